Source: an optimization exercise on an open RTL-to-GDS flow (aim: small area, a short achievable clock period and few clock cycles per item). Production flows keep margins and buffers that such runs may drop.
Where RTL was checked, it was by simulation tests only, not by an equivalence proof against the original.
The runs stand in the order in which they began. Some may have run side by side, so a run need not build on the results above it, and the first need not be the original design.
Some runs may be left out. An edit can pass the tests and still lose a function that they never use.
Function not checked in runs 5 to 12 and 15 to 17: the RTL went through the layout flow alone.
Power and IR drop assume default switching activity.

==> design/flow/design.v <==
package brt_pkg;
  localparam logic [15:0] SEC_PER_MIN     = 16'd60;
  localparam logic [15:0] RESET_COUNTDOWN = 16'd1200;
  localparam int          CFG_IDX_W       = 3;
  localparam int          CFG_DATA_W      = 22;
  localparam int          IN_TDATA_W      = 40;
  localparam int          OUT_TDATA_W     = 32;
  typedef enum logic [1:0] {
    PH_WORK  = 2'd0,
    PH_BREAK = 2'd1,
    PH_HOLD  = 2'd2,
    PH_GRACE = 2'd3
  } phase_t;
  typedef enum logic [2:0] {
    EV_NONE  = 3'd0,
    EV_START = 3'd1,
    EV_END   = 3'd2,
    EV_SKIP  = 3'd3,
    EV_WARN  = 3'd4
  } event_t;
  typedef enum logic [2:0] {
    REQ_TICK     = 3'd0,
    REQ_PAUSE    = 3'd1,
    REQ_SKIP     = 3'd2,
    REQ_BREAKNOW = 3'd3,
    REQ_CLAMP    = 3'd4,
    REQ_IVL_CHG  = 3'd5
  } req_t;
  typedef enum logic [CFG_IDX_W-1:0] {
    CFG_INTERVAL  = 3'd0,
    CFG_BREAK     = 3'd1,
    CFG_WARN      = 3'd2,
    CFG_IDLE      = 3'd3,
    CFG_MAX_HOLD  = 3'd4,
    CFG_GRACE     = 3'd5,
    CFG_MODE      = 3'd6,
    CFG_WINDOW    = 3'd7
  } cfg_idx_t;
  typedef struct packed {
    logic [9:0]  interval_min;
    logic [15:0] break_secs;
    logic [15:0] warn_level;
    logic [7:0]  idle_min;
    logic [7:0]  max_hold_min;
    logic [7:0]  grace_min;
    logic [8:0]  mode_bits;
    logic [21:0] work_window;
  } cfg_t;
  typedef struct packed {
    logic [2:0]  req_type;
    logic [15:0] idle_seconds;
    logic [3:0]  busy_reason;
    logic [2:0]  day_of_week;
    logic [10:0] minute_of_day;
  } item_t;
  typedef struct packed {
    phase_t      phase;
    logic [15:0] countdown;
    logic [15:0] hold_count;
    logic [3:0]  reason;
    logic        paused;
  } state_t;
  typedef struct packed {
    phase_t      phase;
    logic [15:0] seconds_left;
    logic        is_paused;
    logic [3:0]  hold_reason;
    event_t      event_code;
  } result_t;
  localparam cfg_t CFG_RESET = {10'd20, 16'd20, 16'd0, 8'd0, 8'd10, 8'd0, 9'd0, 22'd0};
  localparam state_t STATE_RESET = {PH_WORK, RESET_COUNTDOWN, 16'd0, 4'd0, 1'b0};
endpackage
module brt_cfg_regs (
  input  logic                            clk,
  input  logic                            rst_n,
  input  logic                            wr_en,
  input  logic [brt_pkg::CFG_IDX_W-1:0]   wr_index,
  input  logic [brt_pkg::CFG_DATA_W-1:0]  wr_data,
  output brt_pkg::cfg_t                   cfg
);
  brt_pkg::cfg_t cfg_r;
  brt_pkg::cfg_t cfg_nxt;
  always_comb begin
    cfg_nxt = cfg_r;
    if (wr_en) begin
      case (wr_index)
        brt_pkg::CFG_INTERVAL: cfg_nxt.interval_min = wr_data[9:0];
        brt_pkg::CFG_BREAK:    cfg_nxt.break_secs   = wr_data[15:0];
        brt_pkg::CFG_WARN:     cfg_nxt.warn_level   = wr_data[15:0];
        brt_pkg::CFG_IDLE:     cfg_nxt.idle_min     = wr_data[7:0];
        brt_pkg::CFG_MAX_HOLD: cfg_nxt.max_hold_min = wr_data[7:0];
        brt_pkg::CFG_GRACE:    cfg_nxt.grace_min    = wr_data[7:0];
        brt_pkg::CFG_MODE:     cfg_nxt.mode_bits    = wr_data[8:0];
        brt_pkg::CFG_WINDOW:   cfg_nxt.work_window  = wr_data[21:0];
        default:      cfg_nxt = cfg_r;
      endcase
    end
  end
  always_ff @(posedge clk) begin
    if (!rst_n) begin
      cfg_r <= brt_pkg::CFG_RESET;
    end else begin
      cfg_r <= cfg_nxt;
    end
  end
  assign cfg = cfg_r;
endmodule
module brt_step (
  input  brt_pkg::cfg_t    cfg,
  input  brt_pkg::state_t  st,
  input  brt_pkg::item_t   item,
  output brt_pkg::state_t  st_nxt,
  output brt_pkg::result_t res
);
  logic [15:0] ivl_secs;
  logic [15:0] idle_lim;
  logic [15:0] hold_lim;
  logic [15:0] grace_secs;
  logic        smart;
  logic        in_hours;
  logic [2:0]  day_bit;
  logic [10:0] win_from;
  logic [10:0] win_to;
  logic        win_hit;
  logic [15:0] cd_dec;
  logic        warn_hit;
  logic [15:0] hc_inc;
  logic [3:0]  smart_busy;
  brt_pkg::event_t      ev;
  brt_pkg::state_t      ns;
  assign ivl_secs   = 16'({6'd0, cfg.interval_min} * brt_pkg::SEC_PER_MIN);
  assign idle_lim   = 16'({8'd0, cfg.idle_min} * brt_pkg::SEC_PER_MIN);
  assign hold_lim   = 16'({8'd0, cfg.max_hold_min} * brt_pkg::SEC_PER_MIN);
  assign grace_secs = 16'({8'd0, cfg.grace_min} * brt_pkg::SEC_PER_MIN);
  assign smart      = cfg.mode_bits[0];
  assign smart_busy = smart ? item.busy_reason : 4'd0;
  assign day_bit  = (item.day_of_week == 3'd0 || item.day_of_week == 3'd7) ? 3'd6
                  : item.day_of_week - 3'd1;
  assign win_from = cfg.work_window[10:0];
  assign win_to   = cfg.work_window[21:11];
  assign win_hit  = (win_from <= win_to)
                  ? (item.minute_of_day >= win_from && item.minute_of_day < win_to)
                  : (item.minute_of_day >= win_from || item.minute_of_day < win_to);
  assign in_hours = !cfg.mode_bits[1] || (cfg.mode_bits[4'd2 + 4'(day_bit)] && win_hit);
  assign cd_dec   = (st.countdown != 16'd0) ? st.countdown - 16'd1 : 16'd0;
  assign warn_hit = (cfg.warn_level != 16'd0) && (cd_dec == cfg.warn_level);
  assign hc_inc   = (st.hold_count != 16'hFFFF) ? st.hold_count + 16'd1 : st.hold_count;
  always_comb begin
    ns = st;
    ev = brt_pkg::EV_NONE;
    case (item.req_type)
      brt_pkg::REQ_TICK: begin
        if (st.paused) begin
          ev = brt_pkg::EV_NONE;
        end else if (st.phase == brt_pkg::PH_BREAK) begin
          if (st.countdown <= 16'd1) begin
            ns.phase = brt_pkg::PH_WORK; ns.countdown = ivl_secs;
            ns.hold_count = 16'd0; ns.reason = 4'd0;
            ev = brt_pkg::EV_END;
          end else begin
            ns.countdown = st.countdown - 16'd1;
          end
        end else if (cfg.idle_min != 8'd0 && item.idle_seconds >= idle_lim) begin
          ns.phase = brt_pkg::PH_WORK; ns.countdown = ivl_secs;
          ns.hold_count = 16'd0; ns.reason = 4'd0;
        end else if (!in_hours) begin
          ev = brt_pkg::EV_NONE;
        end else if (st.phase == brt_pkg::PH_WORK) begin
          if (st.countdown != 16'd0) begin
            ns.countdown = cd_dec;
            ev = warn_hit ? brt_pkg::EV_WARN : brt_pkg::EV_NONE;
          end else if (smart_busy != 4'd0) begin
            ns.phase = brt_pkg::PH_HOLD; ns.hold_count = 16'd0; ns.reason = smart_busy;
          end else begin
            ns.phase = brt_pkg::PH_BREAK; ns.countdown = cfg.break_secs;
            ns.hold_count = 16'd0; ns.reason = 4'd0;
            ev = brt_pkg::EV_START;
          end
        end else begin
          ns.hold_count = hc_inc;
          if (hc_inc >= hold_lim) begin
            ns.phase = brt_pkg::PH_BREAK; ns.countdown = cfg.break_secs;
            ns.hold_count = 16'd0; ns.reason = 4'd0;
            ev = brt_pkg::EV_START;
          end else if (st.phase == brt_pkg::PH_HOLD) begin
            ns.reason = item.busy_reason;
            if (item.busy_reason == 4'd0) begin
              if (grace_secs == 16'd0) begin
                ns.phase = brt_pkg::PH_BREAK; ns.countdown = cfg.break_secs;
                ns.hold_count = 16'd0; ns.reason = 4'd0;
                ev = brt_pkg::EV_START;
              end else begin
                ns.phase = brt_pkg::PH_GRACE; ns.countdown = grace_secs;
              end
            end
          end else if (smart_busy != 4'd0) begin
            ns.phase = brt_pkg::PH_HOLD; ns.reason = smart_busy;
          end else if (cd_dec == 16'd0) begin
            ns.phase = brt_pkg::PH_BREAK; ns.countdown = cfg.break_secs;
            ns.hold_count = 16'd0; ns.reason = 4'd0;
            ev = brt_pkg::EV_START;
          end else begin
            ns.reason = 4'd0; ns.countdown = cd_dec;
            ev = warn_hit ? brt_pkg::EV_WARN : brt_pkg::EV_NONE;
          end
        end
      end
      brt_pkg::REQ_PAUSE: ns.paused = !st.paused;
      brt_pkg::REQ_SKIP: begin
        ev = (st.phase == brt_pkg::PH_BREAK) ? brt_pkg::EV_SKIP : brt_pkg::EV_NONE;
        ns.phase = brt_pkg::PH_WORK; ns.countdown = ivl_secs;
        ns.hold_count = 16'd0; ns.reason = 4'd0;
      end
      brt_pkg::REQ_BREAKNOW: begin
        ns.paused = 1'b0;
        if (st.phase != brt_pkg::PH_BREAK) begin
          ns.phase = brt_pkg::PH_BREAK; ns.countdown = cfg.break_secs;
          ns.hold_count = 16'd0; ns.reason = 4'd0;
          ev = brt_pkg::EV_START;
        end
      end
      brt_pkg::REQ_CLAMP: begin
        if (st.phase == brt_pkg::PH_WORK && st.countdown > ivl_secs) ns.countdown = ivl_secs;
      end
      brt_pkg::REQ_IVL_CHG: begin
        if (st.phase == brt_pkg::PH_WORK) ns.countdown = ivl_secs;
      end
      default: ns = st;
    endcase
  end
  assign st_nxt           = ns;
  assign res.phase        = ns.phase;
  assign res.seconds_left = ns.countdown;
  assign res.is_paused    = ns.paused;
  assign res.hold_reason  = ns.reason;
  assign res.event_code   = ev;
endmodule
module break_reminder_timer (
  input  logic                            clk,
  input  logic                            rst_n,
  input  logic                            in_tvalid,
  output logic                            in_tready,
  input  logic [brt_pkg::IN_TDATA_W-1:0]  in_tdata,
  input  logic [2:0]                      in_tuser,
  output logic                            out_tvalid,
  input  logic                            out_tready,
  output logic [brt_pkg::OUT_TDATA_W-1:0] out_tdata,
  input  logic                            cfg_valid,
  output logic                            cfg_ready,
  input  logic [brt_pkg::CFG_IDX_W-1:0]   cfg_index,
  input  logic [brt_pkg::CFG_DATA_W-1:0]  cfg_data
);
  brt_pkg::cfg_t    cfg;
  brt_pkg::item_t   item_r;
  logic    item_vld_r;
  brt_pkg::state_t  st_r;
  brt_pkg::state_t  st_nxt;
  brt_pkg::result_t res_nxt;
  brt_pkg::result_t res_r;
  logic    out_vld_r;
  logic    adv;
  assign cfg_ready = 1'b1;
  brt_cfg_regs u_cfg (
    .clk      (clk),
    .rst_n    (rst_n),
    .wr_en    (cfg_valid),
    .wr_index (cfg_index),
    .wr_data  (cfg_data),
    .cfg      (cfg)
  );
  brt_step u_step (
    .cfg    (cfg),
    .st     (st_r),
    .item   (item_r),
    .st_nxt (st_nxt),
    .res    (res_nxt)
  );
  assign adv       = item_vld_r && (!out_vld_r || out_tready);
  assign in_tready = !item_vld_r || adv;
  always_ff @(posedge clk) begin
    if (!rst_n) begin
      item_vld_r <= 1'b0;
      out_vld_r  <= 1'b0;
      st_r       <= brt_pkg::STATE_RESET;
    end else begin
      if (in_tready) item_vld_r <= in_tvalid;
      if (adv) begin
        out_vld_r <= 1'b1;
        st_r      <= st_nxt;
      end else if (out_tready) begin
        out_vld_r <= 1'b0;
      end
    end
  end
  always_ff @(posedge clk) begin
    if (in_tready && in_tvalid) begin
      item_r.req_type      <= in_tuser;
      item_r.idle_seconds  <= in_tdata[15:0];
      item_r.busy_reason   <= in_tdata[19:16];
      item_r.day_of_week   <= in_tdata[22:20];
      item_r.minute_of_day <= in_tdata[33:23];
    end
    if (adv) res_r <= res_nxt;
  end
  assign out_tvalid = out_vld_r;
  assign out_tdata  = {6'd0, res_r.event_code, res_r.hold_reason, res_r.is_paused,
                       res_r.seconds_left, res_r.phase};
endmodule
==> design/flow/run.sh <==
#!/bin/bash
# synth_recipe.tcl (not shown) runs the flow's synth.tcl, then flattens the netlist and writes it again
# the make line also repeats each setting of config.mk as NAME=value (left out here)
make -C /OpenROAD-flow-scripts/flow DESIGN_CONFIG=/design/flow/config.mk WORK_HOME=/design/flow/orfs CLKGATE_MAP_FILE= SYNTH_SCRIPT=/design/flow/synth_recipe.tcl finish
==> design/flow/config.mk <==
export PLATFORM = sky130hd
export DESIGN_NAME = break_reminder_timer
export DESIGN_NICKNAME = break_reminder_timer
export VERILOG_FILES = /design/flow/design.v
export SDC_FILE = /design/flow/constraint.sdc
export NUM_CORES = 4
export LEC_CHECK = 0
export CAP_MARGIN = 20
export CORE_MARGIN = 2
export CORE_UTILIZATION = 40
export SLEW_MARGIN = 20
==> design/flow/constraint.sdc <==
create_clock -name core_clock -period 6.5 [get_ports {clk}]
set_input_delay 1.3000 -clock core_clock [delete_from_list [all_inputs] [get_ports {clk}]]
set_output_delay 1.3000 -clock core_clock [all_outputs]
set_load 0.01 [all_outputs]
==> results of run 1 <==
[power groups by stage]
stage	clock [mW]	sequential (mW)	combinational (mW)
floorplan	0	1.40	0.538
global placement	0	1.44	0.796
detailed placement	0	1.44	0.807
CTS	1.48	1.41	0.813
global route	1.54	1.42	0.919
finish	1.45	1.41	0.833
[kinds of logic after synthesis]
group / share of synthesized area (%)
and+or+nand+nor: 19.9
AOI/OAI and AO/OA: 22.1
buffers and inverters: 6.41
adders and majority gates: 18.2
DFF: 28.9
xor gates and xnor gates: 3.43
muxes: 0.933
other: 0.0467
[critical path: cells and delay by family, from the launching register on]
kind            cells  cell delay [ns]
xor+xnor            1             0.22
fa+ha+maj           4             1.65
buf+inv             3             0.48
compound gates     11             2.00
flops               1             0.32
mux                 1             0.28
simple gates        9             0.92
[worst max path at each step]
stage / end / slack, ns
5_1_grt: res_r[10] / 0.002
3_5_place_dp: res_r[12] / 0.23
3_3_place_gp: res_r[23] / 0.34
4_1_cts: res_r[12] / 0.20
6_report: res_r[9] / 0.34
2_1_floorplan: res_r[22] / 0.85
[repair_timing]
| item | in CTS | in global routing |
|---|---|---|
| setup buffers | 0 | 1 |
| gates resized for setup | 0 | 12 |
| endpoints found under the setup margin | 0 | 43 |
| hold buffers | 0 | 0 |
[placed cells by master, fill, tap and decap left out, drive strengths merged, types with 8 or more instances in the layout]
| master | netlist | routed |
|---|---|---|
| a211oi | 20 | 20 |
| a21o | 18 | 18 |
| a21oi | 221 | 221 |
| a221oi | 10 | 10 |
| a22o | 8 | 8 |
| a31oi | 19 | 19 |
| and2 | 11 | 11 |
| and3 | 10 | 10 |
| buf | 19 | 48 |
| clkbuf | 91 | 39 |
| clkdlybuf4s50 | 0 | 94 |
| dfxtp | 138 | 138 |
| edfxtp | 63 | 63 |
| fa | 56 | 56 |
| ha | 144 | 144 |
| inv | 147 | 147 |
| mux2i | 9 | 9 |
| nand2 | 332 | 332 |
| nand2b | 23 | 23 |
| nand3 | 52 | 52 |
| nand4 | 27 | 27 |
| nor2 | 141 | 141 |
| nor2b | 20 | 20 |
| nor3 | 31 | 31 |
| nor4 | 19 | 19 |
| o2111ai | 8 | 8 |
| o211ai | 26 | 26 |
| o21a | 12 | 12 |
| o21ai | 113 | 113 |
| o221ai | 8 | 8 |
| o22ai | 9 | 9 |
| o2bb2ai | 8 | 8 |
| o31ai | 16 | 16 |
| xnor2 | 35 | 35 |
| xor2 | 28 | 28 |
[metal layers]
metal	GRT usage (%)	part of all wire, %
met1	33.2	44
met3	3.98	6.7
met2	40.6	45
met4	8.39	3.7
met5	0	0
[sequential cells by signal (all words and copies together), names as in the netlist]
register     flops
item_r          37
item_vld_r       1
out_vld_r        1
res_r           26
st_r            39
u_cfg.cfg_r     97
[layout make-up]
type | count | share of cell area [%]
Sequential cell | 201 | 25.1
Tap cell | 525 | 3.54
Clock inverter | 9 | 0.566
Inverter | 148 | 3.00
Timing Repair Buffer | 142 | 7.17
Clock buffer | 39 | 4.10
Multi-Input combinational cell | 1545 | 56.5
==> summary.txt, run 1 <==
status=no timing/DRC/antenna violations; Post-layout nets=between 2000 and 2500; CTS Root Buffer Type=sky130_fd_sc_hd__clkbuf_16; number of warning messages in the yosys log=3; antenna fix cells=0; Final Slew Violations=0; area of all sequential standard cells=between 4000 and 5000 um2; CTS tree=done; average instance area after synthesis=8.05 um2; Vias per Instance=5.76; worst relative slew slack=28.9%; max-capacitance violation count=0; highest cell delay on the worst timing path=about 0.59 ns; number of nets with antenna violations after detailed routing=0; Clock Skew=0.0183 ns; destination of the worst hold path=u_cfg.cfg_r[93]; share of total power in the clock network=approximately two fifths; Final Util=between 40 and 50%; setup repair after global routing missed its margin=no; Worst Setup SP=u_cfg.cfg_r[39]; Worst Tran Pin Value=around 1.1 ns; worst-case hold slack=~0.45 ns; average detailed-routed wire length per instance=roughly 20 um; Overall Power=around 3.7 mW; shortest period the worst path allows=slightly above 6 ns; required time of the critical path=slightly below 7 ns; most frequent cell after synthesis=sky130_fd_sc_hd__nand2_1; Final Hold Viols=0; Flop pwr share=between 30% and 40%; P_int=approximately 2.5 mW; Post-synth EDFFs=63; length in cells of the worst reg-to-reg path=29; Synth top cells by count=sky130_fd_sc_hd__nand2_1 (331), sky130_fd_sc_hd__a21oi_1 (215), sky130_fd_sc_hd__inv_1 (146); power share of the combinational group=between 20% and 30%; number of distinct library cells after synthesis=about 90; cell taking the most area after synthesis=sky130_fd_sc_hd__dfxtp_1; fraction of layout instances using a drive strength above 1=6.48%; antenna violations before repair=0; reg-to-reg startpoint=u_cfg.cfg_r[39]; register bit count reported by yosys=roughly 200; startpoint class of the critical path=flop; first-pass GRT wire length=approximately 80 mm; worst flop-to-flop path endpoint=res_r[9]; critical path arrival=about 6.5 ns; Most common cell on crit path=sky130_fd_sc_hd__buf_4; first drt pass iteration count=7; largest net degree at the start of global routing=73; sequential-to-total area share from yosys stat=28.9%; number of global-route vias before repair=14400; prevailing post-synth register cell=sky130_fd_sc_hd__dfxtp_1; later-pin clock latency in the skew report=0.58 ns; count of pins on the block boundary=108; period utilisation layout=between 90% and 100%; ranking of synthesized cells by area=sky130_fd_sc_hd__dfxtp_1 (17%), sky130_fd_sc_hd__edfxtp_1 (12%), sky130_fd_sc_hd__ha_1 (11%); placed cells=roughly 2600; Worst Setup Slack, final=between 0.3 and 0.4 ns; summed area of non-filler cells in the final layout=between 15000 and 20000 um2; non-filler cells, final=roughly 2600; leftover overflow at the end of global routing=0; critical path endpoint category=flop; kind of path behind the tightest hold check=flop to flop; Critical Path Slowest Stage Cell=sky130_fd_sc_hd__fa_1; core region area=approximately 40000 um2; highest achievable clock rate=roughly 160 MHz; Net Sw Frac=a little under a third; Post-Place Setup Slack=0.228 ns; total routing usage reported by global routing=about a quarter; sw power=between 1 and 1.5 mW; portion of synthesized cell area occupied by the leading cell type=approximately 17%; clock sink total=201; Clock Path Buffers=3; HPWL reported at the end of detailed placement=just under 40 mm; RD Place Congestion=slightly below 1; final sum of negative setup slack=0 ns; die area=approximately 42000 um2; area post-placement=between 15000 and 20000 um2; initial standard-cell utilization of the core=40.5%; vias=around 15000; depth of the worst hold-timing path=2; Cell Rows=73; input/output buffers=between 90 and 100; Crit Path Category=flop to flop; hold path startpoint=u_cfg.cfg_r[93]; r2r setup slk=0.34 ns; remaining routing DRC violations=0; number of levels in the clock H-tree=1; Syn Std Cell Area=16100 um2; standby leakage power=between 7 and 8 nW; number of inserted filler cells in the final layout=a little under 4000; clock slew at the register clock pins of the worst setup and hold paths=0.06 ns; ratio of total power to cell area=~200 nW/um2; layout overhead on the synthesized area=15.3%; final wirelength=52.3 mm; number of CTS-inserted buffers=26; die span in x=about 200 um; initial drt markers=1454; worst vdd rail ir drop=around 0.00018 V; final setup violation count=0; y dimension of the die=205 um; number of instances in the synthesized netlist=between 1500 and 2000; CP Max Fanout=5; Synth async-reset ratio=0%; Multi-input gate area=approximately 10000 um2
Testbench counts, summed over its fixed seeds: cycles 48,096, items 48,000.
==> run 2: changes to the inputs <==
==> design/flow/design.v (replaced) <==
package brt_pkg;
  localparam logic [15:0] SEC_PER_MIN     = 16'd60;
  localparam logic [15:0] RESET_COUNTDOWN = 16'd1200;
  localparam int          CFG_IDX_W       = 3;
  localparam int          CFG_DATA_W      = 22;
  localparam int          IN_TDATA_W      = 40;
  localparam int          OUT_TDATA_W     = 32;
  typedef enum logic [1:0] {
    PH_WORK  = 2'd0,
    PH_BREAK = 2'd1,
    PH_HOLD  = 2'd2,
    PH_GRACE = 2'd3
  } phase_t;
  typedef enum logic [2:0] {
    EV_NONE  = 3'd0,
    EV_START = 3'd1,
    EV_END   = 3'd2,
    EV_SKIP  = 3'd3,
    EV_WARN  = 3'd4
  } event_t;
  typedef enum logic [2:0] {
    REQ_TICK     = 3'd0,
    REQ_PAUSE    = 3'd1,
    REQ_SKIP     = 3'd2,
    REQ_BREAKNOW = 3'd3,
    REQ_CLAMP    = 3'd4,
    REQ_IVL_CHG  = 3'd5
  } req_t;
  typedef enum logic [CFG_IDX_W-1:0] {
    CFG_INTERVAL  = 3'd0,
    CFG_BREAK     = 3'd1,
    CFG_WARN      = 3'd2,
    CFG_IDLE      = 3'd3,
    CFG_MAX_HOLD  = 3'd4,
    CFG_GRACE     = 3'd5,
    CFG_MODE      = 3'd6,
    CFG_WINDOW    = 3'd7
  } cfg_idx_t;
  typedef struct packed {
    logic [9:0]  interval_min;
    logic [15:0] break_secs;
    logic [15:0] warn_level;
    logic [7:0]  idle_min;
    logic [7:0]  max_hold_min;
    logic [7:0]  grace_min;
    logic [8:0]  mode_bits;
    logic [21:0] work_window;
  } cfg_t;
  typedef struct packed {
    logic [2:0]  req_type;
    logic [15:0] idle_seconds;
    logic [3:0]  busy_reason;
    logic [2:0]  day_of_week;
    logic [10:0] minute_of_day;
  } item_t;
  typedef struct packed {
    phase_t      phase;
    logic [15:0] countdown;
    logic [15:0] hold_count;
    logic [3:0]  reason;
    logic        paused;
  } state_t;
  typedef struct packed {
    phase_t      phase;
    logic [15:0] seconds_left;
    logic        is_paused;
    logic [3:0]  hold_reason;
    event_t      event_code;
  } result_t;
  localparam cfg_t CFG_RESET = {10'd20, 16'd20, 16'd0, 8'd0, 8'd10, 8'd0, 9'd0, 22'd0};
  localparam state_t STATE_RESET = {PH_WORK, RESET_COUNTDOWN, 16'd0, 4'd0, 1'b0};
endpackage
module brt_cfg_regs (
  input  logic        clk,
  input  logic        rst_n,
  input  logic        wr_en,
  input  logic [2:0]  wr_index,
  input  logic [21:0] wr_data,
  output logic [13:0] ivl15,        
  output logic [15:0] break_secs,
  output logic [15:0] warn_level,
  output logic [7:0]  idle_min,
  output logic [7:0]  max_hold_min,
  output logic [7:0]  grace_min,
  output logic [8:0]  mode_bits,
  output logic [21:0] work_window
);
  logic [13:0] wr_ivl15;
  assign wr_ivl15 = {wr_data[9:0], 4'd0} - {4'd0, wr_data[9:0]};
  always_ff @(posedge clk) begin
    if (!rst_n) begin
      ivl15        <= 14'd300;
      break_secs   <= 16'd20;
      warn_level   <= 16'd0;
      idle_min     <= 8'd0;
      max_hold_min <= 8'd10;
      grace_min    <= 8'd0;
      mode_bits    <= 9'd0;
      work_window  <= 22'd0;
    end else if (wr_en) begin
      case (wr_index)
        3'd0: ivl15        <= wr_ivl15;
        3'd1: break_secs   <= wr_data[15:0];
        3'd2: warn_level   <= wr_data[15:0];
        3'd3: idle_min     <= wr_data[7:0];
        3'd4: max_hold_min <= wr_data[7:0];
        3'd5: grace_min    <= wr_data[7:0];
        3'd6: mode_bits    <= wr_data[8:0];
        default: work_window <= wr_data[21:0];
      endcase
    end
  end
endmodule
module brt_step (
  input  logic [13:0] ivl15,
  input  logic [15:0] break_secs,
  input  logic [15:0] warn_level,
  input  logic [7:0]  max_hold_min,
  input  logic [7:0]  grace_min,
  input  logic        smart,
  input  logic [2:0]  req,
  input  logic        idle_hit,
  input  logic        in_hours,
  input  logic [3:0]  busy,
  input  logic [1:0]  phase,
  input  logic [15:0] cd,
  input  logic [7:0]  hm,
  input  logic [5:0]  hs,
  input  logic [3:0]  reason,
  input  logic        paused,
  output logic [1:0]  n_phase,
  output logic [15:0] n_cd,
  output logic        n_hclr,      
  output logic        n_hinc,      
  output logic [3:0]  n_reason,
  output logic        n_paused,
  output logic [2:0]  n_ev
);
  localparam logic [1:0] PH_WORK = 2'd0, PH_BREAK = 2'd1, PH_HOLD = 2'd2, PH_GRACE = 2'd3;
  localparam logic [2:0] EV_NONE = 3'd0, EV_START = 3'd1, EV_END = 3'd2, EV_SKIP = 3'd3,
                         EV_WARN = 3'd4;
  logic [15:0] ivl_secs;
  logic [15:0] grace_secs;
  logic [15:0] cd_dec;
  logic        warn_hit;
  logic [7:0]  hm_inc;
  logic        hold_over;
  logic [3:0]  smart_busy;
  assign ivl_secs   = {ivl15, 2'b00};
  assign grace_secs = 16'({8'd0, grace_min} * 16'd60);
  assign smart_busy = smart ? busy : 4'd0;
  assign cd_dec     = cd - 16'd1;
  assign warn_hit   = (warn_level != 16'd0) && (cd_dec == warn_level);
  assign hm_inc     = hm + {7'd0, hs == 6'd59};
  assign hold_over  = hm_inc >= max_hold_min;
  always_comb begin
    n_phase  = phase;
    n_cd     = cd;
    n_reason = reason;
    n_paused = paused;
    n_ev     = EV_NONE;
    n_hclr   = (phase == PH_WORK);
    n_hinc   = 1'b0;
    case (req)
      3'd0: begin
        if (paused) begin
        end else if (phase == PH_BREAK) begin
          if (cd <= 16'd1) begin
            n_phase = PH_WORK; n_cd = ivl_secs; n_reason = 4'd0;
            n_ev = EV_END;
          end else begin
            n_cd = cd_dec;
          end
        end else if (idle_hit) begin
          n_phase = PH_WORK; n_cd = ivl_secs; n_reason = 4'd0;
        end else if (!in_hours) begin
        end else if (phase == PH_WORK) begin
          if (cd != 16'd0) begin
            n_cd = cd_dec;
            n_ev = warn_hit ? EV_WARN : EV_NONE;
          end else if (smart_busy != 4'd0) begin
            n_phase = PH_HOLD; n_reason = smart_busy;
          end else begin
            n_phase = PH_BREAK; n_cd = break_secs; n_reason = 4'd0;
            n_ev = EV_START;
          end
        end else begin
          n_hinc = 1'b1;
          if (hold_over) begin
            n_phase = PH_BREAK; n_cd = break_secs; n_reason = 4'd0;
            n_ev = EV_START;
          end else if (phase == PH_HOLD) begin
            n_reason = busy;
            if (busy == 4'd0) begin
              if (grace_min == 8'd0) begin
                n_phase = PH_BREAK; n_cd = break_secs; n_reason = 4'd0;
                n_ev = EV_START;
              end else begin
                n_phase = PH_GRACE; n_cd = grace_secs;
              end
            end
          end else if (smart_busy != 4'd0) begin
            n_phase = PH_HOLD; n_reason = smart_busy;
          end else if (cd <= 16'd1) begin
            n_phase = PH_BREAK; n_cd = break_secs; n_reason = 4'd0;
            n_ev = EV_START;
          end else begin
            n_reason = 4'd0; n_cd = cd_dec;
            n_ev = warn_hit ? EV_WARN : EV_NONE;
          end
        end
      end
      3'd1: n_paused = !paused;
      3'd2: begin
        n_ev = (phase == PH_BREAK) ? EV_SKIP : EV_NONE;
        n_phase = PH_WORK; n_cd = ivl_secs; n_reason = 4'd0;
      end
      3'd3: begin
        n_paused = 1'b0;
        if (phase != PH_BREAK) begin
          n_phase = PH_BREAK; n_cd = break_secs; n_reason = 4'd0;
          n_ev = EV_START;
        end
      end
      3'd4: if (phase == PH_WORK && cd > ivl_secs) n_cd = ivl_secs;
      3'd5: if (phase == PH_WORK) n_cd = ivl_secs;
      default: ;
    endcase
  end
endmodule
module break_reminder_timer (
  input  logic                            clk,
  input  logic                            rst_n,
  input  logic                            in_tvalid,
  output logic                            in_tready,
  input  logic [brt_pkg::IN_TDATA_W-1:0]  in_tdata,
  input  logic [2:0]                      in_tuser,
  output logic                            out_tvalid,
  input  logic                            out_tready,
  output logic [brt_pkg::OUT_TDATA_W-1:0] out_tdata,
  input  logic                            cfg_valid,
  output logic                            cfg_ready,
  input  logic [brt_pkg::CFG_IDX_W-1:0]   cfg_index,
  input  logic [brt_pkg::CFG_DATA_W-1:0]  cfg_data
);
  logic [13:0] ivl15;
  logic [15:0] break_secs;
  logic [15:0] warn_level;
  logic [7:0]  idle_min;
  logic [7:0]  max_hold_min;
  logic [7:0]  grace_min;
  logic [8:0]  mode_bits;
  logic [21:0] work_window;
  logic        s1_vld;
  logic [2:0]  s1_req;
  logic        s1_idle;
  logic        s1_inh;
  logic [3:0]  s1_busy;
  logic        out_vld;
  logic [1:0]  phase;
  logic [15:0] cd;
  logic [7:0]  hm;
  logic [5:0]  hs;
  logic [3:0]  reason;
  logic        paused;
  logic [2:0]  ev;
  logic [1:0]  n_phase;
  logic [15:0] n_cd;
  logic        n_hclr;
  logic        n_hinc;
  logic [3:0]  n_reason;
  logic        n_paused;
  logic [2:0]  n_ev;
  logic        adv;
  logic        take;
  assign cfg_ready = 1'b1;
  brt_cfg_regs u_cfg (
    .clk          (clk),
    .rst_n        (rst_n),
    .wr_en        (cfg_valid),
    .wr_index     (cfg_index),
    .wr_data      (cfg_data),
    .ivl15        (ivl15),
    .break_secs   (break_secs),
    .warn_level   (warn_level),
    .idle_min     (idle_min),
    .max_hold_min (max_hold_min),
    .grace_min    (grace_min),
    .mode_bits    (mode_bits),
    .work_window  (work_window)
  );
  logic [15:0] idle_secs;
  logic [2:0]  dow;
  logic [10:0] minute;
  logic [2:0]  day_bit;
  logic [10:0] win_from;
  logic [10:0] win_to;
  logic        win_hit;
  logic [15:0] idle_lim;
  logic        idle_hit;
  logic        in_hours;
  assign idle_secs = in_tdata[15:0];
  assign dow       = in_tdata[22:20];
  assign minute    = in_tdata[33:23];
  assign idle_lim  = 16'({8'd0, idle_min} * 16'd60);
  assign idle_hit  = (idle_min != 8'd0) && (idle_secs >= idle_lim);
  assign day_bit   = (dow == 3'd0 || dow == 3'd7) ? 3'd6 : dow - 3'd1;
  assign win_from  = work_window[10:0];
  assign win_to    = work_window[21:11];
  assign win_hit   = (win_from <= win_to)
                   ? (minute >= win_from && minute < win_to)
                   : (minute >= win_from || minute < win_to);
  assign in_hours  = !mode_bits[1] || (mode_bits[4'd2 + 4'(day_bit)] && win_hit);
  assign adv       = s1_vld && (!out_vld || out_tready);
  assign in_tready = !s1_vld || adv;
  assign take      = in_tready && in_tvalid;
  always_ff @(posedge clk) begin
    if (!rst_n) begin
      s1_vld <= 1'b0;
    end else if (in_tready) begin
      s1_vld <= in_tvalid;
    end
  end
  always_ff @(posedge clk) begin
    if (take) begin
      s1_req  <= in_tuser;
      s1_idle <= idle_hit;
      s1_inh  <= in_hours;
      s1_busy <= in_tdata[19:16];
    end
  end
  brt_step u_step (
    .ivl15        (ivl15),
    .break_secs   (break_secs),
    .warn_level   (warn_level),
    .max_hold_min (max_hold_min),
    .grace_min    (grace_min),
    .smart        (mode_bits[0]),
    .req          (s1_req),
    .idle_hit     (s1_idle),
    .in_hours     (s1_inh),
    .busy         (s1_busy),
    .phase        (phase),
    .cd           (cd),
    .hm           (hm),
    .hs           (hs),
    .reason       (reason),
    .paused       (paused),
    .n_phase      (n_phase),
    .n_cd         (n_cd),
    .n_hclr       (n_hclr),
    .n_hinc       (n_hinc),
    .n_reason     (n_reason),
    .n_paused     (n_paused),
    .n_ev         (n_ev)
  );
  always_ff @(posedge clk) begin
    if (!rst_n) begin
      out_vld <= 1'b0;
      phase   <= 2'd0;
      cd      <= brt_pkg::RESET_COUNTDOWN;
      reason  <= 4'd0;
      paused  <= 1'b0;
    end else if (adv) begin
      out_vld <= 1'b1;
      phase   <= n_phase;
      cd      <= n_cd;
      reason  <= n_reason;
      paused  <= n_paused;
    end else if (out_tready) begin
      out_vld <= 1'b0;
    end
  end
  always_ff @(posedge clk) begin
    if (adv) begin
      ev <= n_ev;
      if (n_hclr) begin
        hm <= 8'd0;
        hs <= 6'd0;
      end else if (n_hinc) begin
        if (hs == 6'd59) begin
          hm <= hm + 8'd1;
          hs <= 6'd0;
        end else begin
          hs <= hs + 6'd1;
        end
      end
    end
  end
  assign out_tvalid = out_vld;
  assign out_tdata  = {6'd0, ev, reason, paused, cd, phase};
endmodule
==> summary.txt, run 2 <==
combined buffer and inverter count along the critical path=2 (was 3); final setup violation count=0 (unchanged); area of all sequential standard cells=3300 um2 (was 4660 um2); core region area=28500 um2 (was 39700 um2); worst relative slew slack=31.8% (was 28.9%); count of pins on the block boundary=108 (unchanged); max-capacitance violation count=0 (unchanged); Overall Power=2.62 mW (was 3.70 mW); count of cell instances traversed by the critical path=17 (was 29); Clock Path Buffers=2 (was 3); critical path endpoint category=flop (unchanged); Flop pwr share=39.9% (was 38.2%); antenna violations before repair=0 (unchanged); number of levels in the clock H-tree=4 (was 1); CTS tree=done (unchanged); depth of the worst hold-timing path=2 (unchanged); destination of the worst hold path=reason[0] (was u_cfg.cfg_r[93]); critical path arrival=4.44 ns (was 6.47 ns); max reg flops=22 (was 97); power share of the combinational group=21.2% (was 22.5%); number of global-route vias before repair=10100 (was 14400); Post-synth EDFFs=26 (was 63); initial drt markers=873 (was 1454); Multi-input gate area=7530 um2 (was 10500 um2); share of total power in the clock network=39.0% (was 39.3%); sequential-to-total area share from yosys stat=28.6% (was 28.9%); CP Max Fanout=4 (was 5); sw power=0.826 mW (was 1.18 mW); number of buffers added to fix hold violations after cts=0 (unchanged); period utilisation layout=65.8% (was 94.7%); ranking of synthesized cells by area=sky130_fd_sc_hd__dfxtp_1 (22%), sky130_fd_sc_hd__ha_1 (13%), sky130_fd_sc_hd__nand2_1 (7.8%) (was sky130_fd_sc_hd__dfxtp_1 (17%), sky130_fd_sc_hd__edfxtp_1 (12%), sky130_fd_sc_hd__ha_1 (11%)); final wirelength=36.0 mm (was 52.3 mm); cells along the critical path=inv_1 > fa_1 > fa_1 > inv_1 > ha_1 > a21oi_1 > o21ai_0 > a21oi_1 > o21ai_0 > xnor2_1 > ha_1 > a21oi_1 > nor2b_1 > o21ai_0 > nand2_1 > a311oi_1 > nor3_1; RD Place Congestion=0.984 (was 0.975); Synth async-reset ratio=0% (unchanged); startpoint class of the critical path=flop (unchanged); CTS Root Buffer Type=sky130_fd_sc_hd__clkbuf_16 (unchanged); Met1 Wirelength=16.2 mm (was 23.1 mm); status=no timing/DRC/antenna violations (unchanged); vias=10800 (was 15000); input/output buffers=94 (unchanged); average instance area after synthesis=8.01 um2 (was 8.05 um2); worst vdd rail ir drop=0.000174 V (was 0.000184 V); Final Hold Viols=0 (unchanged); later-pin clock latency in the skew report=0.43 ns (was 0.58 ns); Vias per Instance=5.67 (was 5.76); clock slew at the register clock pins of the worst setup and hold paths=0.07 ns (was 0.06 ns); number of warning messages in the yosys log=3 (unchanged); highest cell delay on the worst timing path=0.52 ns (was 0.59 ns); r2r setup slk=2.22 ns (was 0.34 ns); kind of path behind the tightest hold check=flop to flop (unchanged); required time of the critical path=6.67 ns (was 6.81 ns); reg-to-reg startpoint=u_cfg.idle_min[2] (was u_cfg.cfg_r[39]); Clock Skew=0.0128 ns (was 0.0183 ns); Worst Tran Pin Value=1.02 ns (was 1.07 ns); layout overhead on the synthesized area=15.8% (was 15.3%); met3 layer wire length in the routed design=2.64 mm (was 3.50 mm); hold path startpoint=reason[0] (was u_cfg.cfg_r[93]); total routing usage reported by global routing=23.7% (was 24.8%); shortest period the worst path allows=4.28 ns (was 6.16 ns); length in cells of the worst reg-to-reg path=17 (was 29); first drt pass iteration count=5 (was 7); die area=30300 um2 (was 41900 um2); Cell Rows=62 (was 73); Critical Path Slowest Stage Cell=sky130_fd_sc_hd__fa_1 (unchanged); number of gates resized after CTS=0 (unchanged); P_int=1.79 mW (was 2.52 mW); commonest cells after routing, fill and taps aside=sky130_fd_sc_hd__nand2_1 (241), sky130_fd_sc_hd__a21oi_1 (145), sky130_fd_sc_hd__dfxtp_1 (126) (was sky130_fd_sc_hd__nand2_1 (329), sky130_fd_sc_hd__a21oi_1 (212), sky130_fd_sc_hd__inv_1 (146)); y dimension of the die=174 um (was 205 um); Syn Std Cell Area=11600 um2 (was 16100 um2); register bit count reported by yosys=152 (was 201); die span in x=174 um (was 205 um); largest net degree at the start of global routing=64 (was 73); prevailing post-synth register cell=sky130_fd_sc_hd__dfxtp_1 (unchanged); Biggest register=u_cfg.work_window (was u_cfg.cfg_r); most frequent cell after synthesis=sky130_fd_sc_hd__nand2_1 (unchanged); HPWL reported at the end of detailed placement=27.1 mm (was 38.8 mm); antenna fix cells=0 (unchanged); setup repair after global routing missed its margin=no (unchanged); portion of synthesized cell area occupied by the leading cell type=21.8% (was 17.2%); final sum of negative setup slack=0 ns (unchanged); average detailed-routed wire length per instance=19.0 um (was 20.0 um); Net Sw Frac=31.6% (was 31.8%); top cell family by delay on the critical path=adder cells (was compound AO/OA/AOI/OAI gates); standby leakage power=5.11 nW (was 7.25 nW); number of CTS-inserted buffers=17 (was 26); number of nets with antenna violations after detailed routing=0 (unchanged); Crit Path Category=flop to flop (unchanged); Final Slew Violations=0 (unchanged); leftover overflow at the end of global routing=0 (unchanged); commonest non-fill, non-tap cell in the layout=sky130_fd_sc_hd__nand2_1 (unchanged); DR top layer=met4 (unchanged); ratio of total power to cell area=195 nW/um2 (was 199 nW/um2); number of instances in the synthesized netlist=1443 (was 1999); clock sink total=152 (was 201); cell taking the most area after synthesis=sky130_fd_sc_hd__dfxtp_1 (unchanged); initial standard-cell utilization of the core=40.5% (about the same); worst flop-to-flop path endpoint=s1_idle (was res_r[9]); remaining routing DRC violations=0 (unchanged); first-pass GRT wire length=56.4 mm (was 81.3 mm); number of distinct library cells after synthesis=85 (was 89); fraction of layout instances using a drive strength above 1=4.89% (was 6.48%); Synth top cells by count=sky130_fd_sc_hd__nand2_1 (241), sky130_fd_sc_hd__a21oi_1 (145), sky130_fd_sc_hd__dfxtp_1 (126) (was sky130_fd_sc_hd__nand2_1 (331), sky130_fd_sc_hd__a21oi_1 (215), sky130_fd_sc_hd__inv_1 (146)); number of inserted filler cells in the final layout=2861 (was 3919); number of post-CTS setup repair buffers=0 (unchanged); highest achievable clock rate=234 MHz (was 162 MHz); met2 WL post-DR=16.0 mm (was 23.8 mm); Post-layout nets=1720 (was 2337)
-- run 2: cell count changes after synthesis, moves of 24 or more --
cell / previous run / this run
sky130_fd_sc_hd__a21oi_1: 215 / 145
sky130_fd_sc_hd__edfxtp_1: 63 / 26
sky130_fd_sc_hd__fa_1: 56 / 26
sky130_fd_sc_hd__ha_1: 144 / 120
sky130_fd_sc_hd__inv_1: 146 / 110
sky130_fd_sc_hd__nand2_1: 331 / 241
sky130_fd_sc_hd__nor2_1: 139 / 80
sky130_fd_sc_hd__o21ai_0: 103 / 56
-- run 2: worst max-delay path by stage --
stage	startpoint	endpoint	slack [ns]
6_report	u_cfg.idle_min[2]	s1_idle	2.22
3_5_place_dp	u_cfg.idle_min[2]	s1_idle	2.24
2_1_floorplan	u_cfg.idle_min[2]	s1_idle	2.70
3_3_place_gp	u_cfg.idle_min[2]	s1_idle	2.31
4_1_cts	u_cfg.idle_min[2]	s1_idle	2.18
5_1_grt	u_cfg.idle_min[2]	s1_idle	1.81
-- run 2: layout make-up --
class	instances	area share [%]
Inverter	111	3.12
Multi-Input combinational cell	1110	56.3
Sequential cell	152	24.7
Tap cell	384	3.59
Clock buffer	19	3.47
Timing Repair Buffer	109	7.90
Clock inverter	13	1.00
-- run 2: cells by family after synthesis --
kind of cell,share of synthesized area [%]
and+or+nand+nor,19.9
AOI/OAI and AO/OA,21.3
buffers and inverters,6.50
DFF,28.6
adders and majority gates,17.6
xor gates and xnor gates,5.30
muxes,0.823
other,0.0650
-- run 2: worst register-to-register path: stages, from the launching register on --
cell,delay (ns)
sky130_fd_sc_hd__dfxtp_1,0.40
sky130_fd_sc_hd__inv_1,0.13
sky130_fd_sc_hd__fa_1,0.50
sky130_fd_sc_hd__fa_1,0.52
sky130_fd_sc_hd__inv_1,0.04
sky130_fd_sc_hd__ha_1,0.32
sky130_fd_sc_hd__a21oi_1,0.22
sky130_fd_sc_hd__o21ai_0,0.11
sky130_fd_sc_hd__a21oi_1,0.23
sky130_fd_sc_hd__o21ai_0,0.22
sky130_fd_sc_hd__xnor2_1,0.19
sky130_fd_sc_hd__ha_1,0.31
sky130_fd_sc_hd__a21oi_1,0.06
sky130_fd_sc_hd__nor2b_1,0.11
sky130_fd_sc_hd__o21ai_0,0.08
sky130_fd_sc_hd__nand2_1,0.09
sky130_fd_sc_hd__a311oi_1,0.05
sky130_fd_sc_hd__nor3_1,0.42
-- run 2: stage by stage --
stage | instance area (um2) | util [%] | instances | worst slack, ns | hold slack, ns
2_1_floorplan | 11600 | - | 1448 | 2.70 | 0.432
3_3_place_gp | 12800 | 44.8 | 1865 | 2.31 | 0.437
3_5_place_dp | 12800 | 44.8 | 1865 | 2.24 | 0.447
4_1_cts | 13400 | 46.9 | 1897 | 2.18 | 0.454
5_1_grt | 13400 | 46.9 | 1898 | 1.81 | 0.478
6_report | 13400 | 46.9 | 1898 | 2.22 | 0.454
-- run 2: metal layers --
layer	vias to the layer above	global-route usage, %
met4	0	8.79
met1	5024	32.6
met2	436	37.2
met3	65	3.98
li1	5228	-
met5	-	0
-- run 2: power by group through the flow --
stage	Clock (mW)	Sequential [mW]	Combinational [mW]
floorplan	0	1.04	0.360
global placement	0	1.06	0.539
detailed placement	0	1.06	0.545
CTS	1.04	1.04	0.548
global route	1.07	1.05	0.610
finish	1.02	1.04	0.553
Testbench counts for the RTL of run 2, summed over its fixed seeds: cycles 48,096, items 48,000.
==> run 3: changes to the inputs <==
==> design/flow/design.v (replaced) <==
package brt_pkg;
  localparam logic [15:0] SEC_PER_MIN     = 16'd60;
  localparam logic [15:0] RESET_COUNTDOWN = 16'd1200;
  localparam int          CFG_IDX_W       = 3;
  localparam int          CFG_DATA_W      = 22;
  localparam int          IN_TDATA_W      = 40;
  localparam int          OUT_TDATA_W     = 32;
  localparam logic [1:0] PH_WORK  = 2'd0;
  localparam logic [1:0] PH_BREAK = 2'd1;
  localparam logic [1:0] PH_HOLD  = 2'd2;
  localparam logic [1:0] PH_GRACE = 2'd3;
  localparam logic [2:0] EV_NONE  = 3'd0;
  localparam logic [2:0] EV_START = 3'd1;
  localparam logic [2:0] EV_END   = 3'd2;
  localparam logic [2:0] EV_SKIP  = 3'd3;
  localparam logic [2:0] EV_WARN  = 3'd4;
  localparam logic [2:0] REQ_TICK     = 3'd0;
  localparam logic [2:0] REQ_PAUSE    = 3'd1;
  localparam logic [2:0] REQ_SKIP     = 3'd2;
  localparam logic [2:0] REQ_BREAKNOW = 3'd3;
  localparam logic [2:0] REQ_CLAMP    = 3'd4;
  localparam logic [2:0] REQ_IVL_CHG  = 3'd5;
  function automatic logic ge16(input logic [15:0] a, input logic [15:0] b);
    logic [15:0] g0, l0;
    logic [7:0]  g1, l1;
    logic [3:0]  g2, l2;
    logic [1:0]  g3, l3;
    logic        l4;
    g0 = a & ~b;
    l0 = ~a & b;
    for (int i = 0; i < 8; i++) begin
      g1[i] = g0[2*i+1] | (~l0[2*i+1] & g0[2*i]);
      l1[i] = l0[2*i+1] | (~g0[2*i+1] & l0[2*i]);
    end
    for (int i = 0; i < 4; i++) begin
      g2[i] = g1[2*i+1] | (~l1[2*i+1] & g1[2*i]);
      l2[i] = l1[2*i+1] | (~g1[2*i+1] & l1[2*i]);
    end
    for (int i = 0; i < 2; i++) begin
      g3[i] = g2[2*i+1] | (~l2[2*i+1] & g2[2*i]);
      l3[i] = l2[2*i+1] | (~g2[2*i+1] & l2[2*i]);
    end
    l4 = l3[1] | (~g3[1] & l3[0]);
    ge16 = ~l4;
  endfunction
endpackage
module brt_cfg_regs (
  input  logic        clk,
  input  logic        rst_n,
  input  logic        wr_en,
  input  logic [2:0]  wr_index,
  input  logic [21:0] wr_data,
  output logic [13:0] ivl15,        
  output logic [15:0] break_secs,
  output logic [15:0] warn_level,
  output logic [11:0] idle15,       
  output logic [7:0]  max_hold_min,
  output logic [11:0] grace15,      
  output logic [8:0]  mode_bits,
  output logic [21:0] work_window
);
  logic [9:0]  mul_in;
  logic [13:0] mul15;
  logic [21:0] d0;      
  logic [7:0]  we;
  assign mul_in = {wr_data[9:8] & {2{wr_index == 3'd0}}, wr_data[7:0]};
  assign mul15  = {mul_in, 4'd0} - {4'd0, mul_in};
  assign d0     = wr_data & {22{rst_n}};
  always_comb begin
    for (int k = 0; k < 8; k++) we[k] = !rst_n || (wr_en && wr_index == 3'(k));
  end
  always_ff @(posedge clk) begin
    if (we[0]) ivl15 <= rst_n ? mul15 : 14'd300;
    if (we[1]) break_secs <= {d0[15:5], d0[4] | !rst_n, d0[3], d0[2] | !rst_n, d0[1:0]};
    if (we[2]) warn_level <= d0[15:0];
    if (we[3]) idle15 <= mul15[11:0] & {12{rst_n}};
    if (we[4]) max_hold_min <= {d0[7:4], d0[3] | !rst_n, d0[2], d0[1] | !rst_n, d0[0]};
    if (we[5]) grace15 <= mul15[11:0] & {12{rst_n}};
    if (we[6]) mode_bits <= d0[8:0];
    if (we[7]) work_window <= d0[21:0];
  end
endmodule
module brt_step (
  input  logic [13:0] ivl15,
  input  logic [15:0] break_secs,
  input  logic [15:0] warn_level,
  input  logic [7:0]  max_hold_min,
  input  logic [11:0] grace15,
  input  logic        smart,
  input  logic [2:0]  req,
  input  logic        t_idle,
  input  logic        t_run,
  input  logic [3:0]  busy,
  input  logic [1:0]  phase,
  input  logic [15:0] cd,
  input  logic [7:0]  hm,
  input  logic [5:0]  hs,
  input  logic [3:0]  reason,
  input  logic        paused,
  output logic [1:0]  n_phase,
  output logic [15:0] n_cd,
  output logic        n_hclr,      
  output logic        n_hinc,      
  output logic [7:0]  hm_inc,      
  output logic [3:0]  n_reason,
  output logic        n_paused,
  output logic [2:0]  n_ev
);
  logic [15:0] ivl_secs;
  logic [15:0] grace_secs;
  logic [15:0] cd_dec;
  logic        cd_zero;
  logic        cd_le1;
  logic        warn_hit;
  logic        hold_over;
  logic        busy_nz;
  logic        sbusy_nz;
  assign ivl_secs   = {ivl15, 2'b00};
  assign grace_secs = {2'b00, grace15, 2'b00};
  assign busy_nz    = busy != 4'd0;
  assign sbusy_nz   = smart && busy_nz;
  assign cd_le1     = cd[15:1] == 15'd0;
  assign cd_zero    = cd_le1 && !cd[0];
  assign cd_dec     = cd - 16'd1;
  assign warn_hit   = (warn_level != 16'd0) && (cd_dec == warn_level);
  assign hm_inc     = hm + {7'd0, hs == 6'd59};
  assign hold_over  = brt_pkg::ge16({8'd0, hm_inc}, {8'd0, max_hold_min});
  logic tick, tk, run, ph_w, ph_b, ph_h, ph_g, ph_hg;
  logic r_pause, r_skip, r_bnow, r_clamp, r_ivl;
  logic clamp_hit;
  logic hg_go, h_stay, h_free, g_hold, g_dec;
  logic sel_dec, sel_ivl, sel_brk, sel_gr;
  logic to_hold, to_grace, to_work;
  assign tick    = req == brt_pkg::REQ_TICK;
  assign r_pause = req == brt_pkg::REQ_PAUSE;
  assign r_skip  = req == brt_pkg::REQ_SKIP;
  assign r_bnow  = req == brt_pkg::REQ_BREAKNOW;
  assign r_clamp = req == brt_pkg::REQ_CLAMP;
  assign r_ivl   = req == brt_pkg::REQ_IVL_CHG;
  assign ph_w    = phase == brt_pkg::PH_WORK;
  assign ph_b    = phase == brt_pkg::PH_BREAK;
  assign ph_h    = phase == brt_pkg::PH_HOLD;
  assign ph_g    = phase == brt_pkg::PH_GRACE;
  assign ph_hg   = phase[1];
  assign tk      = tick && !paused;
  assign run     = tk && t_run && !ph_b;        
  assign clamp_hit = !brt_pkg::ge16(ivl_secs, cd);
  assign hg_go   = run && ph_hg && !hold_over;
  assign h_stay  = hg_go && ph_h && busy_nz;              
  assign h_free  = hg_go && ph_h && !busy_nz;             
  assign g_hold  = hg_go && ph_g && sbusy_nz;             
  assign g_dec   = hg_go && ph_g && !sbusy_nz && !cd_le1;
  assign sel_dec = (tk && ph_b && !cd_le1) || (run && ph_w && !cd_zero) || g_dec;
  assign to_work = (tk && ph_b && cd_le1) || (tk && !ph_b && t_idle) || r_skip;
  assign sel_ivl = to_work || (ph_w && (r_ivl || (r_clamp && clamp_hit)));
  assign sel_brk = (run && ph_w && cd_zero && !sbusy_nz) || (run && ph_hg && hold_over)
                || (h_free && grace15 == 12'd0) || (hg_go && ph_g && !sbusy_nz && cd_le1)
                || (r_bnow && !ph_b);
  assign sel_gr  = h_free && grace15 != 12'd0;
  assign to_hold = (run && ph_w && cd_zero && sbusy_nz) || g_hold;
  assign to_grace = sel_gr;
  assign n_cd = ({16{sel_dec}} & cd_dec) | ({16{sel_ivl}} & ivl_secs)
              | ({16{sel_brk}} & break_secs) | ({16{sel_gr}} & grace_secs)
              | ({16{!(sel_dec || sel_ivl || sel_brk || sel_gr)}} & cd);
  always_comb begin
    if (sel_brk)       n_phase = brt_pkg::PH_BREAK;
    else if (to_work)  n_phase = brt_pkg::PH_WORK;
    else if (to_hold)  n_phase = brt_pkg::PH_HOLD;
    else if (to_grace) n_phase = brt_pkg::PH_GRACE;
    else               n_phase = phase;
  end
  always_comb begin
    if (to_hold || h_stay)                 n_reason = busy;
    else if (sel_brk || to_work || g_dec || h_free) n_reason = 4'd0;
    else                                   n_reason = reason;
  end
  assign n_paused = r_pause ? !paused : (r_bnow ? 1'b0 : paused);
  always_comb begin
    if (sel_brk && !r_bnow || r_bnow && !ph_b) n_ev = brt_pkg::EV_START;
    else if (tk && ph_b && cd_le1)             n_ev = brt_pkg::EV_END;
    else if (r_skip && ph_b)                   n_ev = brt_pkg::EV_SKIP;
    else if (((run && ph_w && !cd_zero) || g_dec) && warn_hit) n_ev = brt_pkg::EV_WARN;
    else                                       n_ev = brt_pkg::EV_NONE;
  end
  assign n_hclr = ph_w;
  assign n_hinc = run && ph_hg;
endmodule
module break_reminder_timer (
  input  logic                            clk,
  input  logic                            rst_n,
  input  logic                            in_tvalid,
  output logic                            in_tready,
  input  logic [brt_pkg::IN_TDATA_W-1:0]  in_tdata,
  input  logic [2:0]                      in_tuser,
  output logic                            out_tvalid,
  input  logic                            out_tready,
  output logic [brt_pkg::OUT_TDATA_W-1:0] out_tdata,
  input  logic                            cfg_valid,
  output logic                            cfg_ready,
  input  logic [brt_pkg::CFG_IDX_W-1:0]   cfg_index,
  input  logic [brt_pkg::CFG_DATA_W-1:0]  cfg_data
);
  logic [13:0] ivl15;
  logic [15:0] break_secs;
  logic [15:0] warn_level;
  logic [11:0] idle15;
  logic [7:0]  max_hold_min;
  logic [11:0] grace15;
  logic [8:0]  mode_bits;
  logic [21:0] work_window;
  logic        s1_vld;
  logic [2:0]  s1_req;
  logic        s1_idle;
  logic        s1_run;
  logic [3:0]  s1_busy;
  logic        out_vld;
  logic [1:0]  phase;
  logic [15:0] cd;
  logic [7:0]  hm;
  logic [5:0]  hs;
  logic [3:0]  reason;
  logic        paused;
  logic [2:0]  ev;
  logic [1:0]  n_phase;
  logic [15:0] n_cd;
  logic        n_hclr;
  logic        n_hinc;
  logic [7:0]  hm_inc;
  logic [3:0]  n_reason;
  logic        n_paused;
  logic [2:0]  n_ev;
  logic        adv;
  logic        take;
  assign cfg_ready = 1'b1;
  brt_cfg_regs u_cfg (
    .clk          (clk),
    .rst_n        (rst_n),
    .wr_en        (cfg_valid),
    .wr_index     (cfg_index),
    .wr_data      (cfg_data),
    .ivl15        (ivl15),
    .break_secs   (break_secs),
    .warn_level   (warn_level),
    .idle15       (idle15),
    .max_hold_min (max_hold_min),
    .grace15      (grace15),
    .mode_bits    (mode_bits),
    .work_window  (work_window)
  );
  logic [15:0] idle_secs;
  logic [2:0]  dow;
  logic [10:0] minute;
  logic [6:0]  day_mask;
  logic        day_on;
  logic [10:0] win_from;
  logic [10:0] win_to;
  logic        ge_from;
  logic        lt_to;
  logic        win_hit;
  logic        idle_hit;
  logic        in_hours;
  assign idle_secs = in_tdata[15:0];
  assign dow       = in_tdata[22:20];
  assign minute    = in_tdata[33:23];
  assign idle_hit  = (idle15 != 12'd0) && brt_pkg::ge16({2'b00, idle_secs[15:2]}, {4'd0, idle15});
  assign day_mask  = mode_bits[8:2];
  always_comb begin
    case (dow)
      3'd1: day_on = day_mask[0];
      3'd2: day_on = day_mask[1];
      3'd3: day_on = day_mask[2];
      3'd4: day_on = day_mask[3];
      3'd5: day_on = day_mask[4];
      3'd6: day_on = day_mask[5];
      default: day_on = day_mask[6];
    endcase
  end
  assign win_from  = work_window[10:0];
  assign win_to    = work_window[21:11];
  assign ge_from   = brt_pkg::ge16({5'd0, minute}, {5'd0, win_from});
  assign lt_to     = !brt_pkg::ge16({5'd0, minute}, {5'd0, win_to});
  assign win_hit   = brt_pkg::ge16({5'd0, win_to}, {5'd0, win_from})
                   ? (ge_from && lt_to) : (ge_from || lt_to);
  assign in_hours  = !mode_bits[1] || (day_on && win_hit);
  assign adv       = s1_vld && (!out_vld || out_tready);
  assign in_tready = !s1_vld || adv;
  assign take      = in_tready && in_tvalid;
  always_ff @(posedge clk) begin
    if (!rst_n) begin
      s1_vld <= 1'b0;
    end else if (in_tready) begin
      s1_vld <= in_tvalid;
    end
  end
  always_ff @(posedge clk) begin
    if (take) begin
      s1_req  <= in_tuser;
      s1_idle <= idle_hit;
      s1_run  <= !idle_hit && in_hours;
      s1_busy <= in_tdata[19:16];
    end
  end
  brt_step u_step (
    .ivl15        (ivl15),
    .break_secs   (break_secs),
    .warn_level   (warn_level),
    .max_hold_min (max_hold_min),
    .grace15      (grace15),
    .smart        (mode_bits[0]),
    .req          (s1_req),
    .t_idle       (s1_idle),
    .t_run        (s1_run),
    .busy         (s1_busy),
    .phase        (phase),
    .cd           (cd),
    .hm           (hm),
    .hs           (hs),
    .reason       (reason),
    .paused       (paused),
    .n_phase      (n_phase),
    .n_cd         (n_cd),
    .n_hclr       (n_hclr),
    .n_hinc       (n_hinc),
    .hm_inc       (hm_inc),
    .n_reason     (n_reason),
    .n_paused     (n_paused),
    .n_ev         (n_ev)
  );
  always_ff @(posedge clk) begin
    if (!rst_n) begin
      out_vld <= 1'b0;
      phase   <= brt_pkg::PH_WORK;
      cd      <= brt_pkg::RESET_COUNTDOWN;
      reason  <= 4'd0;
      paused  <= 1'b0;
    end else if (adv) begin
      out_vld <= 1'b1;
      phase   <= n_phase;
      cd      <= n_cd;
      reason  <= n_reason;
      paused  <= n_paused;
    end else if (out_tready) begin
      out_vld <= 1'b0;
    end
  end
  always_ff @(posedge clk) begin
    if (adv) begin
      ev <= n_ev;
      if (n_hclr) begin
        hm <= 8'd0;
        hs <= 6'd0;
      end else if (n_hinc) begin
        hm <= hm_inc;
        hs <= (hs == 6'd59) ? 6'd0 : hs + 6'd1;
      end
    end
  end
  assign out_tvalid = out_vld;
  assign out_tdata  = {6'd0, ev, reason, paused, cd, phase};
endmodule
==> summary.txt, run 3 <==
die span in x=152 um (was 174 um); cells along the critical path=clkdlybuf4s50_1 > nor2b_1 > nand2b_1 > clkinv_1 > nand2_1 > a21oi_1 > a221oi_1 > o21ai_1 (was inv_1 > fa_1 > fa_1 > inv_1 > ha_1 > a21oi_1 > o21ai_0 > a21oi_1 > o21ai_0 > xnor2_1 > ha_1 > a21oi_1 > nor2b_1 > o21ai_0 > nand2_1 > a311oi_1 > nor3_1); Post-Place Setup Slack=1.92 ns (was 2.24 ns); Vias per Instance=5.59 (was 5.67); leftover overflow at the end of global routing=0 (unchanged); critical path endpoint category=flop (unchanged); number of instances in the synthesized netlist=838 (was 1443); Net Sw Frac=27.8% (was 31.6%); average instance area after synthesis=10.5 um2 (was 8.01 um2); RD Place Congestion=0.938 (was 0.984); Clock Skew=0.00832 ns (was 0.0128 ns); later-pin clock latency in the skew report=0.44 ns (was 0.43 ns); Post-layout nets=1016 (was 1720); count of pins on the block boundary=108 (unchanged); Worst Setup SP=out_tready (was u_cfg.idle_min[2]); vias=6845 (was 10800); period utilisation layout=65.3% (was 65.8%); Post-synth EDFFs=135 (was 26); core region area=21700 um2 (was 28500 um2); sequential-to-total area share from yosys stat=51.9% (was 28.6%); Worst Tran Pin Value=1.09 ns (was 1.02 ns); required time of the critical path=6.82 ns (was 6.67 ns); Synth async-reset ratio=0% (unchanged); clock sink total=160 (was 152); input/output buffers=92 (was 94); first drt pass iteration count=6 (was 5); y dimension of the die=152 um (was 174 um); Flop pwr share=48.4% (was 39.9%); number of distinct library cells after synthesis=80 (was 85); worst vdd rail ir drop=0.000147 V (was 0.000174 V); number of post-CTS setup repair buffers=0 (unchanged); worst relative slew slack=26.7% (was 31.8%); fraction of layout instances using a drive strength above 1=7.20% (was 4.89%); commonest non-fill, non-tap cell in the layout=sky130_fd_sc_hd__edfxtp_1 (was sky130_fd_sc_hd__nand2_1); number of global-route vias before repair=6568 (was 10100); Synth top cells by count=sky130_fd_sc_hd__edfxtp_1 (135), sky130_fd_sc_hd__nor2_1 (82), sky130_fd_sc_hd__inv_1 (65) (was sky130_fd_sc_hd__nand2_1 (241), sky130_fd_sc_hd__a21oi_1 (145), sky130_fd_sc_hd__dfxtp_1 (126)); Crit Path Category=input port to flop (was flop to flop); number of nets with antenna violations after detailed routing=0 (unchanged); worst flop-to-flop path endpoint=cd[0] (was s1_idle); kind of path behind the tightest hold check=flop to flop (unchanged); setup repair after global routing missed its margin=no (unchanged); final wirelength=23.2 mm (was 36.0 mm); remaining routing DRC violations=0 (unchanged); Worst Setup Slack, final=2.26 ns (was 2.22 ns); CTS Root Buffer Type=sky130_fd_sc_hd__clkbuf_16 (unchanged); largest net degree at the start of global routing=45 (was 64); average detailed-routed wire length per instance=18.9 um (was 19.0 um); capturing instance or port of the critical path=cd[2] (was s1_idle); sw power=0.740 mW (was 0.826 mW); clock slew at the register clock pins of the worst setup and hold paths=0.07 ns (about the same); initial standard-cell utilization of the core=40.5% (about the same); die area=23100 um2 (was 30300 um2); register bit count reported by yosys=160 (was 152); Critical Path Slowest Stage Cell=sky130_fd_sc_hd__clkinv_1 (was sky130_fd_sc_hd__fa_1); Biggest register=u_cfg.work_window (unchanged); Final Util=48.9% (was 46.9%); final sum of negative setup slack=0 ns (unchanged); Syn Std Cell Area=8780 um2 (was 11600 um2); startpoint class of the critical path=input port (was flop); number of levels in the clock H-tree=4 (unchanged); share of total power in the clock network=37.9% (was 39.0%); highest cell delay on the worst timing path=0.69 ns (was 0.52 ns); fraction of met2 tracks used by global routing=32.7% (was 37.2%); most frequent cell after synthesis=sky130_fd_sc_hd__edfxtp_1 (was sky130_fd_sc_hd__nand2_1); number of warning messages in the yosys log=3 (unchanged); CP Max Fanout=15 (was 4); antenna fix cells=0 (unchanged); number of CTS-inserted buffers=17 (unchanged); Cell Rows=54 (was 62); GRT busiest layer=met2 (unchanged); shortest period the worst path allows=4.24 ns (was 4.28 ns); total routing usage reported by global routing=20.3% (was 23.7%); Clock Path Buffers=2 (unchanged); critical path arrival=4.56 ns (was 4.44 ns); initial drt markers=556 (was 873); number of gates resized after CTS=0 (unchanged); reg-to-reg startpoint=hs[0] (was u_cfg.idle_min[2]); max-capacitance violation count=0 (unchanged); CTS tree=done (unchanged); HPWL reported at the end of detailed placement=17.4 mm (was 27.1 mm); ranking of synthesized cells by area=sky130_fd_sc_hd__edfxtp_1 (46%), sky130_fd_sc_hd__dfxtp_1 (5.7%), sky130_fd_sc_hd__nor2_1 (3.5%) (was sky130_fd_sc_hd__dfxtp_1 (22%), sky130_fd_sc_hd__ha_1 (13%), sky130_fd_sc_hd__nand2_1 (7.8%)); Final Hold Viols=0 (unchanged); ratio of total power to cell area=251 nW/um2 (was 195 nW/um2); portion of synthesized cell area occupied by the leading cell type=46.2% (was 21.8%); length in cells of the worst reg-to-reg path=14 (was 17); cell taking the most area after synthesis=sky130_fd_sc_hd__edfxtp_1 (was sky130_fd_sc_hd__dfxtp_1); fraction of met3 tracks used by global routing=4.04% (was 3.98%); placed cells=1193 (was 1865); power share of the combinational group=13.7% (was 21.2%); prevailing post-synth register cell=sky130_fd_sc_hd__edfxtp_1 (was sky130_fd_sc_hd__dfxtp_1); P_int=1.92 mW (was 1.79 mW); highest achievable clock rate=236 MHz (was 234 MHz); first-pass GRT wire length=36.4 mm (was 56.4 mm); r2r setup slk=2.26 ns (was 2.22 ns); status=no timing/DRC/antenna violations (unchanged); max reg flops=22 (unchanged); non-filler cells, final=1225 (was 1898); number of buffers added to fix hold violations after cts=0 (unchanged); final setup violation count=0 (unchanged); layout overhead on the synthesized area=20.8% (was 15.8%); commonest cells after routing, fill and taps aside=sky130_fd_sc_hd__edfxtp_1 (135), sky130_fd_sc_hd__clkdlybuf4s50_1 (92), sky130_fd_sc_hd__nor2_1 (82) (was sky130_fd_sc_hd__nand2_1 (241), sky130_fd_sc_hd__a21oi_1 (145), sky130_fd_sc_hd__dfxtp_1 (126)); met1 track utilization from global routing=26.9% (was 32.6%); standby leakage power=3.73 nW (was 5.11 nW); Final Slew Violations=0 (unchanged); antenna violations before repair=0 (unchanged)
==> run 3: how the worst min path moves through the flow <==
stage / startpoint / end / cells past startpoint
5_1_grt: reason[3] / reason[3] / 2
6_report: reason[3] / reason[3] / 2
3_3_place_gp: reason[1] / reason[1] / 2
4_1_cts: reason[0] / reason[0] / 2
3_5_place_dp: reason[3] / reason[3] / 2
2_1_floorplan: u_cfg.break_secs[7] / cd[7] / 2
==> run 3: metal layers <==
metal  part of all wire, %  vias to the layer above
li1                      -                     3285
met1                    43                     3246
met2                    47                      263
met3                   6.2                       51
met4                   3.5                        0
met5                     0                        -
==> run 3: area by class of cell <==
cell class	instances	area, um2
clock buffer	17	425
clock inverter	15	171
fill	1994	11100
inverter	67	251
multi-input combinational	582	3840
sequential	160	4550
tap	280	350
timing repair buffer	104	1010
==> run 3: power by group through the flow <==
stage / Combinational, mW / Clock (mW) / Sequential, mW
2_1_floorplan: 0.240 / 0 / 1.27
6_report: 0.365 / 1.01 / 1.29
3_3_place_gp: 0.361 / 0 / 1.31
3_5_place_dp: 0.364 / 0 / 1.31
4_1_cts: 0.365 / 1.02 / 1.29
5_1_grt: 0.405 / 1.07 / 1.30
==> run 3: cells by family after synthesis <==
family / count (synthesis) / share of synthesized area [%]
AO/OA/AOI/OAI: 194 / 16.3
AND/OR/NAND/NOR: 296 / 17.7
flip-flops: 160 / 51.9
adder cells (fa/ha/maj): 34 / 4.19
XOR/XNOR: 50 / 4.99
multiplexers: 1 / 0.114
buffers and inverters: 101 / 4.79
other: 2 / 0.0855
==> run 3: worst max-delay path: cells and delay by family <==
family | cells | cell delay [ns]
compound gates | 3 | 0.69
buf+inv | 2 | 1.09
simple gates | 3 | 1.47
==> run 3: metrics by stage <==
step | hold WS [ns] | power, mW | cell area [um2]
final | 0.461 | 2.66 | 10600
after global routing | 0.491 | 2.77 | 10600
after CTS | 0.463 | 2.68 | 10600
after detailed placement | 0.452 | 1.67 | 10000
after global placement | 0.447 | 1.67 | 10000
after floorplan | 0.450 | 1.51 | 8800
Testbench counts for the RTL of run 3, summed over its fixed seeds: cycles 48,096, items 48,000.
==> run 4: changes to the inputs <==
--- a/design/flow/config.mk
+++ b/design/flow/config.mk
@@ -8,4 +8,5 @@
 export CAP_MARGIN = 20
 export CORE_MARGIN = 2
 export CORE_UTILIZATION = 40
+export SETUP_SLACK_MARGIN = 3.0
 export SLEW_MARGIN = 20
==> summary.txt, run 4 <==
status=no timing/DRC/antenna violations (unchanged); number of warning messages in the yosys log=3 (unchanged); commonest cells after routing, fill and taps aside=sky130_fd_sc_hd__edfxtp_1 (135), sky130_fd_sc_hd__clkdlybuf4s50_1 (86), sky130_fd_sc_hd__nor2_1 (78) (was sky130_fd_sc_hd__edfxtp_1 (135), sky130_fd_sc_hd__clkdlybuf4s50_1 (92), sky130_fd_sc_hd__nor2_1 (82)); Flop pwr share=48.7% (was 48.4%); required time of the critical path=6.83 ns (was 6.82 ns); dominant combinational cell family by area after synthesis=simple AND/OR/NAND/NOR gates (unchanged); ranking of synthesized cells by area=sky130_fd_sc_hd__edfxtp_1 (46%), sky130_fd_sc_hd__dfxtp_1 (5.7%), sky130_fd_sc_hd__nor2_1 (3.5%) (unchanged); die area=23100 um2 (unchanged); reg-to-reg startpoint=hs[0] (unchanged); total routing usage reported by global routing=20.9% (was 20.3%); die span in x=152 um (unchanged); synthesized-area fraction occupied by and/or/nand/nor cells=17.7% (unchanged); layout overhead on the synthesized area=26.3% (was 20.8%); Synth async-reset ratio=0% (unchanged); max reg flops=22 (unchanged); critical path arrival=3.92 ns (was 4.56 ns); standby leakage power=3.90 nW (was 3.73 nW); CTS Root Buffer Type=sky130_fd_sc_hd__clkbuf_16 (unchanged); Syn Std Cell Area=8780 um2 (unchanged); Vias per Instance=5.60 (was 5.59); share of total power in the clock network=35.8% (was 37.9%); Clock Path Buffers=2 (unchanged); Post-layout nets=1035 (was 1016); average instance area after synthesis=10.5 um2 (unchanged); final sum of negative setup slack=0 ns (unchanged); sw power=0.750 mW (was 0.740 mW); antenna fix cells=0 (unchanged); fraction of synthesized cell area in xor and xnor cells=4.99% (unchanged); hold path startpoint=reason[1] (was reason[3]); Biggest register=u_cfg.work_window (unchanged); most frequent cell after synthesis=sky130_fd_sc_hd__edfxtp_1 (unchanged); vias=6965 (was 6845); largest net degree at the start of global routing=45 (unchanged); register bit count reported by yosys=160 (unchanged); multiplexer share of the synthesized area=0.114% (unchanged); cell taking the most area after synthesis=sky130_fd_sc_hd__edfxtp_1 (unchanged); leftover overflow at the end of global routing=0 (unchanged); count of pins on the block boundary=108 (unchanged); highest achievable clock rate=279 MHz (was 236 MHz); average detailed-routed wire length per instance=19.5 um (was 18.9 um); prevailing post-synth register cell=sky130_fd_sc_hd__edfxtp_1 (unchanged); critical path endpoint category=flop (unchanged); number of nets with antenna violations after detailed routing=0 (unchanged); Worst Tran Pin Value=1.03 ns (was 1.09 ns); commonest non-fill, non-tap cell in the layout=sky130_fd_sc_hd__edfxtp_1 (unchanged); initial standard-cell utilization of the core=40.5% (unchanged); number of CTS-inserted buffers=17 (unchanged); Clock Skew=0.0103 ns (was 0.00832 ns); synthesized-area fraction occupied by adder cells=4.19% (unchanged); worst relative slew slack=31.1% (was 26.7%); y dimension of the die=152 um (unchanged); HPWL reported at the end of detailed placement=17.6 mm (was 17.4 mm); Cell Rows=54 (unchanged); CTS tree=done (unchanged); startpoint class of the critical path=flop (was input port); first drt pass iteration count=5 (was 6); Worst Setup SP=hs[0] (was out_tready); sequential-to-total area share from yosys stat=51.9% (unchanged); summed area of non-filler cells in the final layout=11100 um2 (was 10600 um2); number of instances in the synthesized netlist=838 (unchanged); remaining routing DRC violations=0 (unchanged); shortest period the worst path allows=3.59 ns (was 4.24 ns); core region area=21700 um2 (unchanged); kind of path behind the tightest hold check=flop to flop (unchanged); ratio of total power to cell area=239 nW/um2 (was 251 nW/um2); Final Slew Violations=0 (unchanged); worst vdd rail ir drop=0.000120 V (was 0.000147 V); area post-placement=10000 um2 (about the same); setup repair after global routing missed its margin=yes (was no); P_int=1.90 mW (was 1.92 mW); final setup violation count=0 (unchanged); number of distinct library cells after synthesis=80 (unchanged); Post-synth EDFFs=135 (unchanged); later-pin clock latency in the skew report=0.44 ns (about the same); initial drt markers=550 (was 556); fraction of layout instances using a drive strength above 1=15.8% (was 7.20%); clock slew at the register clock pins of the worst setup and hold paths=0.07 ns (about the same); power share of the combinational group=15.5% (was 13.7%); input/output buffers=92 (unchanged); Synth top cells by count=sky130_fd_sc_hd__edfxtp_1 (135), sky130_fd_sc_hd__nor2_1 (82), sky130_fd_sc_hd__inv_1 (65) (unchanged); number of levels in the clock H-tree=4 (unchanged); max-capacitance violation count=0 (unchanged); Final Hold Viols=0 (unchanged); synthesized-area fraction occupied by ao, oa, aoi and oai cells=16.3% (unchanged); CP Max Fanout=7 (was 15); number of global-route vias before repair=6748 (was 6568); Crit Path Category=flop to flop (was input port to flop); Net Sw Frac=28.3% (was 27.8%); period utilisation layout=55.2% (was 65.3%); RD Place Congestion=0.915 (was 0.938); portion of synthesized cell area occupied by the leading cell type=46.2% (unchanged); final wirelength=24.3 mm (was 23.2 mm); first-pass GRT wire length=37.4 mm (was 36.4 mm); antenna violations before repair=0 (unchanged); clock sink total=160 (unchanged)
run 4: cell counts after synthesis:
Identical to the previous run, type by type.
run 4: layout make-up:
| cell class | instances | area, um2 |
|---|---|---|
| Clock inverter | 14 | 125 |
| Multi-Input combinational cell | 582 | 4190 |
| Timing Repair Buffer | 123 | 1190 |
| Inverter | 67 | 253 |
| Sequential cell | 160 | 4560 |
| Tap cell | 280 | 350 |
| Fill cell | 1975 | 10600 |
| Clock buffer | 18 | 429 |
run 4: stage by stage:
| step | hold slack [ns] | cells | utilization [%] | setup slack, ns | total power, mW |
|---|---|---|---|---|---|
| 5_1_grt | 0.492 | 1244 | 51.1 | 2.76 | 2.75 |
| 6_report | 0.452 | 1244 | 51.1 | 2.91 | 2.65 |
| 4_1_cts | 0.458 | 1239 | 50.2 | 2.92 | 2.65 |
| 2_1_floorplan | 0.450 | 843 | - | 2.98 | 1.52 |
| 3_5_place_dp | 0.448 | 1193 | 46.2 | 1.94 | 1.68 |
| 3_3_place_gp | 0.449 | 1192 | 46.2 | 1.95 | 1.67 |
run 4: kinds of logic (layout without fill, tap and decap cells):
logic type | Yosys count | after routing
AOI/OAI and AO/OA | 194 | 194
other | 2 | 7
and+or+nand+nor | 296 | 296
DFF | 160 | 160
buffers and inverters | 101 | 222
muxes | 1 | 1
adders and majority gates | 34 | 34
xor gates and xnor gates | 50 | 50
run 4: metal layers:
metal	vias to the layer above	share of wire (%)	track usage, %
li1	3319	-	-
met1	3340	44	27.7
met2	253	47	33.9
met3	53	5.6	4.21
met4	0	3.5	7.83
met5	-	0	0
run 4: path summary, 6_finish.rpt:
path	endpoint	slack [ns]	depth (start not counted)
worst max-delay path	cd[11]	2.91	16
worst min-delay path	reason[1]	0.45	2
worst max register to register	cd[11]	2.91	16
worst min register to register	reason[1]	0.45	2
run 4: power groups by stage:
stage	sequential [mW]	combinational, mW	clock (mW)
after global placement	1.31	0.364	0
after CTS	1.29	0.395	0.963
final	1.29	0.411	0.950
after detailed placement	1.31	0.370	0
after floorplan	1.27	0.243	0
after global routing	1.30	0.450	1.00
run 4: critical path, cell delays in order (launching register included):
cell and delay, ns:
sky130_fd_sc_hd__edfxtp_1 0.36, sky130_fd_sc_hd__ha_2 0.19, sky130_fd_sc_hd__nand2_2 0.06, sky130_fd_sc_hd__nor3_4 0.22, sky130_fd_sc_hd__ha_4 0.20, sky130_fd_sc_hd__ha_4 0.18
sky130_fd_sc_hd__xnor2_4 0.09, sky130_fd_sc_hd__o22a_1 0.21, sky130_fd_sc_hd__a221o_1 0.28, sky130_fd_sc_hd__a222oi_1 0.28, sky130_fd_sc_hd__buf_4 0.19, sky130_fd_sc_hd__o211ai_4 0.12
sky130_fd_sc_hd__buf_12 0.19, sky130_fd_sc_hd__a31oi_4 0.20, sky130_fd_sc_hd__o31ai_4 0.11, sky130_fd_sc_hd__and2_4 0.23, sky130_fd_sc_hd__a221o_1 0.34
run 4: timing repair:
item,CTS,global route
gates cloned,0,0
hold buffers,0,0
pin swaps,29,26
endpoints found under the setup margin,27,30
resized for setup,49,38
setup buffers,14,5
==> run 5: changes to the inputs <==
--- a/design/flow/design.v
+++ b/design/flow/design.v
@@ -84,7 +84,6 @@
   input  logic [13:0] ivl15,
   input  logic [15:0] break_secs,
   input  logic [15:0] warn_level,
-  input  logic [7:0]  max_hold_min,
   input  logic [11:0] grace15,
   input  logic        smart,
   input  logic [2:0]  req,
@@ -93,15 +92,17 @@
   input  logic [3:0]  busy,
   input  logic [1:0]  phase,
   input  logic [15:0] cd,
-  input  logic [7:0]  hm,
-  input  logic [5:0]  hs,
+  input  logic        cd_zero,     
+  input  logic        cd_le1,      
+  input  logic        hold_over,   
   input  logic [3:0]  reason,
   input  logic        paused,
   output logic [1:0]  n_phase,
   output logic [15:0] n_cd,
+  output logic        n_zero,      
+  output logic        n_le1,       
   output logic        n_hclr,      
   output logic        n_hinc,      
-  output logic [7:0]  hm_inc,      
   output logic [3:0]  n_reason,
   output logic        n_paused,
   output logic [2:0]  n_ev
@@ -109,22 +110,27 @@
   logic [15:0] ivl_secs;
   logic [15:0] grace_secs;
   logic [15:0] cd_dec;
-  logic        cd_zero;
-  logic        cd_le1;
   logic        warn_hit;
-  logic        hold_over;
+  logic [15:0] nw;
+  logic        cd_hi0;
+  logic        cd_is1;
+  logic        cd_is2;
   logic        busy_nz;
   logic        sbusy_nz;
   assign ivl_secs   = {ivl15, 2'b00};
   assign grace_secs = {2'b00, grace15, 2'b00};
   assign busy_nz    = busy != 4'd0;
   assign sbusy_nz   = smart && busy_nz;
-  assign cd_le1     = cd[15:1] == 15'd0;
-  assign cd_zero    = cd_le1 && !cd[0];
   assign cd_dec     = cd - 16'd1;
-  assign warn_hit   = (warn_level != 16'd0) && (cd_dec == warn_level);
-  assign hm_inc     = hm + {7'd0, hs == 6'd59};
-  assign hold_over  = brt_pkg::ge16({8'd0, hm_inc}, {8'd0, max_hold_min});
+  assign nw         = ~warn_level;
+  always_comb begin
+    warn_hit = (warn_level != 16'd0) && !(cd[0] ^ nw[0]);
+    for (int i = 1; i < 16; i++)
+      warn_hit = warn_hit && ((cd[i] ^ nw[i]) == (cd[i-1] | nw[i-1]));
+  end
+  assign cd_hi0     = cd[15:2] == 14'd0;
+  assign cd_is1     = cd_hi0 && !cd[1] && cd[0];
+  assign cd_is2     = cd_hi0 && cd[1] && !cd[0];
   logic tick, tk, run, ph_w, ph_b, ph_h, ph_g, ph_hg;
   logic r_pause, r_skip, r_bnow, r_clamp, r_ivl;
   logic clamp_hit;
@@ -159,9 +165,15 @@
   assign sel_gr  = h_free && grace15 != 12'd0;
   assign to_hold = (run && ph_w && cd_zero && sbusy_nz) || g_hold;
   assign to_grace = sel_gr;
+  logic sel_keep;
+  assign sel_keep = !(sel_dec || sel_ivl || sel_brk || sel_gr);
   assign n_cd = ({16{sel_dec}} & cd_dec) | ({16{sel_ivl}} & ivl_secs)
               | ({16{sel_brk}} & break_secs) | ({16{sel_gr}} & grace_secs)
-              | ({16{!(sel_dec || sel_ivl || sel_brk || sel_gr)}} & cd);
+              | ({16{sel_keep}} & cd);
+  assign n_zero = (sel_dec && cd_is1) || (sel_ivl && ivl15 == 14'd0)
+               || (sel_brk && break_secs == 16'd0) || (sel_keep && cd_zero);
+  assign n_le1  = (sel_dec && (cd_is1 || cd_is2)) || (sel_ivl && ivl15 == 14'd0)
+               || (sel_brk && break_secs[15:1] == 15'd0) || (sel_keep && cd_le1);
   always_comb begin
     if (sel_brk)       n_phase = brt_pkg::PH_BREAK;
     else if (to_work)  n_phase = brt_pkg::PH_WORK;
@@ -225,7 +237,11 @@
   logic [15:0] n_cd;
   logic        n_hclr;
   logic        n_hinc;
-  logic [7:0]  hm_inc;
+  logic        n_zero;
+  logic        n_le1;
+  logic        cd_zero;
+  logic        cd_le1;
+  logic        hold_over;
   logic [3:0]  n_reason;
   logic        n_paused;
   logic [2:0]  n_ev;
@@ -304,7 +320,6 @@
     .ivl15        (ivl15),
     .break_secs   (break_secs),
     .warn_level   (warn_level),
-    .max_hold_min (max_hold_min),
     .grace15      (grace15),
     .smart        (mode_bits[0]),
     .req          (s1_req),
@@ -313,36 +328,40 @@
     .busy         (s1_busy),
     .phase        (phase),
     .cd           (cd),
-    .hm           (hm),
-    .hs           (hs),
+    .cd_zero      (cd_zero),
+    .cd_le1       (cd_le1),
+    .hold_over    (hold_over),
     .reason       (reason),
     .paused       (paused),
     .n_phase      (n_phase),
     .n_cd         (n_cd),
     .n_hclr       (n_hclr),
+    .n_zero       (n_zero),
+    .n_le1        (n_le1),
     .n_hinc       (n_hinc),
-    .hm_inc       (hm_inc),
     .n_reason     (n_reason),
     .n_paused     (n_paused),
     .n_ev         (n_ev)
   );
+  logic st_en;
+  assign st_en = adv || !rst_n;
   always_ff @(posedge clk) begin
-    if (!rst_n) begin
-      out_vld <= 1'b0;
-      phase   <= brt_pkg::PH_WORK;
-      cd      <= brt_pkg::RESET_COUNTDOWN;
-      reason  <= 4'd0;
-      paused  <= 1'b0;
-    end else if (adv) begin
-      out_vld <= 1'b1;
-      phase   <= n_phase;
-      cd      <= n_cd;
-      reason  <= n_reason;
-      paused  <= n_paused;
-    end else if (out_tready) begin
-      out_vld <= 1'b0;
+    if (!rst_n)          out_vld <= 1'b0;
+    else if (adv)        out_vld <= 1'b1;
+    else if (out_tready) out_vld <= 1'b0;
+  end
+  always_ff @(posedge clk) begin
+    if (st_en) begin
+      phase   <= n_phase & {2{rst_n}};
+      cd      <= rst_n ? n_cd : brt_pkg::RESET_COUNTDOWN;
+      cd_zero <= n_zero && rst_n;
+      cd_le1  <= n_le1 && rst_n;
+      reason  <= n_reason & {4{rst_n}};
+      paused  <= n_paused && rst_n;
     end
   end
+  logic [7:0] hm_inc;
+  assign hm_inc = hm + {7'd0, hs == 6'd59};
   always_ff @(posedge clk) begin
     if (adv) begin
       ev <= n_ev;
@@ -355,6 +374,16 @@
       end
     end
   end
+  logic hs_step;
+  logic ho_cmp;
+  assign hs_step = s1_vld && s1_req == brt_pkg::REQ_TICK && s1_run && !paused && phase[1];
+  assign ho_cmp  = brt_pkg::ge16({8'd0, hm + {7'd0, hs_step ? (hs[5:1] == 5'd29) : (hs == 6'd59)}},
+                                 {8'd0, max_hold_min});
+  always_ff @(posedge clk) begin
+    if (adv && n_hclr)      hold_over <= max_hold_min == 8'd0;
+    else if (adv ^ hs_step) hold_over <= hold_over;
+    else                    hold_over <= ho_cmp;
+  end
   assign out_tvalid = out_vld;
   assign out_tdata  = {6'd0, ev, reason, paused, cd, phase};
 endmodule
--- a/design/flow/config.mk
+++ b/design/flow/config.mk
@@ -5,8 +5,9 @@
 export SDC_FILE = /design/flow/constraint.sdc
 export NUM_CORES = 4
 export LEC_CHECK = 0
+export ABC_AREA = 1
 export CAP_MARGIN = 20
 export CORE_MARGIN = 2
 export CORE_UTILIZATION = 40
-export SETUP_SLACK_MARGIN = 3.0
+export SETUP_SLACK_MARGIN = 3.5
 export SLEW_MARGIN = 20
==> summary.txt, run 5 <==
average detailed-routed wire length per instance=15.9 um (was 19.5 um); largest net degree at the start of global routing=58 (was 45); number of nets with antenna violations after detailed routing=0 (unchanged); prevailing post-synth register cell=sky130_fd_sc_hd__edfxtp_1 (unchanged); max reg flops=22 (unchanged); HPWL reported at the end of detailed placement=18.8 mm (was 17.6 mm); status=no timing/DRC/antenna violations (unchanged); initial standard-cell utilization of the core=40.7% (was 40.5%); layout overhead on the synthesized area=22.1% (was 26.3%); vias=7887 (was 6965); remaining routing DRC violations=0 (unchanged); worst flop-to-flop path endpoint=hold_over (was cd[11]); max-capacitance violation count=0 (unchanged); Post-Place Setup Slack=2.65 ns (was 1.94 ns); Clock Skew=0.0119 ns (was 0.0103 ns); r2r setup slk=3.59 ns (was 2.91 ns); first-pass GRT wire length=38.5 mm (was 37.4 mm); worst-case hold slack=0.533 ns (was 0.452 ns); reg-to-reg startpoint=s1_req[1] (was hs[0]); placed cells=1516 (was 1193); antenna violations before repair=0 (unchanged); Clock Path Buffers=2 (unchanged); Vias per Instance=5.06 (was 5.60); number of instances in the synthesized netlist=1115 (was 838); Cell Rows=56 (was 54); number of buffers added to fix hold violations after cts=0 (unchanged); final sum of negative setup slack=0 ns (unchanged); y dimension of the die=159 um (was 152 um); clock slew at the register clock pins of the worst setup and hold paths=0.07 ns (about the same); number of distinct library cells after synthesis=52 (was 80); number of inserted filler cells in the final layout=2227 (was 1975); commonest cells after routing, fill and taps aside=sky130_fd_sc_hd__nand2_1 (229), sky130_fd_sc_hd__inv_1 (163), sky130_fd_sc_hd__edfxtp_1 (161) (was sky130_fd_sc_hd__edfxtp_1 (135), sky130_fd_sc_hd__clkdlybuf4s50_1 (86), sky130_fd_sc_hd__nor2_1 (78)); RD Place Congestion=0.922 (was 0.915); critical path arrival=1.65 ns (was 3.92 ns); final wirelength=24.9 mm (was 24.3 mm); ratio of total power to cell area=247 nW/um2 (was 239 nW/um2); number of levels in the clock H-tree=4 (unchanged); Worst Setup Slack, final=3.55 ns (was 2.91 ns); period utilisation layout=45.3% (was 55.2%); sequential-to-total area share from yosys stat=51.0% (was 51.9%); shortest period the worst path allows=2.95 ns (was 3.59 ns); count of pins on the block boundary=108 (unchanged); number of CTS-inserted buffers=17 (unchanged); CTS tree=done (unchanged); Post-layout nets=1329 (was 1035); register bit count reported by yosys=163 (was 160); later-pin clock latency in the skew report=0.44 ns (about the same); highest cell delay on the worst timing path=0.13 ns (was 0.36 ns); Crit Path Category=input port to output port (was flop to flop); antenna fix cells=0 (unchanged); CP Max Fanout=3 (was 7); capturing instance or port of the critical path=in_tready (was cd[11]); CTS Root Buffer Type=sky130_fd_sc_hd__clkbuf_16 (unchanged); fraction of layout instances using a drive strength above 1=11.0% (was 15.8%); input/output buffers=92 (unchanged); number of global-route vias before repair=7283 (was 6748); non-filler cells, final=1560 (was 1244); Final Hold Viols=0 (unchanged); cell taking the most area after synthesis=sky130_fd_sc_hd__edfxtp_1 (unchanged); critical path endpoint category=output port (was flop); Synth top cells by count=sky130_fd_sc_hd__nand2_1 (233), sky130_fd_sc_hd__inv_1 (165), sky130_fd_sc_hd__edfxtp_1 (161) (was sky130_fd_sc_hd__edfxtp_1 (135), sky130_fd_sc_hd__nor2_1 (82), sky130_fd_sc_hd__inv_1 (65)); length in cells of the worst reg-to-reg path=15 (was 16); clock sink total=163 (was 160); final setup violation count=0 (unchanged); Syn Std Cell Area=9550 um2 (was 8780 um2); average instance area after synthesis=8.57 um2 (was 10.5 um2); number of warning messages in the yosys log=3 (unchanged); startpoint class of the critical path=input port (was flop); portion of synthesized cell area occupied by the leading cell type=50.6% (was 46.2%); highest achievable clock rate=339 MHz (was 279 MHz); commonest non-fill, non-tap cell in the layout=sky130_fd_sc_hd__nand2_1 (was sky130_fd_sc_hd__edfxtp_1); most frequent cell after synthesis=sky130_fd_sc_hd__nand2_1 (was sky130_fd_sc_hd__edfxtp_1); core region area=23500 um2 (was 21700 um2); total routing usage reported by global routing=20.5% (was 20.9%); Worst Setup SP=out_tready (was hs[0]); required time of the critical path=5.20 ns (was 6.83 ns); Worst Tran Pin Value=0.725 ns (was 1.03 ns); Overall Power=2.88 mW (was 2.65 mW); Critical Path Slowest Stage Cell=sky130_fd_sc_hd__buf_6 (was sky130_fd_sc_hd__edfxtp_1); setup repair after global routing missed its margin=yes (unchanged); standby leakage power=4.99 nW (was 3.90 nW); worst vdd rail ir drop=0.000130 V (was 0.000120 V); Synth async-reset ratio=0% (unchanged); Post-synth EDFFs=161 (was 135); Final Slew Violations=0 (unchanged); initial drt markers=702 (was 550); die span in x=159 um (was 152 um); worst relative slew slack=51.6% (was 31.1%); kind of path behind the tightest hold check=flop to flop (unchanged); Biggest register=u_cfg.work_window (unchanged); ranking of synthesized cells by area=sky130_fd_sc_hd__edfxtp_1 (51%), sky130_fd_sc_hd__nand2_1 (9.2%), sky130_fd_sc_hd__inv_1 (6.5%) (was sky130_fd_sc_hd__edfxtp_1 (46%), sky130_fd_sc_hd__dfxtp_1 (5.7%), sky130_fd_sc_hd__nor2_1 (3.5%)); die area=25100 um2 (was 23100 um2); first drt pass iteration count=5 (unchanged); cells along the critical path=clkbuf_2 > inv_2 > nand3_2 > buf_6 (was ha_2 > nand2_2 > nor3_4 > ha_4 > ha_4 > xnor2_4 > o22a_1 > a221o_1 > a222oi_1 > buf_4 > o211ai_4 > buf_12 > a31oi_4 > o31ai_4 > and2_4 > a221o_1); leftover overflow at the end of global routing=0 (unchanged)
[run 5: worst min-delay path by stage]
stage / endpoint / depth (start not counted) / slack (ns) / start
after floorplan: out_vld / 2 / 0.52 / out_vld
after global placement: out_vld / 2 / 0.50 / out_vld
after detailed placement: out_vld / 2 / 0.50 / out_vld
after CTS: out_vld / 2 / 0.53 / out_vld
after global routing: out_vld / 2 / 0.56 / out_vld
final: out_vld / 2 / 0.53 / out_vld
[run 5: kinds of logic after synthesis]
kind of cell	count (synthesis)	share of synthesized area [%]
compound gates	182	11.2
fa+ha+maj	28	3.67
xor+xnor	18	1.65
other cells	2	0.0786
flops	163	51.0
buf+inv	197	8.37
simple gates	525	24.1
[run 5: final cells by class]
| class | count | area, um2 | share of cell area (%) |
|---|---|---|---|
| clock buffers | 18 | 429 | 3.68 |
| clock inverters | 14 | 151 | 1.30 |
| inverters | 173 | 649 | 5.57 |
| multi-input cells | 760 | 4100 | 35.1 |
| repair buffers | 113 | 1070 | 9.14 |
| flip-flops and latches | 163 | 4870 | 41.8 |
| well taps | 319 | 399 | 3.42 |
[run 5: routing by layer]
metal  share of wire (%)  up-vias  global-route usage, %
met3                 4.9       30                   3.38
met2                  46      254                   32.8
met1                  48     3617                   28.5
met5                   0        -                      0
met4                 1.8        0                   6.35
li1                    -     3986                      -
[run 5: worst max-delay path: cells and delay by family]
kind          cells  cell delay, ns
buf+inv           3            0.26
simple gates      1            0.08
[run 5: power breakdown]
part | switching, mW | total (mW) | internal [mW]
sequential | 0.0863 | 1.36 | 1.27
combinational | 0.319 | 0.529 | 0.210
clock | 0.453 | 0.992 | 0.540
[run 5: per-stage QoR]
stage	cell area (um2)	utilization [%]
after floorplan	9580	-
after global placement	10800	46.1
after detailed placement	10800	46.1
after CTS	11500	49.1
after global routing	11700	49.7
final	11700	49.7
[run 5: timing repair]
item / 4_1_cts / 5_1_grt
setup buffers: 6 / 6
hold endpoints to repair: 0 / 0
pin swaps: 4 / 8
resized for setup: 31 / 30
setup endpoints to repair: 14 / 18
==> run 6: changes to the inputs <==
--- a/design/flow/config.mk
+++ b/design/flow/config.mk
@@ -5,7 +5,6 @@
 export SDC_FILE = /design/flow/constraint.sdc
 export NUM_CORES = 4
 export LEC_CHECK = 0
-export ABC_AREA = 1
 export CAP_MARGIN = 20
 export CORE_MARGIN = 2
 export CORE_UTILIZATION = 40
==> summary.txt, run 6 <==
input/output buffers=92 (unchanged); final setup violation count=0 (unchanged); total routing usage reported by global routing=20.5% (about the same); fraction of synthesized cell area in xor and xnor cells=5.18% (was 1.65%); average detailed-routed wire length per instance=19.4 um (was 15.9 um); RD Place Congestion=0.942 (was 0.922); fraction of layout instances using a drive strength above 1=17.0% (was 11.0%); standby leakage power=4.05 nW (was 4.99 nW); required time of the critical path=6.75 ns (was 5.20 ns); antenna violations before repair=0 (unchanged); most frequent cell after synthesis=sky130_fd_sc_hd__edfxtp_1 (was sky130_fd_sc_hd__nand2_1); length in cells of the worst reg-to-reg path=16 (was 15); summed area of non-filler cells in the final layout=11500 um2 (was 11700 um2); Multi-input gate area=4250 um2 (was 4100 um2); highest cell delay on the worst timing path=0.43 ns (was 0.13 ns); register bit count reported by yosys=163 (unchanged); Post-layout nets=1054 (was 1329); r2r setup slk=2.70 ns (was 3.59 ns); first drt pass iteration count=5 (unchanged); Most common cell on crit path=sky130_fd_sc_hd__maj3_2; largest net degree at the start of global routing=43 (was 58); later-pin clock latency in the skew report=0.43 ns (was 0.44 ns); hold path startpoint=hs[0] (was out_vld); antenna fix cells=0 (unchanged); HPWL reported at the end of detailed placement=17.4 mm (was 18.8 mm); final sum of negative setup slack=0 ns (unchanged); portion of synthesized cell area occupied by the leading cell type=53.0% (was 50.6%); sequential-to-total area share from yosys stat=53.4% (was 51.0%); commonest cells after routing, fill and taps aside=sky130_fd_sc_hd__edfxtp_1 (161), sky130_fd_sc_hd__clkdlybuf4s50_1 (71), sky130_fd_sc_hd__nor2_1 (62) (was sky130_fd_sc_hd__nand2_1 (229), sky130_fd_sc_hd__inv_1 (163), sky130_fd_sc_hd__edfxtp_1 (161)); depth of the worst hold-timing path=1 (was 2); vias=6995 (was 7887); Final Util=51.0% (was 49.7%); destination of the worst hold path=hs[0] (was out_vld); shortest period the worst path allows=3.80 ns (was 2.95 ns); max reg flops=22 (unchanged); max-capacitance violation count=0 (unchanged); area post-placement=10400 um2 (was 10800 um2); CTS tree=done (unchanged); Synth top cells by count=sky130_fd_sc_hd__edfxtp_1 (161), sky130_fd_sc_hd__nor2_1 (66), sky130_fd_sc_hd__inv_1 (61) (was sky130_fd_sc_hd__nand2_1 (233), sky130_fd_sc_hd__inv_1 (165), sky130_fd_sc_hd__edfxtp_1 (161)); Synth async-reset ratio=0% (unchanged); count of pins on the block boundary=108 (unchanged); Critical Path Slowest Stage Cell=sky130_fd_sc_hd__edfxtp_1 (was sky130_fd_sc_hd__buf_6); ratio of total power to cell area=257 nW/um2 (was 247 nW/um2); kind of path behind the tightest hold check=flop to flop (unchanged); CTS Root Buffer Type=sky130_fd_sc_hd__clkbuf_16 (unchanged); core region area=22500 um2 (was 23500 um2); synthesized-area fraction occupied by ao, oa, aoi and oai cells=13.3% (was 11.2%); Cell Rows=55 (was 56); number of inserted filler cells in the final layout=2011 (was 2227); initial standard-cell utilization of the core=40.5% (was 40.7%); layout overhead on the synthesized area=25.7% (was 22.1%); number of warning messages in the yosys log=3 (unchanged); number of global-route vias before repair=6722 (was 7283); dominant combinational cell family by area after synthesis=simple AND/OR/NAND/NOR gates (unchanged); die span in x=155 um (was 159 um); y dimension of the die=155 um (was 159 um); CP Max Fanout=2 (was 3); average instance area after synthesis=10.9 um2 (was 8.57 um2); highest achievable clock rate=263 MHz (was 339 MHz); die area=24000 um2 (was 25100 um2); worst relative slew slack=32.5% (was 51.6%); number of CTS-inserted buffers=17 (unchanged); prevailing post-synth register cell=sky130_fd_sc_hd__edfxtp_1 (unchanged); cells along the critical path=nor2_2 > and3_4 > nand3_4 > mux2i_4 > nor4_4 > ha_2 > ha_1 > inv_1 > maj3_2 > maj3_2 > maj3_2 > maj3_2 > maj3_2 > o21ai_2 > a21oi_2 > a211oi_2 (was clkbuf_2 > inv_2 > nand3_2 > buf_6); final wirelength=24.3 mm (was 24.9 mm); critical path endpoint category=flop (was output port); number of nets with antenna violations after detailed routing=0 (unchanged); number of instances in the synthesized netlist=839 (was 1115); reg-to-reg startpoint=s1_req[1] (unchanged); number of levels in the clock H-tree=4 (unchanged); cell taking the most area after synthesis=sky130_fd_sc_hd__edfxtp_1 (unchanged); critical path arrival=4.05 ns (was 1.65 ns); Vias per Instance=5.59 (was 5.06); first-pass GRT wire length=37.4 mm (was 38.5 mm); initial drt markers=575 (was 702); remaining routing DRC violations=0 (unchanged); Post-synth EDFFs=161 (unchanged); worst vdd rail ir drop=0.000127 V (was 0.000130 V); Clock Skew=0.0111 ns (was 0.0119 ns); multiplexer share of the synthesized area=0.219% (was 0%); number of distinct library cells after synthesis=69 (was 52); status=no timing/DRC/antenna violations (unchanged); leftover overflow at the end of global routing=0 (unchanged); synthesized-area fraction occupied by and/or/nand/nor cells=16.5% (was 24.1%); commonest non-fill, non-tap cell in the layout=sky130_fd_sc_hd__edfxtp_1 (was sky130_fd_sc_hd__nand2_1); startpoint class of the critical path=flop (was input port); setup repair after global routing missed its margin=yes (unchanged); number of buffers added to fix hold violations after cts=0 (unchanged); clock sink total=163 (unchanged); Clock Path Buffers=2 (unchanged); Biggest register=u_cfg.work_window (unchanged); worst flop-to-flop path endpoint=hold_over (unchanged); area of all sequential standard cells=4870 um2 (unchanged); ranking of synthesized cells by area=sky130_fd_sc_hd__edfxtp_1 (53%), sky130_fd_sc_hd__xnor2_1 (3.9%), sky130_fd_sc_hd__ha_1 (3.8%) (was sky130_fd_sc_hd__edfxtp_1 (51%), sky130_fd_sc_hd__nand2_1 (9.2%), sky130_fd_sc_hd__inv_1 (6.5%)); period utilisation layout=58.5% (was 45.3%); Final Hold Viols=0 (unchanged); Worst Tran Pin Value=1.01 ns (was 0.725 ns); synthesized-area fraction occupied by adder cells=6.76% (was 3.67%); Crit Path Category=flop to flop (was input port to output port); Syn Std Cell Area=9120 um2 (was 9550 um2); clock slew at the register clock pins of the worst setup and hold paths=0.06 ns (was 0.07 ns); Final Slew Violations=0 (unchanged)
[run 6: final cells by class]
class                      instances  area share (%)
inverter                          62            2.06
clock inverter                    14            1.64
multi-input combinational        588            37.0
sequential                       163            42.5
tap                              285            3.11
timing repair inverter             1          0.0436
clock buffer                      18            3.74
timing repair buffer             120            9.87
[run 6: worst max path at each step]
stage                          from   endpoint  slack, ns  cells past startpoint
after global routing      s1_req[1]  hold_over       2.51                     16
after detailed placement     paused  hold_over       2.32                     16
final                     s1_req[1]  hold_over       2.70                     16
after global placement    s1_req[0]  hold_over       2.32                     16
after CTS                 s1_req[2]  hold_over       2.66                     16
after floorplan              paused  hold_over       2.93                     17
[run 6: critical path: cells and delay by family, from the launching register on]
kind	cells	cell delay [ns]
DFF	1	0.43
and+or+nand+nor	4	0.76
adders and majority gates	7	1.85
muxes	1	0.22
AOI/OAI and AO/OA	3	0.35
buffers and inverters	1	0.04
[run 6: layer usage]
metal | up-vias | wire length (um) | global-route usage [%]
li1 | 3331 | - | -
met1 | 3375 | 10900 | 27.9
met2 | 252 | 11200 | 32.4
met3 | 37 | 1620 | 4.54
met4 | 0 | 519 | 7.05
met5 | - | 0 | 0
[run 6: stage by stage]
| stage | worst slack, ns | hold slack (ns) | instances | total power [mW] |
|---|---|---|---|---|
| 2_1_floorplan | 2.93 | 0.521 | 844 | 1.67 |
| 3_3_place_gp | 2.32 | 0.549 | 1198 | 1.86 |
| 3_5_place_dp | 2.32 | 0.563 | 1198 | 1.86 |
| 4_1_cts | 2.66 | 0.575 | 1246 | 2.94 |
| 5_1_grt | 2.51 | 0.620 | 1251 | 3.07 |
| 6_report | 2.70 | 0.598 | 1251 | 2.95 |
[run 6: report_power, final]
group          leakage (nW)  internal [mW]  switching, mW
Combinational          2.15          0.244          0.272
Clock                 0.304          0.617          0.434
Sequential             1.59           1.27          0.104
[run 6: repair_timing]
| item | CTS | global route |
|---|---|---|
| cloned | 2 | 0 |
| pin swaps | 33 | 23 |
| endpoints found under the setup margin | 67 | 41 |
| resized for setup | 86 | 33 |
| setup buffers | 14 | 5 |
[run 6: logic make-up after synthesis]
kind of cell | Yosys count
simple gates | 292
compound gates | 178
flops | 163
buf+inv | 94
fa+ha+maj | 54
xor+xnor | 54
other cells | 2
mux | 2
==> run 7: changes to the inputs <==
==> design/flow/flow/run.sh (new file) <==
#!/bin/bash
# Layout flow: the standard flow (standard synthesis and ORFS layout),
# with the port buffers that buffer_ports inserts made plain buf_1 cells
# instead of the tool's default pick (a slow delay buffer).
# ORFS writes each step's log under orfs/logs; make's own output is kept in
# standard.log here.
set -euo pipefail
cd "$(dirname "$0")/.."
export BUFFER_PORTS_ARGS="-buffer_cell sky130_fd_sc_hd__buf_1"
bash standard.sh > standard.log 2>&1
==> design/flow/standard.sh (new file) <==
#!/bin/bash
# synth_recipe.tcl (not shown) runs the flow's synth.tcl, then flattens the netlist and writes it again
# the make line also repeats each setting of config.mk as NAME=value (left out here)
make -C /OpenROAD-flow-scripts/flow DESIGN_CONFIG=/design/flow/config.mk WORK_HOME=/design/flow/orfs CLKGATE_MAP_FILE= SYNTH_SCRIPT=/design/flow/synth_recipe.tcl "${@:-finish}"
--- a/design/flow/config.mk
+++ b/design/flow/config.mk
@@ -5,6 +5,7 @@
 export SDC_FILE = /design/flow/constraint.sdc
 export NUM_CORES = 4
 export LEC_CHECK = 0
+export ABC_AREA = 1
 export CAP_MARGIN = 20
 export CORE_MARGIN = 2
 export CORE_UTILIZATION = 40
removed: design/flow/run.sh
==> summary.txt, run 7 <==
status=no timing/DRC/antenna violations (unchanged); clock sink total=163 (unchanged); Synth async-reset ratio=0% (unchanged); shortest period the worst path allows=2.97 ns (was 3.80 ns); number of global-route vias before repair=7103 (was 6722); depth of the worst hold-timing path=2 (was 1); largest net degree at the start of global routing=58 (was 43); worst flop-to-flop path endpoint=hold_over (unchanged); number of buffers added to fix hold violations after cts=0 (unchanged); commonest non-fill, non-tap cell in the layout=sky130_fd_sc_hd__nand2_1 (was sky130_fd_sc_hd__edfxtp_1); Clock Skew=0.00882 ns (was 0.0111 ns); Clock Path Buffers=2 (unchanged); y dimension of the die=159 um (was 155 um); number of inserted filler cells in the final layout=2285 (was 2011); vias=7977 (was 6995); startpoint class of the critical path=input port (was flop); Worst Tran Pin Value=0.786 ns (was 1.01 ns); Final Slew Violations=0 (unchanged); clock slew at the register clock pins of the worst setup and hold paths=0.06 ns (about the same); layout overhead on the synthesized area=15.6% (was 25.7%); CTS tree=done (unchanged); critical path endpoint category=output port (was flop); length in cells of the worst reg-to-reg path=14 (was 16); Final Util=47.0% (was 51.0%); Biggest register=u_cfg.work_window (unchanged); max reg flops=22 (unchanged); average detailed-routed wire length per instance=16.1 um (was 19.4 um); portion of synthesized cell area occupied by the leading cell type=50.6% (was 53.0%); CTS Root Buffer Type=sky130_fd_sc_hd__clkbuf_16 (unchanged); standby leakage power=4.70 nW (was 4.05 nW); destination of the worst hold path=out_vld (was hs[0]); commonest cells after routing, fill and taps aside=sky130_fd_sc_hd__nand2_1 (231), sky130_fd_sc_hd__inv_1 (164), sky130_fd_sc_hd__edfxtp_1 (161) (was sky130_fd_sc_hd__edfxtp_1 (161), sky130_fd_sc_hd__clkdlybuf4s50_1 (71), sky130_fd_sc_hd__nor2_1 (62)); highest achievable clock rate=336 MHz (was 263 MHz); number of distinct library cells after synthesis=52 (was 69); fraction of layout instances using a drive strength above 1=9.79% (was 17.0%); die span in x=159 um (was 155 um); most frequent cell after synthesis=sky130_fd_sc_hd__nand2_1 (was sky130_fd_sc_hd__edfxtp_1); kind of path behind the tightest hold check=flop to flop (unchanged); setup repair after global routing missed its margin=yes (unchanged); sequential-to-total area share from yosys stat=51.0% (was 53.4%); initial drt markers=664 (was 575); final setup violation count=0 (unchanged); r2r setup slk=3.61 ns (was 2.70 ns); number of CTS-inserted buffers=17 (unchanged); first-pass GRT wire length=38.2 mm (was 37.4 mm); hold path startpoint=out_vld (was hs[0]); register bit count reported by yosys=163 (unchanged); period utilisation layout=45.7% (was 58.5%); average instance area after synthesis=8.57 um2 (was 10.9 um2); prevailing post-synth register cell=sky130_fd_sc_hd__edfxtp_1 (unchanged); cell taking the most area after synthesis=sky130_fd_sc_hd__edfxtp_1 (unchanged); max-capacitance violation count=0 (unchanged); HPWL reported at the end of detailed placement=18.7 mm (was 17.4 mm); Syn Std Cell Area=9550 um2 (was 9120 um2); Final Hold Viols=0 (unchanged); first drt pass iteration count=5 (unchanged); later-pin clock latency in the skew report=0.43 ns (about the same); Synth top cells by count=sky130_fd_sc_hd__nand2_1 (233), sky130_fd_sc_hd__inv_1 (165), sky130_fd_sc_hd__edfxtp_1 (161) (was sky130_fd_sc_hd__edfxtp_1 (161), sky130_fd_sc_hd__nor2_1 (66), sky130_fd_sc_hd__inv_1 (61)); worst-case hold slack=0.516 ns (was 0.598 ns); Post-layout nets=1325 (was 1054); required time of the critical path=5.20 ns (was 6.75 ns); final wirelength=25.0 mm (was 24.3 mm); CP Max Fanout=3 (was 2); input/output buffers=92 (unchanged); total routing usage reported by global routing=20.2% (was 20.5%); worst vdd rail ir drop=0.000176 V (was 0.000127 V); final sum of negative setup slack=0 ns (unchanged); number of warning messages in the yosys log=3 (unchanged); Crit Path Category=input port to output port (was flop to flop); antenna fix cells=0 (unchanged); Overall Power=2.89 mW (was 2.95 mW); ratio of total power to cell area=261 nW/um2 (was 257 nW/um2); antenna violations before repair=0 (unchanged); reg-to-reg startpoint=paused (was s1_req[1]); RD Place Congestion=0.951 (was 0.942); number of levels in the clock H-tree=4 (unchanged); count of pins on the block boundary=108 (unchanged); number of instances in the synthesized netlist=1115 (was 839); worst relative slew slack=47.2% (was 32.5%); initial standard-cell utilization of the core=40.7% (was 40.5%); Cell Rows=56 (was 55); number of nets with antenna violations after detailed routing=0 (unchanged); ranking of synthesized cells by area=sky130_fd_sc_hd__edfxtp_1 (51%), sky130_fd_sc_hd__nand2_1 (9.2%), sky130_fd_sc_hd__inv_1 (6.5%) (was sky130_fd_sc_hd__edfxtp_1 (53%), sky130_fd_sc_hd__xnor2_1 (3.9%), sky130_fd_sc_hd__ha_1 (3.8%)); remaining routing DRC violations=0 (unchanged); Post-synth EDFFs=161 (unchanged); critical path arrival=1.67 ns (was 4.05 ns); Vias per Instance=5.13 (was 5.59); die area=25100 um2 (was 24000 um2); leftover overflow at the end of global routing=0 (unchanged); core region area=23500 um2 (was 22500 um2)
## run 7: how the worst max path moves through the flow
| stage | startpoint | end | slack, ns | cells after the start |
|---|---|---|---|---|
| floorplan | cfg_index[2] | u_cfg.warn_level[0] | 3.50 | 3 |
| global placement | cfg_data[5] | u_cfg.idle15[10] | 3.04 | 11 |
| detailed placement | cfg_data[5] | u_cfg.idle15[10] | 3.04 | 11 |
| CTS | cfg_data[6] | u_cfg.grace15[10] | 3.51 | 11 |
| global route | paused | hold_over | 3.39 | 14 |
| finish | out_tready | in_tready | 3.53 | 4 |
## run 7: per-layer routing
metal / global-route usage [%] / up-vias / share of wire (%)
met5: 0 / - / 0
met2: 31.8 / 300 / 45
met4: 6.52 / 0 / 2.2
met3: 3.38 / 29 / 6.3
li1: - / 3988 / -
met1: 28.3 / 3660 / 46
## run 7: cells by family (layout without fill, tap and decap cells)
family          count (synthesis)  after routing  share of synthesized area [%]
xor+xnor                       18             18                           1.65
compound gates                182            182                           11.2
other cells                     2              7                         0.0786
buf+inv                       197            313                           8.37
fa+ha+maj                      28             28                           3.67
simple gates                  525            525                           24.1
flops                         163            163                           51.0
## run 7: timing repair
| action | CTS | global route |
|---|---|---|
| endpoints found under the setup margin | 3 | 20 |
| resized for setup | 5 | 30 |
| pin swaps | 1 | 10 |
| setup buffers | 3 | 5 |
## run 7: final cells by class
class	instances	area, um2	area share, %
well taps	319	399	3.62
multi-input cells	760	4030	36.5
clock inverters	13	174	1.58
flip-flops and latches	163	4870	44.2
inverters	173	649	5.88
repair buffers	109	487	4.41
clock buffers	18	429	3.89
## run 7: power breakdown
group          switching, mW  leakage, nW  internal, mW
Clock                  0.438        0.291         0.610
Combinational          0.314         2.82         0.163
Sequential            0.0874         1.59          1.27
## run 7: worst max-delay path, stage by stage
cell	delay, ns
sky130_fd_sc_hd__buf_1	0.07
sky130_fd_sc_hd__inv_1	0.07
sky130_fd_sc_hd__nand3_2	0.09
sky130_fd_sc_hd__buf_6	0.14
## run 7: through the flow
step           instances  worst slack (ns)  instance area, um2
2_1_floorplan       1120              3.50                9580
3_3_place_gp        1516              3.04               10200
3_5_place_dp        1516              3.04               10200
4_1_cts             1550              3.51               10900
5_1_grt             1555              3.39               11000
6_report            1555              3.53               11000
==> run 8: changes to the inputs <==
--- a/design/flow/config.mk
+++ b/design/flow/config.mk
@@ -9,5 +9,5 @@
 export CAP_MARGIN = 20
 export CORE_MARGIN = 2
 export CORE_UTILIZATION = 40
-export SETUP_SLACK_MARGIN = 3.5
+export SETUP_SLACK_MARGIN = 4.0
 export SLEW_MARGIN = 20
==> summary.txt, run 8 <==
Vias per Instance=5.10 (was 5.13); worst vdd rail ir drop=0.000171 V (was 0.000176 V); antenna fix cells=0 (unchanged); Syn Std Cell Area=9550 um2 (unchanged); initial standard-cell utilization of the core=40.7% (unchanged); worst relative slew slack=46.2% (was 47.2%); Overall Power=2.85 mW (was 2.89 mW); clock sink total=163 (unchanged); portion of synthesized cell area occupied by the leading cell type=50.6% (unchanged); commonest cells after routing, fill and taps aside=sky130_fd_sc_hd__nand2_1 (221), sky130_fd_sc_hd__edfxtp_1 (161), sky130_fd_sc_hd__inv_1 (146) (was sky130_fd_sc_hd__nand2_1 (231), sky130_fd_sc_hd__inv_1 (164), sky130_fd_sc_hd__edfxtp_1 (161)); Clock Path Buffers=2 (unchanged); average instance area after synthesis=8.57 um2 (unchanged); Final Hold Viols=0 (unchanged); Final Slew Violations=0 (unchanged); number of nets with antenna violations after detailed routing=0 (unchanged); CP Max Fanout=2 (was 3); core region area=23500 um2 (unchanged); number of levels in the clock H-tree=4 (unchanged); kind of path behind the tightest hold check=flop to flop (unchanged); number of global-route vias before repair=7520 (was 7103); y dimension of the die=159 um (unchanged); ratio of total power to cell area=243 nW/um2 (was 261 nW/um2); count of pins on the block boundary=108 (unchanged); critical path endpoint category=output port (unchanged); r2r setup slk=3.78 ns (was 3.61 ns); Post-layout nets=1362 (was 1325); total routing usage reported by global routing=20.5% (was 20.2%); worst-case hold slack=0.548 ns (was 0.516 ns); layout overhead on the synthesized area=22.9% (was 15.6%); RD Place Congestion=0.953 (was 0.951); critical path arrival=1.63 ns (was 1.67 ns); CTS tree=done (unchanged); final wirelength=25.8 mm (was 25.0 mm); leftover overflow at the end of global routing=0 (unchanged); Biggest register=u_cfg.work_window (unchanged); sequential-to-total area share from yosys stat=51.0% (unchanged); Worst Tran Pin Value=0.806 ns (was 0.786 ns); number of instances in the synthesized netlist=1115 (unchanged); clock slew at the register clock pins of the worst setup and hold paths=0.06 ns (about the same); top cell family by delay on the critical path=buffers and inverters (unchanged); standby leakage power=4.94 nW (was 4.70 nW); CTS Root Buffer Type=sky130_fd_sc_hd__clkbuf_16 (unchanged); register bit count reported by yosys=163 (unchanged); Cell Rows=56 (unchanged); Crit Path Category=input port to output port (unchanged); input/output buffers=92 (unchanged); cells along the critical path=buf_8 > inv_12 > nand3_4 > buf_6 (was buf_1 > inv_1 > nand3_2 > buf_6); vias=8117 (was 7977); prevailing post-synth register cell=sky130_fd_sc_hd__edfxtp_1 (unchanged); later-pin clock latency in the skew report=0.43 ns (about the same); startpoint class of the critical path=input port (unchanged); shortest period the worst path allows=2.93 ns (was 2.97 ns); cell taking the most area after synthesis=sky130_fd_sc_hd__edfxtp_1 (unchanged); initial drt markers=818 (was 664); average detailed-routed wire length per instance=16.2 um (was 16.1 um); Critical Path Slowest Stage Cell=sky130_fd_sc_hd__buf_6 (unchanged); highest cell delay on the worst timing path=0.12 ns (was 0.14 ns); max reg flops=22 (unchanged); HPWL reported at the end of detailed placement=18.5 mm (was 18.7 mm); most frequent cell after synthesis=sky130_fd_sc_hd__nand2_1 (unchanged); die span in x=159 um (unchanged); Post-synth EDFFs=161 (unchanged); period utilisation layout=45.0% (was 45.7%); max-capacitance violation count=0 (unchanged); setup repair after global routing missed its margin=yes (unchanged); die area=25100 um2 (unchanged); required time of the critical path=5.20 ns (about the same); Synth top cells by count=sky130_fd_sc_hd__nand2_1 (233), sky130_fd_sc_hd__inv_1 (165), sky130_fd_sc_hd__edfxtp_1 (161) (unchanged); remaining routing DRC violations=0 (unchanged); Final Util=50.0% (was 47.0%); combined buffer and inverter count along the critical path=3 (unchanged); final setup violation count=0 (unchanged); ranking of synthesized cells by area=sky130_fd_sc_hd__edfxtp_1 (51%), sky130_fd_sc_hd__nand2_1 (9.2%), sky130_fd_sc_hd__inv_1 (6.5%) (unchanged); number of warning messages in the yosys log=3 (unchanged); number of CTS-inserted buffers=17 (unchanged); number of distinct library cells after synthesis=52 (unchanged); commonest non-fill, non-tap cell in the layout=sky130_fd_sc_hd__nand2_1 (unchanged); antenna violations before repair=0 (unchanged); first-pass GRT wire length=39.2 mm (was 38.2 mm); final sum of negative setup slack=0 ns (unchanged); Clock Skew=0.0169 ns (was 0.00882 ns); first drt pass iteration count=6 (was 5); Synth async-reset ratio=0% (unchanged); highest achievable clock rate=342 MHz (was 336 MHz); status=no timing/DRC/antenna violations (unchanged); largest net degree at the start of global routing=57 (was 58); fraction of layout instances using a drive strength above 1=18.4% (was 9.79%)
run 8: cell counts after synthesis:
No cell type changed its count.
run 8: report_power, final:
part	switching, mW	internal, mW	total [mW]	leakage, nW
Sequential	0.0813	1.27	1.35	1.59
Combinational	0.356	0.209	0.565	3.10
Clock	0.438	0.492	0.930	0.251
Total	0.875	1.97	2.85	4.94
run 8: final timing paths:
path,from,endpoint,depth (start not counted)
setup / recovery,out_tready,in_tready,4
setup reg to reg,s1_req[0],hold_over,14
hold reg to reg,out_vld,out_vld,2
hold / removal,out_vld,out_vld,2
run 8: area by class of cell:
cell class	count	area, um2
clock buffer	18	429
clock inverter	14	103
fill	2187	11700
inverter	173	673
multi-input combinational	762	4440
sequential	163	4870
tap	319	399
timing repair buffer	143	820
timing repair inverter	1	5.00
run 8: metal layers:
metal	wire length, um	vias to the layer above	global-route usage [%]	part of all wire (%)
met5	0	-	0	0
met4	569	0	6.61	2.2
met3	1680	38	3.92	6.5
met2	11800	313	33.0	46
met1	11700	3697	28.0	46
li1	-	4069	-	-
run 8: what timing repair did:
action | in CTS | in global routing
setup buffers | 18 | 30
pin swaps | 28 | 31
resized for setup | 62 | 63
setup endpoints to repair | 89 | 42
gates cloned | 0 | 3
hold buffers | 0 | 0
run 8: cell families (layout without fill, tap and decap cells):
group | Yosys count | in the layout | share of synthesized area [%]
AO/OA/AOI/OAI | 182 | 182 | 11.2
XOR/XNOR | 18 | 18 | 1.65
adder cells (fa/ha/maj) | 28 | 28 | 3.67
buffers and inverters | 197 | 349 | 8.37
flip-flops | 163 | 163 | 51.0
other | 2 | 7 | 0.0786
AND/OR/NAND/NOR | 525 | 527 | 24.1
run 8: worst reg2reg max path: stages (launching register included):
cell and delay [ns]:
sky130_fd_sc_hd__edfxtp_1 0.44, sky130_fd_sc_hd__nor2_4 0.16, sky130_fd_sc_hd__nand3_2 0.12, sky130_fd_sc_hd__nor2_4 0.12, sky130_fd_sc_hd__nand2_2 0.08, sky130_fd_sc_hd__o41ai_2 0.22
sky130_fd_sc_hd__ha_2 0.28, sky130_fd_sc_hd__nand3_2 0.12, sky130_fd_sc_hd__nor3_4 0.25, sky130_fd_sc_hd__nand2_1 0.09, sky130_fd_sc_hd__xor2_1 0.17, sky130_fd_sc_hd__or2_2 0.13
sky130_fd_sc_hd__o21ai_0 0.06, sky130_fd_sc_hd__o21ai_1 0.16, sky130_fd_sc_hd__nand2_1 0.08
run 8: through the flow:
| step | setup WS [ns] | cells | cell area, um2 |
|---|---|---|---|
| after floorplan | 3.67 | 1120 | 9750 |
| after detailed placement | 3.16 | 1510 | 10400 |
| after global routing | 3.56 | 1593 | 11700 |
| final | 3.57 | 1593 | 11700 |
| after CTS | 3.57 | 1560 | 11300 |
| after global placement | 3.15 | 1510 | 10400 |
==> run 9: changes to the inputs <==
--- a/design/flow/config.mk
+++ b/design/flow/config.mk
@@ -9,5 +9,6 @@
 export CAP_MARGIN = 20
 export CORE_MARGIN = 2
 export CORE_UTILIZATION = 40
-export SETUP_SLACK_MARGIN = 4.0
+export CTS_BUF_LIST = sky130_fd_sc_hd__clkbuf_4 sky130_fd_sc_hd__clkbuf_8
+export SETUP_SLACK_MARGIN = 3.5
 export SLEW_MARGIN = 20
==> summary.txt, run 9 <==
initial drt markers=676 (was 818); leftover overflow at the end of global routing=0 (unchanged); antenna violations before repair=0 (unchanged); layout overhead on the synthesized area=13.0% (was 22.9%); number of global-route vias before repair=7080 (was 7520); antenna fix cells=0 (unchanged); number of instances in the synthesized netlist=1115 (unchanged); Post-synth EDFFs=161 (unchanged); HPWL reported at the end of detailed placement=18.7 mm (was 18.5 mm); die span in x=159 um (unchanged); Synth async-reset ratio=0% (unchanged); commonest cells after routing, fill and taps aside=sky130_fd_sc_hd__nand2_1 (231), sky130_fd_sc_hd__inv_1 (165), sky130_fd_sc_hd__edfxtp_1 (161) (was sky130_fd_sc_hd__nand2_1 (221), sky130_fd_sc_hd__edfxtp_1 (161), sky130_fd_sc_hd__inv_1 (146)); CTS Root Buffer Type=sky130_fd_sc_hd__clkbuf_8 (was sky130_fd_sc_hd__clkbuf_16); Post-Place Setup Slack=3.04 ns (was 3.16 ns); y dimension of the die=159 um (unchanged); number of warning messages in the yosys log=3 (unchanged); critical path arrival=1.68 ns (was 1.63 ns); Final Slew Violations=0 (unchanged); number of nets with antenna violations after detailed routing=0 (unchanged); reg-to-reg startpoint=paused (was s1_req[0]); Final Util=46.0% (was 50.0%); length in cells of the worst reg-to-reg path=14 (unchanged); RD Place Congestion=0.951 (was 0.953); Syn Std Cell Area=9550 um2 (unchanged); worst relative slew slack=42.3% (was 46.2%); worst-case hold slack=0.509 ns (was 0.548 ns); startpoint class of the critical path=input port (unchanged); first-pass GRT wire length=38.0 mm (was 39.2 mm); critical path endpoint category=output port (unchanged); Biggest register=u_cfg.work_window (unchanged); most frequent cell after synthesis=sky130_fd_sc_hd__nand2_1 (unchanged); clock slew at the register clock pins of the worst setup and hold paths=0.09 ns (was 0.06 ns); Worst Setup SP=out_tready (unchanged); number of buffers added to fix hold violations after cts=0 (unchanged); total routing usage reported by global routing=20.1% (was 20.5%); clock sink total=163 (unchanged); Worst Setup Slack, final=3.52 ns (was 3.57 ns); portion of synthesized cell area occupied by the leading cell type=50.6% (unchanged); Final Hold Viols=0 (unchanged); capturing instance or port of the critical path=in_tready (unchanged); ratio of total power to cell area=243 nW/um2 (about the same); CTS tree=done (unchanged); max reg flops=22 (unchanged); Synth top cells by count=sky130_fd_sc_hd__nand2_1 (233), sky130_fd_sc_hd__inv_1 (165), sky130_fd_sc_hd__edfxtp_1 (161) (unchanged); input/output buffers=92 (unchanged); max-capacitance violation count=0 (unchanged); area post-placement=10200 um2 (was 10400 um2); vias=7879 (was 8117); shortest period the worst path allows=2.98 ns (was 2.93 ns); standby leakage power=4.60 nW (was 4.94 nW); worst flop-to-flop path endpoint=hold_over (unchanged); remaining routing DRC violations=0 (unchanged); status=no timing/DRC/antenna violations (unchanged); kind of path behind the tightest hold check=flop to flop (unchanged); setup repair after global routing missed its margin=yes (unchanged); average instance area after synthesis=8.57 um2 (unchanged); sequential-to-total area share from yosys stat=51.0% (unchanged); prevailing post-synth register cell=sky130_fd_sc_hd__edfxtp_1 (unchanged); Clock Skew=0.0125 ns (was 0.0169 ns); ranking of synthesized cells by area=sky130_fd_sc_hd__edfxtp_1 (51%), sky130_fd_sc_hd__nand2_1 (9.2%), sky130_fd_sc_hd__inv_1 (6.5%) (unchanged); final sum of negative setup slack=0 ns (unchanged); count of pins on the block boundary=108 (unchanged); Post-layout nets=1322 (was 1362); cell taking the most area after synthesis=sky130_fd_sc_hd__edfxtp_1 (unchanged); Crit Path Category=input port to output port (unchanged); period utilisation layout=45.9% (was 45.0%); number of CTS-inserted buffers=17 (unchanged); CP Max Fanout=3 (was 2); number of distinct library cells after synthesis=52 (unchanged); Clock Path Buffers=2 (unchanged); Vias per Instance=5.08 (was 5.10); summed area of non-filler cells in the final layout=10800 um2 (was 11700 um2); final wirelength=24.7 mm (was 25.8 mm); number of levels in the clock H-tree=4 (unchanged); r2r setup slk=3.63 ns (was 3.78 ns); worst vdd rail ir drop=0.000133 V (was 0.000171 V); final setup violation count=0 (unchanged); commonest non-fill, non-tap cell in the layout=sky130_fd_sc_hd__nand2_1 (unchanged); Worst Tran Pin Value=0.858 ns (was 0.806 ns); core region area=23500 um2 (unchanged); register bit count reported by yosys=163 (unchanged); later-pin clock latency in the skew report=0.47 ns (was 0.43 ns); first drt pass iteration count=4 (was 6); initial standard-cell utilization of the core=40.7% (unchanged); Cell Rows=56 (unchanged); placed cells=1516 (was 1510); fraction of layout instances using a drive strength above 1=9.08% (was 18.4%); highest achievable clock rate=335 MHz (was 342 MHz); Overall Power=2.63 mW (was 2.85 mW); average detailed-routed wire length per instance=15.9 um (was 16.2 um); required time of the critical path=5.20 ns (about the same); largest net degree at the start of global routing=58 (was 57); non-filler cells, final=1552 (was 1593); die area=25100 um2 (unchanged)
## run 9: cell types whose count changed in the layout (fill, tap and decap cells not counted), sizes merged
cell      delta
buf         -37
bufinv       +3
clkinvlp     -7
inv          +2
nand2        -1
nand3        -1
## run 9: power by group
part,switching (mW),internal (mW),total (mW)
clock,0.406,0.389,0.795
combinational,0.313,0.162,0.475
sequential,0.0861,1.27,1.36
## run 9: logic make-up (layout without fill, tap and decap cells)
| group | Yosys count | in the layout | share of synthesized area (%) |
|---|---|---|---|
| fa+ha+maj | 28 | 28 | 3.67 |
| other cells | 2 | 7 | 0.0786 |
| buf+inv | 197 | 310 | 8.37 |
| compound gates | 182 | 182 | 11.2 |
| xor+xnor | 18 | 18 | 1.65 |
| flops | 163 | 163 | 51.0 |
| simple gates | 525 | 525 | 24.1 |
## run 9: how the worst min path moves through the flow
stage	start	to	slack, ns	cells after the start
3_3_place_gp	out_vld	out_vld	0.50	2
2_1_floorplan	out_vld	out_vld	0.52	2
3_5_place_dp	out_vld	out_vld	0.50	2
4_1_cts	out_vld	out_vld	0.51	2
6_report	out_vld	out_vld	0.51	2
5_1_grt	out_vld	out_vld	0.56	2
## run 9: area by class of cell
cell class / instances / area [um2]
fill: 2310 / 12700
clock inverter: 13 / 174
timing repair buffer: 106 / 455
clock buffer: 18 / 241
inverter: 173 / 649
sequential: 163 / 4870
tap: 319 / 399
multi-input combinational: 760 / 4000
## run 9: per-layer routing
layer,vias up,wire length [um],part of all wire [%],GRT usage [%]
li1,3974,-,-,-
met1,3630,11600,47,28.3
met2,244,11100,45,31.6
met3,31,1460,5.9,3.78
met4,0,501,2.0,5.75
met5,-,0,0,0
## run 9: worst max-delay path: stages
cell and delay [ns]:
sky130_fd_sc_hd__buf_1 0.07, sky130_fd_sc_hd__inv_1 0.06, sky130_fd_sc_hd__nand3_1 0.10, sky130_fd_sc_hd__clkbuf_2 0.15
## run 9: timing repair
action,4_1_cts,5_1_grt
setup buffers,3,2
gates resized for setup,1,22
setup endpoints to repair,1,19
pin swaps,0,6
==> run 10: changes to the inputs <==
--- a/design/flow/config.mk
+++ b/design/flow/config.mk
@@ -8,7 +8,7 @@
 export ABC_AREA = 1
 export CAP_MARGIN = 20
 export CORE_MARGIN = 2
-export CORE_UTILIZATION = 40
+export CORE_UTILIZATION = 65
 export CTS_BUF_LIST = sky130_fd_sc_hd__clkbuf_4 sky130_fd_sc_hd__clkbuf_8
 export SETUP_SLACK_MARGIN = 3.5
 export SLEW_MARGIN = 20
==> summary.txt, run 10 <==
total routing usage reported by global routing=29.6% (was 20.1%); input/output buffers=92 (unchanged); setup repair after global routing missed its margin=yes (unchanged); prevailing post-synth register cell=sky130_fd_sc_hd__edfxtp_1 (unchanged); summed area of non-filler cells in the final layout=10600 um2 (was 10800 um2); Flop pwr share=53.1% (was 51.7%); die area=15700 um2 (was 25100 um2); Final Hold Viols=0 (unchanged); startpoint class of the critical path=input port (unchanged); area of all sequential standard cells=4870 um2 (unchanged); number of levels in the clock H-tree=4 (unchanged); Post-synth EDFFs=161 (unchanged); status=no timing/DRC/antenna violations (unchanged); Vias per Instance=5.65 (was 5.08); commonest non-fill, non-tap cell in the layout=sky130_fd_sc_hd__nand2_1 (unchanged); kind of path behind the tightest hold check=flop to flop (unchanged); register bit count reported by yosys=163 (unchanged); final setup violation count=0 (unchanged); HPWL reported at the end of detailed placement=17.3 mm (was 18.7 mm); Final Slew Violations=0 (unchanged); fraction of layout instances using a drive strength above 1=9.40% (was 9.08%); count of pins on the block boundary=108 (unchanged); remaining routing DRC violations=0 (unchanged); Clock Skew=0.0107 ns (was 0.0125 ns); die span in x=125 um (was 159 um); initial standard-cell utilization of the core=66.2% (was 40.7%); vias=8006 (was 7879); commonest cells after routing, fill and taps aside=sky130_fd_sc_hd__nand2_1 (231), sky130_fd_sc_hd__inv_1 (162), sky130_fd_sc_hd__edfxtp_1 (161) (was sky130_fd_sc_hd__nand2_1 (231), sky130_fd_sc_hd__inv_1 (165), sky130_fd_sc_hd__edfxtp_1 (161)); critical path endpoint category=output port (unchanged); number of warning messages in the yosys log=3 (unchanged); cell taking the most area after synthesis=sky130_fd_sc_hd__edfxtp_1 (unchanged); Synth async-reset ratio=0% (unchanged); clock sink total=163 (unchanged); max reg flops=22 (unchanged); number of distinct library cells after synthesis=52 (unchanged); CTS Root Buffer Type=sky130_fd_sc_hd__clkbuf_8 (unchanged); most frequent cell after synthesis=sky130_fd_sc_hd__nand2_1 (unchanged); Biggest register=u_cfg.work_window (unchanged); area post-placement=10100 um2 (was 10200 um2); RD Place Congestion=0.948 (was 0.951); CP Max Fanout=3 (unchanged); CTS tree=done (unchanged); final wirelength=22.8 mm (was 24.7 mm); Cell Rows=44 (was 56); r2r setup slk=3.68 ns (was 3.63 ns); clock slew at the register clock pins of the worst setup and hold paths=0.10 ns (was 0.09 ns); number of inserted filler cells in the final layout=1160 (was 2310); Synth top cells by count=sky130_fd_sc_hd__nand2_1 (233), sky130_fd_sc_hd__inv_1 (165), sky130_fd_sc_hd__edfxtp_1 (161) (unchanged); shortest period the worst path allows=2.95 ns (was 2.98 ns); later-pin clock latency in the skew report=0.48 ns (was 0.47 ns); number of instances in the synthesized netlist=1115 (unchanged); Syn Std Cell Area=9550 um2 (unchanged); Multi-input gate area=3990 um2 (was 4000 um2); required time of the critical path=5.20 ns (about the same); number of nets with antenna violations after detailed routing=0 (unchanged); highest achievable clock rate=339 MHz (was 335 MHz); critical path arrival=1.65 ns (was 1.68 ns); Net Sw Frac=32.6% (was 30.6%); leftover overflow at the end of global routing=0 (unchanged); share of total power in the clock network=28.5% (was 30.3%); Post-layout nets=1322 (unchanged); average detailed-routed wire length per instance=16.1 um (was 15.9 um); initial drt markers=722 (was 676); Worst Tran Pin Value=0.723 ns (was 0.858 ns); Final Util=73.4% (was 46.0%); period utilisation layout=45.4% (was 45.9%); Crit Path Category=input port to output port (unchanged); sequential-to-total area share from yosys stat=51.0% (unchanged); worst vdd rail ir drop=0.000149 V (was 0.000133 V); y dimension of the die=125 um (was 159 um); max-capacitance violation count=0 (unchanged); Overall Power=2.55 mW (was 2.63 mW); layout overhead on the synthesized area=10.9% (was 13.0%); Worst Setup Slack, final=3.55 ns (was 3.52 ns); power share of the combinational group=18.4% (was 18.1%); sw power=0.831 mW (was 0.805 mW); P_int=1.72 mW (was 1.82 mW); ranking of synthesized cells by area=sky130_fd_sc_hd__edfxtp_1 (51%), sky130_fd_sc_hd__nand2_1 (9.2%), sky130_fd_sc_hd__inv_1 (6.5%) (unchanged); ratio of total power to cell area=241 nW/um2 (was 243 nW/um2); first-pass GRT wire length=36.2 mm (was 38.0 mm); worst relative slew slack=51.4% (was 42.3%); number of global-route vias before repair=7270 (was 7080); standby leakage power=4.57 nW (was 4.60 nW); number of CTS-inserted buffers=17 (unchanged); core region area=14400 um2 (was 23500 um2); first drt pass iteration count=5 (was 4); number of buffers added to fix hold violations after cts=0 (unchanged); antenna fix cells=0 (unchanged); final sum of negative setup slack=0 ns (unchanged); largest net degree at the start of global routing=58 (unchanged); average instance area after synthesis=8.57 um2 (unchanged); Post-Place Setup Slack=3.04 ns (about the same); antenna violations before repair=0 (unchanged); portion of synthesized cell area occupied by the leading cell type=50.6% (unchanged); Clock Path Buffers=2 (unchanged)
==> run 10: cell type report <==
cell class                      instances  area share (%)
Multi-Input combinational cell        760            37.6
Clock buffer                           17            2.21
Inverter                              173            6.17
Sequential cell                       163            46.0
Tap cell                              184            2.17
Clock inverter                         15            1.51
Timing Repair Buffer                  106            4.29
==> run 10: final timing paths <==
kind,endpoint,cells after the start,startpoint
worst max-delay path,in_tready,4,out_tready
worst min-delay path,out_vld,2,out_vld
worst max register to register,hold_over,15,paused
worst min register to register,out_vld,2,out_vld
==> run 10: through the flow <==
stage	cells	hold WS, ns
floorplan	1120	0.521
CTS	1416	0.529
detailed placement	1381	0.515
finish	1418	0.536
global placement	1381	0.493
global route	1418	0.566
==> run 10: repair_timing <==
action | CTS | global route
setup buffers | 3 | 2
resized for setup | 1 | 21
pin swaps | 0 | 3
endpoints found under the setup margin | 1 | 9
==> run 10: per-layer routing <==
metal  track usage (%)  up-vias  wire length [um]
met3              5.95       65              1900
met5                 0        -                 0
met4              13.2        0               862
met2              47.3      357             10400
li1                  -     3977                 -
met1              39.6     3607              9670
==> run 10: logic make-up after synthesis <==
logic type	share of synthesized area [%]
AO/OA/AOI/OAI	11.2
XOR/XNOR	1.65
adder cells (fa/ha/maj)	3.67
buffers and inverters	8.37
flip-flops	51.0
other	0.0786
AND/OR/NAND/NOR	24.1
==> run 10: critical path: stages <==
cell	delay (ns)
sky130_fd_sc_hd__buf_1	0.08
sky130_fd_sc_hd__inv_2	0.06
sky130_fd_sc_hd__nand3_2	0.08
sky130_fd_sc_hd__clkbuf_2	0.14
==> run 10: power groups by stage <==
stage	Combinational (mW)	Clock (mW)	Sequential, mW
3_5_place_dp	0.457	0	1.38
4_1_cts	0.462	0.740	1.35
5_1_grt	0.533	0.777	1.37
3_3_place_gp	0.447	0	1.37
2_1_floorplan	0.332	0	1.35
6_report	0.470	0.728	1.36
==> run 11: changes to the inputs <==
--- a/design/flow/config.mk
+++ b/design/flow/config.mk
@@ -8,7 +8,9 @@
 export ABC_AREA = 1
 export CAP_MARGIN = 20
 export CORE_MARGIN = 2
-export CORE_UTILIZATION = 65
+export CORE_UTILIZATION = 40
 export CTS_BUF_LIST = sky130_fd_sc_hd__clkbuf_4 sky130_fd_sc_hd__clkbuf_8
+export CTS_CLUSTER_DIAMETER = 100
+export CTS_CLUSTER_SIZE = 30
 export SETUP_SLACK_MARGIN = 3.5
 export SLEW_MARGIN = 20
==> summary.txt, run 11 <==
average instance area after synthesis=8.57 um2 (unchanged); largest net degree at the start of global routing=58 (unchanged); combined buffer and inverter count along the critical path=3 (unchanged); period utilisation layout=45.9% (was 45.4%); commonest cells after routing, fill and taps aside=sky130_fd_sc_hd__nand2_1 (231), sky130_fd_sc_hd__inv_1 (165), sky130_fd_sc_hd__edfxtp_1 (161) (was sky130_fd_sc_hd__nand2_1 (231), sky130_fd_sc_hd__inv_1 (162), sky130_fd_sc_hd__edfxtp_1 (161)); worst flop-to-flop path endpoint=hold_over (unchanged); commonest non-fill, non-tap cell in the layout=sky130_fd_sc_hd__nand2_1 (unchanged); non-filler cells, final=1552 (was 1418); number of global-route vias before repair=7080 (was 7270); Vias per Instance=5.08 (was 5.65); portion of synthesized cell area occupied by the leading cell type=50.6% (unchanged); required time of the critical path=5.20 ns (about the same); later-pin clock latency in the skew report=0.47 ns (was 0.48 ns); ratio of total power to cell area=243 nW/um2 (was 241 nW/um2); HPWL reported at the end of detailed placement=18.7 mm (was 17.3 mm); Clock Skew=0.0125 ns (was 0.0107 ns); leftover overflow at the end of global routing=0 (unchanged); vias=7879 (was 8006); first drt pass iteration count=4 (was 5); r2r setup slk=3.63 ns (was 3.68 ns); destination of the worst hold path=out_vld (unchanged); setup repair after global routing missed its margin=yes (unchanged); sequential-to-total area share from yosys stat=51.0% (unchanged); hold path startpoint=out_vld (unchanged); number of nets with antenna violations after detailed routing=0 (unchanged); Cell Rows=56 (was 44); Met1 Wirelength=11.6 mm (was 9.67 mm); y dimension of the die=159 um (was 125 um); cells along the critical path=buf_1 > inv_1 > nand3_1 > clkbuf_2 (was buf_1 > inv_2 > nand3_2 > clkbuf_2); number of buffers added to fix hold violations after cts=0 (unchanged); status=no timing/DRC/antenna violations (unchanged); shortest period the worst path allows=2.98 ns (was 2.95 ns); die area=25100 um2 (was 15700 um2); prevailing post-synth register cell=sky130_fd_sc_hd__edfxtp_1 (unchanged); number of distinct library cells after synthesis=52 (unchanged); area post-placement=10200 um2 (was 10100 um2); core region area=23500 um2 (was 14400 um2); top cell family by delay on the critical path=buffers and inverters (unchanged); remaining routing DRC violations=0 (unchanged); max reg flops=22 (unchanged); final wirelength=24.7 mm (was 22.8 mm); Final Slew Violations=0 (unchanged); highest cell delay on the worst timing path=0.15 ns (was 0.14 ns); Crit Path Category=input port to output port (unchanged); register bit count reported by yosys=163 (unchanged); number of instances in the synthesized netlist=1115 (unchanged); CP Max Fanout=3 (unchanged); ranking of synthesized cells by area=sky130_fd_sc_hd__edfxtp_1 (51%), sky130_fd_sc_hd__nand2_1 (9.2%), sky130_fd_sc_hd__inv_1 (6.5%) (unchanged); met2 WL post-DR=11.1 mm (was 10.4 mm); most frequent cell after synthesis=sky130_fd_sc_hd__nand2_1 (unchanged); highest achievable clock rate=335 MHz (was 339 MHz); count of pins on the block boundary=108 (unchanged); final sum of negative setup slack=0 ns (unchanged); Worst Tran Pin Value=0.858 ns (was 0.723 ns); total routing usage reported by global routing=20.1% (was 29.6%); clock slew at the register clock pins of the worst setup and hold paths=0.09 ns (was 0.10 ns); met3 layer wire length in the routed design=1.46 mm (was 1.90 mm); worst vdd rail ir drop=0.000133 V (was 0.000149 V); clock sink total=163 (unchanged); average detailed-routed wire length per instance=15.9 um (was 16.1 um); kind of path behind the tightest hold check=flop to flop (unchanged); CTS tree=done (unchanged); reg-to-reg startpoint=paused (unchanged); placed cells=1516 (was 1381); fraction of layout instances using a drive strength above 1=9.08% (was 9.40%); cell taking the most area after synthesis=sky130_fd_sc_hd__edfxtp_1 (unchanged); critical path arrival=1.68 ns (was 1.65 ns); Synth async-reset ratio=0% (unchanged); summed area of non-filler cells in the final layout=10800 um2 (was 10600 um2); standby leakage power=4.60 nW (was 4.57 nW); first-pass GRT wire length=38.0 mm (was 36.2 mm); number of warning messages in the yosys log=3 (unchanged); worst relative slew slack=42.3% (was 51.4%); CTS Root Buffer Type=sky130_fd_sc_hd__clkbuf_8 (unchanged); final setup violation count=0 (unchanged); worst-case hold slack=0.509 ns (was 0.536 ns); number of inserted filler cells in the final layout=2310 (was 1160); length in cells of the worst reg-to-reg path=14 (was 15); die span in x=159 um (was 125 um); initial drt markers=676 (was 722); number of CTS-inserted buffers=17 (unchanged); initial standard-cell utilization of the core=40.7% (was 66.2%); layout overhead on the synthesized area=13.0% (was 10.9%); antenna violations before repair=0 (unchanged); Post-synth EDFFs=161 (unchanged); Synth top cells by count=sky130_fd_sc_hd__nand2_1 (233), sky130_fd_sc_hd__inv_1 (165), sky130_fd_sc_hd__edfxtp_1 (161) (unchanged); Biggest register=u_cfg.work_window (unchanged); Post-layout nets=1322 (unchanged); DR top layer=met4 (unchanged); Final Hold Viols=0 (unchanged); max-capacitance violation count=0 (unchanged); startpoint class of the critical path=input port (unchanged); Clock Path Buffers=2 (unchanged); Critical Path Slowest Stage Cell=sky130_fd_sc_hd__clkbuf_2 (unchanged); depth of the worst hold-timing path=2 (unchanged); critical path endpoint category=output port (unchanged); Syn Std Cell Area=9550 um2 (unchanged); number of levels in the clock H-tree=4 (unchanged); input/output buffers=92 (unchanged); antenna fix cells=0 (unchanged); RD Place Congestion=0.951 (was 0.948)
-- run 11: cell types whose count changed in the layout (fill, tap and decap cells not counted), sizes merged --
| cell | delta |
|---|---|
| clkbuf | +2 |
| clkinvlp | -1 |
| inv | -4 |
| bufinv | +3 |
| buf | -1 |
-- run 11: repair_timing --
action	in CTS	in global routing
setup buffers	3	2
pin swaps	0	6
setup endpoints to repair	1	19
resized for setup	1	22
-- run 11: where the power goes --
group          internal, mW  total, mW  switching [mW]
clock                 0.389      0.795           0.406
combinational         0.162      0.475           0.313
sequential             1.27       1.36          0.0861
-- run 11: metal layers --
metal / track usage, % / up-vias
met3: 3.78 / 31
met1: 28.3 / 3630
met5: 0 / -
li1: - / 3974
met2: 31.6 / 244
met4: 5.75 / 0
-- run 11: logic make-up after synthesis --
logic type / Yosys count / synth area share [%]
other: 2 / 0.0786
AND/OR/NAND/NOR: 525 / 24.1
AO/OA/AOI/OAI: 182 / 11.2
buffers and inverters: 197 / 8.37
adder cells (fa/ha/maj): 28 / 3.67
XOR/XNOR: 18 / 1.65
flip-flops: 163 / 51.0
-- run 11: per-stage QoR --
stage | setup slack, ns | power, mW | util [%]
2_1_floorplan | 3.50 | 1.68 | -
3_5_place_dp | 3.04 | 1.84 | 43.7
3_3_place_gp | 3.04 | 1.84 | 43.7
4_1_cts | 3.51 | 2.64 | 45.6
5_1_grt | 3.40 | 2.77 | 46.0
6_report | 3.52 | 2.63 | 46.0
-- run 11: worst max path at each step --
| stage | start | to | slack (ns) | cells after the start |
|---|---|---|---|---|
| after floorplan | cfg_index[2] | u_cfg.warn_level[0] | 3.50 | 3 |
| after global placement | cfg_data[5] | u_cfg.idle15[10] | 3.04 | 11 |
| after detailed placement | cfg_data[5] | u_cfg.idle15[10] | 3.04 | 11 |
| after CTS | s1_req[1] | hold_over | 3.51 | 14 |
| after global routing | paused | hold_over | 3.40 | 14 |
| final | out_tready | in_tready | 3.52 | 4 |
-- run 11: cell type report --
class / count / area, um2 / area share, %
well taps: 319 / 399 / 3.70
inverters: 173 / 649 / 6.02
clock inverters: 13 / 174 / 1.61
multi-input cells: 760 / 4000 / 37.1
repair buffers: 106 / 455 / 4.22
flip-flops and latches: 163 / 4870 / 45.2
clock buffers: 18 / 241 / 2.24
-- run 11: worst reg2reg max path: cells and delay by family, from the launching register on --
family | cells | cell delay [ns]
xor gates and xnor gates | 1 | 0.21
DFF | 1 | 0.46
AOI/OAI and AO/OA | 5 | 0.80
and+or+nand+nor | 6 | 0.74
adders and majority gates | 2 | 0.44
==> run 12: changes to the inputs <==
--- a/design/flow/design.v
+++ b/design/flow/design.v
@@ -86,6 +86,8 @@
   input  logic [15:0] warn_level,
   input  logic [11:0] grace15,
   input  logic        smart,
+  input  logic        go,          
+  input  logic        rst,         
   input  logic [2:0]  req,
   input  logic        t_idle,
   input  logic        t_run,
@@ -165,28 +167,34 @@
   assign sel_gr  = h_free && grace15 != 12'd0;
   assign to_hold = (run && ph_w && cd_zero && sbusy_nz) || g_hold;
   assign to_grace = sel_gr;
-  logic sel_keep;
-  assign sel_keep = !(sel_dec || sel_ivl || sel_brk || sel_gr);
-  assign n_cd = ({16{sel_dec}} & cd_dec) | ({16{sel_ivl}} & ivl_secs)
-              | ({16{sel_brk}} & break_secs) | ({16{sel_gr}} & grace_secs)
-              | ({16{sel_keep}} & cd);
-  assign n_zero = (sel_dec && cd_is1) || (sel_ivl && ivl15 == 14'd0)
-               || (sel_brk && break_secs == 16'd0) || (sel_keep && cd_zero);
-  assign n_le1  = (sel_dec && (cd_is1 || cd_is2)) || (sel_ivl && ivl15 == 14'd0)
-               || (sel_brk && break_secs[15:1] == 15'd0) || (sel_keep && cd_le1);
-  always_comb begin
-    if (sel_brk)       n_phase = brt_pkg::PH_BREAK;
-    else if (to_work)  n_phase = brt_pkg::PH_WORK;
-    else if (to_hold)  n_phase = brt_pkg::PH_HOLD;
-    else if (to_grace) n_phase = brt_pkg::PH_GRACE;
-    else               n_phase = phase;
-  end
-  always_comb begin
-    if (to_hold || h_stay)                 n_reason = busy;
-    else if (sel_brk || to_work || g_dec || h_free) n_reason = 4'd0;
-    else                                   n_reason = reason;
-  end
-  assign n_paused = r_pause ? !paused : (r_bnow ? 1'b0 : paused);
+  logic g;
+  logic s_dec, s_ivl, s_brk, s_gr, s_keep;
+  assign g      = go && !rst;
+  assign s_dec  = g && sel_dec;
+  assign s_ivl  = g && sel_ivl;
+  assign s_brk  = g && sel_brk;
+  assign s_gr   = g && sel_gr;
+  assign s_keep = !rst && !(s_dec || s_ivl || s_brk || s_gr);
+  assign n_cd = ({16{s_dec}} & cd_dec) | ({16{s_ivl}} & ivl_secs)
+              | ({16{s_brk}} & break_secs) | ({16{s_gr}} & grace_secs)
+              | ({16{s_keep}} & cd) | ({16{rst}} & brt_pkg::RESET_COUNTDOWN);
+  assign n_zero = (s_dec && cd_is1) || (s_ivl && ivl15 == 14'd0)
+               || (s_brk && break_secs == 16'd0) || (s_keep && cd_zero);
+  assign n_le1  = (s_dec && (cd_is1 || cd_is2)) || (s_ivl && ivl15 == 14'd0)
+               || (s_brk && break_secs[15:1] == 15'd0) || (s_keep && cd_le1);
+  logic p_brk, p_work, p_hold, p_grace, p_keep;
+  assign p_brk   = s_brk;
+  assign p_work  = g && !sel_brk && to_work;
+  assign p_hold  = g && !sel_brk && !to_work && to_hold;
+  assign p_grace = g && !sel_brk && !to_work && !to_hold && to_grace;
+  assign p_keep  = !rst && !(p_brk || p_work || p_hold || p_grace);
+  assign n_phase = {p_hold || p_grace || (p_keep && phase[1]),
+                    p_brk || p_grace || (p_keep && phase[0])};
+  logic r_busy, r_keep;
+  assign r_busy = g && (to_hold || h_stay);
+  assign r_keep = !rst && !(g && (to_hold || h_stay || sel_brk || to_work || g_dec || h_free));
+  assign n_reason = ({4{r_busy}} & busy) | ({4{r_keep}} & reason);
+  assign n_paused = !rst && (g ? (r_pause ? !paused : (!r_bnow && paused)) : paused);
   always_comb begin
     if (sel_brk && !r_bnow || r_bnow && !ph_b) n_ev = brt_pkg::EV_START;
     else if (tk && ph_b && cd_le1)             n_ev = brt_pkg::EV_END;
@@ -317,6 +325,8 @@
     end
   end
   brt_step u_step (
+    .go           (adv),
+    .rst          (!rst_n),
     .ivl15        (ivl15),
     .break_secs   (break_secs),
     .warn_level   (warn_level),
@@ -343,36 +353,33 @@
     .n_paused     (n_paused),
     .n_ev         (n_ev)
   );
-  logic st_en;
-  assign st_en = adv || !rst_n;
   always_ff @(posedge clk) begin
     if (!rst_n)          out_vld <= 1'b0;
     else if (adv)        out_vld <= 1'b1;
     else if (out_tready) out_vld <= 1'b0;
   end
   always_ff @(posedge clk) begin
-    if (st_en) begin
-      phase   <= n_phase & {2{rst_n}};
-      cd      <= rst_n ? n_cd : brt_pkg::RESET_COUNTDOWN;
-      cd_zero <= n_zero && rst_n;
-      cd_le1  <= n_le1 && rst_n;
-      reason  <= n_reason & {4{rst_n}};
-      paused  <= n_paused && rst_n;
-    end
+    phase   <= n_phase;
+    cd      <= n_cd;
+    cd_zero <= n_zero;
+    cd_le1  <= n_le1;
+    reason  <= n_reason;
+    paused  <= n_paused;
   end
   logic [7:0] hm_inc;
+  logic [5:0] hs_inc;
+  logic       h_clr;
+  logic       h_inc;
+  logic       h_keep;
   assign hm_inc = hm + {7'd0, hs == 6'd59};
+  assign hs_inc = (hs == 6'd59) ? 6'd0 : hs + 6'd1;
+  assign h_clr  = adv && n_hclr;
+  assign h_inc  = adv && n_hinc;
+  assign h_keep = !(h_clr || h_inc);
   always_ff @(posedge clk) begin
-    if (adv) begin
-      ev <= n_ev;
-      if (n_hclr) begin
-        hm <= 8'd0;
-        hs <= 6'd0;
-      end else if (n_hinc) begin
-        hm <= hm_inc;
-        hs <= (hs == 6'd59) ? 6'd0 : hs + 6'd1;
-      end
-    end
+    if (adv) ev <= n_ev;
+    hm <= ({8{h_inc}} & hm_inc) | ({8{h_keep}} & hm);
+    hs <= ({6{h_inc}} & hs_inc) | ({6{h_keep}} & hs);
   end
   logic hs_step;
   logic ho_cmp;
--- a/design/flow/config.mk
+++ b/design/flow/config.mk
@@ -8,9 +8,7 @@
 export ABC_AREA = 1
 export CAP_MARGIN = 20
 export CORE_MARGIN = 2
-export CORE_UTILIZATION = 40
+export CORE_UTILIZATION = 65
 export CTS_BUF_LIST = sky130_fd_sc_hd__clkbuf_4 sky130_fd_sc_hd__clkbuf_8
-export CTS_CLUSTER_DIAMETER = 100
-export CTS_CLUSTER_SIZE = 30
 export SETUP_SLACK_MARGIN = 3.5
 export SLEW_MARGIN = 20
==> summary.txt, run 12 <==
CP Max Fanout=3 (unchanged); cells along the critical path=buf_6 > nor2_4 > nand2_2 > buf_6 (was buf_1 > inv_1 > nand3_1 > clkbuf_2); initial drt markers=553 (was 676); GRT busiest layer=met2 (unchanged); number of levels in the clock H-tree=4 (unchanged); synthesized-area fraction occupied by and/or/nand/nor cells=25.9% (was 24.1%); combined buffer and inverter count along the critical path=2 (was 3); fraction of met3 tracks used by global routing=6.59% (was 3.78%); final sum of negative setup slack=0 ns (unchanged); Cell Rows=43 (was 56); fraction of synthesized cell area in xor and xnor cells=2.80% (was 1.65%); die area=15400 um2 (was 25100 um2); kind of path behind the tightest hold check=flop to flop (unchanged); Clock Path Buffers=2 (unchanged); fraction of met2 tracks used by global routing=50.1% (was 31.6%); final wirelength=22.7 mm (was 24.7 mm); synthesized-area fraction occupied by ao, oa, aoi and oai cells=10.4% (was 11.2%); met1 track utilization from global routing=39.5% (was 28.3%); clock sink total=163 (unchanged); cell taking the most area after synthesis=sky130_fd_sc_hd__edfxtp_1 (unchanged); worst flop-to-flop path endpoint=hold_over (unchanged); Post-layout nets=1343 (was 1322); average detailed-routed wire length per instance=15.8 um (was 15.9 um); sequential-to-total area share from yosys stat=47.8% (was 51.0%); number of nets with antenna violations after detailed routing=0 (unchanged); HPWL reported at the end of detailed placement=16.8 mm (was 18.7 mm); Final Slew Violations=0 (unchanged); clock slew at the register clock pins of the worst setup and hold paths=0.10 ns (was 0.09 ns); prevailing post-synth register cell=sky130_fd_sc_hd__edfxtp_1 (unchanged); highest cell delay on the worst timing path=0.12 ns (was 0.15 ns); shortest period the worst path allows=3.00 ns (was 2.98 ns); Post-Place Setup Slack=2.68 ns (was 3.04 ns); core region area=14000 um2 (was 23500 um2); Overall Power=2.41 mW (was 2.63 mW); Clock Skew=0.0159 ns (was 0.0125 ns); remaining routing DRC violations=0 (unchanged); portion of synthesized cell area occupied by the leading cell type=39.0% (was 50.6%); Most common cell on crit path=sky130_fd_sc_hd__buf_6; worst vdd rail ir drop=0.000189 V (was 0.000133 V); r2r setup slk=3.66 ns (was 3.63 ns); later-pin clock latency in the skew report=0.47 ns (about the same); commonest cells after routing, fill and taps aside=sky130_fd_sc_hd__nand2_1 (228), sky130_fd_sc_hd__inv_1 (173), sky130_fd_sc_hd__edfxtp_1 (122) (was sky130_fd_sc_hd__nand2_1 (231), sky130_fd_sc_hd__inv_1 (165), sky130_fd_sc_hd__edfxtp_1 (161)); Final Hold Viols=0 (unchanged); commonest non-fill, non-tap cell in the layout=sky130_fd_sc_hd__nand2_1 (unchanged); Synth async-reset ratio=0% (unchanged); die span in x=124 um (was 159 um); dominant combinational cell family by area after synthesis=simple AND/OR/NAND/NOR gates (unchanged); RD Place Congestion=0.974 (was 0.951); number of instances in the synthesized netlist=1139 (was 1115); highest achievable clock rate=333 MHz (was 335 MHz); Synth top cells by count=sky130_fd_sc_hd__nand2_1 (229), sky130_fd_sc_hd__inv_1 (174), sky130_fd_sc_hd__edfxtp_1 (122) (was sky130_fd_sc_hd__nand2_1 (233), sky130_fd_sc_hd__inv_1 (165), sky130_fd_sc_hd__edfxtp_1 (161)); worst relative slew slack=37.0% (was 42.3%); first drt pass iteration count=6 (was 4); antenna fix cells=0 (unchanged); total routing usage reported by global routing=30.3% (was 20.1%); non-filler cells, final=1435 (was 1552); initial standard-cell utilization of the core=67.1% (was 40.7%); Syn Std Cell Area=9390 um2 (was 9550 um2); ratio of total power to cell area=232 nW/um2 (was 243 nW/um2); Biggest register=u_cfg.work_window (unchanged); reg-to-reg startpoint=s1_req[1] (was paused); max reg flops=22 (unchanged); number of distinct library cells after synthesis=47 (was 52); depth of the worst hold-timing path=2 (unchanged); register bit count reported by yosys=163 (unchanged); y dimension of the die=124 um (was 159 um); placed cells=1400 (was 1516); setup repair after global routing missed its margin=yes (unchanged); Post-synth EDFFs=122 (was 161); destination of the worst hold path=reason[0] (was out_vld); number of warning messages in the yosys log=3 (unchanged); largest net degree at the start of global routing=52 (was 58); input/output buffers=92 (unchanged); Crit Path Category=input port to output port (unchanged); count of pins on the block boundary=108 (unchanged); vias=7963 (was 7879); critical path arrival=1.70 ns (was 1.68 ns); period utilisation layout=46.2% (was 45.9%); average instance area after synthesis=8.24 um2 (was 8.57 um2); final setup violation count=0 (unchanged); top cell family by delay on the critical path=buffers and inverters (unchanged); Vias per Instance=5.55 (was 5.08); critical path endpoint category=output port (unchanged); first-pass GRT wire length=34.6 mm (was 38.0 mm); leftover overflow at the end of global routing=0 (unchanged); Worst Tran Pin Value=0.939 ns (was 0.858 ns); CTS Root Buffer Type=sky130_fd_sc_hd__clkbuf_8 (unchanged); antenna violations before repair=0 (unchanged); CTS tree=done (unchanged); required time of the critical path=5.20 ns (about the same); layout overhead on the synthesized area=10.7% (was 13.0%); synthesized-area fraction occupied by adder cells=3.73% (was 3.67%); standby leakage power=4.59 nW (was 4.60 nW); ranking of synthesized cells by area=sky130_fd_sc_hd__edfxtp_1 (39%), sky130_fd_sc_hd__nand2_1 (9.2%), sky130_fd_sc_hd__dfxtp_1 (8.7%) (was sky130_fd_sc_hd__edfxtp_1 (51%), sky130_fd_sc_hd__nand2_1 (9.2%), sky130_fd_sc_hd__inv_1 (6.5%)); most frequent cell after synthesis=sky130_fd_sc_hd__nand2_1 (unchanged); status=no timing/DRC/antenna violations (unchanged); number of global-route vias before repair=6999 (was 7080); number of CTS-inserted buffers=17 (unchanged); Worst Setup Slack, final=3.50 ns (was 3.52 ns); multiplexer share of the synthesized area=0% (unchanged); hold path startpoint=reason[0] (was out_vld); length in cells of the worst reg-to-reg path=18 (was 14); fraction of layout instances using a drive strength above 1=9.48% (was 9.08%); Critical Path Slowest Stage Cell=sky130_fd_sc_hd__buf_6 (was sky130_fd_sc_hd__clkbuf_2); max-capacitance violation count=0 (unchanged); startpoint class of the critical path=input port (unchanged)
==> run 12: cell types whose count changed in the layout (fill, tap and decap cells not counted), moves of 10 or more <==
cell,delta
sky130_fd_sc_hd__a21oi_1,-12
sky130_fd_sc_hd__dfxtp_1,+39
sky130_fd_sc_hd__edfxtp_1,-39
sky130_fd_sc_hd__nand3_1,+22
sky130_fd_sc_hd__inv_2,+10
sky130_fd_sc_hd__xor2_1,+14
sky130_fd_sc_hd__nand3_2,+15
sky130_fd_sc_hd__nor2_1,-18
==> run 12: worst max-delay path by stage <==
| stage | startpoint | to | cells past startpoint |
|---|---|---|---|
| floorplan | cfg_index[2] | u_cfg.warn_level[0] | 3 |
| global placement | rst_n | cd[13] | 10 |
| detailed placement | rst_n | cd[1] | 7 |
| CTS | out_tready | in_tready | 4 |
| global route | s1_req[0] | hold_over | 18 |
| finish | out_tready | in_tready | 4 |
==> run 12: power breakdown <==
part           internal, mW  leakage (nW)  switching [mW]
combinational         0.120          2.86           0.233
clock                 0.390         0.205           0.397
sequential             1.21          1.52          0.0610
total                  1.72          4.59           0.691
==> run 12: layer usage <==
layer / wire [um] / vias to the layer above
li1: - / 4008
met1: 9720 / 3609
met2: 10800 / 304
met3: 1650 / 42
met4: 525 / 0
met5: 0 / -
==> run 12: tightest hold or removal path, stage by stage, from the launching register on <==
cell and delay (ns):
sky130_fd_sc_hd__dfxtp_1 0.32, sky130_fd_sc_hd__inv_1 0.05, sky130_fd_sc_hd__o22ai_1 0.06
==> run 12: metrics by stage <==
stage               instance area [um2]  hold WS (ns)  util, %
floorplan                          9410         0.445        -
global placement                   9880         0.454     70.7
detailed placement                 9880         0.454     70.7
CTS                               10300         0.472     73.8
global route                      10400         0.492     74.3
finish                            10400         0.467     74.3
==> run 12: cells by family after synthesis <==
family	after synthesis
simple gates	529
other cells	2
fa+ha+maj	28
flops	163
buf+inv	215
xor+xnor	30
compound gates	172
==> run 12: timing repair <==
item / in CTS / in global routing
gates cloned: 1 / 0
endpoints found under the setup margin: 25 / 29
pin swaps: 2 / 1
hold buffers: 0 / 0
setup buffers: 2 / 0
resized for setup: 2 / 18
==> run 12: layout make-up <==
| type | instances | area [um2] |
|---|---|---|
| flip-flops and latches | 163 | 4480 |
| multi-input cells | 767 | 4110 |
| fillers | 1109 | 3590 |
| inverters | 192 | 727 |
| repair buffers | 101 | 434 |
| clock buffers | 18 | 241 |
| well taps | 180 | 225 |
| clock inverters | 14 | 176 |
==> run 13: changes to the inputs <==
--- a/design/flow/design.v
+++ b/design/flow/design.v
@@ -43,6 +43,30 @@
     l4 = l3[1] | (~g3[1] & l3[0]);
     ge16 = ~l4;
   endfunction
+  function automatic logic carry16(input logic [15:0] a, input logic [15:0] nb, input logic cin);
+    logic [15:0] g0, p0;
+    logic [7:0]  g1, p1;
+    logic [3:0]  g2, p2;
+    logic [1:0]  g3, p3;
+    logic        g4, p4;
+    g0 = a & nb;
+    p0 = a | nb;
+    for (int i = 0; i < 8; i++) begin
+      g1[i] = g0[2*i+1] | (p0[2*i+1] & g0[2*i]);
+      p1[i] = p0[2*i+1] & p0[2*i];
+    end
+    for (int i = 0; i < 4; i++) begin
+      g2[i] = g1[2*i+1] | (p1[2*i+1] & g1[2*i]);
+      p2[i] = p1[2*i+1] & p1[2*i];
+    end
+    for (int i = 0; i < 2; i++) begin
+      g3[i] = g2[2*i+1] | (p2[2*i+1] & g2[2*i]);
+      p3[i] = p2[2*i+1] & p2[2*i];
+    end
+    g4 = g3[1] | (p3[1] & g3[0]);
+    p4 = p3[1] & p3[0];
+    carry16 = g4 | (p4 & cin);
+  endfunction
 endpackage
 module brt_cfg_regs (
   input  logic        clk,
@@ -52,38 +76,48 @@
   input  logic [21:0] wr_data,
   output logic [13:0] ivl15,        
   output logic [15:0] break_secs,
-  output logic [15:0] warn_level,
-  output logic [11:0] idle15,       
-  output logic [7:0]  max_hold_min,
+  output logic [15:0] n_warn,       
+  output logic [11:0] n_idle15,     
+  output logic [7:0]  n_hold,       
   output logic [11:0] grace15,      
   output logic [8:0]  mode_bits,
-  output logic [21:0] work_window
+  output logic [21:0] n_window      
 );
   logic [9:0]  mul_in;
   logic [13:0] mul15;
-  logic [21:0] d0;      
+  logic [13:0] n_m;     
+  logic [21:0] n_d;     
   logic [7:0]  we;
+  logic [13:0] r_ivl;
+  logic [15:0] r_break;
+  logic [11:0] r_grace;
+  logic [8:0]  r_mode;
   assign mul_in = {wr_data[9:8] & {2{wr_index == 3'd0}}, wr_data[7:0]};
   assign mul15  = {mul_in, 4'd0} - {4'd0, mul_in};
-  assign d0     = wr_data & {22{rst_n}};
+  assign n_m    = ~(mul15 & {14{rst_n}});
+  assign n_d    = ~(wr_data & {22{rst_n}});
   always_comb begin
     for (int k = 0; k < 8; k++) we[k] = !rst_n || (wr_en && wr_index == 3'(k));
   end
   always_ff @(posedge clk) begin
-    if (we[0]) ivl15 <= rst_n ? mul15 : 14'd300;
-    if (we[1]) break_secs <= {d0[15:5], d0[4] | !rst_n, d0[3], d0[2] | !rst_n, d0[1:0]};
-    if (we[2]) warn_level <= d0[15:0];
-    if (we[3]) idle15 <= mul15[11:0] & {12{rst_n}};
-    if (we[4]) max_hold_min <= {d0[7:4], d0[3] | !rst_n, d0[2], d0[1] | !rst_n, d0[0]};
-    if (we[5]) grace15 <= mul15[11:0] & {12{rst_n}};
-    if (we[6]) mode_bits <= d0[8:0];
-    if (we[7]) work_window <= d0[21:0];
-  end
+    if (we[0]) r_ivl <= n_m & ~({14{!rst_n}} & 14'd300);
+    if (we[1]) r_break <= n_d[15:0] & ~({16{!rst_n}} & 16'd20);
+    if (we[2]) n_warn <= n_d[15:0];
+    if (we[3]) n_idle15 <= n_m[11:0];
+    if (we[4]) n_hold <= n_d[7:0] & ~({8{!rst_n}} & 8'd10);
+    if (we[5]) r_grace <= n_m[11:0];
+    if (we[6]) r_mode <= n_d[8:0];
+    if (we[7]) n_window <= n_d[21:0];
+  end
+  assign ivl15      = ~r_ivl;
+  assign break_secs = ~r_break;
+  assign grace15    = ~r_grace;
+  assign mode_bits  = ~r_mode;
 endmodule
 module brt_step (
   input  logic [13:0] ivl15,
   input  logic [15:0] break_secs,
-  input  logic [15:0] warn_level,
+  input  logic [15:0] n_warn,       
   input  logic [11:0] grace15,
   input  logic        smart,
   input  logic        go,          
@@ -124,9 +158,9 @@
   assign busy_nz    = busy != 4'd0;
   assign sbusy_nz   = smart && busy_nz;
   assign cd_dec     = cd - 16'd1;
-  assign nw         = ~warn_level;
+  assign nw         = n_warn;
   always_comb begin
-    warn_hit = (warn_level != 16'd0) && !(cd[0] ^ nw[0]);
+    warn_hit = (n_warn != 16'hFFFF) && !(cd[0] ^ nw[0]);
     for (int i = 1; i < 16; i++)
       warn_hit = warn_hit && ((cd[i] ^ nw[i]) == (cd[i-1] | nw[i-1]));
   end
@@ -152,7 +186,7 @@
   assign ph_hg   = phase[1];
   assign tk      = tick && !paused;
   assign run     = tk && t_run && !ph_b;        
-  assign clamp_hit = !brt_pkg::ge16(ivl_secs, cd);
+  assign clamp_hit = brt_pkg::carry16(cd, ~ivl_secs, 1'b0);
   assign hg_go   = run && ph_hg && !hold_over;
   assign h_stay  = hg_go && ph_h && busy_nz;              
   assign h_free  = hg_go && ph_h && !busy_nz;             
@@ -222,12 +256,12 @@
 );
   logic [13:0] ivl15;
   logic [15:0] break_secs;
-  logic [15:0] warn_level;
-  logic [11:0] idle15;
-  logic [7:0]  max_hold_min;
+  logic [15:0] n_warn;
+  logic [11:0] n_idle15;
+  logic [7:0]  n_hold;
   logic [11:0] grace15;
   logic [8:0]  mode_bits;
-  logic [21:0] work_window;
+  logic [21:0] n_window;
   logic        s1_vld;
   logic [2:0]  s1_req;
   logic        s1_idle;
@@ -264,20 +298,20 @@
     .wr_data      (cfg_data),
     .ivl15        (ivl15),
     .break_secs   (break_secs),
-    .warn_level   (warn_level),
-    .idle15       (idle15),
-    .max_hold_min (max_hold_min),
+    .n_warn       (n_warn),
+    .n_idle15     (n_idle15),
+    .n_hold       (n_hold),
     .grace15      (grace15),
     .mode_bits    (mode_bits),
-    .work_window  (work_window)
+    .n_window     (n_window)
   );
   logic [15:0] idle_secs;
   logic [2:0]  dow;
   logic [10:0] minute;
   logic [6:0]  day_mask;
   logic        day_on;
-  logic [10:0] win_from;
-  logic [10:0] win_to;
+  logic [10:0] n_from;
+  logic [10:0] n_to;
   logic        ge_from;
   logic        lt_to;
   logic        win_hit;
@@ -286,7 +320,8 @@
   assign idle_secs = in_tdata[15:0];
   assign dow       = in_tdata[22:20];
   assign minute    = in_tdata[33:23];
-  assign idle_hit  = (idle15 != 12'd0) && brt_pkg::ge16({2'b00, idle_secs[15:2]}, {4'd0, idle15});
+  assign idle_hit  = (n_idle15 != 12'hFFF)
+                   && brt_pkg::carry16({2'b00, idle_secs[15:2]}, {4'hF, n_idle15}, 1'b1);
   assign day_mask  = mode_bits[8:2];
   always_comb begin
     case (dow)
@@ -299,11 +334,11 @@
       default: day_on = day_mask[6];
     endcase
   end
-  assign win_from  = work_window[10:0];
-  assign win_to    = work_window[21:11];
-  assign ge_from   = brt_pkg::ge16({5'd0, minute}, {5'd0, win_from});
-  assign lt_to     = !brt_pkg::ge16({5'd0, minute}, {5'd0, win_to});
-  assign win_hit   = brt_pkg::ge16({5'd0, win_to}, {5'd0, win_from})
+  assign n_from    = n_window[10:0];
+  assign n_to      = n_window[21:11];
+  assign ge_from   = brt_pkg::carry16({5'd0, minute}, {5'h1F, n_from}, 1'b1);
+  assign lt_to     = !brt_pkg::carry16({5'd0, minute}, {5'h1F, n_to}, 1'b1);
+  assign win_hit   = brt_pkg::carry16({5'd0, ~n_to}, {5'h1F, n_from}, 1'b1)
                    ? (ge_from && lt_to) : (ge_from || lt_to);
   assign in_hours  = !mode_bits[1] || (day_on && win_hit);
   assign adv       = s1_vld && (!out_vld || out_tready);
@@ -329,7 +364,7 @@
     .rst          (!rst_n),
     .ivl15        (ivl15),
     .break_secs   (break_secs),
-    .warn_level   (warn_level),
+    .n_warn       (n_warn),
     .grace15      (grace15),
     .smart        (mode_bits[0]),
     .req          (s1_req),
@@ -384,10 +419,10 @@
   logic hs_step;
   logic ho_cmp;
   assign hs_step = s1_vld && s1_req == brt_pkg::REQ_TICK && s1_run && !paused && phase[1];
-  assign ho_cmp  = brt_pkg::ge16({8'd0, hm + {7'd0, hs_step ? (hs[5:1] == 5'd29) : (hs == 6'd59)}},
-                                 {8'd0, max_hold_min});
+  assign ho_cmp  = brt_pkg::carry16({8'd0, hm + {7'd0, hs_step ? (hs[5:1] == 5'd29) : (hs == 6'd59)}},
+                                    {8'hFF, n_hold}, 1'b1);
   always_ff @(posedge clk) begin
-    if (adv && n_hclr)      hold_over <= max_hold_min == 8'd0;
+    if (adv && n_hclr)      hold_over <= n_hold == 8'hFF;
     else if (adv ^ hs_step) hold_over <= hold_over;
     else                    hold_over <= ho_cmp;
   end
==> summary.txt, run 13 <==
sequential-to-total area share from yosys stat=48.5% (was 47.8%); Clock Path Buffers=2 (unchanged); Cell Rows=43 (unchanged); HPWL reported at the end of detailed placement=17.1 mm (was 16.8 mm); Post-synth EDFFs=122 (unchanged); y dimension of the die=123 um (was 124 um); worst relative slew slack=29.4% (was 37.0%); Worst Setup SP=out_tready (unchanged); commonest non-fill, non-tap cell in the layout=sky130_fd_sc_hd__nand2_1 (unchanged); fraction of layout instances using a drive strength above 1=8.72% (was 9.48%); number of levels in the clock H-tree=4 (unchanged); first-pass GRT wire length=35.1 mm (was 34.6 mm); input/output buffers=92 (unchanged); reg-to-reg startpoint=hs[0] (was s1_req[1]); antenna violations before repair=0 (unchanged); first drt pass iteration count=6 (unchanged); leftover overflow at the end of global routing=0 (unchanged); register bit count reported by yosys=163 (unchanged); cells along the critical path=buf_1 > nor2_2 > nand2_2 > clkbuf_2 (was buf_6 > nor2_4 > nand2_2 > buf_6); Final Hold Viols=0 (unchanged); CTS tree=done (unchanged); max-capacitance violation count=0 (unchanged); required time of the critical path=5.20 ns (about the same); max reg flops=22 (unchanged); area post-placement=9710 um2 (was 9880 um2); final sum of negative setup slack=0 ns (unchanged); number of distinct library cells after synthesis=54 (was 47); vias=7943 (was 7963); worst flop-to-flop path endpoint=hold_over (unchanged); Post-layout nets=1281 (was 1343); prevailing post-synth register cell=sky130_fd_sc_hd__edfxtp_1 (unchanged); CTS Root Buffer Type=sky130_fd_sc_hd__clkbuf_8 (unchanged); number of global-route vias before repair=7010 (was 6999); Synth top cells by count=sky130_fd_sc_hd__nand2_1 (200), sky130_fd_sc_hd__inv_1 (143), sky130_fd_sc_hd__edfxtp_1 (122), sky130_fd_sc_hd__nor2_1 (122), sky130_fd_sc_hd__nand3_1 (80) (was sky130_fd_sc_hd__nand2_1 (229), sky130_fd_sc_hd__inv_1 (174), sky130_fd_sc_hd__edfxtp_1 (122)); Syn Std Cell Area=9240 um2 (was 9390 um2); number of nets with antenna violations after detailed routing=0 (unchanged); worst vdd rail ir drop=0.000178 V (was 0.000189 V); average instance area after synthesis=8.55 um2 (was 8.24 um2); later-pin clock latency in the skew report=0.45 ns (was 0.47 ns); RD Place Congestion=0.990 (was 0.974); clock sink total=163 (unchanged); Synth async-reset ratio=0% (unchanged); average detailed-routed wire length per instance=16.6 um (was 15.8 um); Critical Path Slowest Stage Cell=sky130_fd_sc_hd__clkbuf_2 (was sky130_fd_sc_hd__buf_6); r2r setup slk=3.73 ns (was 3.66 ns); period utilisation layout=45.9% (was 46.2%); remaining routing DRC violations=0 (unchanged); Vias per Instance=5.79 (was 5.55); ratio of total power to cell area=226 nW/um2 (was 232 nW/um2); critical path arrival=1.68 ns (was 1.70 ns); kind of path behind the tightest hold check=flop to flop (unchanged); layout overhead on the synthesized area=9.80% (was 10.7%); Worst Tran Pin Value=1.05 ns (was 0.939 ns); startpoint class of the critical path=input port (unchanged); largest net degree at the start of global routing=46 (was 52); shortest period the worst path allows=2.98 ns (was 3.00 ns); critical path endpoint category=output port (unchanged); number of instances in the synthesized netlist=1081 (was 1139); hold path startpoint=reason[0] (unchanged); final setup violation count=0 (unchanged); total routing usage reported by global routing=30.6% (was 30.3%); length in cells of the worst reg-to-reg path=16 (was 18); portion of synthesized cell area occupied by the leading cell type=39.6% (was 39.0%); initial drt markers=811 (was 553); final wirelength=22.8 mm (was 22.7 mm); antenna fix cells=0 (unchanged); clock slew at the register clock pins of the worst setup and hold paths=0.09 ns (was 0.10 ns); core region area=13900 um2 (was 14000 um2); highest achievable clock rate=335 MHz (was 333 MHz); most frequent cell after synthesis=sky130_fd_sc_hd__nand2_1 (unchanged); number of CTS-inserted buffers=17 (unchanged); die span in x=123 um (was 124 um); Biggest register=u_cfg.n_window (was u_cfg.work_window); die area=15200 um2 (was 15400 um2); setup repair after global routing missed its margin=yes (unchanged); number of warning messages in the yosys log=3 (unchanged); Clock Skew=0.0143 ns (was 0.0159 ns); commonest cells after routing, fill and taps aside=sky130_fd_sc_hd__nand2_1 (197), sky130_fd_sc_hd__inv_1 (143), sky130_fd_sc_hd__edfxtp_1 (122) (was sky130_fd_sc_hd__nand2_1 (228), sky130_fd_sc_hd__inv_1 (173), sky130_fd_sc_hd__edfxtp_1 (122)); count of pins on the block boundary=108 (unchanged); Crit Path Category=input port to output port (unchanged); cell taking the most area after synthesis=sky130_fd_sc_hd__edfxtp_1 (unchanged); initial standard-cell utilization of the core=66.6% (was 67.1%); capturing instance or port of the critical path=in_tready (unchanged); Final Slew Violations=0 (unchanged); CP Max Fanout=3 (unchanged); status=no timing/DRC/antenna violations (unchanged); highest cell delay on the worst timing path=0.13 ns (was 0.12 ns); ranking of synthesized cells by area=sky130_fd_sc_hd__edfxtp_1 (40%), sky130_fd_sc_hd__dfxtp_1 (8.9%), sky130_fd_sc_hd__nand2_1 (8.1%) (was sky130_fd_sc_hd__edfxtp_1 (39%), sky130_fd_sc_hd__nand2_1 (9.2%), sky130_fd_sc_hd__dfxtp_1 (8.7%)); standby leakage power=4.17 nW (was 4.59 nW); summed area of non-filler cells in the final layout=10100 um2 (was 10400 um2)
## run 13: changes by cell type after synthesis, moves of 6 or more
cell / delta
sky130_fd_sc_hd__a21oi_1: -14
sky130_fd_sc_hd__a31oi_1: -7
sky130_fd_sc_hd__inv_1: -31
sky130_fd_sc_hd__inv_2: -9
sky130_fd_sc_hd__nand2_1: -29
sky130_fd_sc_hd__nand3b_1: +7
sky130_fd_sc_hd__nand4_1: +12
sky130_fd_sc_hd__nor4_1: -9
sky130_fd_sc_hd__o21ai_0: +12
sky130_fd_sc_hd__o21ai_1: -6
sky130_fd_sc_hd__o22ai_1: +7
## run 13: power breakdown
group          internal, mW  switching (mW)
combinational         0.118           0.219
clock                 0.303           0.368
sequential             1.21          0.0714
## run 13: worst min path at each step
stage                end  slack [ns]  depth (start not counted)
2_1_floorplan  reason[1]        0.45                          2
3_3_place_gp   reason[3]        0.45                          2
3_5_place_dp   reason[1]        0.46                          2
4_1_cts        reason[1]        0.47                          2
5_1_grt        reason[3]        0.49                          2
6_report       reason[0]        0.47                          2
## run 13: cells by family (layout without fill, tap and decap cells)
| kind of cell | Yosys count | count (layout) | synth area share [%] |
|---|---|---|---|
| compound gates | 159 | 159 | 9.77 |
| xor+xnor | 34 | 34 | 3.22 |
| fa+ha+maj | 28 | 28 | 3.79 |
| buf+inv | 179 | 285 | 8.16 |
| flops | 163 | 163 | 48.5 |
| other cells | 2 | 7 | 0.0812 |
| simple gates | 516 | 516 | 26.5 |
## run 13: critical path, delay by kind of cell
family / cells / cell delay (ns)
simple gates: 2 / 0.18
buf+inv: 2 / 0.21
## run 13: cell type report
| cell class | count | area, um2 |
|---|---|---|
| clock buffer | 18 | 241 |
| clock inverter | 13 | 113 |
| fill | 1100 | 3730 |
| inverter | 153 | 577 |
| multi-input combinational | 744 | 4090 |
| sequential | 163 | 4480 |
| tap | 180 | 225 |
| timing repair buffer | 101 | 419 |
## run 13: timing repair
item                       CTS  global route
setup buffers                1             2
setup endpoints to repair   24            31
hold endpoints to repair     0             0
resized for setup            4            12
hold buffers                 0             0
pin swaps                    1             1
## run 13: layer usage
layer	part of all wire, %	GRT usage [%]	vias to the layer above	routed length (um)
li1	-	-	3861	-
met1	43	42.6	3667	9730
met5	0	0	-	0
met2	46	48.4	369	10500
met3	7.5	4.47	46	1700
met4	3.6	12.9	0	817
## run 13: through the flow
step	instances	util [%]	setup slack [ns]	total power [mW]	hold WS (ns)
2_1_floorplan	1086	-	3.50	1.51	0.447
3_3_place_gp	1338	69.9	2.66	1.62	0.453
3_5_place_dp	1338	69.9	2.57	1.63	0.459
4_1_cts	1370	72.6	3.51	2.29	0.473
5_1_grt	1372	73.1	3.48	2.39	0.488
6_report	1372	73.1	3.52	2.29	0.468
Testbench counts for the RTL of run 13, summed over its fixed seeds: cycles 48,096, items 48,000.
==> run 14: changes to the inputs <==
--- a/design/flow/config.mk
+++ b/design/flow/config.mk
@@ -10,5 +10,5 @@
 export CORE_MARGIN = 2
 export CORE_UTILIZATION = 65
 export CTS_BUF_LIST = sky130_fd_sc_hd__clkbuf_4 sky130_fd_sc_hd__clkbuf_8
-export SETUP_SLACK_MARGIN = 3.5
+export SETUP_SLACK_MARGIN = 3.3
 export SLEW_MARGIN = 20
==> summary.txt, run 14 <==
status=no timing/DRC/antenna violations (unchanged); initial standard-cell utilization of the core=66.6% (unchanged); startpoint class of the critical path=input port (unchanged); number of buffers added to fix hold violations after cts=0 (unchanged); ratio of total power to cell area=227 nW/um2 (was 226 nW/um2); Synth async-reset ratio=0% (unchanged); P_int=1.63 mW (about the same); most frequent cell after synthesis=sky130_fd_sc_hd__nand2_1 (unchanged); clock slew at the register clock pins of the worst setup and hold paths=0.09 ns (about the same); highest achievable clock rate=321 MHz (was 335 MHz); average detailed-routed wire length per instance=16.7 um (was 16.6 um); required time of the critical path=5.20 ns (about the same); final setup violation count=0 (unchanged); first drt pass iteration count=5 (was 6); number of CTS-inserted buffers=17 (unchanged); Worst Tran Pin Value=1.05 ns (about the same); die area=15200 um2 (unchanged); clock sink total=163 (unchanged); CP Max Fanout=4 (was 3); count of pins on the block boundary=108 (unchanged); Worst Setup SP=out_tready (unchanged); initial drt markers=789 (was 811); Synth top cells by count=sky130_fd_sc_hd__nand2_1 (200), sky130_fd_sc_hd__inv_1 (143), sky130_fd_sc_hd__edfxtp_1 (122), sky130_fd_sc_hd__nor2_1 (122), sky130_fd_sc_hd__nand3_1 (80) (unchanged); CTS tree=done (unchanged); die span in x=123 um (unchanged); Worst Setup Slack, final=3.38 ns (was 3.52 ns); portion of synthesized cell area occupied by the leading cell type=39.6% (unchanged); leftover overflow at the end of global routing=0 (unchanged); sequential-to-total area share from yosys stat=48.5% (unchanged); largest net degree at the start of global routing=46 (unchanged); ranking of synthesized cells by area=sky130_fd_sc_hd__edfxtp_1 (40%), sky130_fd_sc_hd__dfxtp_1 (8.9%), sky130_fd_sc_hd__nand2_1 (8.1%) (unchanged); number of warning messages in the yosys log=3 (unchanged); commonest cells after routing, fill and taps aside=sky130_fd_sc_hd__nand2_1 (199), sky130_fd_sc_hd__inv_1 (143), sky130_fd_sc_hd__edfxtp_1 (122) (was sky130_fd_sc_hd__nand2_1 (197), sky130_fd_sc_hd__inv_1 (143), sky130_fd_sc_hd__edfxtp_1 (122)); Flop pwr share=56.0% (about the same); y dimension of the die=123 um (unchanged); first-pass GRT wire length=36.0 mm (was 35.1 mm); number of inserted filler cells in the final layout=1122 (was 1100); worst flop-to-flop path endpoint=hold_over (unchanged); critical path endpoint category=output port (unchanged); number of instances in the synthesized netlist=1081 (unchanged); total routing usage reported by global routing=31.6% (was 30.6%); average instance area after synthesis=8.55 um2 (unchanged); setup repair after global routing missed its margin=yes (unchanged); remaining routing DRC violations=0 (unchanged); antenna fix cells=0 (unchanged); period utilisation layout=47.9% (was 45.9%); kind of path behind the tightest hold check=flop to flop (unchanged); prevailing post-synth register cell=sky130_fd_sc_hd__edfxtp_1 (unchanged); later-pin clock latency in the skew report=0.46 ns (was 0.45 ns); number of distinct library cells after synthesis=54 (unchanged); critical path arrival=1.82 ns (was 1.68 ns); commonest non-fill, non-tap cell in the layout=sky130_fd_sc_hd__nand2_1 (unchanged); max-capacitance violation count=0 (unchanged); final sum of negative setup slack=0 ns (unchanged); Cell Rows=43 (unchanged); worst vdd rail ir drop=0.000176 V (was 0.000178 V); number of post-CTS setup repair buffers=0 (was 1); Clock Skew=0.0169 ns (was 0.0143 ns); sw power=0.663 mW (was 0.659 mW); Biggest register=u_cfg.n_window (unchanged); max reg flops=22 (unchanged); standby leakage power=4.16 nW (was 4.17 nW); Clock Path Buffers=2 (unchanged); Final Slew Violations=0 (unchanged); number of global-route vias before repair=7164 (was 7010); final wirelength=22.9 mm (was 22.8 mm); Final Hold Viols=0 (unchanged); reg-to-reg startpoint=hs[0] (unchanged); fraction of layout instances using a drive strength above 1=7.99% (was 8.72%); CTS Root Buffer Type=sky130_fd_sc_hd__clkbuf_8 (unchanged); Post-Place Setup Slack=2.40 ns (was 2.57 ns); Net Sw Frac=28.9% (was 28.8%); power share of the combinational group=14.5% (was 14.7%); capturing instance or port of the critical path=in_tready (unchanged); vias=7951 (was 7943); Vias per Instance=5.81 (was 5.79); number of levels in the clock H-tree=4 (unchanged); Syn Std Cell Area=9240 um2 (unchanged); layout overhead on the synthesized area=9.14% (was 9.80%); r2r setup slk=3.57 ns (was 3.73 ns); input/output buffers=92 (unchanged); RD Place Congestion=0.994 (was 0.990); Post-layout nets=1278 (was 1281); HPWL reported at the end of detailed placement=17.5 mm (was 17.1 mm); Crit Path Category=input port to output port (unchanged); core region area=13900 um2 (unchanged); shortest period the worst path allows=3.12 ns (was 2.98 ns); Post-synth EDFFs=122 (unchanged); worst relative slew slack=29.6% (was 29.4%); length in cells of the worst reg-to-reg path=16 (unchanged); antenna violations before repair=0 (unchanged); share of total power in the clock network=29.5% (was 29.3%); cell taking the most area after synthesis=sky130_fd_sc_hd__edfxtp_1 (unchanged); number of nets with antenna violations after detailed routing=0 (unchanged); register bit count reported by yosys=163 (unchanged)
run 14: kinds of logic (layout without fill, tap and decap cells):
group | after synthesis | after routing | synth area share [%]
flops | 163 | 163 | 48.5
xor+xnor | 34 | 34 | 3.22
simple gates | 516 | 516 | 26.5
fa+ha+maj | 28 | 28 | 3.79
buf+inv | 179 | 282 | 8.16
other cells | 2 | 7 | 0.0812
compound gates | 159 | 159 | 9.77
run 14: timing repair:
action | 4_1_cts | 5_1_grt
pin swaps | 0 | 0
cloned | 0 | 0
resized for setup | 2 | 6
hold endpoints to repair | 0 | 0
endpoints found under the setup margin | 21 | 27
run 14: per-layer routing:
layer | wire (um) | GRT usage [%] | vias to the layer above
met2 | 10500 | 49.4 | 359
met5 | 0 | 0 | -
met3 | 1670 | 5.40 | 54
met4 | 862 | 15.0 | 0
met1 | 9830 | 43.0 | 3679
li1 | - | - | 3859
run 14: critical path, cell delays in order:
cell                      delay, ns
sky130_fd_sc_hd__buf_1         0.08
sky130_fd_sc_hd__nor2_2        0.18
sky130_fd_sc_hd__nand2_1       0.11
sky130_fd_sc_hd__buf_1         0.14
run 14: final cells by class:
type,count,area (um2),area share (%)
Inverter,153,582,5.77
Timing Repair Buffer,98,392,3.88
Clock buffer,18,241,2.39
Tap cell,180,225,2.23
Sequential cell,163,4480,44.5
Multi-Input combinational cell,744,4050,40.1
Clock inverter,13,114,1.13
run 14: worst min-delay path by stage:
stage	from	to	slack [ns]	cells past startpoint
finish	reason[1]	reason[1]	0.47	2
global route	reason[0]	reason[0]	0.50	2
CTS	reason[1]	reason[1]	0.47	2
detailed placement	reason[1]	reason[1]	0.46	2
global placement	reason[3]	reason[3]	0.45	2
floorplan	s1_busy[1]	reason[1]	0.45	2
run 14: power by group through the flow:
stage,combinational (mW),sequential [mW],clock (mW)
after floorplan,0.237,1.28,0
after global placement,0.319,1.30,0
after detailed placement,0.326,1.30,0
after CTS,0.328,1.28,0.685
after global routing,0.377,1.29,0.728
final,0.333,1.28,0.676
run 14: through the flow:
stage / util [%] / total power, mW / area (um2) / std cells / hold WS [ns]
floorplan: - / 1.51 / 9260 / 1086 / 0.447
global placement: 69.9 / 1.62 / 9710 / 1338 / 0.453
detailed placement: 69.9 / 1.63 / 9710 / 1338 / 0.458
CTS: 72.5 / 2.29 / 10100 / 1369 / 0.473
global route: 72.7 / 2.40 / 10100 / 1369 / 0.500
finish: 72.7 / 2.29 / 10100 / 1369 / 0.474
==> run 15: changes to the inputs <==
--- a/design/flow/design.v
+++ b/design/flow/design.v
@@ -20,29 +20,6 @@
   localparam logic [2:0] REQ_BREAKNOW = 3'd3;
   localparam logic [2:0] REQ_CLAMP    = 3'd4;
   localparam logic [2:0] REQ_IVL_CHG  = 3'd5;
-  function automatic logic ge16(input logic [15:0] a, input logic [15:0] b);
-    logic [15:0] g0, l0;
-    logic [7:0]  g1, l1;
-    logic [3:0]  g2, l2;
-    logic [1:0]  g3, l3;
-    logic        l4;
-    g0 = a & ~b;
-    l0 = ~a & b;
-    for (int i = 0; i < 8; i++) begin
-      g1[i] = g0[2*i+1] | (~l0[2*i+1] & g0[2*i]);
-      l1[i] = l0[2*i+1] | (~g0[2*i+1] & l0[2*i]);
-    end
-    for (int i = 0; i < 4; i++) begin
-      g2[i] = g1[2*i+1] | (~l1[2*i+1] & g1[2*i]);
-      l2[i] = l1[2*i+1] | (~g1[2*i+1] & l1[2*i]);
-    end
-    for (int i = 0; i < 2; i++) begin
-      g3[i] = g2[2*i+1] | (~l2[2*i+1] & g2[2*i]);
-      l3[i] = l2[2*i+1] | (~g2[2*i+1] & l2[2*i]);
-    end
-    l4 = l3[1] | (~g3[1] & l3[0]);
-    ge16 = ~l4;
-  endfunction
   function automatic logic carry16(input logic [15:0] a, input logic [15:0] nb, input logic cin);
     logic [15:0] g0, p0;
     logic [7:0]  g1, p1;
@@ -128,15 +105,11 @@
   input  logic [3:0]  busy,
   input  logic [1:0]  phase,
   input  logic [15:0] cd,
-  input  logic        cd_zero,     
-  input  logic        cd_le1,      
   input  logic        hold_over,   
   input  logic [3:0]  reason,
   input  logic        paused,
   output logic [1:0]  n_phase,
   output logic [15:0] n_cd,
-  output logic        n_zero,      
-  output logic        n_le1,       
   output logic        n_hclr,      
   output logic        n_hinc,      
   output logic [3:0]  n_reason,
@@ -147,10 +120,8 @@
   logic [15:0] grace_secs;
   logic [15:0] cd_dec;
   logic        warn_hit;
-  logic [15:0] nw;
-  logic        cd_hi0;
-  logic        cd_is1;
-  logic        cd_is2;
+  logic        cd_zero;
+  logic        cd_le1;
   logic        busy_nz;
   logic        sbusy_nz;
   assign ivl_secs   = {ivl15, 2'b00};
@@ -158,15 +129,9 @@
   assign busy_nz    = busy != 4'd0;
   assign sbusy_nz   = smart && busy_nz;
   assign cd_dec     = cd - 16'd1;
-  assign nw         = n_warn;
-  always_comb begin
-    warn_hit = (n_warn != 16'hFFFF) && !(cd[0] ^ nw[0]);
-    for (int i = 1; i < 16; i++)
-      warn_hit = warn_hit && ((cd[i] ^ nw[i]) == (cd[i-1] | nw[i-1]));
-  end
-  assign cd_hi0     = cd[15:2] == 14'd0;
-  assign cd_is1     = cd_hi0 && !cd[1] && cd[0];
-  assign cd_is2     = cd_hi0 && cd[1] && !cd[0];
+  assign warn_hit   = (n_warn != 16'hFFFF) && ((cd_dec ^ n_warn) == 16'hFFFF);
+  assign cd_le1     = cd[15:1] == 15'd0;
+  assign cd_zero    = cd_le1 && !cd[0];
   logic tick, tk, run, ph_w, ph_b, ph_h, ph_g, ph_hg;
   logic r_pause, r_skip, r_bnow, r_clamp, r_ivl;
   logic clamp_hit;
@@ -212,10 +177,6 @@
   assign n_cd = ({16{s_dec}} & cd_dec) | ({16{s_ivl}} & ivl_secs)
               | ({16{s_brk}} & break_secs) | ({16{s_gr}} & grace_secs)
               | ({16{s_keep}} & cd) | ({16{rst}} & brt_pkg::RESET_COUNTDOWN);
-  assign n_zero = (s_dec && cd_is1) || (s_ivl && ivl15 == 14'd0)
-               || (s_brk && break_secs == 16'd0) || (s_keep && cd_zero);
-  assign n_le1  = (s_dec && (cd_is1 || cd_is2)) || (s_ivl && ivl15 == 14'd0)
-               || (s_brk && break_secs[15:1] == 15'd0) || (s_keep && cd_le1);
   logic p_brk, p_work, p_hold, p_grace, p_keep;
   assign p_brk   = s_brk;
   assign p_work  = g && !sel_brk && to_work;
@@ -279,10 +240,6 @@
   logic [15:0] n_cd;
   logic        n_hclr;
   logic        n_hinc;
-  logic        n_zero;
-  logic        n_le1;
-  logic        cd_zero;
-  logic        cd_le1;
   logic        hold_over;
   logic [3:0]  n_reason;
   logic        n_paused;
@@ -373,16 +330,12 @@
     .busy         (s1_busy),
     .phase        (phase),
     .cd           (cd),
-    .cd_zero      (cd_zero),
-    .cd_le1       (cd_le1),
     .hold_over    (hold_over),
     .reason       (reason),
     .paused       (paused),
     .n_phase      (n_phase),
     .n_cd         (n_cd),
     .n_hclr       (n_hclr),
-    .n_zero       (n_zero),
-    .n_le1        (n_le1),
     .n_hinc       (n_hinc),
     .n_reason     (n_reason),
     .n_paused     (n_paused),
@@ -396,8 +349,6 @@
   always_ff @(posedge clk) begin
     phase   <= n_phase;
     cd      <= n_cd;
-    cd_zero <= n_zero;
-    cd_le1  <= n_le1;
     reason  <= n_reason;
     paused  <= n_paused;
   end
@@ -416,16 +367,7 @@
     hm <= ({8{h_inc}} & hm_inc) | ({8{h_keep}} & hm);
     hs <= ({6{h_inc}} & hs_inc) | ({6{h_keep}} & hs);
   end
-  logic hs_step;
-  logic ho_cmp;
-  assign hs_step = s1_vld && s1_req == brt_pkg::REQ_TICK && s1_run && !paused && phase[1];
-  assign ho_cmp  = brt_pkg::carry16({8'd0, hm + {7'd0, hs_step ? (hs[5:1] == 5'd29) : (hs == 6'd59)}},
-                                    {8'hFF, n_hold}, 1'b1);
-  always_ff @(posedge clk) begin
-    if (adv && n_hclr)      hold_over <= n_hold == 8'hFF;
-    else if (adv ^ hs_step) hold_over <= hold_over;
-    else                    hold_over <= ho_cmp;
-  end
+  assign hold_over = brt_pkg::carry16({8'd0, hm_inc}, {8'hFF, n_hold}, 1'b1);
   assign out_tvalid = out_vld;
   assign out_tdata  = {6'd0, ev, reason, paused, cd, phase};
 endmodule
--- a/design/flow/config.mk
+++ b/design/flow/config.mk
@@ -10,5 +10,5 @@
 export CORE_MARGIN = 2
 export CORE_UTILIZATION = 65
 export CTS_BUF_LIST = sky130_fd_sc_hd__clkbuf_4 sky130_fd_sc_hd__clkbuf_8
-export SETUP_SLACK_MARGIN = 3.3
+export SETUP_SLACK_MARGIN = 3.5
 export SLEW_MARGIN = 20
==> summary.txt, run 15 <==
Final Util=78.3% (was 72.7%); summed area of non-filler cells in the final layout=9920 um2 (was 10100 um2); Clock Skew=0.0122 ns (was 0.0169 ns); worst relative slew slack=40.9% (was 29.6%); Net Sw Frac=26.6% (was 28.9%); final sum of negative setup slack=0 ns (unchanged); ranking of synthesized cells by area=sky130_fd_sc_hd__edfxtp_1 (43%), sky130_fd_sc_hd__nand2_1 (9.9%), sky130_fd_sc_hd__dfxtp_1 (9.2%) (was sky130_fd_sc_hd__edfxtp_1 (40%), sky130_fd_sc_hd__dfxtp_1 (8.9%), sky130_fd_sc_hd__nand2_1 (8.1%)); commonest cells after routing, fill and taps aside=sky130_fd_sc_hd__nand2_1 (213), sky130_fd_sc_hd__nor2_1 (126), sky130_fd_sc_hd__edfxtp_1 (121) (was sky130_fd_sc_hd__nand2_1 (199), sky130_fd_sc_hd__inv_1 (143), sky130_fd_sc_hd__edfxtp_1 (122)); CTS tree=done (unchanged); highest achievable clock rate=335 MHz (was 321 MHz); P_int=1.69 mW (was 1.63 mW); r2r setup slk=3.51 ns (was 3.57 ns); first drt pass iteration count=5 (unchanged); Post-Place Setup Slack=2.21 ns (was 2.40 ns); later-pin clock latency in the skew report=0.45 ns (was 0.46 ns); initial standard-cell utilization of the core=66.9% (was 66.6%); y dimension of the die=118 um (was 123 um); Clock Path Buffers=2 (unchanged); cells along the critical path=ha_4 > nand4_1 > inv_1 > ha_4 > ha_4 > nand2_4 > nor2_4 > nand2_2 > nand2_4 > nand3_2 > nand2_2 > inv_1 > nand2_2 > nand3_4 > nor2_4 > nand4_1 > nand3_4 > buf_6 > nand2_4 > nor2_2 > nor2_1 > nand2_1 (was buf_1 > nor2_2 > nand2_1 > buf_1); commonest non-fill, non-tap cell in the layout=sky130_fd_sc_hd__nand2_1 (unchanged); Worst Tran Pin Value=0.878 ns (was 1.05 ns); number of inserted filler cells in the final layout=905 (was 1122); max reg flops=22 (unchanged); average instance area after synthesis=8.48 um2 (was 8.55 um2); Cell Rows=41 (was 43); required time of the critical path=6.89 ns (was 5.20 ns); number of nets with antenna violations after detailed routing=0 (unchanged); core region area=12700 um2 (was 13900 um2); Final Hold Viols=0 (unchanged); critical path arrival=3.38 ns (was 1.82 ns); layout overhead on the synthesized area=17.1% (was 9.14%); GRT busiest layer=met2 (unchanged); sw power=0.610 mW (was 0.663 mW); worst vdd rail ir drop=0.000138 V (was 0.000176 V); period utilisation layout=46.0% (was 47.9%); Worst Setup Slack, final=3.51 ns (was 3.38 ns); antenna violations before repair=0 (unchanged); number of warning messages in the yosys log=3 (unchanged); most frequent cell after synthesis=sky130_fd_sc_hd__nand2_1 (unchanged); Critical Path Slowest Stage Cell=sky130_fd_sc_hd__dfxtp_4 (was sky130_fd_sc_hd__nor2_2); HPWL reported at the end of detailed placement=14.5 mm (was 17.5 mm); met1 track utilization from global routing=38.3% (was 43.0%); Synth async-reset ratio=0% (unchanged); initial drt markers=631 (was 789); count of pins on the block boundary=108 (unchanged); worst-case hold slack=0.464 ns (was 0.474 ns); Post-synth EDFFs=121 (was 122); die span in x=118 um (was 123 um); combined buffer and inverter count along the critical path=3 (was 2); Flop pwr share=54.5% (was 56.0%); Final Slew Violations=0 (unchanged); kind of path behind the tightest hold check=flop to flop (unchanged); number of global-route vias before repair=6722 (was 7164); vias=7437 (was 7951); total routing usage reported by global routing=30.0% (was 31.6%); share of total power in the clock network=32.2% (was 29.5%); max-capacitance violation count=0 (unchanged); placed cells=1251 (was 1338); fraction of layout instances using a drive strength above 1=13.0% (was 7.99%); number of distinct library cells after synthesis=45 (was 54); number of instances in the synthesized netlist=999 (was 1081); final wirelength=21.1 mm (was 22.9 mm); power share of the combinational group=13.3% (was 14.5%); number of levels in the clock H-tree=4 (unchanged); register bit count reported by yosys=160 (was 163); average detailed-routed wire length per instance=16.2 um (was 16.7 um); ratio of total power to cell area=231 nW/um2 (was 227 nW/um2); top cell family by delay on the critical path=simple AND/OR/NAND/NOR gates (unchanged); highest cell delay on the worst timing path=0.37 ns (was 0.18 ns); critical path endpoint category=flop (was output port); Overall Power=2.29 mW (about the same); fraction of met2 tracks used by global routing=49.9% (was 49.4%); sequential-to-total area share from yosys stat=52.1% (was 48.5%); setup repair after global routing missed its margin=yes (unchanged); length in cells of the worst reg-to-reg path=22 (was 16); first-pass GRT wire length=32.5 mm (was 36.0 mm); Biggest register=u_cfg.n_window (unchanged); depth of the worst hold-timing path=2 (unchanged); portion of synthesized cell area occupied by the leading cell type=42.9% (was 39.6%); status=no timing/DRC/antenna violations (unchanged); CTS Root Buffer Type=sky130_fd_sc_hd__clkbuf_8 (unchanged); cell taking the most area after synthesis=sky130_fd_sc_hd__edfxtp_1 (unchanged); RD Place Congestion=0.961 (was 0.994); largest net degree at the start of global routing=41 (was 46); standby leakage power=4.10 nW (was 4.16 nW); area post-placement=8970 um2 (was 9710 um2); antenna fix cells=0 (unchanged); Synth top cells by count=sky130_fd_sc_hd__nand2_1 (223), sky130_fd_sc_hd__nor2_1 (134), sky130_fd_sc_hd__edfxtp_1 (121) (was sky130_fd_sc_hd__nand2_1 (200), sky130_fd_sc_hd__inv_1 (143), sky130_fd_sc_hd__edfxtp_1 (122), sky130_fd_sc_hd__nor2_1 (122), sky130_fd_sc_hd__nand3_1 (80)); input/output buffers=92 (unchanged); die area=14000 um2 (was 15200 um2); Syn Std Cell Area=8470 um2 (was 9240 um2); Post-layout nets=1207 (was 1278); clock sink total=160 (was 163); CP Max Fanout=8 (was 4); clock slew at the register clock pins of the worst setup and hold paths=0.08 ns (was 0.09 ns); non-filler cells, final=1307 (was 1369); fraction of met3 tracks used by global routing=5.84% (was 5.40%); prevailing post-synth register cell=sky130_fd_sc_hd__edfxtp_1 (unchanged); leftover overflow at the end of global routing=0 (unchanged); Vias per Instance=5.69 (was 5.81); number of CTS-inserted buffers=17 (unchanged); Crit Path Category=flop to flop (was input port to output port); startpoint class of the critical path=flop (was input port); final setup violation count=0 (unchanged); shortest period the worst path allows=2.99 ns (was 3.12 ns); count of cell instances traversed by the critical path=22 (was 4); remaining routing DRC violations=0 (unchanged)
==> run 15: cell count changes in the layout (fill, tap and decap cells not counted), sizes merged, moves of 9 or more <==
| cell | previous run | this run |
|---|---|---|
| buf | 97 | 118 |
| ha | 28 | 11 |
| inv | 153 | 118 |
| nand2 | 207 | 227 |
| nand3 | 97 | 79 |
| nor2 | 130 | 139 |
| nor3 | 27 | 16 |
| o21ai | 74 | 65 |
==> run 15: final cells by class <==
class | count | area [um2] | area share, %
flip-flops and latches | 160 | 4420 | 44.6
repair inverters | 1 | 5.00 | 0.0505
well taps | 172 | 215 | 2.17
multi-input cells | 703 | 3800 | 38.3
clock buffers | 20 | 256 | 2.59
clock inverters | 11 | 141 | 1.43
inverters | 119 | 450 | 4.54
repair buffers | 121 | 623 | 6.28
==> run 15: timing repair <==
item / in CTS / in global routing
setup endpoints to repair: 23 / 35
hold buffers: 0 / 0
gates resized for setup: 32 / 60
cloned: 2 / 1
setup buffers: 9 / 13
pin swaps: 9 / 16
==> run 15: path summary, 6_finish.rpt <==
path,from,endpoint
max reg2reg,hs[1],cd[14]
min,reason[2],reason[2]
max,hs[1],cd[14]
min reg2reg,reason[2],reason[2]
==> run 15: kinds of logic (layout without fill, tap and decap cells) <==
group | Yosys count | count (layout) | synth area share, %
AOI/OAI and AO/OA | 146 | 147 | 9.88
xor gates and xnor gates | 29 | 29 | 3.00
adders and majority gates | 11 | 11 | 1.62
buffers and inverters | 143 | 272 | 7.09
DFF | 160 | 160 | 52.1
muxes | 1 | 1 | 0.118
other | 2 | 7 | 0.0886
and+or+nand+nor | 507 | 508 | 26.1
==> run 15: worst min-delay path: cells and delay by family, from the launching register on <==
kind,cells,cell delay (ns)
simple gates,2,0.11
flops,1,0.31
==> run 15: power by group through the flow <==
stage	logic, mW	clock network (mW)	registers, mW
6_report	0.305	0.739	1.25
2_1_floorplan	0.194	0	1.25
3_3_place_gp	0.271	0	1.27
3_5_place_dp	0.277	0	1.27
4_1_cts	0.288	0.744	1.25
5_1_grt	0.345	0.784	1.26
==> run 15: routing by layer <==
layer | wire, um | vias up
met3 | 1700 | 54
met5 | 0 | -
li1 | - | 3622
met4 | 764 | 0
met2 | 10300 | 338
met1 | 8390 | 3423
==> run 16: changes to the inputs <==
==> design/flow/flow/run.sh (replaced) <==
#!/bin/bash
# Layout flow: the standard flow (standard synthesis and ORFS layout),
# with two changes: the port buffers that buffer_ports inserts are plain buf_1
# cells instead of the tool's default pick (a slow delay buffer), and clock
# tree synthesis inserts no dummy loads.
# ORFS writes each step's log under orfs/logs; make's own output is kept in
# standard.log here.
set -euo pipefail
cd "$(dirname "$0")/.."
export BUFFER_PORTS_ARGS="-buffer_cell sky130_fd_sc_hd__buf_1"
export CTS_ARGS="-sink_clustering_enable -repair_clock_nets -buf_list {sky130_fd_sc_hd__clkbuf_4 sky130_fd_sc_hd__clkbuf_8} -dont_use_dummy_load"
bash standard.sh > standard.log 2>&1
--- a/design/flow/config.mk
+++ b/design/flow/config.mk
@@ -9,6 +9,5 @@
 export CAP_MARGIN = 20
 export CORE_MARGIN = 2
 export CORE_UTILIZATION = 65
-export CTS_BUF_LIST = sky130_fd_sc_hd__clkbuf_4 sky130_fd_sc_hd__clkbuf_8
 export SETUP_SLACK_MARGIN = 3.5
 export SLEW_MARGIN = 20
==> summary.txt, run 16 <==
CP Max Fanout=3 (was 8); Critical Path Slowest Stage Cell=sky130_fd_sc_hd__clkbuf_2 (was sky130_fd_sc_hd__dfxtp_4); first drt pass iteration count=6 (was 5); leftover overflow at the end of global routing=0 (unchanged); number of levels in the clock H-tree=4 (unchanged); average instance area after synthesis=8.48 um2 (unchanged); worst vdd rail ir drop=0.000140 V (was 0.000138 V); number of warning messages in the yosys log=3 (unchanged); fraction of layout instances using a drive strength above 1=13.0% (about the same); Final Slew Violations=0 (unchanged); ranking of synthesized cells by area=sky130_fd_sc_hd__edfxtp_1 (43%), sky130_fd_sc_hd__nand2_1 (9.9%), sky130_fd_sc_hd__dfxtp_1 (9.2%) (unchanged); portion of synthesized cell area occupied by the leading cell type=42.9% (unchanged); HPWL reported at the end of detailed placement=14.5 mm (unchanged); non-filler cells, final=1289 (was 1307); Biggest register=u_cfg.n_window (unchanged); Post-layout nets=1203 (was 1207); die span in x=118 um (unchanged); max reg flops=22 (unchanged); startpoint class of the critical path=input port (was flop); layout overhead on the synthesized area=15.5% (was 17.1%); combined buffer and inverter count along the critical path=3 (unchanged); first-pass GRT wire length=32.0 mm (was 32.5 mm); initial drt markers=664 (was 631); setup repair after global routing missed its margin=yes (unchanged); final wirelength=20.8 mm (was 21.1 mm); number of nets with antenna violations after detailed routing=0 (unchanged); cell taking the most area after synthesis=sky130_fd_sc_hd__edfxtp_1 (unchanged); antenna violations before repair=0 (unchanged); final sum of negative setup slack=0 ns (unchanged); highest achievable clock rate=338 MHz (was 335 MHz); max-capacitance violation count=0 (unchanged); Cell Rows=41 (unchanged); placed cells=1251 (unchanged); number of buffers added to fix hold violations after cts=0 (unchanged); number of instances in the synthesized netlist=999 (unchanged); required time of the critical path=5.20 ns (was 6.89 ns); summed area of non-filler cells in the final layout=9790 um2 (was 9920 um2); number of inserted filler cells in the final layout=931 (was 905); worst relative slew slack=31.2% (was 40.9%); Syn Std Cell Area=8470 um2 (unchanged); y dimension of the die=118 um (unchanged); total routing usage reported by global routing=29.5% (was 30.0%); status=no timing/DRC/antenna violations (unchanged); commonest cells after routing, fill and taps aside=sky130_fd_sc_hd__nand2_1 (212), sky130_fd_sc_hd__nor2_1 (127), sky130_fd_sc_hd__edfxtp_1 (121) (was sky130_fd_sc_hd__nand2_1 (213), sky130_fd_sc_hd__nor2_1 (126), sky130_fd_sc_hd__edfxtp_1 (121)); number of global-route vias before repair=6593 (was 6722); final setup violation count=0 (unchanged); initial standard-cell utilization of the core=66.9% (unchanged); core region area=12700 um2 (unchanged); Worst Tran Pin Value=1.02 ns (was 0.878 ns); clock slew at the register clock pins of the worst setup and hold paths=0.05 ns (was 0.08 ns); largest net degree at the start of global routing=41 (unchanged); Clock Path Buffers=2 (unchanged); antenna fix cells=0 (unchanged); number of CTS-inserted buffers=17 (unchanged); ratio of total power to cell area=214 nW/um2 (was 231 nW/um2); Multi-input gate area=3880 um2 (was 3800 um2); area post-placement=8970 um2 (unchanged); CTS tree=done (unchanged); period utilisation layout=45.5% (was 46.0%); shortest period the worst path allows=2.96 ns (was 2.99 ns); RD Place Congestion=0.961 (unchanged); sequential-to-total area share from yosys stat=52.1% (unchanged); kind of path behind the tightest hold check=flop to flop (unchanged); CTS Root Buffer Type=sky130_fd_sc_hd__clkbuf_8 (unchanged); Overall Power=2.09 mW (was 2.29 mW); critical path arrival=1.66 ns (was 3.38 ns); r2r setup slk=3.58 ns (was 3.51 ns); vias=7352 (was 7437); number of distinct library cells after synthesis=45 (unchanged); later-pin clock latency in the skew report=0.46 ns (was 0.45 ns); most frequent cell after synthesis=sky130_fd_sc_hd__nand2_1 (unchanged); remaining routing DRC violations=0 (unchanged); Post-synth EDFFs=121 (unchanged); prevailing post-synth register cell=sky130_fd_sc_hd__edfxtp_1 (unchanged); critical path endpoint category=output port (was flop); area of all sequential standard cells=4420 um2 (about the same); input/output buffers=92 (unchanged); die area=14000 um2 (unchanged); highest cell delay on the worst timing path=0.14 ns (was 0.37 ns); Clock Skew=0.0230 ns (was 0.0122 ns); clock sink total=160 (unchanged); commonest non-fill, non-tap cell in the layout=sky130_fd_sc_hd__nand2_1 (unchanged); register bit count reported by yosys=160 (unchanged); Synth async-reset ratio=0% (unchanged); top cell family by delay on the critical path=buffers and inverters (was simple AND/OR/NAND/NOR gates); count of pins on the block boundary=108 (unchanged); average detailed-routed wire length per instance=16.1 um (was 16.2 um); standby leakage power=4.02 nW (was 4.10 nW); cells along the critical path=buf_1 > inv_1 > nand3_2 > clkbuf_2 (was ha_4 > nand4_1 > inv_1 > ha_4 > ha_4 > nand2_4 > nor2_4 > nand2_2 > nand2_4 > nand3_2 > nand2_2 > inv_1 > nand2_2 > nand3_4 > nor2_4 > nand4_1 > nand3_4 > buf_6 > nand2_4 > nor2_2 > nor2_1 > nand2_1); Vias per Instance=5.70 (was 5.69); Crit Path Category=input port to output port (was flop to flop); Synth top cells by count=sky130_fd_sc_hd__nand2_1 (223), sky130_fd_sc_hd__nor2_1 (134), sky130_fd_sc_hd__edfxtp_1 (121) (unchanged); Final Hold Viols=0 (unchanged)
[run 16: cell count changes in the layout (fill, tap and decap cells not counted), moves of 2 or more]
| cell | change |
|---|---|
| sky130_fd_sc_hd__buf_6 | -3 |
| sky130_fd_sc_hd__clkbuf_4 | -3 |
| sky130_fd_sc_hd__nand3_2 | +12 |
| sky130_fd_sc_hd__clkinv_1 | -2 |
| sky130_fd_sc_hd__bufinv_16 | -3 |
| sky130_fd_sc_hd__nand3_1 | -13 |
| sky130_fd_sc_hd__clkinv_4 | -3 |
| sky130_fd_sc_hd__clkinv_2 | -2 |
| sky130_fd_sc_hd__buf_4 | -2 |
[run 16: power breakdown]
part           internal (mW)  total [mW]  switching [mW]
registers               1.19        1.25          0.0623
logic                  0.109       0.307           0.198
clock network          0.230       0.535           0.305
[run 16: final cells by class]
type | count | area share (%)
Sequential cell | 160 | 45.2
Multi-Input combinational cell | 703 | 39.7
Timing Repair Buffer | 117 | 5.87
Inverter | 119 | 4.60
Clock buffer | 17 | 2.39
Tap cell | 172 | 2.20
Timing Repair inverter | 1 | 0.0511
[run 16: per-stage QoR]
stage | util, % | hold WS, ns | setup WS (ns)
detailed placement | 70.8 | 0.458 | 2.21
finish | 77.2 | 0.461 | 3.54
floorplan | - | 0.445 | 3.50
global route | 77.2 | 0.486 | 3.39
CTS | 74.4 | 0.466 | 3.50
global placement | 70.8 | 0.454 | 2.30
[run 16: worst paths after layout]
| kind | start | endpoint | depth (start not counted) |
|---|---|---|---|
| max | out_tready | in_tready | 4 |
| min | reason[2] | reason[2] | 2 |
| max reg2reg | hs[0] | cd[14] | 21 |
| min reg2reg | reason[2] | reason[2] | 2 |
[run 16: worst register-to-register path, cell delays in order (launching register included)]
cell,delay [ns]
sky130_fd_sc_hd__dfxtp_4,0.36
sky130_fd_sc_hd__ha_4,0.14
sky130_fd_sc_hd__nand4_1,0.11
sky130_fd_sc_hd__inv_1,0.11
sky130_fd_sc_hd__ha_4,0.16
sky130_fd_sc_hd__ha_4,0.15
sky130_fd_sc_hd__nand2_4,0.06
sky130_fd_sc_hd__nor2_4,0.13
sky130_fd_sc_hd__nand2_2,0.07
sky130_fd_sc_hd__nand2_4,0.08
sky130_fd_sc_hd__nand3_2,0.07
sky130_fd_sc_hd__nand2_2,0.08
sky130_fd_sc_hd__nor2_2,0.04
sky130_fd_sc_hd__nand2_2,0.07
sky130_fd_sc_hd__nand3_4,0.11
sky130_fd_sc_hd__nor2_4,0.19
sky130_fd_sc_hd__nand4_1,0.21
sky130_fd_sc_hd__nand3_4,0.27
sky130_fd_sc_hd__nand2_8,0.13
sky130_fd_sc_hd__nor2_2,0.14
sky130_fd_sc_hd__nor2_1,0.09
sky130_fd_sc_hd__nand2_1,0.08
[run 16: repair_timing]
action / in CTS / in global routing
pin swaps: 9 / 37
setup buffers: 10 / 8
setup endpoints to repair: 23 / 35
resized for setup: 29 / 77
endpoints found under the hold margin: 0 / 0
cloned: 2 / 1
[run 16: logic make-up (layout without fill, tap and decap cells)]
| kind of cell | after synthesis | in the layout | synth area share [%] |
|---|---|---|---|
| xor gates and xnor gates | 29 | 29 | 3.00 |
| DFF | 160 | 160 | 52.1 |
| other | 2 | 7 | 0.0886 |
| buffers and inverters | 143 | 254 | 7.09 |
| and+or+nand+nor | 507 | 508 | 26.1 |
| AOI/OAI and AO/OA | 146 | 147 | 9.88 |
| adders and majority gates | 11 | 11 | 1.62 |
| muxes | 1 | 1 | 0.118 |
[run 16: metal layers]
metal	track usage, %	routed length [um]	share of wire, %	vias to the layer above
met3	5.55	1620	7.8	60
li1	-	-	-	3585
met1	38.4	8430	41	3366
met5	0	0	0	-
met4	12.8	838	4.0	0
met2	48.6	9900	48	341
==> run 17: changes to the inputs <==
==> design/flow/flow/run.sh (replaced) <==
#!/bin/bash
# Layout flow: the standard flow (standard synthesis and ORFS layout),
# with two changes: the port buffers that buffer_ports inserts are plain buf_1
# cells instead of the tool's default pick (a slow delay buffer), and clock
# tree synthesis uses larger sink clusters and inserts no dummy loads.
# ORFS writes each step's log under orfs/logs; make's own output is kept in
# standard.log here.
set -euo pipefail
cd "$(dirname "$0")/.."
export BUFFER_PORTS_ARGS="-buffer_cell sky130_fd_sc_hd__buf_1"
export CTS_ARGS="-sink_clustering_enable -sink_clustering_size 40 -sink_clustering_max_diameter 400 -sink_clustering_levels 1 -repair_clock_nets -buf_list {sky130_fd_sc_hd__clkbuf_8 sky130_fd_sc_hd__clkbuf_16} -dont_use_dummy_load"
bash standard.sh > standard.log 2>&1
==> summary.txt, run 17 <==
status=no timing/DRC/antenna violations (unchanged); depth of the worst hold-timing path=2 (unchanged); count of cell instances traversed by the critical path=23 (was 4); ratio of total power to cell area=236 nW/um2 (was 214 nW/um2); clock sink total=160 (unchanged); Post-Place Setup Slack=2.21 ns (unchanged); Worst Setup SP=hs[1] (was out_tready); register bit count reported by yosys=160 (unchanged); portion of synthesized cell area occupied by the leading cell type=42.9% (unchanged); number of levels in the clock H-tree=4 (unchanged); hold path startpoint=reason[2] (unchanged); core region area=12700 um2 (unchanged); CTS Root Buffer Type=sky130_fd_sc_hd__clkbuf_16 (was sky130_fd_sc_hd__clkbuf_8); final sum of negative setup slack=0 ns (unchanged); number of nets with antenna violations after detailed routing=0 (unchanged); remaining routing DRC violations=0 (unchanged); number of warning messages in the yosys log=3 (unchanged); total routing usage reported by global routing=30.7% (was 29.5%); synthesized-area fraction occupied by and/or/nand/nor cells=26.1% (unchanged); layout overhead on the synthesized area=17.8% (was 15.5%); final setup violation count=0 (unchanged); number of CTS-inserted buffers=17 (unchanged); max-capacitance violation count=0 (unchanged); Vias per Instance=5.74 (was 5.70); Crit Path Category=flop to flop (was input port to output port); shortest period the worst path allows=3.01 ns (was 2.96 ns); input/output buffers=92 (unchanged); Final Slew Violations=0 (unchanged); critical path arrival=3.32 ns (was 1.66 ns); reg-to-reg startpoint=hs[1] (was hs[0]); antenna violations before repair=0 (unchanged); synthesized-area fraction occupied by adder cells=1.62% (unchanged); combined buffer and inverter count along the critical path=4 (was 3); top cell family by delay on the critical path=simple AND/OR/NAND/NOR gates (was buffers and inverters); CTS tree=done (unchanged); die span in x=118 um (unchanged); die area=14000 um2 (unchanged); CP Max Fanout=6 (was 3); RD Place Congestion=0.961 (unchanged); ranking of synthesized cells by area=sky130_fd_sc_hd__edfxtp_1 (43%), sky130_fd_sc_hd__nand2_1 (9.9%), sky130_fd_sc_hd__dfxtp_1 (9.2%) (unchanged); commonest cells after routing, fill and taps aside=sky130_fd_sc_hd__nand2_1 (211), sky130_fd_sc_hd__nor2_1 (127), sky130_fd_sc_hd__edfxtp_1 (121) (was sky130_fd_sc_hd__nand2_1 (212), sky130_fd_sc_hd__nor2_1 (127), sky130_fd_sc_hd__edfxtp_1 (121)); kind of path behind the tightest hold check=flop to flop (unchanged); Biggest register=u_cfg.n_window (unchanged); Critical Path Slowest Stage Cell=sky130_fd_sc_hd__dfxtp_4 (was sky130_fd_sc_hd__clkbuf_2); period utilisation layout=46.3% (was 45.5%); cell taking the most area after synthesis=sky130_fd_sc_hd__edfxtp_1 (unchanged); Overall Power=2.35 mW (was 2.09 mW); worst relative slew slack=21.4% (was 31.2%); worst vdd rail ir drop=0.000173 V (was 0.000140 V); length in cells of the worst reg-to-reg path=23 (was 21); Synth async-reset ratio=0% (unchanged); Final Hold Viols=0 (unchanged); number of distinct library cells after synthesis=45 (unchanged); startpoint class of the critical path=flop (was input port); number of inserted filler cells in the final layout=906 (was 931); average instance area after synthesis=8.48 um2 (unchanged); vias=7410 (was 7352); dominant combinational cell family by area after synthesis=simple AND/OR/NAND/NOR gates (unchanged); Syn Std Cell Area=8470 um2 (unchanged); HPWL reported at the end of detailed placement=14.5 mm (unchanged); first drt pass iteration count=6 (unchanged); cells along the critical path=ha_4 > nand4_1 > inv_1 > ha_4 > ha_4 > buf_6 > nand3_1 > nand2_1 > nand2_1 > inv_2 > nand2_1 > nand2_1 > nor2_2 > nand2_2 > nand3_4 > nor2_4 > nand4_1 > nand3_4 > nor2_1 > nand3_1 > nand2_2 > inv_2 > o21ai_1 (was buf_1 > inv_1 > nand3_2 > clkbuf_2); largest net degree at the start of global routing=41 (unchanged); fraction of layout instances using a drive strength above 1=13.1% (was 13.0%); Cell Rows=41 (unchanged); first-pass GRT wire length=33.0 mm (was 32.0 mm); highest cell delay on the worst timing path=0.37 ns (was 0.14 ns); area post-placement=8970 um2 (unchanged); initial drt markers=659 (was 664); clock slew at the register clock pins of the worst setup and hold paths=0.05 ns (about the same); prevailing post-synth register cell=sky130_fd_sc_hd__edfxtp_1 (unchanged); highest achievable clock rate=332 MHz (was 338 MHz); later-pin clock latency in the skew report=0.43 ns (was 0.46 ns); final wirelength=21.4 mm (was 20.8 mm); most frequent cell after synthesis=sky130_fd_sc_hd__nand2_1 (unchanged); number of instances in the synthesized netlist=999 (unchanged); summed area of non-filler cells in the final layout=9980 um2 (was 9790 um2); Worst Setup Slack, final=3.49 ns (was 3.54 ns); Clock Skew=0.0165 ns (was 0.0230 ns); synthesized-area fraction occupied by ao, oa, aoi and oai cells=9.88% (unchanged); required time of the critical path=6.81 ns (was 5.20 ns); Synth top cells by count=sky130_fd_sc_hd__nand2_1 (223), sky130_fd_sc_hd__nor2_1 (134), sky130_fd_sc_hd__edfxtp_1 (121) (unchanged); antenna fix cells=0 (unchanged); count of pins on the block boundary=108 (unchanged); number of global-route vias before repair=6733 (was 6593); max reg flops=22 (unchanged); commonest non-fill, non-tap cell in the layout=sky130_fd_sc_hd__nand2_1 (unchanged); Clock Path Buffers=2 (unchanged); fraction of synthesized cell area in xor and xnor cells=3.00% (unchanged); Most common cell on crit path=sky130_fd_sc_hd__nand2_1; sequential-to-total area share from yosys stat=52.1% (unchanged); Final Util=78.8% (was 77.2%); critical path endpoint category=flop (was output port); multiplexer share of the synthesized area=0.118% (unchanged); standby leakage power=4.10 nW (was 4.02 nW); setup repair after global routing missed its margin=yes (unchanged); y dimension of the die=118 um (unchanged); Worst Tran Pin Value=1.17 ns (was 1.02 ns); Post-layout nets=1205 (was 1203); average detailed-routed wire length per instance=16.6 um (was 16.1 um); Post-synth EDFFs=121 (unchanged); leftover overflow at the end of global routing=0 (unchanged); initial standard-cell utilization of the core=66.9% (unchanged)
==> run 17: cells by family after synthesis <==
kind of cell / after synthesis
simple gates: 507
flops: 160
fa+ha+maj: 11
buf+inv: 143
xor+xnor: 29
other cells: 2
mux: 1
compound gates: 146
==> run 17: path summary, 6_finish.rpt <==
kind / slack (ns) / end
hold / removal: 0.45 / reason[2]
setup / recovery: 3.49 / phase[0]
setup reg to reg: 3.49 / phase[0]
hold reg to reg: 0.45 / reason[2]
==> run 17: power breakdown <==
part / leakage (nW) / switching [mW] / internal (mW)
Sequential: 1.51 / 0.0625 / 1.19
Combinational: 2.38 / 0.199 / 0.108
Clock: 0.209 / 0.339 / 0.452
Total: 4.10 / 0.600 / 1.75
==> run 17: worst register-to-register path, cell delays in order (launching register included) <==
cell                      delay, ns
sky130_fd_sc_hd__dfxtp_4       0.37
sky130_fd_sc_hd__ha_4          0.13
sky130_fd_sc_hd__nand4_1       0.11
sky130_fd_sc_hd__inv_1         0.12
sky130_fd_sc_hd__ha_4          0.16
sky130_fd_sc_hd__ha_4          0.15
sky130_fd_sc_hd__buf_6         0.11
sky130_fd_sc_hd__nand3_1       0.06
sky130_fd_sc_hd__nand2_1       0.09
sky130_fd_sc_hd__nand2_1       0.08
sky130_fd_sc_hd__inv_2         0.08
sky130_fd_sc_hd__nand2_1       0.05
sky130_fd_sc_hd__nand2_1       0.08
sky130_fd_sc_hd__nor2_2        0.05
sky130_fd_sc_hd__nand2_2       0.07
sky130_fd_sc_hd__nand3_4       0.09
sky130_fd_sc_hd__nor2_4        0.20
sky130_fd_sc_hd__nand4_1       0.23
sky130_fd_sc_hd__nand3_4       0.25
sky130_fd_sc_hd__nor2_1        0.11
sky130_fd_sc_hd__nand3_1       0.10
sky130_fd_sc_hd__nand2_2       0.08
sky130_fd_sc_hd__inv_2         0.07
sky130_fd_sc_hd__o21ai_1       0.06
==> run 17: what timing repair did <==
action	in CTS	in global routing
endpoints found under the setup margin	23	36
hold buffers	0	0
pin swaps	11	20
gates resized for setup	33	73
cloned	2	0
setup buffers	13	8
==> run 17: area by class of cell <==
type                       count  area [um2]  area share, %
sequential                   160        4420           44.3
clock buffer                  17         425           4.26
multi-input combinational    702        3860           38.7
timing repair inverter         1        5.00         0.0502
tap                          172         215           2.16
inverter                     119         450           4.51
timing repair buffer         120         599           6.01
==> run 17: through the flow <==
stage | hold WS (ns) | cells
floorplan | 0.445 | 1004
global placement | 0.454 | 1251
detailed placement | 0.458 | 1251
CTS | 0.455 | 1283
global route | 0.478 | 1291
finish | 0.452 | 1291
==> run 17: metal layers <==
layer	GRT usage [%]	up-vias	routed length (um)
met2	51.0	343	10500
met4	13.6	0	765
met3	6.66	66	1630
met1	38.6	3405	8570
met5	0	-	0
li1	-	3596	-
==> run 18: changes to the inputs <==
--- a/design/flow/design.v
+++ b/design/flow/design.v
@@ -367,7 +367,11 @@
     hm <= ({8{h_inc}} & hm_inc) | ({8{h_keep}} & hm);
     hs <= ({6{h_inc}} & hs_inc) | ({6{h_keep}} & hs);
   end
-  assign hold_over = brt_pkg::carry16({8'd0, hm_inc}, {8'hFF, n_hold}, 1'b1);
+  logic ge0;
+  logic ge1;
+  assign ge0 = brt_pkg::carry16({8'd0, hm}, {8'hFF, n_hold}, 1'b1);
+  assign ge1 = brt_pkg::carry16({7'd0, {1'b0, hm} + 9'd1}, {8'hFF, n_hold}, 1'b1);
+  assign hold_over = (hs == 6'd59) ? ge1 : ge0;
   assign out_tvalid = out_vld;
   assign out_tdata  = {6'd0, ev, reason, paused, cd, phase};
 endmodule
==> design/flow/flow/run.sh (replaced) <==
#!/bin/bash
# Layout flow: the standard flow (standard synthesis and ORFS layout),
# with two changes: the port buffers that buffer_ports inserts are plain buf_1
# cells instead of the tool's default pick (a slow delay buffer), and clock
# tree synthesis inserts no dummy loads.
# ORFS writes each step's log under orfs/logs; make's own output is kept in
# standard.log here.
set -euo pipefail
cd "$(dirname "$0")/.."
export BUFFER_PORTS_ARGS="-buffer_cell sky130_fd_sc_hd__buf_1"
export CTS_ARGS="-sink_clustering_enable -repair_clock_nets -buf_list {sky130_fd_sc_hd__clkbuf_4 sky130_fd_sc_hd__clkbuf_8} -dont_use_dummy_load"
bash standard.sh > standard.log 2>&1
--- a/design/flow/config.mk
+++ b/design/flow/config.mk
@@ -9,5 +9,5 @@
 export CAP_MARGIN = 20
 export CORE_MARGIN = 2
 export CORE_UTILIZATION = 65
-export SETUP_SLACK_MARGIN = 3.5
+export SETUP_SLACK_MARGIN = 3.55
 export SLEW_MARGIN = 20
==> summary.txt, run 18 <==
status=no timing/DRC/antenna violations (unchanged); CP Max Fanout=2 (was 6); startpoint class of the critical path=input port (was flop); area of all sequential standard cells=4420 um2 (about the same); max-capacitance violation count=0 (unchanged); CTS tree=done (unchanged); final wirelength=20.9 mm (was 21.4 mm); commonest cells after routing, fill and taps aside=sky130_fd_sc_hd__nand2_1 (229), sky130_fd_sc_hd__inv_1 (137), sky130_fd_sc_hd__edfxtp_1 (121) (was sky130_fd_sc_hd__nand2_1 (211), sky130_fd_sc_hd__nor2_1 (127), sky130_fd_sc_hd__edfxtp_1 (121)); Net Sw Frac=26.9% (was 25.5%); Post-layout nets=1236 (was 1205); Flop pwr share=59.8% (was 53.3%); period utilisation layout=45.1% (was 46.3%); Cell Rows=42 (was 41); average instance area after synthesis=8.35 um2 (was 8.48 um2); first-pass GRT wire length=33.4 mm (was 33.0 mm); Worst Tran Pin Value=0.804 ns (was 1.17 ns); critical path endpoint category=output port (was flop); sequential-to-total area share from yosys stat=50.5% (was 52.1%); antenna violations before repair=0 (unchanged); die span in x=120 um (was 118 um); Vias per Instance=5.59 (was 5.74); ranking of synthesized cells by area=sky130_fd_sc_hd__edfxtp_1 (42%), sky130_fd_sc_hd__nand2_1 (9.9%), sky130_fd_sc_hd__dfxtp_1 (8.9%) (was sky130_fd_sc_hd__edfxtp_1 (43%), sky130_fd_sc_hd__nand2_1 (9.9%), sky130_fd_sc_hd__dfxtp_1 (9.2%)); kind of path behind the tightest hold check=flop to flop (unchanged); P_int=1.52 mW (was 1.75 mW); number of warning messages in the yosys log=3 (unchanged); depth of the worst hold-timing path=2 (unchanged); highest achievable clock rate=341 MHz (was 332 MHz); cell taking the most area after synthesis=sky130_fd_sc_hd__edfxtp_1 (unchanged); layout overhead on the synthesized area=10.0% (was 17.8%); number of distinct library cells after synthesis=53 (was 45); prevailing post-synth register cell=sky130_fd_sc_hd__edfxtp_1 (unchanged); antenna fix cells=0 (unchanged); Synth async-reset ratio=0% (unchanged); Syn Std Cell Area=8740 um2 (was 8470 um2); input/output buffers=92 (unchanged); remaining routing DRC violations=0 (unchanged); clock sink total=160 (unchanged); Synth top cells by count=sky130_fd_sc_hd__nand2_1 (230), sky130_fd_sc_hd__inv_1 (139), sky130_fd_sc_hd__edfxtp_1 (121) (was sky130_fd_sc_hd__nand2_1 (223), sky130_fd_sc_hd__nor2_1 (134), sky130_fd_sc_hd__edfxtp_1 (121)); RD Place Congestion=0.950 (was 0.961); Crit Path Category=input port to output port (was flop to flop); portion of synthesized cell area occupied by the leading cell type=41.6% (was 42.9%); first drt pass iteration count=5 (was 6); power share of the combinational group=14.4% (was 13.1%); Clock Path Buffers=2 (unchanged); length in cells of the worst reg-to-reg path=15 (was 23); largest net degree at the start of global routing=45 (was 41); commonest non-fill, non-tap cell in the layout=sky130_fd_sc_hd__nand2_1 (unchanged); max reg flops=22 (unchanged); Final Slew Violations=0 (unchanged); y dimension of the die=120 um (was 118 um); die area=14400 um2 (was 14000 um2); standby leakage power=3.93 nW (was 4.10 nW); final setup violation count=0 (unchanged); final sum of negative setup slack=0 ns (unchanged); count of pins on the block boundary=108 (unchanged); number of inserted filler cells in the final layout=1027 (was 906); setup repair after global routing missed its margin=no (was yes); critical path arrival=1.63 ns (was 3.32 ns); worst relative slew slack=45.9% (was 21.4%); later-pin clock latency in the skew report=0.46 ns (was 0.43 ns); fraction of layout instances using a drive strength above 1=6.70% (was 13.1%); Clock Skew=0.0229 ns (was 0.0165 ns); sw power=0.560 mW (was 0.600 mW); Final Hold Viols=0 (unchanged); vias=7410 (unchanged); HPWL reported at the end of detailed placement=15.8 mm (was 14.5 mm); worst vdd rail ir drop=0.000139 V (was 0.000173 V); number of instances in the synthesized netlist=1046 (was 999); required time of the critical path=5.20 ns (was 6.81 ns); Biggest register=u_cfg.n_window (unchanged); number of buffers added to fix hold violations after cts=0 (unchanged); core region area=13200 um2 (was 12700 um2); number of global-route vias before repair=6808 (was 6733); register bit count reported by yosys=160 (unchanged); Multi-input gate area=3720 um2 (was 3860 um2); average detailed-routed wire length per instance=15.7 um (was 16.6 um); most frequent cell after synthesis=sky130_fd_sc_hd__nand2_1 (unchanged); shortest period the worst path allows=2.93 ns (was 3.01 ns); ratio of total power to cell area=217 nW/um2 (was 236 nW/um2); number of CTS-inserted buffers=17 (unchanged); total routing usage reported by global routing=30.1% (was 30.7%); share of total power in the clock network=25.8% (was 33.6%); CTS Root Buffer Type=sky130_fd_sc_hd__clkbuf_8 (was sky130_fd_sc_hd__clkbuf_16); clock slew at the register clock pins of the worst setup and hold paths=0.07 ns (was 0.05 ns); number of nets with antenna violations after detailed routing=0 (unchanged); initial standard-cell utilization of the core=66.2% (was 66.9%); worst-case hold slack=0.463 ns (was 0.452 ns); number of levels in the clock H-tree=4 (unchanged); Final Util=72.9% (was 78.8%); initial drt markers=716 (was 659); leftover overflow at the end of global routing=0 (unchanged); Post-synth EDFFs=121 (unchanged)
[run 18: per-stage QoR]
stage	total power, mW	instances	cell area, um2	setup slack [ns]
global route	2.18	1325	9620	3.55
global placement	1.55	1305	9270	2.63
detailed placement	1.56	1305	9270	2.62
CTS	2.09	1324	9560	3.56
finish	2.08	1325	9620	3.57
floorplan	1.45	1051	8790	3.57
[run 18: worst paths after layout]
kind / from / end / slack (ns)
worst min-delay path: reason[2] / reason[2] / 0.46
worst min register to register: reason[2] / reason[2] / 0.46
worst max-delay path: out_tready / in_tready / 3.57
worst max register to register: cd[0] / cd[6] / 3.74
[run 18: power by group through the flow]
stage	Clock, mW	Combinational, mW	Sequential [mW]
after detailed placement	0	0.290	1.27
after floorplan	0	0.203	1.25
after CTS	0.548	0.295	1.25
after global routing	0.588	0.339	1.26
after global placement	0	0.284	1.27
final	0.537	0.300	1.25
[run 18: worst max-delay path, stage by stage]
cell and delay (ns):
sky130_fd_sc_hd__buf_1 0.08, sky130_fd_sc_hd__inv_2 0.05, sky130_fd_sc_hd__nand3_2 0.07, sky130_fd_sc_hd__buf_6 0.13
[run 18: cell type report]
type                            count  share of cell area [%]
Multi-Input combinational cell    723                    38.7
Clock buffer                       17                    2.43
Timing Repair Buffer              104                    4.93
Tap cell                          176                    2.29
Inverter                          145                    5.74
Sequential cell                   160                    45.9
[run 18: cell families (layout without fill, tap and decap cells)]
kind of cell	Yosys count	after routing	share of synthesized area [%]
adders and majority gates	12	12	1.72
and+or+nand+nor	496	496	25.0
xor gates and xnor gates	29	29	2.91
other	2	7	0.0859
AOI/OAI and AO/OA	179	179	11.8
DFF	160	160	50.5
buffers and inverters	168	266	8.03
[run 18: routing by layer]
metal / global-route usage, % / wire [um]
met5: 0 / 0
met4: 12.3 / 570
met3: 5.94 / 1520
met2: 48.6 / 9820
met1: 40.0 / 8960
[run 18: what timing repair did]
action | CTS | global route
pin swaps | 1 | 2
setup endpoints to repair | 24 | 25
setup buffers | 2 | 1
resized for setup | 8 | 16
hold endpoints to repair | 0 | 0
Testbench counts for the RTL of run 18, summed over its fixed seeds: cycles 48,096, items 48,000.
==> run 19: changes to the inputs <==
--- a/design/flow/config.mk
+++ b/design/flow/config.mk
@@ -8,6 +8,7 @@
 export ABC_AREA = 1
 export CAP_MARGIN = 20
 export CORE_MARGIN = 2
-export CORE_UTILIZATION = 65
+export CORE_UTILIZATION = 75
+export PLACE_DENSITY = 0.8
 export SETUP_SLACK_MARGIN = 3.55
 export SLEW_MARGIN = 20
==> summary.txt, run 19 <==
layout overhead on the synthesized area=9.26% (was 10.0%); clock sink total=160 (unchanged); Post-synth EDFFs=121 (unchanged); synthesized-area fraction occupied by adder cells=1.72% (unchanged); length in cells of the worst reg-to-reg path=20 (was 15); count of pins on the block boundary=108 (unchanged); number of distinct library cells after synthesis=53 (unchanged); multiplexer share of the synthesized area=0% (unchanged); number of nets with antenna violations after detailed routing=0 (unchanged); number of warning messages in the yosys log=3 (unchanged); antenna fix cells=0 (unchanged); average instance area after synthesis=8.35 um2 (unchanged); area post-placement=9210 um2 (was 9270 um2); initial drt markers=1006 (was 716); Synth async-reset ratio=0% (unchanged); Flop pwr share=59.8% (about the same); critical path endpoint category=output port (unchanged); summed area of non-filler cells in the final layout=9550 um2 (was 9620 um2); number of levels in the clock H-tree=4 (unchanged); status=no timing/DRC/antenna violations (unchanged); highest achievable clock rate=338 MHz (was 341 MHz); Clock Skew=0.0375 ns (was 0.0229 ns); count of cell instances traversed by the critical path=4 (unchanged); ratio of total power to cell area=219 nW/um2 (was 217 nW/um2); synthesized-area fraction occupied by and/or/nand/nor cells=25.0% (unchanged); Cell Rows=39 (was 42); highest cell delay on the worst timing path=0.14 ns (was 0.13 ns); period utilisation layout=45.5% (was 45.1%); cells along the critical path=buf_1 > inv_2 > nand3_2 > buf_6 (unchanged); remaining routing DRC violations=0 (unchanged); max-capacitance violation count=0 (unchanged); portion of synthesized cell area occupied by the leading cell type=41.6% (unchanged); first drt pass iteration count=6 (was 5); die area=12500 um2 (was 14400 um2); Vias per Instance=6.00 (was 5.59); sw power=0.567 mW (was 0.560 mW); kind of path behind the tightest hold check=flop to flop (unchanged); ranking of synthesized cells by area=sky130_fd_sc_hd__edfxtp_1 (42%), sky130_fd_sc_hd__nand2_1 (9.9%), sky130_fd_sc_hd__dfxtp_1 (8.9%) (unchanged); Worst Tran Pin Value=1.07 ns (was 0.804 ns); reg-to-reg startpoint=hm[0] (was cd[0]); synthesized-area fraction occupied by ao, oa, aoi and oai cells=11.8% (unchanged); vias=7743 (was 7410); CP Max Fanout=2 (unchanged); number of buffers added to fix hold violations after cts=0 (unchanged); prevailing post-synth register cell=sky130_fd_sc_hd__edfxtp_1 (unchanged); die span in x=112 um (was 120 um); commonest cells after routing, fill and taps aside=sky130_fd_sc_hd__nand2_1 (228), sky130_fd_sc_hd__inv_1 (138), sky130_fd_sc_hd__edfxtp_1 (121) (was sky130_fd_sc_hd__nand2_1 (229), sky130_fd_sc_hd__inv_1 (137), sky130_fd_sc_hd__edfxtp_1 (121)); worst vdd rail ir drop=0.000204 V (was 0.000139 V); RD Place Congestion=0.971 (was 0.950); register bit count reported by yosys=160 (unchanged); leftover overflow at the end of global routing=0 (unchanged); Syn Std Cell Area=8740 um2 (unchanged); worst flop-to-flop path endpoint=cd[6] (unchanged); core region area=11400 um2 (was 13200 um2); max reg flops=22 (unchanged); most frequent cell after synthesis=sky130_fd_sc_hd__nand2_1 (unchanged); CTS tree=done (unchanged); Net Sw Frac=27.1% (was 26.9%); Crit Path Category=input port to output port (unchanged); power share of the combinational group=14.6% (was 14.4%); Post-layout nets=1235 (was 1236); P_int=1.52 mW (about the same); setup repair after global routing missed its margin=yes (was no); Clock Path Buffers=2 (unchanged); share of total power in the clock network=25.6% (was 25.8%); Final Hold Viols=0 (unchanged); cell taking the most area after synthesis=sky130_fd_sc_hd__edfxtp_1 (unchanged); Worst Setup SP=out_tready (unchanged); fraction of layout instances using a drive strength above 1=6.62% (was 6.70%); Biggest register=u_cfg.n_window (unchanged); average detailed-routed wire length per instance=17.0 um (was 15.7 um); y dimension of the die=112 um (was 120 um); capturing instance or port of the critical path=in_tready (unchanged); first-pass GRT wire length=35.1 mm (was 33.4 mm); number of global-route vias before repair=7436 (was 6808); HPWL reported at the end of detailed placement=16.1 mm (was 15.8 mm); r2r setup slk=3.83 ns (was 3.74 ns); input/output buffers=92 (unchanged); sequential-to-total area share from yosys stat=50.5% (unchanged); standby leakage power=3.91 nW (was 3.93 nW); final wirelength=21.9 mm (was 20.9 mm); clock slew at the register clock pins of the worst setup and hold paths=0.07 ns (about the same); Synth top cells by count=sky130_fd_sc_hd__nand2_1 (230), sky130_fd_sc_hd__inv_1 (139), sky130_fd_sc_hd__edfxtp_1 (121) (unchanged); critical path arrival=1.66 ns (was 1.63 ns); number of instances in the synthesized netlist=1046 (unchanged); CTS Root Buffer Type=sky130_fd_sc_hd__clkbuf_8 (unchanged); total routing usage reported by global routing=35.9% (was 30.1%); initial standard-cell utilization of the core=76.5% (was 66.2%); required time of the critical path=5.20 ns (about the same); antenna violations before repair=0 (unchanged); startpoint class of the critical path=input port (unchanged); combined buffer and inverter count along the critical path=3 (unchanged); Critical Path Slowest Stage Cell=sky130_fd_sc_hd__buf_6 (unchanged); worst relative slew slack=28.6% (was 45.9%); commonest non-fill, non-tap cell in the layout=sky130_fd_sc_hd__nand2_1 (unchanged); final setup violation count=0 (unchanged); dominant combinational cell family by area after synthesis=simple AND/OR/NAND/NOR gates (unchanged); final sum of negative setup slack=0 ns (unchanged); later-pin clock latency in the skew report=0.47 ns (was 0.46 ns); number of CTS-inserted buffers=17 (unchanged); largest net degree at the start of global routing=45 (unchanged); top cell family by delay on the critical path=buffers and inverters (unchanged); fraction of synthesized cell area in xor and xnor cells=2.91% (unchanged); shortest period the worst path allows=2.96 ns (was 2.93 ns); Final Slew Violations=0 (unchanged)
==> run 19: cell counts after synthesis <==
Identical to the previous run, type by type.
==> run 19: how the worst min path moves through the flow <==
stage | from | to | slack [ns] | depth (start not counted)
6_report | reason[0] | reason[0] | 0.46 | 2
5_1_grt | reason[0] | reason[0] | 0.49 | 2
4_1_cts | reason[0] | reason[0] | 0.47 | 2
3_5_place_dp | reason[0] | reason[0] | 0.45 | 2
3_3_place_gp | reason[2] | reason[2] | 0.45 | 2
2_1_floorplan | s1_busy[1] | reason[1] | 0.45 | 2
==> run 19: power groups by stage <==
stage | Sequential, mW | Clock, mW | Combinational, mW
3_3_place_gp | 1.27 | 0 | 0.279
6_report | 1.25 | 0.535 | 0.305
4_1_cts | 1.25 | 0.537 | 0.295
5_1_grt | 1.26 | 0.577 | 0.339
2_1_floorplan | 1.25 | 0 | 0.203
3_5_place_dp | 1.27 | 0 | 0.289
==> run 19: metrics by stage <==
step,hold WS (ns),power (mW),cells,utilization (%),setup slack (ns)
finish,0.463,2.09,1291,83.6,3.54
global route,0.488,2.17,1291,83.6,3.52
CTS,0.465,2.08,1289,83.1,3.56
detailed placement,0.453,1.56,1269,80.6,2.24
global placement,0.450,1.54,1269,80.6,2.35
floorplan,0.445,1.45,1051,-,3.57
==> run 19: area by class of cell <==
type                    count  area (um2)
inverters                 145         547
repair buffers            103         448
flip-flops and latches    160        4420
well taps                 143         179
fillers                   714        1870
clock buffers              17         234
multi-input cells         723        3720
==> run 19: metal layers <==
layer	track usage (%)	up-vias	routed length [um]
met4	16.2	0	923
met1	44.9	3490	8430
met5	0	-	0
met2	59.8	461	10500
li1	-	3717	-
met3	8.98	75	2140
==> run 19: worst min-delay path: cells and delay by family (launching register included) <==
family | cells | cell delay [ns]
simple gates | 2 | 0.11
flops | 1 | 0.31
==> run 19: what timing repair did <==
item,in CTS,in global routing
hold endpoints to repair,0,0
setup buffers,3,2
gates cloned,0,0
resized for setup,8,14
pin swaps,1,2
setup endpoints to repair,27,31
==> run 19: logic make-up (layout without fill, tap and decap cells) <==
logic type	count (synthesis)	after routing
buffers and inverters	168	265
flip-flops	160	160
adder cells (fa/ha/maj)	12	12
AND/OR/NAND/NOR	496	496
XOR/XNOR	29	29
AO/OA/AOI/OAI	179	179
other	2	7
==> run 20: changes to the inputs <==
--- a/design/flow/config.mk
+++ b/design/flow/config.mk
@@ -6,9 +6,8 @@
 export NUM_CORES = 4
 export LEC_CHECK = 0
 export ABC_AREA = 1
-export CAP_MARGIN = 20
+export CAP_MARGIN = 5
 export CORE_MARGIN = 2
-export CORE_UTILIZATION = 75
-export PLACE_DENSITY = 0.8
+export CORE_UTILIZATION = 65
 export SETUP_SLACK_MARGIN = 3.55
-export SLEW_MARGIN = 20
+export SLEW_MARGIN = 5
==> summary.txt, run 20 <==
status=no timing/DRC/antenna violations (unchanged); Syn Std Cell Area=8740 um2 (unchanged); setup repair after global routing missed its margin=no (was yes); RD Place Congestion=0.950 (was 0.971); highest cell delay on the worst timing path=0.13 ns (was 0.14 ns); Worst Tran Pin Value=1.08 ns (was 1.07 ns); commonest cells after routing, fill and taps aside=sky130_fd_sc_hd__nand2_1 (229), sky130_fd_sc_hd__inv_1 (137), sky130_fd_sc_hd__edfxtp_1 (121) (was sky130_fd_sc_hd__nand2_1 (228), sky130_fd_sc_hd__inv_1 (138), sky130_fd_sc_hd__edfxtp_1 (121)); clock sink total=160 (unchanged); later-pin clock latency in the skew report=0.46 ns (was 0.47 ns); share of total power in the clock network=25.8% (was 25.6%); CTS tree=done (unchanged); Flop pwr share=59.8% (about the same); shortest period the worst path allows=2.93 ns (was 2.96 ns); HPWL reported at the end of detailed placement=15.8 mm (was 16.1 mm); cells along the critical path=buf_1 > inv_2 > nand3_2 > buf_6 (unchanged); Overall Power=2.08 mW (was 2.09 mW); Vias per Instance=5.56 (was 6.00); Final Slew Violations=0 (unchanged); prevailing post-synth register cell=sky130_fd_sc_hd__edfxtp_1 (unchanged); die area=14400 um2 (was 12500 um2); number of buffers added to fix hold violations after cts=0 (unchanged); combined buffer and inverter count along the critical path=3 (unchanged); period utilisation layout=45.1% (was 45.5%); count of pins on the block boundary=108 (unchanged); antenna violations before repair=0 (unchanged); number of CTS-inserted buffers=17 (unchanged); die span in x=120 um (was 112 um); count of cell instances traversed by the critical path=4 (unchanged); portion of synthesized cell area occupied by the leading cell type=41.6% (unchanged); vias=7372 (was 7743); CTS Root Buffer Type=sky130_fd_sc_hd__clkbuf_8 (unchanged); placed cells=1305 (was 1269); power share of the combinational group=14.4% (was 14.6%); largest net degree at the start of global routing=45 (unchanged); Post-synth EDFFs=121 (unchanged); remaining routing DRC violations=0 (unchanged); number of global-route vias before repair=6808 (was 7436); worst relative slew slack=28.2% (was 28.6%); worst vdd rail ir drop=0.000139 V (was 0.000204 V); first drt pass iteration count=7 (was 6); Net Sw Frac=26.9% (was 27.1%); antenna fix cells=0 (unchanged); initial drt markers=714 (was 1006); final wirelength=20.8 mm (was 21.9 mm); Final Hold Viols=0 (unchanged); ratio of total power to cell area=217 nW/um2 (was 219 nW/um2); Synth async-reset ratio=0% (unchanged); startpoint class of the critical path=input port (unchanged); average instance area after synthesis=8.35 um2 (unchanged); core region area=13200 um2 (was 11400 um2); number of instances in the synthesized netlist=1046 (unchanged); sw power=0.560 mW (was 0.567 mW); number of levels in the clock H-tree=4 (unchanged); depth of the worst hold-timing path=2 (unchanged); CP Max Fanout=2 (unchanged); register bit count reported by yosys=160 (unchanged); highest achievable clock rate=341 MHz (was 338 MHz); leftover overflow at the end of global routing=0 (unchanged); critical path arrival=1.63 ns (was 1.66 ns); max reg flops=22 (unchanged); number of distinct library cells after synthesis=53 (unchanged); non-filler cells, final=1325 (was 1291); Clock Path Buffers=2 (unchanged); number of nets with antenna violations after detailed routing=0 (unchanged); layout overhead on the synthesized area=9.95% (was 9.26%); cell taking the most area after synthesis=sky130_fd_sc_hd__edfxtp_1 (unchanged); Cell Rows=42 (was 39); kind of path behind the tightest hold check=flop to flop (unchanged); Critical Path Slowest Stage Cell=sky130_fd_sc_hd__buf_6 (unchanged); input/output buffers=92 (unchanged); initial standard-cell utilization of the core=66.2% (was 76.5%); standby leakage power=3.93 nW (was 3.91 nW); final setup violation count=0 (unchanged); clock slew at the register clock pins of the worst setup and hold paths=0.07 ns (about the same); Biggest register=u_cfg.n_window (unchanged); total routing usage reported by global routing=30.1% (was 35.9%); max-capacitance violation count=0 (unchanged); y dimension of the die=120 um (was 112 um); number of inserted filler cells in the final layout=1029 (was 714); Synth top cells by count=sky130_fd_sc_hd__nand2_1 (230), sky130_fd_sc_hd__inv_1 (139), sky130_fd_sc_hd__edfxtp_1 (121) (unchanged); commonest non-fill, non-tap cell in the layout=sky130_fd_sc_hd__nand2_1 (unchanged); average detailed-routed wire length per instance=15.7 um (was 17.0 um); first-pass GRT wire length=33.4 mm (was 35.1 mm); final sum of negative setup slack=0 ns (unchanged); Multi-input gate area=3710 um2 (was 3720 um2); P_int=1.52 mW (about the same); fraction of layout instances using a drive strength above 1=6.70% (was 6.62%); Crit Path Category=input port to output port (unchanged); critical path endpoint category=output port (unchanged); sequential-to-total area share from yosys stat=50.5% (unchanged); number of warning messages in the yosys log=3 (unchanged); ranking of synthesized cells by area=sky130_fd_sc_hd__edfxtp_1 (42%), sky130_fd_sc_hd__nand2_1 (9.9%), sky130_fd_sc_hd__dfxtp_1 (8.9%) (unchanged); Clock Skew=0.0244 ns (was 0.0375 ns); top cell family by delay on the critical path=buffers and inverters (unchanged); most frequent cell after synthesis=sky130_fd_sc_hd__nand2_1 (unchanged); Post-layout nets=1236 (was 1235); length in cells of the worst reg-to-reg path=15 (was 20); required time of the critical path=5.20 ns (about the same); area of all sequential standard cells=4420 um2 (about the same)
run 20: worst paths after layout:
kind | start | end | slack [ns]
setup / recovery | out_tready | in_tready | 3.57
setup reg to reg | cd[0] | cd[6] | 3.77
hold / removal | reason[2] | reason[2] | 0.46
hold reg to reg | reason[2] | reason[2] | 0.46
run 20: cell type report:
cell class / count / area share (%)
clock buffer: 17 / 2.44
inverter: 145 / 5.74
multi-input combinational: 723 / 38.6
sequential: 160 / 46.0
tap: 176 / 2.29
timing repair buffer: 104 / 4.94
run 20: cell families (layout without fill, tap and decap cells):
logic type	count (synthesis)	after routing	share of synthesized area [%]
adder cells (fa/ha/maj)	12	12	1.72
other	2	7	0.0859
XOR/XNOR	29	29	2.91
buffers and inverters	168	266	8.03
AND/OR/NAND/NOR	496	496	25.0
flip-flops	160	160	50.5
AO/OA/AOI/OAI	179	179	11.8
run 20: metrics by stage:
stage	cell area (um2)	hold WS, ns	util (%)	setup WS [ns]
floorplan	8790	0.445	-	3.57
global placement	9270	0.453	70.3	2.63
detailed placement	9270	0.456	70.3	2.62
CTS	9560	0.468	72.5	3.56
global route	9610	0.503	72.8	3.55
finish	9610	0.463	72.8	3.57
run 20: metal layers:
layer	wire length (um)	global-route usage [%]
met5	0	0
met4	532	12.3
met3	1330	5.94
met2	9770	48.6
met1	9140	40.0
run 20: what timing repair did:
item	4_1_cts	5_1_grt
setup buffers	2	1
pin swaps	1	2
setup endpoints to repair	24	24
resized for setup	8	15
run 20: worst reg2reg max path: stages, from the launching register on:
cell and delay [ns]:
sky130_fd_sc_hd__dfxtp_1 0.46, sky130_fd_sc_hd__inv_1 0.11, sky130_fd_sc_hd__ha_1 0.28, sky130_fd_sc_hd__o21ai_0 0.21, sky130_fd_sc_hd__nand3_1 0.09, sky130_fd_sc_hd__nand2_1 0.12
sky130_fd_sc_hd__nand3_1 0.08, sky130_fd_sc_hd__nand2_1 0.12, sky130_fd_sc_hd__nand2_1 0.06, sky130_fd_sc_hd__nand2_1 0.06, sky130_fd_sc_hd__nand2_1 0.05, sky130_fd_sc_hd__nand2_1 0.31
sky130_fd_sc_hd__nand2_1 0.31, sky130_fd_sc_hd__o21ai_0 0.27, sky130_fd_sc_hd__nor2_1 0.07, sky130_fd_sc_hd__nand2_1 0.07
run 20: power groups by stage:
stage	clock network [mW]	registers, mW	logic [mW]
after CTS	0.548	1.25	0.295
after global placement	0	1.27	0.284
final	0.537	1.25	0.300
after floorplan	0	1.25	0.203
after global routing	0.588	1.26	0.339
after detailed placement	0	1.27	0.290
==> run 21: changes to the inputs <==
--- a/design/flow/config.mk
+++ b/design/flow/config.mk
@@ -5,9 +5,8 @@
 export SDC_FILE = /design/flow/constraint.sdc
 export NUM_CORES = 4
 export LEC_CHECK = 0
-export ABC_AREA = 1
-export CAP_MARGIN = 5
+export CAP_MARGIN = 20
 export CORE_MARGIN = 2
 export CORE_UTILIZATION = 65
 export SETUP_SLACK_MARGIN = 3.55
-export SLEW_MARGIN = 5
+export SLEW_MARGIN = 20
==> summary.txt, run 21 <==
number of buffers added to fix hold violations after cts=0 (unchanged); Critical Path Slowest Stage Cell=sky130_fd_sc_hd__buf_2 (was sky130_fd_sc_hd__buf_6); final wirelength=23.0 mm (was 20.8 mm); Crit Path Category=input port to output port (unchanged); ratio of total power to cell area=212 nW/um2 (was 217 nW/um2); critical path endpoint category=output port (unchanged); most frequent cell after synthesis=sky130_fd_sc_hd__edfxtp_1 (was sky130_fd_sc_hd__nand2_1); Multi-input gate area=4220 um2 (was 3710 um2); antenna violations before repair=1 (was 0); input/output buffers=92 (unchanged); Worst Tran Pin Value=1.04 ns (was 1.08 ns); P_int=1.56 mW (was 1.52 mW); area of all sequential standard cells=4460 um2 (was 4420 um2); max reg flops=22 (unchanged); remaining routing DRC violations=0 (unchanged); Clock Path Buffers=2 (unchanged); Vias per Instance=6.56 (was 5.56); number of levels in the clock H-tree=4 (unchanged); Synth async-reset ratio=0% (unchanged); critical path arrival=1.70 ns (was 1.63 ns); later-pin clock latency in the skew report=0.46 ns (about the same); die area=13900 um2 (was 14400 um2); share of total power in the clock network=25.3% (was 25.8%); RD Place Congestion=0.913 (was 0.950); number of nets with antenna violations after detailed routing=0 (unchanged); first drt pass iteration count=5 (was 7); kind of path behind the tightest hold check=flop to flop (unchanged); register bit count reported by yosys=160 (unchanged); die span in x=118 um (was 120 um); clock sink total=160 (unchanged); summed area of non-filler cells in the final layout=10000 um2 (was 9610 um2); final sum of negative setup slack=0 ns (unchanged); average detailed-routed wire length per instance=20.4 um (was 15.7 um); highest cell delay on the worst timing path=0.15 ns (was 0.13 ns); status=no timing/DRC/antenna violations (unchanged); sequential-to-total area share from yosys stat=52.3% (was 50.5%); largest net degree at the start of global routing=68 (was 45); total routing usage reported by global routing=31.5% (was 30.1%); area post-placement=8970 um2 (was 9270 um2); CTS Root Buffer Type=sky130_fd_sc_hd__clkbuf_8 (unchanged); Syn Std Cell Area=8430 um2 (was 8740 um2); number of warning messages in the yosys log=3 (unchanged); setup repair after global routing missed its margin=yes (was no); number of global-route vias before repair=6938 (was 6808); ranking of synthesized cells by area=sky130_fd_sc_hd__edfxtp_1 (43%), sky130_fd_sc_hd__dfxtp_1 (9.3%), sky130_fd_sc_hd__nand2_1 (4.5%) (was sky130_fd_sc_hd__edfxtp_1 (42%), sky130_fd_sc_hd__nand2_1 (9.9%), sky130_fd_sc_hd__dfxtp_1 (8.9%)); prevailing post-synth register cell=sky130_fd_sc_hd__edfxtp_1 (unchanged); initial standard-cell utilization of the core=66.8% (was 66.2%); shortest period the worst path allows=3.00 ns (was 2.93 ns); first-pass GRT wire length=34.6 mm (was 33.4 mm); average instance area after synthesis=10.2 um2 (was 8.35 um2); commonest non-fill, non-tap cell in the layout=sky130_fd_sc_hd__edfxtp_1 (was sky130_fd_sc_hd__nand2_1); portion of synthesized cell area occupied by the leading cell type=43.1% (was 41.6%); number of distinct library cells after synthesis=70 (was 53); worst vdd rail ir drop=0.000174 V (was 0.000139 V); y dimension of the die=118 um (was 120 um); final setup violation count=0 (unchanged); core region area=12600 um2 (was 13200 um2); vias=7399 (was 7372); Final Slew Violations=0 (unchanged); cell taking the most area after synthesis=sky130_fd_sc_hd__edfxtp_1 (unchanged); layout overhead on the synthesized area=19.1% (was 9.95%); number of instances in the synthesized netlist=830 (was 1046); Biggest register=u_cfg.n_window (unchanged); worst-case hold slack=0.502 ns (was 0.463 ns); cells along the critical path=buf_6 > nor2b_4 > nand2_1 > buf_2 (was buf_1 > inv_2 > nand3_2 > buf_6); standby leakage power=3.64 nW (was 3.93 nW); number of CTS-inserted buffers=17 (unchanged); Clock Skew=0.0328 ns (was 0.0244 ns); initial drt markers=992 (was 714); Final Hold Viols=0 (unchanged); Post-synth EDFFs=121 (unchanged); HPWL reported at the end of detailed placement=15.5 mm (was 15.8 mm); leftover overflow at the end of global routing=0 (unchanged); required time of the critical path=5.20 ns (about the same); Cell Rows=41 (was 42); sw power=0.576 mW (was 0.560 mW); highest achievable clock rate=333 MHz (was 341 MHz); Synth top cells by count=sky130_fd_sc_hd__edfxtp_1 (121), sky130_fd_sc_hd__nand2_1 (100), sky130_fd_sc_hd__nor2_1 (61) (was sky130_fd_sc_hd__nand2_1 (230), sky130_fd_sc_hd__inv_1 (139), sky130_fd_sc_hd__edfxtp_1 (121)); period utilisation layout=46.2% (was 45.1%); Net Sw Frac=27.0% (was 26.9%); number of inserted filler cells in the final layout=799 (was 1029); Flop pwr share=59.2% (was 59.8%); Post-layout nets=1043 (was 1236); commonest cells after routing, fill and taps aside=sky130_fd_sc_hd__edfxtp_1 (121), sky130_fd_sc_hd__nand2_1 (96), sky130_fd_sc_hd__buf_1 (84) (was sky130_fd_sc_hd__nand2_1 (229), sky130_fd_sc_hd__inv_1 (137), sky130_fd_sc_hd__edfxtp_1 (121)); worst relative slew slack=30.9% (was 28.2%); clock slew at the register clock pins of the worst setup and hold paths=0.07 ns (about the same); count of pins on the block boundary=108 (unchanged); CTS tree=done (unchanged); antenna fix cells=0 (unchanged); startpoint class of the critical path=input port (unchanged); fraction of layout instances using a drive strength above 1=19.4% (was 6.70%); power share of the combinational group=15.5% (was 14.4%); CP Max Fanout=2 (unchanged); max-capacitance violation count=0 (unchanged)
## run 21: worst paths after layout
path,cells past startpoint,slack [ns],start,to
worst max-delay path,4,3.50,out_tready,in_tready
worst min-delay path,2,0.50,reason[3],reason[3]
worst max register to register,8,3.50,cd[8],ev[2]
worst min register to register,2,0.50,reason[3],reason[3]
## run 21: what timing repair did
action	in CTS	in global routing
resized for setup	47	73
setup endpoints to repair	29	31
setup buffers	20	24
hold endpoints to repair	0	0
cloned	1	0
pin swaps	14	37
## run 21: cell type report
cell class / instances / area share (%)
inverters: 29 / 1.18
clock buffers: 17 / 2.33
multi-input cells: 607 / 42.0
repair buffers: 143 / 7.92
well taps: 172 / 2.14
flip-flops and latches: 160 / 44.4
## run 21: cells by family (layout without fill, tap and decap cells)
| family | Yosys count | count (layout) | share of synthesized area, % |
|---|---|---|---|
| simple gates | 303 | 304 | 17.4 |
| flops | 160 | 160 | 52.3 |
| xor+xnor | 46 | 46 | 4.78 |
| compound gates | 232 | 232 | 19.1 |
| other cells | 2 | 7 | 0.0890 |
| mux | 1 | 1 | 0.119 |
| fa+ha+maj | 17 | 17 | 2.37 |
| buf+inv | 69 | 189 | 3.83 |
## run 21: critical path: cells and delay by family
family        cells  cell delay (ns)
simple gates      2             0.16
buf+inv           2             0.24
## run 21: layer usage
metal	track usage [%]	share of wire (%)
met5	0	0.039
met4	12.2	3.3
met3	7.41	8.2
met2	52.7	49
met1	39.9	39
## run 21: stage by stage
step | power [mW] | worst slack, ns | std cells | util [%]
after floorplan | 1.46 | 3.45 | 835 | -
after global placement | 1.54 | 2.83 | 1066 | 71.1
after detailed placement | 1.56 | 2.81 | 1066 | 71.1
after CTS | 2.09 | 3.50 | 1104 | 75.7
after global routing | 2.21 | 3.45 | 1128 | 79.6
final | 2.13 | 3.50 | 1128 | 79.6
## run 21: power groups by stage
| stage | registers, mW | clock network (mW) | logic, mW |
|---|---|---|---|
| floorplan | 1.25 | 0 | 0.201 |
| global placement | 1.28 | 0 | 0.265 |
| detailed placement | 1.28 | 0 | 0.275 |
| CTS | 1.26 | 0.542 | 0.287 |
| global route | 1.27 | 0.579 | 0.358 |
| finish | 1.26 | 0.539 | 0.331 |
==> run 22: changes to the inputs <==
--- a/design/flow/config.mk
+++ b/design/flow/config.mk
@@ -5,8 +5,9 @@
 export SDC_FILE = /design/flow/constraint.sdc
 export NUM_CORES = 4
 export LEC_CHECK = 0
-export CAP_MARGIN = 20
+export ABC_AREA = 1
+export CAP_MARGIN = 10
 export CORE_MARGIN = 2
 export CORE_UTILIZATION = 65
 export SETUP_SLACK_MARGIN = 3.55
-export SLEW_MARGIN = 20
+export SLEW_MARGIN = 10
==> summary.txt, run 22 <==
status=no timing/DRC/antenna violations (unchanged); later-pin clock latency in the skew report=0.46 ns (about the same); commonest non-fill, non-tap cell in the layout=sky130_fd_sc_hd__nand2_1 (was sky130_fd_sc_hd__edfxtp_1); vias=7372 (was 7399); initial drt markers=714 (was 992); commonest cells after routing, fill and taps aside=sky130_fd_sc_hd__nand2_1 (229), sky130_fd_sc_hd__inv_1 (137), sky130_fd_sc_hd__edfxtp_1 (121) (was sky130_fd_sc_hd__edfxtp_1 (121), sky130_fd_sc_hd__nand2_1 (96), sky130_fd_sc_hd__buf_1 (84)); number of levels in the clock H-tree=4 (unchanged); Post-layout nets=1236 (was 1043); antenna violations before repair=0 (was 1); register bit count reported by yosys=160 (unchanged); startpoint class of the critical path=input port (unchanged); Worst Setup SP=out_tready (unchanged); critical path arrival=1.63 ns (was 1.70 ns); cells along the critical path=buf_1 > inv_2 > nand3_2 > buf_6 (was buf_6 > nor2b_4 > nand2_1 > buf_2); Post-synth EDFFs=121 (unchanged); reg-to-reg startpoint=cd[0] (was cd[8]); max reg flops=22 (unchanged); Critical Path Slowest Stage Cell=sky130_fd_sc_hd__buf_6 (was sky130_fd_sc_hd__buf_2); number of nets with antenna violations after detailed routing=0 (unchanged); average detailed-routed wire length per instance=15.7 um (was 20.4 um); die span in x=120 um (was 118 um); Overall Power=2.08 mW (was 2.13 mW); ranking of synthesized cells by area=sky130_fd_sc_hd__edfxtp_1 (42%), sky130_fd_sc_hd__nand2_1 (9.9%), sky130_fd_sc_hd__dfxtp_1 (8.9%) (was sky130_fd_sc_hd__edfxtp_1 (43%), sky130_fd_sc_hd__dfxtp_1 (9.3%), sky130_fd_sc_hd__nand2_1 (4.5%)); number of inserted filler cells in the final layout=1029 (was 799); layout overhead on the synthesized area=9.95% (was 19.1%); area post-placement=9270 um2 (was 8970 um2); highest achievable clock rate=341 MHz (was 333 MHz); CTS Root Buffer Type=sky130_fd_sc_hd__clkbuf_8 (unchanged); Net Sw Frac=26.9% (was 27.0%); total routing usage reported by global routing=30.1% (was 31.5%); average instance area after synthesis=8.35 um2 (was 10.2 um2); setup repair after global routing missed its margin=no (was yes); Syn Std Cell Area=8740 um2 (was 8430 um2); y dimension of the die=120 um (was 118 um); number of instances in the synthesized netlist=1046 (was 830); leftover overflow at the end of global routing=0 (unchanged); length in cells of the worst reg-to-reg path=15 (was 8); final sum of negative setup slack=0 ns (unchanged); worst flop-to-flop path endpoint=cd[6] (was ev[2]); r2r setup slk=3.77 ns (was 3.50 ns); Final Slew Violations=0 (unchanged); summed area of non-filler cells in the final layout=9610 um2 (was 10000 um2); number of global-route vias before repair=6808 (was 6938); Crit Path Category=input port to output port (unchanged); worst relative slew slack=28.2% (was 30.9%); portion of synthesized cell area occupied by the leading cell type=41.6% (was 43.1%); remaining routing DRC violations=0 (unchanged); final setup violation count=0 (unchanged); antenna fix cells=0 (unchanged); fraction of layout instances using a drive strength above 1=6.70% (was 19.4%); die area=14400 um2 (was 13900 um2); CP Max Fanout=2 (unchanged); number of buffers added to fix hold violations after cts=0 (unchanged); largest net degree at the start of global routing=45 (was 68); final wirelength=20.8 mm (was 23.0 mm); sequential-to-total area share from yosys stat=50.5% (was 52.3%); capturing instance or port of the critical path=in_tready (unchanged); power share of the combinational group=14.4% (was 15.5%); first drt pass iteration count=7 (was 5); Vias per Instance=5.56 (was 6.56); initial standard-cell utilization of the core=66.2% (was 66.8%); RD Place Congestion=0.950 (was 0.913); core region area=13200 um2 (was 12600 um2); critical path endpoint category=output port (unchanged); input/output buffers=92 (unchanged); number of distinct library cells after synthesis=53 (was 70); most frequent cell after synthesis=sky130_fd_sc_hd__nand2_1 (was sky130_fd_sc_hd__edfxtp_1); Biggest register=u_cfg.n_window (unchanged); Worst Tran Pin Value=1.08 ns (was 1.04 ns); HPWL reported at the end of detailed placement=15.8 mm (was 15.5 mm); ratio of total power to cell area=217 nW/um2 (was 212 nW/um2); Final Hold Viols=0 (unchanged); Synth top cells by count=sky130_fd_sc_hd__nand2_1 (230), sky130_fd_sc_hd__inv_1 (139), sky130_fd_sc_hd__edfxtp_1 (121) (was sky130_fd_sc_hd__edfxtp_1 (121), sky130_fd_sc_hd__nand2_1 (100), sky130_fd_sc_hd__nor2_1 (61)); share of total power in the clock network=25.8% (was 25.3%); CTS tree=done (unchanged); count of pins on the block boundary=108 (unchanged); first-pass GRT wire length=33.4 mm (was 34.6 mm); hold path startpoint=reason[2] (was reason[3]); period utilisation layout=45.1% (was 46.2%); Flop pwr share=59.8% (was 59.2%); prevailing post-synth register cell=sky130_fd_sc_hd__edfxtp_1 (unchanged); Clock Skew=0.0244 ns (was 0.0328 ns); standby leakage power=3.93 nW (was 3.64 nW); number of warning messages in the yosys log=3 (unchanged); Clock Path Buffers=2 (unchanged); required time of the critical path=5.20 ns (about the same); Final Util=72.8% (was 79.6%); sw power=0.560 mW (was 0.576 mW); cell taking the most area after synthesis=sky130_fd_sc_hd__edfxtp_1 (unchanged); Synth async-reset ratio=0% (unchanged); shortest period the worst path allows=2.93 ns (was 3.00 ns); highest cell delay on the worst timing path=0.13 ns (was 0.15 ns); worst vdd rail ir drop=0.000139 V (was 0.000174 V); clock slew at the register clock pins of the worst setup and hold paths=0.07 ns (about the same); P_int=1.52 mW (was 1.56 mW); kind of path behind the tightest hold check=flop to flop (unchanged); Cell Rows=42 (was 41); number of CTS-inserted buffers=17 (unchanged); clock sink total=160 (unchanged); max-capacitance violation count=0 (unchanged)
## run 22: cells by family after synthesis
kind of cell | share of synthesized area (%)
DFF | 50.5
buffers and inverters | 8.03
and+or+nand+nor | 25.0
AOI/OAI and AO/OA | 11.8
xor gates and xnor gates | 2.91
adders and majority gates | 1.72
other | 0.0859
## run 22: cell type report
type,instances,area (um2),area share [%]
Sequential cell,160,4420,46.0
Multi-Input combinational cell,723,3710,38.6
Inverter,145,552,5.74
Timing Repair Buffer,104,474,4.94
Clock buffer,17,234,2.44
Tap cell,176,220,2.29
## run 22: metrics by stage
stage	hold slack, ns	worst slack (ns)	cells
6_report	0.463	3.57	1325
5_1_grt	0.503	3.55	1325
4_1_cts	0.468	3.56	1324
3_5_place_dp	0.456	2.62	1305
3_3_place_gp	0.453	2.63	1305
2_1_floorplan	0.445	3.57	1051
## run 22: worst min path at each step
stage / end / cells after the start
after floorplan: reason[1] / 2
after global placement: reason[1] / 2
after detailed placement: reason[2] / 2
after CTS: reason[2] / 2
after global routing: reason[2] / 2
final: reason[2] / 2
## run 22: per-layer routing
metal | wire [um] | track usage (%)
met1 | 9140 | 40.0
met2 | 9770 | 48.6
met3 | 1330 | 5.94
met4 | 532 | 12.3
met5 | 0 | 0
## run 22: repair_timing
item	CTS	global route
setup buffers	2	1
pin swaps	1	2
resized for setup	8	15
setup endpoints to repair	24	24
## run 22: power by group through the flow
stage | Combinational [mW] | Sequential [mW] | Clock, mW
after floorplan | 0.203 | 1.25 | 0
final | 0.300 | 1.25 | 0.537
after global placement | 0.284 | 1.27 | 0
after CTS | 0.295 | 1.25 | 0.548
after detailed placement | 0.290 | 1.27 | 0
after global routing | 0.339 | 1.26 | 0.588
## run 22: worst max-delay path: cells and delay by family
family | cells | cell delay (ns)
buffers and inverters | 3 | 0.26
and+or+nand+nor | 1 | 0.07
==> run 23: changes to the inputs <==
--- a/design/flow/config.mk
+++ b/design/flow/config.mk
@@ -6,8 +6,8 @@
 export NUM_CORES = 4
 export LEC_CHECK = 0
 export ABC_AREA = 1
-export CAP_MARGIN = 10
+export CAP_MARGIN = 20
 export CORE_MARGIN = 2
 export CORE_UTILIZATION = 65
-export SETUP_SLACK_MARGIN = 3.55
-export SLEW_MARGIN = 10
+export SETUP_SLACK_MARGIN = 3.65
+export SLEW_MARGIN = 20
==> summary.txt, run 23 <==
synthesized-area fraction occupied by ao, oa, aoi and oai cells=11.8% (unchanged); register bit count reported by yosys=160 (unchanged); first drt pass iteration count=7 (unchanged); synthesized-area fraction occupied by and/or/nand/nor cells=25.0% (unchanged); sw power=0.562 mW (was 0.560 mW); number of buffers added to fix hold violations after cts=0 (unchanged); CTS Root Buffer Type=sky130_fd_sc_hd__clkbuf_8 (unchanged); fraction of synthesized cell area in xor and xnor cells=2.91% (unchanged); total routing usage reported by global routing=30.7% (was 30.1%); average detailed-routed wire length per instance=16.1 um (was 15.7 um); max-capacitance violation count=0 (unchanged); final setup violation count=0 (unchanged); critical path endpoint category=output port (unchanged); highest achievable clock rate=339 MHz (was 341 MHz); number of CTS-inserted buffers=17 (unchanged); initial standard-cell utilization of the core=66.2% (unchanged); worst relative slew slack=42.4% (was 28.2%); vias=7469 (was 7372); required time of the critical path=5.20 ns (about the same); P_int=1.53 mW (was 1.52 mW); worst flop-to-flop path endpoint=cd[10] (was cd[6]); die area=14400 um2 (unchanged); Worst Tran Pin Value=0.856 ns (was 1.08 ns); Crit Path Category=input port to output port (unchanged); worst vdd rail ir drop=0.000146 V (was 0.000139 V); prevailing post-synth register cell=sky130_fd_sc_hd__edfxtp_1 (unchanged); capturing instance or port of the critical path=in_tready (unchanged); setup repair after global routing missed its margin=yes (was no); dominant combinational cell family by area after synthesis=simple AND/OR/NAND/NOR gates (unchanged); initial drt markers=682 (was 714); core region area=13200 um2 (unchanged); die span in x=120 um (unchanged); HPWL reported at the end of detailed placement=15.8 mm (about the same); Clock Skew=0.0288 ns (was 0.0244 ns); layout overhead on the synthesized area=11.1% (was 9.95%); later-pin clock latency in the skew report=0.47 ns (was 0.46 ns); clock slew at the register clock pins of the worst setup and hold paths=0.07 ns (about the same); Worst Setup SP=out_tready (unchanged); length in cells of the worst reg-to-reg path=20 (was 15); cell taking the most area after synthesis=sky130_fd_sc_hd__edfxtp_1 (unchanged); Flop pwr share=59.7% (was 59.8%); standby leakage power=3.95 nW (was 3.93 nW); CP Max Fanout=2 (unchanged); fraction of layout instances using a drive strength above 1=7.98% (was 6.70%); leftover overflow at the end of global routing=0 (unchanged); reg-to-reg startpoint=hm[0] (was cd[0]); Net Sw Frac=26.9% (about the same); status=no timing/DRC/antenna violations (unchanged); Synth async-reset ratio=0% (unchanged); Post-layout nets=1240 (was 1236); Critical Path Slowest Stage Cell=sky130_fd_sc_hd__buf_6 (unchanged); share of total power in the clock network=25.7% (was 25.8%); number of levels in the clock H-tree=4 (unchanged); count of cell instances traversed by the critical path=4 (unchanged); kind of path behind the tightest hold check=flop to flop (unchanged); remaining routing DRC violations=0 (unchanged); CTS tree=done (unchanged); Cell Rows=42 (unchanged); portion of synthesized cell area occupied by the leading cell type=41.6% (unchanged); period utilisation layout=45.3% (was 45.1%); Vias per Instance=5.62 (was 5.56); startpoint class of the critical path=input port (unchanged); final wirelength=21.3 mm (was 20.8 mm); ranking of synthesized cells by area=sky130_fd_sc_hd__edfxtp_1 (42%), sky130_fd_sc_hd__nand2_1 (9.9%), sky130_fd_sc_hd__dfxtp_1 (8.9%) (unchanged); number of global-route vias before repair=6840 (was 6808); combined buffer and inverter count along the critical path=3 (unchanged); RD Place Congestion=0.969 (was 0.950); y dimension of the die=120 um (unchanged); Final Slew Violations=0 (unchanged); Final Hold Viols=0 (unchanged); number of inserted filler cells in the final layout=1014 (was 1029); number of nets with antenna violations after detailed routing=0 (unchanged); commonest cells after routing, fill and taps aside=sky130_fd_sc_hd__nand2_1 (226), sky130_fd_sc_hd__inv_1 (137), sky130_fd_sc_hd__edfxtp_1 (121) (was sky130_fd_sc_hd__nand2_1 (229), sky130_fd_sc_hd__inv_1 (137), sky130_fd_sc_hd__edfxtp_1 (121)); Biggest register=u_cfg.n_window (unchanged); Post-synth EDFFs=121 (unchanged); area post-placement=9270 um2 (about the same); sequential-to-total area share from yosys stat=50.5% (unchanged); Syn Std Cell Area=8740 um2 (unchanged); r2r setup slk=3.91 ns (was 3.77 ns); most frequent cell after synthesis=sky130_fd_sc_hd__nand2_1 (unchanged); multiplexer share of the synthesized area=0% (unchanged); shortest period the worst path allows=2.95 ns (was 2.93 ns); input/output buffers=92 (unchanged); Clock Path Buffers=2 (unchanged); largest net degree at the start of global routing=45 (unchanged); critical path arrival=1.65 ns (was 1.63 ns); final sum of negative setup slack=0 ns (unchanged); number of instances in the synthesized netlist=1046 (unchanged); summed area of non-filler cells in the final layout=9700 um2 (was 9610 um2); max reg flops=22 (unchanged); commonest non-fill, non-tap cell in the layout=sky130_fd_sc_hd__nand2_1 (unchanged); number of warning messages in the yosys log=3 (unchanged); clock sink total=160 (unchanged); antenna fix cells=0 (unchanged); average instance area after synthesis=8.35 um2 (unchanged); cells along the critical path=buf_1 > inv_2 > nand3_2 > buf_6 (unchanged); Synth top cells by count=sky130_fd_sc_hd__nand2_1 (230), sky130_fd_sc_hd__inv_1 (139), sky130_fd_sc_hd__edfxtp_1 (121) (unchanged); number of distinct library cells after synthesis=53 (unchanged); highest cell delay on the worst timing path=0.13 ns (about the same); count of pins on the block boundary=108 (unchanged); first-pass GRT wire length=34.0 mm (was 33.4 mm); top cell family by delay on the critical path=buffers and inverters (unchanged); synthesized-area fraction occupied by adder cells=1.72% (unchanged); power share of the combinational group=14.6% (was 14.4%); ratio of total power to cell area=215 nW/um2 (was 217 nW/um2); antenna violations before repair=0 (unchanged)
run 23: timing repair:
action,in CTS,in global routing
gates resized for setup,8,25
pin swaps,2,6
setup buffers,7,3
endpoints found under the setup margin,27,34
run 23: worst reg2reg max path, cell delays in order, from the launching register on:
cell	delay, ns
sky130_fd_sc_hd__dfxtp_4	0.40
sky130_fd_sc_hd__ha_2	0.22
sky130_fd_sc_hd__nand3_1	0.12
sky130_fd_sc_hd__nor2_2	0.16
sky130_fd_sc_hd__nand2_1	0.06
sky130_fd_sc_hd__nand2_1	0.08
sky130_fd_sc_hd__nand2_1	0.05
sky130_fd_sc_hd__nor2_1	0.12
sky130_fd_sc_hd__nor2_2	0.06
sky130_fd_sc_hd__nand2_2	0.12
sky130_fd_sc_hd__nand2_4	0.09
sky130_fd_sc_hd__nand3_2	0.08
sky130_fd_sc_hd__nor2_1	0.05
sky130_fd_sc_hd__nand2_2	0.10
sky130_fd_sc_hd__nand2_2	0.08
sky130_fd_sc_hd__nand2_4	0.10
sky130_fd_sc_hd__inv_4	0.09
sky130_fd_sc_hd__nor3_4	0.23
sky130_fd_sc_hd__buf_12	0.17
sky130_fd_sc_hd__nand3_1	0.08
sky130_fd_sc_hd__nand2_1	0.08
run 23: how the worst min path moves through the flow:
stage	start	cells after the start	endpoint
finish	reason[3]	2	reason[3]
CTS	reason[0]	2	reason[0]
global placement	reason[1]	2	reason[1]
global route	reason[2]	2	reason[2]
detailed placement	reason[0]	2	reason[0]
floorplan	s1_busy[1]	2	reason[1]
run 23: stage by stage:
| stage | worst slack (ns) | hold WS (ns) | utilization [%] | total power [mW] | std cells |
|---|---|---|---|---|---|
| 3_3_place_gp | 2.18 | 0.450 | 70.3 | 1.55 | 1302 |
| 3_5_place_dp | 2.16 | 0.456 | 70.3 | 1.56 | 1302 |
| 4_1_cts | 3.56 | 0.467 | 72.8 | 2.09 | 1326 |
| 5_1_grt | 3.54 | 0.496 | 73.6 | 2.19 | 1329 |
| 2_1_floorplan | 3.57 | 0.445 | - | 1.45 | 1051 |
| 6_report | 3.55 | 0.465 | 73.6 | 2.09 | 1329 |
run 23: routing by layer:
metal	vias up	GRT usage (%)	part of all wire [%]
li1	3732	-	-
met3	32	5.47	7.5
met1	3394	41.6	42
met2	311	50.4	48
met4	0	9.78	1.9
met5	-	0	0
run 23: layout make-up:
| cell class | instances | area [um2] | share of cell area, % |
|---|---|---|---|
| Tap cell | 176 | 220 | 2.27 |
| Timing Repair Buffer | 108 | 513 | 5.29 |
| Clock buffer | 17 | 234 | 2.41 |
| Multi-Input combinational cell | 723 | 3770 | 38.8 |
| Inverter | 145 | 548 | 5.65 |
| Sequential cell | 160 | 4420 | 45.6 |
run 23: kinds of logic after synthesis:
group | count (synthesis)
other | 2
xor gates and xnor gates | 29
buffers and inverters | 168
DFF | 160
and+or+nand+nor | 496
AOI/OAI and AO/OA | 179
adders and majority gates | 12
run 23: power by group through the flow:
stage,Combinational [mW],Clock (mW),Sequential (mW)
after floorplan,0.205,0,1.25
after global placement,0.285,0,1.27
after detailed placement,0.291,0,1.27
after CTS,0.297,0.550,1.25
after global routing,0.344,0.587,1.25
final,0.305,0.536,1.25

static timing again, ports no longer ideal:
The results above use ideal ports. As a check the final layouts listed here were re-extracted and re-timed, cells and wires unchanged. Step 1 (the two cells are an assumption about what drives the block):
set clk [get_ports {clk}]
set_driving_cell -lib_cell sky130_fd_sc_hd__clkbuf_16 $clk
set_driving_cell -lib_cell sky130_fd_sc_hd__buf_2 [delete_from_list [all_inputs] $clk]
Step 2, shift: input delay + t, output delay - t, t = (earliest + latest rising clock arrival at the registers) / 2. This alone moves slack from input paths to output paths. a / b / c = ideal ports / drivers / drivers and shift; a / b = the first two.
| run | t, ns | setup WS [ns] | worst hold slack (ns) | worst setup path at the end | cell pins on the clock port's net |
|---|---|---|---|---|---|
| run 1 | 0.625 | 0.344 / 0.344 / 0.344 | 0.454 / 0.454 / 0.454 | register to register | 1 |
| run 2 | 0.472 | 2.223 / 2.223 / 2.223 | 0.454 / 0.454 / 0.454 | register to register | 1 |
| run 3 | 0.477 | 2.256 / 2.262 / 1.799 | 0.461 / 0.461 / 0.461 | input to register | 1 |
| run 4 | 0.477 | 2.911 / 2.911 / 2.621 | 0.452 / 0.452 / 0.452 | input to register | 1 |
| run 5 | 0.475 | 3.554 / 3.530 / 3.144 | 0.533 / 0.533 / 0.533 | input to register | 1 |
| run 6 | 0.474 | 2.698 / 2.698 / 2.698 | 0.598 / 0.598 / 0.598 | register to register | 1 |
| run 7 | 0.470 | 3.527 / 3.506 / 3.182 | 0.516 / 0.516 / 0.516 | input to register | 1 |
| run 8 | 0.469 | 3.573 / 3.532 / 3.459 | 0.548 / 0.548 / 0.548 | input to register | 1 |
| run 9 | 0.505 | 3.516 / 3.496 / 3.035 | 0.509 / 0.509 / 0.509 | input to register | 1 |
| run 10 | 0.508 | 3.549 / 3.529 / 3.130 | 0.536 / 0.536 / 0.536 | input to register | 1 |
| run 11 | 0.505 | 3.516 / 3.496 / 3.035 | 0.509 / 0.509 / 0.509 | input to register | 1 |
| run 12 | 0.496 | 3.495 / 3.463 / 3.162 | 0.467 / 0.467 / 0.467 | input to register | 1 |
| run 13 | 0.485 | 3.519 / 3.496 / 3.096 | 0.468 / 0.468 / 0.468 | input to register | 1 |
| run 14 | 0.493 | 3.384 / 3.362 / 2.970 | 0.474 / 0.474 / 0.474 | input to register | 1 |
| run 15 | 0.483 | 3.511 / 3.511 / 3.161 | 0.464 / 0.464 / 0.464 | input to register | 1 |
| run 16 | 0.484 | 3.540 / 3.520 / 3.171 | 0.461 / 0.461 / 0.461 | input to register | 1 |
| run 17 | 0.470 | 3.490 / 3.490 / 3.197 | 0.452 / 0.452 / 0.452 | input to register | 1 |
| run 18 | 0.482 | 3.566 / 3.547 / 3.226 | 0.463 / 0.463 / 0.463 | input to register | 1 |
| run 19 | 0.487 | 3.544 / 3.524 / 3.245 | 0.463 / 0.463 / 0.463 | input to register | 1 |
| run 20 | 0.487 | 3.566 / 3.547 / 3.221 | 0.463 / 0.463 / 0.463 | input to register | 1 |
| run 21 | 0.484 | 3.498 / 3.464 / 3.124 | 0.502 / 0.502 / 0.502 | input to register | 1 |
| run 22 | 0.487 | 3.566 / 3.547 / 3.221 | 0.463 / 0.463 / 0.463 | input to register | 1 |
| run 23 | 0.489 | 3.554 / 3.534 / 3.228 | 0.465 / 0.465 / 0.465 | input to register | 1 |
After both steps every run listed still meets setup and hold.
